Context: an optimization exercise on an open-source flow, tuned for small area, a short achievable clock period and few clock cycles. The choices shown serve that exercise and are no tape-out recipe. RTL that was checked went through simulation tests only; none was proved equivalent to the original. Runs are listed by start time; runs that overlapped did not see each other's results, and the first one shown may already differ from the original design. Some runs may be left out. An edit can pass the tests and still lose a function that they never use. The RTL of runs 2 and 3 was laid out without a check of its function. Power figures rest on the tool's default switching activity, not on a simulated workload.

===== design/flow/config.mk =====
export PLATFORM = sky130hd
export DESIGN_NAME = zero_run_bitmap_decoder
export DESIGN_NICKNAME = zero_run_bitmap_decoder
export VERILOG_FILES = /design/flow/design.v
export SDC_FILE = /design/flow/constraint.sdc
export NUM_CORES = 4
export LEC_CHECK = 0
export CAP_MARGIN = 20
export CORE_MARGIN = 2
export CORE_UTILIZATION = 40
export SLEW_MARGIN = 20

===== design/flow/constraint.sdc =====
create_clock -name core_clock -period 8.0 [get_ports {clk}]
set_input_delay 1.6000 -clock core_clock [delete_from_list [all_inputs] [get_ports {clk}]]
set_output_delay 1.6000 -clock core_clock [all_outputs]
set_load 0.01 [all_outputs]

===== design/flow/design.v =====
package zrbd_pkg;
    localparam int CMD_W   = 2;
    localparam int BYTE_W  = 8;
    localparam int CNT_W   = 13;
    localparam int BITSEL_W = 3;
    typedef logic [CMD_W-1:0]  cmd_t;
    typedef logic [BYTE_W-1:0] byte_t;
    typedef logic [CNT_W-1:0]  count_t;
    localparam cmd_t CMD_BEGIN = 2'd0;
    localparam cmd_t CMD_BYTE  = 2'd1;
    localparam cmd_t CMD_FILL  = 2'd2;
    localparam cmd_t CMD_QUERY = 2'd3;
    localparam byte_t CLEAR_BYTE = 8'h00;
    localparam byte_t FILL_BYTE  = 8'hff;
    localparam count_t COUNT_RESET = 13'd1;
    localparam int RING_N   = 64;    
    localparam int RING_LEN = 8;     
endpackage
module zrbd_row_store #(
    parameter int RN = 64,
    parameter int RL = 8,
    parameter int RW = 6
) (
    input  logic                  clk,
    input  logic [RN-1:0]         hold,
    input  logic [RN-1:0]         wr,
    input  zrbd_pkg::byte_t       wr_data,
    input  logic [RW-1:0]         rd_ring,
    output logic [RL*8-1:0]       rd_bits
);
    localparam int RB = RL * 8;
    logic [RN*RB-1:0] ring_q;
    genvar j;
    generate
        for (j = 0; j < RN; j++)
        begin : g_ring
            always_ff @(posedge clk)
            begin
                ring_q[j*RB +: RB] <= {ring_q[j*RB +: RB-8],
                                       (ring_q[j*RB+RB-8 +: 8] & {8{hold[j]}}) | (wr_data & {8{wr[j]}})};
            end
        end
    endgenerate
    assign rd_bits = ring_q[rd_ring*RB +: RB];
endmodule
module zero_run_bitmap_decoder #(
    parameter int MAX_CLUSTERS = 4096
) (
    input  logic                    clk,
    input  logic                    rst_n,
    input  logic                    cfg_valid,
    output logic                    cfg_ready,
    input  zrbd_pkg::count_t        cfg_data,
    input  logic                    in_valid,
    output logic                    in_stall,
    input  zrbd_pkg::cmd_t          cmd,
    input  zrbd_pkg::byte_t         data_byte,
    input  zrbd_pkg::count_t        cluster,
    output logic                    out_valid,
    input  logic                    out_stall,
    output logic                    visible
);
    localparam int RN  = zrbd_pkg::RING_N;
    localparam int RL  = zrbd_pkg::RING_LEN;
    localparam int RW  = $clog2(RN);
    localparam int SW  = $clog2(RL);
    localparam int PW  = 10;             
    localparam int OD  = 8;              
    localparam int OW  = $clog2(OD);
    logic               q0_v, q1_v;
    logic               q0_k, q1_k;      
    zrbd_pkg::cmd_t     q0_cmd, q1_cmd;
    zrbd_pkg::byte_t    q0_d, q1_d;
    zrbd_pkg::count_t   q0_cl, q1_cl;
    logic               stall_r;
    logic               take;
    zrbd_pkg::count_t   in_cl;
    logic               head_free, blocked, fire;
    assign in_stall  = stall_r;
    assign cfg_ready = ~stall_r;
    assign take      = (in_valid | cfg_valid) & ~stall_r;
    assign in_cl     = cfg_valid ? cfg_data : cluster;
    logic [12:0]        eff_reg;         
    logic [PW-1:0]      len_reg;         
    logic [PW-1:0]      wpos_reg;
    logic               expect_reg;
    logic               fill_reg;
    logic [SW-1:0]      ph_reg;          
    logic [RL-1:0]      clr_done;        
    logic [RL-1:0]      buf_v;
    logic [RW-1:0]      buf_idx [RL];
    zrbd_pkg::byte_t    buf_d   [RL];
    logic               is_cfg, c_begin, c_byte, c_fill, c_query;
    logic               in_row, lit, skip, zero_b;
    logic [SW-1:0]      w_slot, ins_slot;
    logic [PW:0]        skip_sum;
    logic [12:0]        eff_new;
    logic [PW-1:0]      len_new;
    assign is_cfg  = q0_k;
    assign c_begin = !q0_k && (q0_cmd == zrbd_pkg::CMD_BEGIN);
    assign c_byte  = !q0_k && (q0_cmd == zrbd_pkg::CMD_BYTE);
    assign c_fill  = !q0_k && (q0_cmd == zrbd_pkg::CMD_FILL);
    assign c_query = !q0_k && (q0_cmd == zrbd_pkg::CMD_QUERY);
    assign in_row   = wpos_reg < len_reg;
    assign lit      = c_byte && !expect_reg && in_row && (q0_d != zrbd_pkg::CLEAR_BYTE);
    assign zero_b   = c_byte && !expect_reg && in_row && (q0_d == zrbd_pkg::CLEAR_BYTE);
    assign skip     = c_byte && expect_reg;
    assign w_slot   = wpos_reg[SW-1:0];
    assign ins_slot = ph_reg + SW'(1);
    assign skip_sum = (PW+1)'(wpos_reg) + (PW+1)'(q0_d);
    assign blocked   = lit && buf_v[w_slot] && (w_slot != ins_slot);
    assign fire      = q0_v && !blocked;
    assign head_free = !q0_v || !blocked;
    always_comb
    begin
        if (q0_cl == '0)
        begin
            eff_new = 13'd1;
        end
        else if (q0_cl > 13'(MAX_CLUSTERS))
        begin
            eff_new = 13'(MAX_CLUSTERS);
        end
        else
        begin
            eff_new = q0_cl;
        end
        len_new = PW'((14'(eff_new) + 14'd7) >> 3);
    end
    logic [RN-1:0]      st_hold, st_wr;
    logic               ins_v, clear_now;
    logic [RW-1:0]      ins_idx;
    assign ins_v     = buf_v[ins_slot];
    assign ins_idx   = buf_idx[ins_slot];
    assign clear_now = !clr_done[ins_slot];
    always_comb
    begin
        for (int j = 0; j < RN; j++)
        begin
            st_wr[j]   = ins_v && (ins_idx == RW'(j));
            st_hold[j] = !(clear_now || st_wr[j]);
        end
    end
    logic [RW-1:0]      q_ring;
    logic [SW-1:0]      q_slot;
    logic [2:0]         q_bit;
    logic [RL*8-1:0]    rd_bits;
    assign q_ring = q0_cl[11:6];
    assign q_slot = q0_cl[5:3];
    assign q_bit  = q0_cl[2:0];
    zrbd_row_store #(
        .RN (RN),
        .RL (RL),
        .RW (RW)
    ) u_store (
        .clk     (clk),
        .hold    (st_hold),
        .wr      (st_wr),
        .wr_data (buf_d[ins_slot]),
        .rd_ring (q_ring),
        .rd_bits (rd_bits)
    );
    logic               r1_v;
    logic               r1_inr, r1_fill, r1_fw, r1_fwbit, r1_clr;
    logic [SW+2:0]      r1_sel;
    logic [RL*8-1:0]    r1_bits;
    logic               res;
    assign res = r1_inr && (r1_fill || (r1_fw ? r1_fwbit : (r1_clr && r1_bits[r1_sel])));
    logic               ov_reg, vis_reg;
    logic [OD-1:0]      of_d;
    logic [OW-1:0]      of_rd, of_wr;
    logic [OW:0]        of_n;
    logic               load_head, of_pop, of_push;
    logic [OW+1:0]      pend;
    assign load_head = !ov_reg || !out_stall;
    assign of_pop    = load_head && (of_n != '0);
    assign of_push   = r1_v && !(load_head && (of_n == '0));
    assign pend      = (OW+2)'(of_n) + (OW+2)'(r1_v)
                     + (OW+2)'(q0_v && !q0_k && (q0_cmd == zrbd_pkg::CMD_QUERY))
                     + (OW+2)'(q1_v && !q1_k && (q1_cmd == zrbd_pkg::CMD_QUERY));
    assign out_valid = ov_reg;
    assign visible   = vis_reg;
    always_ff @(posedge clk or negedge rst_n)
    begin
        if (!rst_n)
        begin
            q0_v       <= 1'b0;
            q1_v       <= 1'b0;
            stall_r    <= 1'b0;
            eff_reg    <= 13'd1;
            len_reg    <= PW'(1);
            wpos_reg   <= '0;
            expect_reg <= 1'b0;
            fill_reg   <= 1'b0;
            ph_reg     <= '0;
            clr_done   <= '0;
            buf_v      <= '0;
            r1_v       <= 1'b0;
            ov_reg     <= 1'b0;
            of_rd      <= '0;
            of_wr      <= '0;
            of_n       <= '0;
        end
        else
        begin
            if (head_free)
            begin
                q0_v <= q1_v || take;
                q1_v <= q1_v && take;
            end
            else
            begin
                q1_v <= q1_v || take;
            end
            stall_r <= (head_free ? (q1_v && take) : (q1_v || take))
                    || (pend >= (OW+2)'(OD - 1));
            ph_reg <= ph_reg + SW'(1);
            buf_v[ins_slot]    <= 1'b0;
            clr_done[ins_slot] <= 1'b1;
            if (fire)
            begin
                if (is_cfg)
                begin
                    eff_reg <= eff_new;
                    len_reg <= len_new;
                end
                if (c_begin)
                begin
                    wpos_reg   <= '0;
                    expect_reg <= 1'b0;
                    fill_reg   <= 1'b0;
                    buf_v      <= '0;
                    clr_done   <= '0;
                end
                if (c_fill)
                begin
                    wpos_reg   <= PW'(RN * RL);
                    expect_reg <= 1'b0;
                    fill_reg   <= 1'b1;
                end
                if (skip)
                begin
                    expect_reg <= 1'b0;
                    if (skip_sum > (PW+1)'(len_reg))
                    begin
                        wpos_reg <= len_reg;
                    end
                    else
                    begin
                        wpos_reg <= PW'(skip_sum);
                    end
                end
                if (zero_b)
                begin
                    expect_reg <= 1'b1;
                end
                if (lit)
                begin
                    wpos_reg       <= wpos_reg + PW'(1);
                    buf_v[w_slot]  <= 1'b1;
                end
            end
            r1_v <= fire && c_query;
            if (load_head)
            begin
                ov_reg <= (of_n != '0) || r1_v;
            end
            if (of_pop)
            begin
                of_rd <= of_rd + OW'(1);
            end
            if (of_push)
            begin
                of_wr <= of_wr + OW'(1);
            end
            of_n <= of_n + (OW+1)'(of_push) - (OW+1)'(of_pop);
        end
    end
    always_ff @(posedge clk)
    begin
        if (head_free)
        begin
            if (q1_v)
            begin
                q0_k   <= q1_k;
                q0_cmd <= q1_cmd;
                q0_d   <= q1_d;
                q0_cl  <= q1_cl;
            end
            else
            begin
                q0_k   <= cfg_valid;
                q0_cmd <= cmd;
                q0_d   <= data_byte;
                q0_cl  <= in_cl;
            end
        end
        if (!(q1_v && !head_free))
        begin
            q1_k   <= cfg_valid;
            q1_cmd <= cmd;
            q1_d   <= data_byte;
            q1_cl  <= in_cl;
        end
        if (fire && lit)
        begin
            buf_idx[w_slot] <= wpos_reg[SW+RW-1:SW];
            buf_d[w_slot]   <= q0_d;
        end
        r1_inr   <= (q0_cl < eff_reg);
        r1_fill  <= fill_reg;
        r1_fw    <= buf_v[q_slot] && (buf_idx[q_slot] == q_ring);
        r1_fwbit <= buf_d[q_slot][q_bit];
        r1_clr   <= clr_done[q_slot];
        r1_sel   <= {ph_reg - q_slot, q_bit};
        r1_bits  <= rd_bits;
        if (load_head)
        begin
            vis_reg <= (of_n != '0) ? of_d[of_rd] : res;
        end
        if (of_push)
        begin
            of_d[of_wr] <= res;
        end
    end
endmodule

===== design/flow/run.sh =====
#!/bin/bash
# synth_recipe.tcl (not shown) runs the flow's synth.tcl, then flattens the netlist and writes it again
# the make line also repeats each setting of config.mk as NAME=value (left out here)
make -C /OpenROAD-flow-scripts/flow DESIGN_CONFIG=/design/flow/config.mk WORK_HOME=/design/flow/orfs CLKGATE_MAP_FILE= SYNTH_SCRIPT=/design/flow/synth_recipe.tcl finish

==> impl_results.html, run 1 <==
<table>
<tr><th>Metric</th><th>Value</th></tr>
<tr><th colspan="2">Cells and area</th></tr>
<tr><td>Most common cell after layout, fill and taps aside</td><td>dfxtp_1</td></tr>
<tr><td>Footprint of the multi-input gates</td><td>0.0442 mm2</td></tr>
<tr><td>Register with the highest flop count</td><td>u_store.ring_q</td></tr>
<tr><td>Filler Cell Count</td><td>28.8k</td></tr>
<tr><td>Post-layout nets</td><td>8488</td></tr>
<tr><td>Area delta synth-&gt;final</td><td>14.9%</td></tr>
<tr><td>Highest-count cells in the layout ignoring fill and taps</td><td>4173 x dfxtp_1, 1367 x mux4_2, 427 x mux2i_1, 427 x clkbuf_16, 416 x nand2_1</td></tr>
<tr><td>Area occupied by registers</td><td>0.0904 mm2</td></tr>
<tr><td>Max FFs per register</td><td>a little over 4k</td></tr>
<tr><td>Fraction of layout instances using a drive strength above 1</td><td>26.5%</td></tr>
<tr><td>Largest registers in the final layout</td><td>u_store.ring_q x4096, buf_d x64, r1_bits x64</td></tr>
<tr><th colspan="2">Die</th></tr>
<tr><td>Initial Util</td><td>between 40% and 50%</td></tr>
<tr><td>Number of top-level design ports</td><td>45</td></tr>
<tr><td>Chip Height</td><td>588 um</td></tr>
<tr><td>Total core area</td><td>0.340 mm2</td></tr>
<tr><td>Placement Rows</td><td>214</td></tr>
<tr><td>Horiz. Die Dim</td><td>slightly below 600 um</td></tr>
<tr><td>Die area</td><td>0.346 mm2</td></tr>
<tr><th colspan="2">Worst setup path</th></tr>
<tr><td>Depth of the worst register-to-register path</td><td>11</td></tr>
<tr><td>Endpoint arrival time on the critical path</td><td>roughly 6 ns</td></tr>
<tr><td>Worst reg2reg path startpoint</td><td>ph_reg[0]</td></tr>
<tr><td>CP max stage delay</td><td>0.85 ns</td></tr>
<tr><td>Data required time of the worst path</td><td>8.85 ns</td></tr>
<tr><td>Setup CP Type</td><td>register to register</td></tr>
<tr><td>Most numerous cell on the critical path</td><td>buf_4</td></tr>
<tr><td>First element of the critical path</td><td>ph_reg[0]</td></tr>
<tr><td>Flop-to-flop setup slack</td><td>2.76 ns</td></tr>
<tr><td>Capture point of the worst reg-to-reg path</td><td>u_store.ring_q[519]</td></tr>
<tr><td>Cell breakdown of the critical path</td><td>inv_1 -&gt; ha_2 -&gt; buf_4 -&gt; mux4_2 -&gt; nor3_1 -&gt; a31oi_2 -&gt; nand2b_1 -&gt; or2_1 -&gt; nor2_4 -&gt; buf_4 -&gt; mux2i_1</td></tr>
<tr><td>Worst-path maximum fanout</td><td>37</td></tr>
<tr><td>CP Capture Type</td><td>register</td></tr>
<tr><td>Critical Path Slowest Stage Cell</td><td>dfrtp_4</td></tr>
<tr><td>Startpoint class of the critical path</td><td>register</td></tr>
<tr><td>CP endpoint</td><td>u_store.ring_q[519]</td></tr>
<tr><th colspan="2">Clock tree</th></tr>
<tr><td>Number of setup buffers added after CTS</td><td>0</td></tr>
<tr><td>Clock slew seen by the registers of the worst setup and hold paths</td><td>0.07 ns</td></tr>
<tr><td>Clock Latency Late Sink</td><td>between 0.9 and 1 ns</td></tr>
<tr><td>PostCTS Resize Cnt</td><td>0</td></tr>
<tr><td>Hold buffers post-CTS</td><td>0</td></tr>
<tr><td>Root buffer cell</td><td>clkbuf_16</td></tr>
<tr><td>CTS HTree Levels</td><td>5</td></tr>
<tr><td>Max clock buf depth</td><td>4</td></tr>
<tr><td>Total CTS buffers</td><td>423</td></tr>
<tr><td>TritonCTS clock tree</td><td>done</td></tr>
<tr><td>CTS Sinks</td><td>between 4k and 5k</td></tr>
<tr><th colspan="2">Detailed routing</th></tr>
<tr><td>Via count</td><td>between 70k and 80k</td></tr>
<tr><td>Number of optimization iterations in the first detailed-route pass</td><td>5</td></tr>
<tr><td>Post-route antenna net violation count</td><td>0</td></tr>
<tr><td>Drt initial violations</td><td>around 5.7k</td></tr>
<tr><td>Post-Route WL</td><td>362000 um</td></tr>
<tr><td>Per-cell routed wire length</td><td>approximately 27 um</td></tr>
<tr><td>Post-route DRC violation count</td><td>0</td></tr>
<tr><td>DR vias/cell</td><td>5.31</td></tr>
<tr><th colspan="2">Timing</th></tr>
<tr><td>Final Hold Slack</td><td>0.302 ns</td></tr>
<tr><td>RSZ-0062 raised after global routing</td><td>no</td></tr>
<tr><td>Shortest period the worst path allows</td><td>5.24 ns</td></tr>
<tr><td>Final Max Slew Viols</td><td>0</td></tr>
<tr><td>Peak clock frequency supported by timing</td><td>approximately 0.19 GHz</td></tr>
<tr><td>Final sum of negative setup slack</td><td>0 ns</td></tr>
<tr><td>Headroom to the max-slew limit</td><td>10.6%</td></tr>
<tr><td>Count of final hold-check violations</td><td>0</td></tr>
<tr><td>Finish-stage setup viols</td><td>0</td></tr>
<tr><td>Worst clock skew on the final layout</td><td>0.0789 ns</td></tr>
<tr><td>Fin crit share</td><td>about 66%</td></tr>
<tr><td>Transition time at the pin with the least slew margin</td><td>1.34 ns</td></tr>
<tr><th colspan="2">GRT</th></tr>
<tr><td>Maximum number of pins on one net before global-route repair</td><td>127</td></tr>
<tr><td>Antenna violations before repair</td><td>14</td></tr>
<tr><td>Wire length of the first global-routing pass</td><td>525000 um</td></tr>
<tr><td>Number of global-route vias before repair</td><td>73.6k</td></tr>
<tr><td>Global router's overall resource usage</td><td>between 20 and 25%</td></tr>
<tr><td>Residual overflow from global routing</td><td>0</td></tr>
<tr><th colspan="2">Placed design</th></tr>
<tr><td>Number of buffer cells added on primary ports</td><td>44</td></tr>
<tr><td>HPWL after detailed placement</td><td>around 240000 um</td></tr>
<tr><td>Routability cong.</td><td>~0.85</td></tr>
<tr><th colspan="2">Yosys</th></tr>
<tr><td>Ys flop type</td><td>dfxtp_1</td></tr>
<tr><td>Average footprint of a synthesized cell</td><td>16.5 um2</td></tr>
<tr><td>Sequential fraction of the synthesis area</td><td>approximately two thirds</td></tr>
<tr><td>Distinct cell type count of the synthesized netlist</td><td>76</td></tr>
<tr><td>Summed instance area of the synthesized netlist</td><td>0.137 mm2</td></tr>
<tr><td>Async set-reset flop share out of synthesis</td><td>1.56%</td></tr>
<tr><td>Number of enable-type register cells in the synthesized netlist</td><td>169</td></tr>
<tr><td>Post-synthesis sequential element count</td><td>4412</td></tr>
<tr><td>Nets in the synthesized netlist</td><td>roughly 8.4k</td></tr>
<tr><td>Yosys synthesis warning count</td><td>2</td></tr>
<tr><td>Cells after synthesis</td><td>8298</td></tr>
<tr><th colspan="2">Power</th></tr>
<tr><td>Max IR drop VDD</td><td>0.202 mV</td></tr>
<tr><td>Leakage power</td><td>0.0575 uW</td></tr>
<tr><td>Pwr per Cell Area</td><td>between 200 and 300 mW/mm2</td></tr>
<tr><th colspan="2">Run status</th></tr>
<tr><td>Status</td><td>finished clean</td></tr>
<tr><th colspan="2">Run</th></tr>
<tr><td>Number of max-cap violations</td><td>0</td></tr>
<tr><th colspan="2">Hold path</th></tr>
<tr><td>Kind of path behind the tightest hold check</td><td>register to register</td></tr>
</table>
[power by group]
group	switching [uW]	internal, uW
logic	1860	1160
registers	313	22400
clock network	8600	11900
[through the flow]
stage | setup WS (ns) | total power [uW] | std cells | utilization [%] | instance area (um2)
after global placement | 2.37 | 26200 | 12500 | 41.8 | 142000
after floorplan | 2.89 | 25300 | 8298 | - | 137000
after detailed placement | 2.45 | 26300 | 12500 | 41.9 | 142000
after global routing | 2.55 | 47700 | 13300 | 46.2 | 157000
final | 2.76 | 46300 | 13300 | 46.2 | 157000
after CTS | 2.39 | 46600 | 13300 | 46.2 | 157000
[kinds of logic (layout without fill, tap and decap cells)]
| logic type | after synthesis | count (layout) | share of synthesized area (%) |
|---|---|---|---|
| flip-flops | 4412 | 4412 | 66.1 |
| adder cells (fa/ha/maj) | 68 | 68 | 0.648 |
| multiplexers | 1850 | 1850 | 26.1 |
| other | 0 | 8 | 0 |
| AND/OR/NAND/NOR | 887 | 887 | 3.11 |
| XOR/XNOR | 38 | 38 | 0.249 |
| AO/OA/AOI/OAI | 461 | 461 | 2.05 |
| buffers and inverters | 582 | 1015 | 1.70 |
[how the worst min path moves through the flow]
stage / slack [ns] / endpoint / cells past startpoint / start
global placement: 0.33 / u_store.ring_q[2773] / 0 / u_store.ring_q[2765]
CTS: 0.30 / u_store.ring_q[1429] / 0 / u_store.ring_q[1421]
detailed placement: 0.33 / u_store.ring_q[1958] / 0 / u_store.ring_q[1950]
finish: 0.30 / u_store.ring_q[877] / 0 / u_store.ring_q[869]
global route: 0.31 / u_store.ring_q[1429] / 0 / u_store.ring_q[1421]
floorplan: 0.33 / u_store.ring_q[1160] / 0 / u_store.ring_q[1152]
[cells in the mapped netlist, drive strengths merged, types with 67 or more instances]
master  count  area, um2
a211oi     72        541
a21oi      81        405
buf       187        840
clkbuf    329       1230
dfrtp      67       1680
dfxtp    4174      83600
edfxtp    169       5070
mux2i     436       4360
mux4     1367      30800
nand2     430       1610
nand3     195        976
nor2       83        479
o21ai     230       1160
[area by class of cell]
type / instances / share of cell area, %
flip-flops and latches: 4412 / 57.6
multi-input cells: 3304 / 28.2
clock buffers: 610 / 7.78
well taps: 4536 / 3.62
clock inverters: 166 / 1.44
repair buffers: 173 / 1.24
inverters: 66 / 0.158
diodes: 8 / 0.0128
[layer usage]
metal  global-route usage [%]  vias up  wire length, um
met4                     5.50        0             9500
li1                         -    30900                -
met2                     32.6     1982           169000
met1                     29.4    37100           163000
met3                     3.74      478            21500
met5                        0        -                0
[worst max-delay path, delay by kind of cell (launching register included)]
kind | cells | cell delay [ns]
fa+ha+maj | 1 | 0.68
flops | 1 | 0.85
mux | 2 | 0.65
buf+inv | 3 | 1.02
compound gates | 1 | 0.19
simple gates | 4 | 1.65
Testbench counts, summed over its fixed seeds: cycles 15,652.
==> inputs of run 2 (changes only) <==
--- a/design/flow/design.v
+++ b/design/flow/design.v
@@ -25,7 +25,7 @@
     input  logic [RN-1:0]         hold,
     input  logic [RN-1:0]         wr,
     input  zrbd_pkg::byte_t       wr_data,
-    input  logic [RW-1:0]         rd_ring,
+    input  logic [RN-1:0]         rd_sel,
     output logic [RL*8-1:0]       rd_bits
 );
     localparam int RB = RL * 8;
@@ -41,7 +41,14 @@
             end
         end
     endgenerate
-    assign rd_bits = ring_q[rd_ring*RB +: RB];
+    always_comb
+    begin
+        rd_bits = '0;
+        for (int r = 0; r < RN; r++)
+        begin
+            rd_bits = rd_bits | (ring_q[r*RB +: RB] & {RB{rd_sel[r]}});
+        end
+    end
 endmodule
 module zero_run_bitmap_decoder #(
     parameter int MAX_CLUSTERS = 4096
@@ -72,6 +79,8 @@
     zrbd_pkg::cmd_t     q0_cmd, q1_cmd;
     zrbd_pkg::byte_t    q0_d, q1_d;
     zrbd_pkg::count_t   q0_cl, q1_cl;
+    zrbd_pkg::count_t   q0_cl_nx;
+    logic [RN-1:0]      q0_rsel;         
     logic               stall_r;
     logic               take;
     zrbd_pkg::count_t   in_cl;
@@ -80,6 +89,7 @@
     assign cfg_ready = ~stall_r;
     assign take      = (in_valid | cfg_valid) & ~stall_r;
     assign in_cl     = cfg_valid ? cfg_data : cluster;
+    assign q0_cl_nx  = !head_free ? q0_cl : (q1_v ? q1_cl : in_cl);
     logic [12:0]        eff_reg;         
     logic [PW-1:0]      len_reg;         
     logic [PW-1:0]      wpos_reg;
@@ -108,7 +118,7 @@
     assign w_slot   = wpos_reg[SW-1:0];
     assign ins_slot = ph_reg + SW'(1);
     assign skip_sum = (PW+1)'(wpos_reg) + (PW+1)'(q0_d);
-    assign blocked   = lit && buf_v[w_slot] && (w_slot != ins_slot);
+    assign blocked   = lit && buf_v[w_slot] && (w_slot != nx_slot);
     assign fire      = q0_v && !blocked;
     assign head_free = !q0_v || !blocked;
     always_comb
@@ -127,20 +137,18 @@
         end
         len_new = PW'((14'(eff_new) + 14'd7) >> 3);
     end
-    logic [RN-1:0]      st_hold, st_wr;
-    logic               ins_v, clear_now;
-    logic [RW-1:0]      ins_idx;
-    assign ins_v     = buf_v[ins_slot];
-    assign ins_idx   = buf_idx[ins_slot];
-    assign clear_now = !clr_done[ins_slot];
-    always_comb
-    begin
-        for (int j = 0; j < RN; j++)
-        begin
-            st_wr[j]   = ins_v && (ins_idx == RW'(j));
-            st_hold[j] = !(clear_now || st_wr[j]);
-        end
-    end
+    logic [RN-1:0]      ins_hold_r, ins_wr_r;
+    logic               ins_v_r, ins_clr_r;
+    logic [RW-1:0]      ins_idx_r;
+    zrbd_pkg::byte_t    ins_d_r;
+    logic [SW-1:0]      nx_slot;
+    logic               nx_v, nx_clear, begin_now;
+    logic [RW-1:0]      nx_idx;
+    assign begin_now = fire && c_begin;
+    assign nx_slot   = ph_reg + SW'(2);
+    assign nx_v      = buf_v[nx_slot] && !begin_now;
+    assign nx_idx    = buf_idx[nx_slot];
+    assign nx_clear  = !clr_done[nx_slot] || begin_now;
     logic [RW-1:0]      q_ring;
     logic [SW-1:0]      q_slot;
     logic [2:0]         q_bit;
@@ -154,17 +162,20 @@
         .RW (RW)
     ) u_store (
         .clk     (clk),
-        .hold    (st_hold),
-        .wr      (st_wr),
-        .wr_data (buf_d[ins_slot]),
-        .rd_ring (q_ring),
+        .hold    (ins_hold_r),
+        .wr      (ins_wr_r),
+        .wr_data (ins_d_r),
+        .rd_sel  (q0_rsel),
         .rd_bits (rd_bits)
     );
     logic               r1_v;
     logic               r1_inr, r1_fill, r1_fw, r1_fwbit, r1_clr;
+    logic               fw_buf, fw_ins;
     logic [SW+2:0]      r1_sel;
     logic [RL*8-1:0]    r1_bits;
     logic               res;
+    assign fw_buf = buf_v[q_slot] && (buf_idx[q_slot] == q_ring);
+    assign fw_ins = ins_v_r && (q_slot == ins_slot) && (ins_idx_r == q_ring);
     assign res = r1_inr && (r1_fill || (r1_fw ? r1_fwbit : (r1_clr && r1_bits[r1_sel])));
     logic               ov_reg, vis_reg;
     logic [OD-1:0]      of_d;
@@ -196,6 +207,8 @@
             clr_done   <= '0;
             buf_v      <= '0;
             r1_v       <= 1'b0;
+            ins_v_r    <= 1'b0;
+            ins_clr_r  <= 1'b0;
             ov_reg     <= 1'b0;
             of_rd      <= '0;
             of_wr      <= '0;
@@ -215,8 +228,10 @@
             stall_r <= (head_free ? (q1_v && take) : (q1_v || take))
                     || (pend >= (OW+2)'(OD - 1));
             ph_reg <= ph_reg + SW'(1);
-            buf_v[ins_slot]    <= 1'b0;
-            clr_done[ins_slot] <= 1'b1;
+            buf_v[nx_slot]     <= 1'b0;
+            clr_done[ins_slot] <= clr_done[ins_slot] || ins_clr_r;
+            ins_clr_r          <= nx_clear;
+            ins_v_r            <= nx_v;
             if (fire)
             begin
                 if (is_cfg)
@@ -285,16 +300,19 @@
                 q0_k   <= q1_k;
                 q0_cmd <= q1_cmd;
                 q0_d   <= q1_d;
-                q0_cl  <= q1_cl;
             end
             else
             begin
                 q0_k   <= cfg_valid;
                 q0_cmd <= cmd;
                 q0_d   <= data_byte;
-                q0_cl  <= in_cl;
             end
         end
+        q0_cl <= q0_cl_nx;
+        for (int j = 0; j < RN; j++)
+        begin
+            q0_rsel[j] <= (q0_cl_nx[SW+3 +: RW] == RW'(j));
+        end
         if (!(q1_v && !head_free))
         begin
             q1_k   <= cfg_valid;
@@ -302,6 +320,13 @@
             q1_d   <= data_byte;
             q1_cl  <= in_cl;
         end
+        for (int j = 0; j < RN; j++)
+        begin
+            ins_wr_r[j]   <= nx_v && (nx_idx == RW'(j));
+            ins_hold_r[j] <= !(nx_clear || (nx_v && (nx_idx == RW'(j))));
+        end
+        ins_idx_r <= nx_idx;
+        ins_d_r   <= buf_d[nx_slot];
         if (fire && lit)
         begin
             buf_idx[w_slot] <= wpos_reg[SW+RW-1:SW];
@@ -309,8 +334,8 @@
         end
         r1_inr   <= (q0_cl < eff_reg);
         r1_fill  <= fill_reg;
-        r1_fw    <= buf_v[q_slot] && (buf_idx[q_slot] == q_ring);
-        r1_fwbit <= buf_d[q_slot][q_bit];
+        r1_fw    <= fw_buf || fw_ins;
+        r1_fwbit <= fw_buf ? buf_d[q_slot][q_bit] : ins_d_r[q_bit];
         r1_clr   <= clr_done[q_slot];
         r1_sel   <= {ph_reg - q_slot, q_bit};
         r1_bits  <= rd_bits;
--- a/design/flow/config.mk
+++ b/design/flow/config.mk
@@ -8,4 +8,5 @@
 export CAP_MARGIN = 20
 export CORE_MARGIN = 2
 export CORE_UTILIZATION = 40
+export SETUP_SLACK_MARGIN = 5
 export SLEW_MARGIN = 20
==> run 2 against run 1 <==
Effect of this change:
- critical path type unchanged
- clock power rose by 6%
- cell count grew 7.0%
- combinational power is about 10% higher
- utilization rose by 1.7 points
- register-to-register slack improved by 1.5 ns
- area after synthesis fell by 5.0%
- worst setup slack better by 1.5 ns
- largest cell class unchanged
- sequential power rose by 9.7%
==> impl_results.html, run 2 <==
<table>
<tr><th>Metric</th><th>Value</th></tr>
<tr><th colspan="2">Clock tree</th></tr>
<tr><td>CTS Sinks</td><td>4620 (+4.7%)</td></tr>
<tr><td>Total CTS buffers</td><td>431 (+1.9%)</td></tr>
<tr><td>Clock Latency Late Sink</td><td>1.06 ns (+0.09 ns)</td></tr>
<tr><td>Clock slew seen by the registers of the worst setup and hold paths</td><td>0.07 ns (about the same)</td></tr>
<tr><td>Max clock buf depth</td><td>4 (unchanged)</td></tr>
<tr><td>TritonCTS clock tree</td><td>done</td></tr>
<tr><td>Hold buffers post-CTS</td><td>0 (unchanged)</td></tr>
<tr><td>CTS HTree Levels</td><td>5 (unchanged)</td></tr>
<tr><td>Root buffer cell</td><td>clkbuf_16</td></tr>
<tr><th colspan="2">Timing</th></tr>
<tr><td>Shortest period the worst path allows</td><td>3.78 ns (-1.46 ns)</td></tr>
<tr><td>Transition time at the pin with the least slew margin</td><td>1.27 ns (-0.0745 ns)</td></tr>
<tr><td>Count of final hold-check violations</td><td>0 (unchanged)</td></tr>
<tr><td>Final Max Slew Viols</td><td>0 (unchanged)</td></tr>
<tr><td>Worst clock skew on the final layout</td><td>0.0900 ns (+0.0111 ns)</td></tr>
<tr><td>Finish-stage setup viols</td><td>0 (unchanged)</td></tr>
<tr><td>Headroom to the max-slew limit</td><td>15.6% (+5.1 points)</td></tr>
<tr><td>Final sum of negative setup slack</td><td>0 ns (unchanged)</td></tr>
<tr><td>Peak clock frequency supported by timing</td><td>0.264 GHz (+38%)</td></tr>
<tr><td>Fin crit share</td><td>47.3% (-18 points)</td></tr>
<tr><td>RSZ-0062 raised after global routing</td><td>yes</td></tr>
<tr><th colspan="2">Yosys</th></tr>
<tr><td>Ys flop type</td><td>dfxtp_1</td></tr>
<tr><td>Cell type with the largest total area after synthesis</td><td>dfxtp_1</td></tr>
<tr><td>Sequential fraction of the synthesis area</td><td>72.8% (+6.6 points)</td></tr>
<tr><td>Number of enable-type register cells in the synthesized netlist</td><td>163 (-3.6%)</td></tr>
<tr><td>Nets in the synthesized netlist</td><td>9347 (+11%)</td></tr>
<tr><td>Fraction of synthesized cell area taken by the top area cell type</td><td>67.6% (+6.5 points)</td></tr>
<tr><td>Summed instance area of the synthesized netlist</td><td>0.130 mm2 (-5.0%)</td></tr>
<tr><td>Cells after synthesis</td><td>9234 (+11%)</td></tr>
<tr><td>Most numerous cell in the Yosys netlist</td><td>dfxtp_1</td></tr>
<tr><td>Post-synthesis sequential element count</td><td>4620 (+4.7%)</td></tr>
<tr><td>Area contributors post-synth</td><td>dfxtp_1 68%, a22o_1 10%, a221oi_1 6.9%</td></tr>
<tr><td>Average footprint of a synthesized cell</td><td>14.1 um2 (-15%)</td></tr>
<tr><td>Distinct cell type count of the synthesized netlist</td><td>66 (-13%)</td></tr>
<tr><td>Async set-reset flop share out of synthesis</td><td>1.54% (-0.027 points)</td></tr>
<tr><td>Yosys synthesis warning count</td><td>2 (unchanged)</td></tr>
<tr><td>Top post-synthesis cells by count</td><td>4386 x dfxtp_1, 1538 x a22o_1, 1024 x a221oi_1</td></tr>
<tr><th colspan="2">Detailed routing</th></tr>
<tr><td>Post-route antenna net violation count</td><td>0 (unchanged)</td></tr>
<tr><td>Number of optimization iterations in the first detailed-route pass</td><td>11 (+6)</td></tr>
<tr><td>Post-route DRC violation count</td><td>0 (unchanged)</td></tr>
<tr><td>Post-Route WL</td><td>695000 um (+92%)</td></tr>
<tr><td>DR vias/cell</td><td>7.10 (+34%)</td></tr>
<tr><td>Drt initial violations</td><td>20.2k (+260%)</td></tr>
<tr><td>Per-cell routed wire length</td><td>48.9 um (+79%)</td></tr>
<tr><td>Via count</td><td>101k (+43%)</td></tr>
<tr><th colspan="2">Placed design</th></tr>
<tr><td>Number of buffer cells added on primary ports</td><td>44 (unchanged)</td></tr>
<tr><td>Routability cong.</td><td>1.09 (+28%)</td></tr>
<tr><td>Cell area after placement</td><td>0.136 mm2 (-4.6%)</td></tr>
<tr><td>HPWL after detailed placement</td><td>467000 um (+92%)</td></tr>
<tr><th colspan="2">Cells and area</th></tr>
<tr><td>Post-route cell area</td><td>0.155 mm2 (-1.3%)</td></tr>
<tr><td>Register with the highest flop count</td><td>u_store.ring_q</td></tr>
<tr><td>Area delta synth-&gt;final</td><td>19.4%</td></tr>
<tr><td>Max FFs per register</td><td>4096 (unchanged)</td></tr>
<tr><td>Most common cell after layout, fill and taps aside</td><td>dfxtp_1</td></tr>
<tr><td>Filler Cell Count</td><td>27.7k (-4.0%)</td></tr>
<tr><td>Post-layout nets</td><td>9541 (+12%)</td></tr>
<tr><td>Highest-count cells in the layout ignoring fill and taps</td><td>4293 x dfxtp_1, 1538 x a22o_1, 1017 x a221oi_1</td></tr>
<tr><td>Fraction of layout instances using a drive strength above 1</td><td>17.4% (-9.2 points)</td></tr>
<tr><th colspan="2">Worst setup path</th></tr>
<tr><td>CP Capture Type</td><td>register</td></tr>
<tr><td>Setup CP Type</td><td>register to register</td></tr>
<tr><td>Worst-path maximum fanout</td><td>4 (-89%)</td></tr>
<tr><td>Endpoint arrival time on the critical path</td><td>4.65 ns (-1.44 ns)</td></tr>
<tr><td>Startpoint class of the critical path</td><td>register</td></tr>
<tr><td>Flop-to-flop setup slack</td><td>4.22 ns (+1.46 ns)</td></tr>
<tr><td>Depth of the worst register-to-register path</td><td>17 (+6)</td></tr>
<tr><td>Data required time of the worst path</td><td>8.87 ns (+0.02 ns)</td></tr>
<tr><th colspan="2">Run status</th></tr>
<tr><td>Status</td><td>finished clean</td></tr>
<tr><th colspan="2">GRT</th></tr>
<tr><td>Residual overflow from global routing</td><td>0 (unchanged)</td></tr>
<tr><td>Global router's overall resource usage</td><td>40.2% (+20 points)</td></tr>
<tr><td>Wire length of the first global-routing pass</td><td>886000 um (+69%)</td></tr>
<tr><td>Number of global-route vias before repair</td><td>93.9k (+28%)</td></tr>
<tr><td>Antenna violations before repair</td><td>108 (+94)</td></tr>
<tr><td>Maximum number of pins on one net before global-route repair</td><td>66 (-48%)</td></tr>
<tr><th colspan="2">Hold path</th></tr>
<tr><td>Cell depth of the worst hold path</td><td>0 (unchanged)</td></tr>
<tr><td>Kind of path behind the tightest hold check</td><td>register to register</td></tr>
<tr><th colspan="2">Power</th></tr>
<tr><td>Leakage power</td><td>0.0591 uW (+2.7%)</td></tr>
<tr><td>Pwr per Cell Area</td><td>323 mW/mm2 (+9.5%)</td></tr>
<tr><td>Max IR drop VDD</td><td>0.253 mV (+25%)</td></tr>
<tr><th colspan="2">Die</th></tr>
<tr><td>Placement Rows</td><td>209 (-2.3%)</td></tr>
<tr><td>Initial Util</td><td>40.1% (-0.080 points)</td></tr>
<tr><td>Chip Height</td><td>574 um (-2.5%)</td></tr>
<tr><td>Number of top-level design ports</td><td>45 (unchanged)</td></tr>
<tr><td>Total core area</td><td>0.323 mm2 (-4.8%)</td></tr>
<tr><td>Horiz. Die Dim</td><td>574 um (-2.5%)</td></tr>
<tr><td>Die area</td><td>0.329 mm2 (-5.0%)</td></tr>
<tr><th colspan="2">Run</th></tr>
<tr><td>Number of max-cap violations</td><td>0 (unchanged)</td></tr>
</table>
-- run 2: cell count changes after synthesis, sizes merged, moves of 159 or more --
cell	delta
buf	+159
nand3	-183
mux4	-1272
nand2	-333
a221oi	+1024
o21ai	-189
a22o	+1536
nand4	+256
dfxtp	+212
mux2i	-411
-- run 2: timing repair --
action | 4_1_cts | 5_1_grt
gates cloned | 29 | 12
gates resized for setup | 314 | 181
setup buffers | 85 | 44
pin swaps | 88 | 47
setup endpoints to repair | 444 | 378
-- run 2: per-layer routing --
layer / GRT usage [%] / vias up / wire length (um)
met5: 0.545 / - / 605
met4: 32.5 / 46 / 71200
met3: 18.2 / 3719 / 105000
met2: 55.4 / 11200 / 274000
met1: 48.1 / 50000 / 244000
li1: - / 35900 / -
-- run 2: layout make-up --
| cell class | count | area [um2] | share of cell area (%) |
|---|---|---|---|
| clock inverters | 196 | 2610 | 1.68 |
| repair inverters | 1 | 6.26 | 0.00404 |
| clock buffers | 599 | 12400 | 7.98 |
| inverters | 62 | 240 | 0.155 |
| well taps | 4325 | 5410 | 3.49 |
| repair buffers | 473 | 4740 | 3.06 |
| multi-input cells | 3839 | 34600 | 22.3 |
| diodes | 87 | 218 | 0.140 |
| flip-flops and latches | 4620 | 94800 | 61.2 |
-- run 2: power by group --
part | total (uW) | internal, uW | switching, uW
registers | 24900 | 23500 | 1430
clock network | 21700 | 12400 | 9290
logic | 3320 | 1050 | 2270
-- run 2: final timing paths --
check                                   start            endpoint
max                               wpos_reg[1]         wpos_reg[9]
min                        u_store.ring_q[84]  u_store.ring_q[92]
max reg2reg                       wpos_reg[1]         wpos_reg[9]
min reg2reg                u_store.ring_q[84]  u_store.ring_q[92]
max in group asynchronous               rst_n         wpos_reg[7]
min in group asynchronous               rst_n            buf_v[0]
-- run 2: through the flow --
stage / total power, uW / hold slack (ns) / instances / worst slack, ns / utilization, %
floorplan: 25500 / 0.331 / 9234 / 4.37 / -
global placement: 27700 / 0.333 / 13100 / 2.69 / 42.0
detailed placement: 27700 / 0.337 / 13100 / 2.50 / 42.0
CTS: 49100 / 0.325 / 14100 / 4.30 / 47.5
global route: 50500 / 0.315 / 14100 / 4.06 / 47.8
finish: 50000 / 0.305 / 14200 / 4.22 / 47.9
-- run 2: cell families after synthesis --
group	share of synthesized area (%)
fa+ha+maj	0.731
xor+xnor	0.337
simple gates	3.32
flops	72.8
buf+inv	2.29
compound gates	18.1
mux	2.40
-- run 2: worst max-delay path, stage by stage (launching register included) --
cell and delay, ns:
dfrtp_4 0.51, ha_4 0.24, a21o_1 0.16, a21oi_2 0.20
nor2b_4 0.08, nor4_4 0.16, o31a_1 0.22, xnor2_2 0.14
ha_1 0.27, a21o_1 0.16, a211o_1 0.31, nor2_1 0.10
o211ai_1 0.14, a32oi_2 0.23, buf_4 0.16, mux2_4 0.30
a211oi_2 0.18, o21ai_1 0.08
==> inputs of run 3 (changes only) <==
--- a/design/flow/config.mk
+++ b/design/flow/config.mk
@@ -8,5 +8,7 @@
 export CAP_MARGIN = 20
 export CORE_MARGIN = 2
 export CORE_UTILIZATION = 40
+export CTS_BUF_LIST = sky130_fd_sc_hd__clkbuf_8
+export CTS_CLUSTER_SIZE = 30
 export SETUP_SLACK_MARGIN = 5
 export SLEW_MARGIN = 20
==> run 3 against run 2 <==
Effect of this change:
- register-to-register slack better by 0.05 ns
- sequential power hardly changed
- die area is the same
- critical path type unchanged
==> impl_results.html, run 3 <==
<table>
<tr><th>Metric</th><th>Value</th></tr>
<tr><th colspan="2">Cells and area</th></tr>
<tr><td>Register with the highest flop count</td><td>u_store.ring_q</td></tr>
<tr><td>Highest-count cells in the layout ignoring fill and taps</td><td>4295 x dfxtp_1, 1538 x a22o_1, 1017 x a221oi_1</td></tr>
<tr><td>Max FFs per register</td><td>4096 (unchanged)</td></tr>
<tr><td>Post-route cell area</td><td>0.154 mm2 (-0.42%)</td></tr>
<tr><td>Post-layout nets</td><td>9814 (+2.9%)</td></tr>
<tr><td>Area delta synth-&gt;final</td><td>18.9%</td></tr>
<tr><td>Fraction of layout instances using a drive strength above 1</td><td>19.4% (+2.0 points)</td></tr>
<tr><td>Most common cell after layout, fill and taps aside</td><td>dfxtp_1</td></tr>
<tr><th colspan="2">Timing</th></tr>
<tr><td>Crit path setup slack, layout</td><td>4.27 ns (+0.0548 ns)</td></tr>
<tr><td>Shortest period the worst path allows</td><td>3.73 ns (-0.0548 ns)</td></tr>
<tr><td>Worst clock skew on the final layout</td><td>0.0969 ns (+0.00690 ns)</td></tr>
<tr><td>Finish-stage setup viols</td><td>0 (unchanged)</td></tr>
<tr><td>Fin crit share</td><td>46.6% (-0.68 points)</td></tr>
<tr><td>Final sum of negative setup slack</td><td>0 ns (unchanged)</td></tr>
<tr><td>RSZ-0062 raised after global routing</td><td>yes</td></tr>
<tr><td>Count of final hold-check violations</td><td>0 (unchanged)</td></tr>
<tr><td>Headroom to the max-slew limit</td><td>15.9% (+0.25 points)</td></tr>
<tr><td>Final Hold Slack</td><td>0.285 ns (-0.0207 ns)</td></tr>
<tr><td>Final Max Slew Viols</td><td>0 (unchanged)</td></tr>
<tr><td>Peak clock frequency supported by timing</td><td>0.268 GHz (+1.5%)</td></tr>
<tr><td>Transition time at the pin with the least slew margin</td><td>1.26 ns (-0.00381 ns)</td></tr>
<tr><th colspan="2">Worst setup path</th></tr>
<tr><td>Depth of the worst register-to-register path</td><td>17 (unchanged)</td></tr>
<tr><td>Flop-to-flop setup slack</td><td>4.27 ns (+0.05 ns)</td></tr>
<tr><td>CP Capture Type</td><td>register</td></tr>
<tr><td>Setup CP Type</td><td>register to register</td></tr>
<tr><td>Worst reg2reg path startpoint</td><td>wpos_reg[1]</td></tr>
<tr><td>Capture point of the worst reg-to-reg path</td><td>wpos_reg[9]</td></tr>
<tr><td>First element of the critical path</td><td>wpos_reg[1]</td></tr>
<tr><td>Worst-path maximum fanout</td><td>4 (unchanged)</td></tr>
<tr><td>Data required time of the worst path</td><td>9.14 ns (+0.27 ns)</td></tr>
<tr><td>Startpoint class of the critical path</td><td>register</td></tr>
<tr><td>Endpoint arrival time on the critical path</td><td>4.87 ns (+0.22 ns)</td></tr>
<tr><td>CP endpoint</td><td>wpos_reg[9]</td></tr>
<tr><th colspan="2">Power</th></tr>
<tr><td>Max IR drop VDD</td><td>0.238 mV (-5.9%)</td></tr>
<tr><td>Part of the total power dissipated in the clock network</td><td>40.8% (-2.7 points)</td></tr>
<tr><td>Cell-internal power</td><td>34700 uW (-6.2%)</td></tr>
<tr><td>Pwr per Cell Area</td><td>311 mW/mm2 (-3.6%)</td></tr>
<tr><td>Share of total power in sequential cells</td><td>52.1% (+2.2 points)</td></tr>
<tr><td>Switching power</td><td>13300 uW (+2.2%)</td></tr>
<tr><td>Switching fraction of total power</td><td>27.7% (+1.7 points)</td></tr>
<tr><td>Leakage power</td><td>0.0599 uW (+1.4%)</td></tr>
<tr><td>Part of the total power dissipated in combinational logic</td><td>7.1% (+0.5 points)</td></tr>
<tr><td>Power, Total</td><td>48000 uW (-4.0%)</td></tr>
<tr><th colspan="2">Clock tree</th></tr>
<tr><td>Total CTS buffers</td><td>696 (+61%)</td></tr>
<tr><td>CTS HTree Levels</td><td>6 (+1)</td></tr>
<tr><td>TritonCTS clock tree</td><td>done</td></tr>
<tr><td>Hold buffers post-CTS</td><td>0 (unchanged)</td></tr>
<tr><td>Max clock buf depth</td><td>4 (unchanged)</td></tr>
<tr><td>Clock Latency Late Sink</td><td>1.31 ns (+0.25 ns)</td></tr>
<tr><td>Clock slew seen by the registers of the worst setup and hold paths</td><td>0.06 ns (about the same)</td></tr>
<tr><td>Root buffer cell</td><td>clkbuf_8</td></tr>
<tr><td>CTS Sinks</td><td>4620 (unchanged)</td></tr>
<tr><th colspan="2">Yosys</th></tr>
<tr><td>Async set-reset flop share out of synthesis</td><td>1.54% (unchanged)</td></tr>
<tr><td>Fraction of synthesized cell area taken by the top area cell type</td><td>67.6% (unchanged)</td></tr>
<tr><td>Nets in the synthesized netlist</td><td>9347 (unchanged)</td></tr>
<tr><td>Ys flop type</td><td>dfxtp_1</td></tr>
<tr><td>Top post-synthesis cells by count</td><td>4386 x dfxtp_1, 1538 x a22o_1, 1024 x a221oi_1</td></tr>
<tr><td>Average footprint of a synthesized cell</td><td>14.1 um2 (unchanged)</td></tr>
<tr><td>Cells after synthesis</td><td>9234 (unchanged)</td></tr>
<tr><td>Arithmetic-cell share of the synthesized area counting full adders, half adders and majority gates</td><td>0.731% (unchanged)</td></tr>
<tr><td>Summed instance area of the synthesized netlist</td><td>0.130 mm2 (unchanged)</td></tr>
<tr><td>Share of the synthesized netlist area taken by xor and xnor gates</td><td>0.337% (unchanged)</td></tr>
<tr><td>Area contributors post-synth</td><td>dfxtp_1 68%, a22o_1 10%, a221oi_1 6.9%</td></tr>
<tr><td>Most numerous cell in the Yosys netlist</td><td>dfxtp_1</td></tr>
<tr><td>Post-synthesis sequential element count</td><td>4620 (unchanged)</td></tr>
<tr><td>Simple-gate portion of the synthesized area</td><td>3.32% (unchanged)</td></tr>
<tr><td>Sequential fraction of the synthesis area</td><td>72.8% (unchanged)</td></tr>
<tr><td>Fraction of the mapped netlist area in compound gates</td><td>18.1% (unchanged)</td></tr>
<tr><td>Number of enable-type register cells in the synthesized netlist</td><td>163 (unchanged)</td></tr>
<tr><td>Cell type with the largest total area after synthesis</td><td>dfxtp_1</td></tr>
<tr><td>Yosys synthesis warning count</td><td>2 (unchanged)</td></tr>
<tr><td>Fraction of synthesized area in multiplexers</td><td>2.40% (unchanged)</td></tr>
<tr><td>Dominant combinational cell family by area after synthesis</td><td>compound AO/OA/AOI/OAI gates</td></tr>
<tr><td>Distinct cell type count of the synthesized netlist</td><td>66 (unchanged)</td></tr>
<tr><th colspan="2">Hold path</th></tr>
<tr><td>Kind of path behind the tightest hold check</td><td>register to register</td></tr>
<tr><th colspan="2">Detailed routing</th></tr>
<tr><td>Post-route DRC violation count</td><td>0 (unchanged)</td></tr>
<tr><td>Per-cell routed wire length</td><td>47.9 um (-2.1%)</td></tr>
<tr><td>Post-Route WL</td><td>701000 um (+0.85%)</td></tr>
<tr><td>DR vias/cell</td><td>7.03 (-1.1%)</td></tr>
<tr><td>Number of optimization iterations in the first detailed-route pass</td><td>9 (-2)</td></tr>
<tr><td>Drt initial violations</td><td>20.3k (+0.85%)</td></tr>
<tr><td>Post-route antenna net violation count</td><td>0 (unchanged)</td></tr>
<tr><td>Via count</td><td>103k (+2.0%)</td></tr>
<tr><th colspan="2">Die</th></tr>
<tr><td>Number of top-level design ports</td><td>45 (unchanged)</td></tr>
<tr><td>Chip Height</td><td>574 um (unchanged)</td></tr>
<tr><td>Horiz. Die Dim</td><td>574 um (unchanged)</td></tr>
<tr><td>Die area</td><td>0.329 mm2 (unchanged)</td></tr>
<tr><td>Initial Util</td><td>40.1% (unchanged)</td></tr>
<tr><td>Placement Rows</td><td>209 (unchanged)</td></tr>
<tr><td>Total core area</td><td>0.323 mm2 (unchanged)</td></tr>
<tr><th colspan="2">GRT</th></tr>
<tr><td>Global router's overall resource usage</td><td>40.6% (+0.33 points)</td></tr>
<tr><td>Maximum number of pins on one net before global-route repair</td><td>66 (unchanged)</td></tr>
<tr><td>Antenna violations before repair</td><td>111 (+2.8%)</td></tr>
<tr><td>Residual overflow from global routing</td><td>0 (unchanged)</td></tr>
<tr><td>Wire length of the first global-routing pass</td><td>896000 um (+1.1%)</td></tr>
<tr><td>Number of global-route vias before repair</td><td>96.9k (+3.2%)</td></tr>
<tr><th colspan="2">Placed design</th></tr>
<tr><td>Cell area after placement</td><td>0.136 mm2 (unchanged)</td></tr>
<tr><td>HPWL after detailed placement</td><td>467000 um (unchanged)</td></tr>
<tr><td>Number of buffer cells added on primary ports</td><td>44 (unchanged)</td></tr>
<tr><td>Worst slack, placed</td><td>2.50 ns (unchanged)</td></tr>
<tr><td>Routability cong.</td><td>1.09 (unchanged)</td></tr>
<tr><th colspan="2">Run</th></tr>
<tr><td>Number of max-cap violations</td><td>0 (unchanged)</td></tr>
<tr><th colspan="2">Run status</th></tr>
<tr><td>Status</td><td>finished clean</td></tr>
</table>
-- run 3: layer usage --
layer,global-route usage (%),vias up,routed length [um]
met3,18.8,3652,109000
met5,0.531,-,297
met1,48.1,50900,245000
li1,-,36600,-
met4,33.7,38,71300
met2,55.5,11700,276000
-- run 3: logic make-up (layout without fill, tap and decap cells) --
family / after synthesis / count (layout)
flip-flops: 4620 / 4620
AO/OA/AOI/OAI: 2735 / 2735
AND/OR/NAND/NOR: 786 / 797
buffers and inverters: 786 / 1767
multiplexers: 184 / 184
adder cells (fa/ha/maj): 73 / 73
XOR/XNOR: 50 / 50
other: 0 / 86
-- run 3: repair_timing --
item / in CTS / in global routing
gates resized for setup: 352 / 183
gates cloned: 31 / 8
hold endpoints to repair: 0 / 0
endpoints found under the setup margin: 441 / 418
pin swaps: 114 / 74
setup buffers: 114 / 25
-- run 3: layout make-up --
class | count | area [um2]
Tap cell | 4325 | 5410
Inverter | 62 | 240
Antenna cell | 86 | 215
Sequential cell | 4620 | 94800
Timing Repair Buffer | 481 | 4950
Timing Repair inverter | 1 | 6.26
Clock buffer | 863 | 11900
Fill cell | 28000 | 169000
Clock inverter | 360 | 2120
Multi-Input combinational cell | 3839 | 34700
-- run 3: power groups by stage --
stage	Clock [uW]	Sequential, uW	Combinational, uW
5_1_grt	20500	24800	3310
3_5_place_dp	0	25200	2480
2_1_floorplan	0	24200	1290
3_3_place_gp	0	25200	2440
4_1_cts	19400	24700	2930
6_report	19600	25000	3410
-- run 3: per-stage QoR --
step | std cells | utilization (%)
4_1_cts | 14500 | 47.3
3_3_place_gp | 13100 | 42.0
5_1_grt | 14600 | 47.6
3_5_place_dp | 13100 | 42.0
6_report | 14600 | 47.7
2_1_floorplan | 9234 | -
-- run 3: worst max-delay path: stages, from the launching register on --
cell and delay [ns]:
dfrtp_4 0.51, ha_4 0.27, a21o_1 0.12, a21oi_2 0.08, nor2b_4 0.16, nor4_4 0.05
o31a_1 0.33, xnor2_2 0.16, ha_1 0.31, a21o_1 0.16, a211o_1 0.28, nor2_1 0.10
o211ai_1 0.15, a32oi_2 0.23, buf_4 0.17, mux2_4 0.30, a211oi_2 0.18, o21ai_1 0.08
-- run 3: worst min-delay path by stage --
stage	start	cells after the start	slack [ns]	to
2_1_floorplan	u_store.ring_q[994]	0	0.33	u_store.ring_q[1002]
3_3_place_gp	u_store.ring_q[1503]	0	0.33	u_store.ring_q[1511]
4_1_cts	rst_n	1	0.28	ins_v_r
6_report	u_store.ring_q[3099]	0	0.28	u_store.ring_q[3107]
5_1_grt	u_store.ring_q[2835]	0	0.31	u_store.ring_q[2843]
3_5_place_dp	u_store.ring_q[1350]	0	0.34	u_store.ring_q[1358]
==> inputs of run 4 (changes only) <==
--- a/design/flow/design.v
+++ b/design/flow/design.v
@@ -25,8 +25,8 @@
     input  logic [RN-1:0]         hold,
     input  logic [RN-1:0]         wr,
     input  zrbd_pkg::byte_t       wr_data,
-    input  logic [RN-1:0]         rd_sel,
-    output logic [RL*8-1:0]       rd_bits
+    input  logic [RL*8-1:0]       rd_sel,
+    output logic [RN-1:0]         rd_bits
 );
     localparam int RB = RL * 8;
     logic [RN*RB-1:0] ring_q;
@@ -43,10 +43,9 @@
     endgenerate
     always_comb
     begin
-        rd_bits = '0;
         for (int r = 0; r < RN; r++)
         begin
-            rd_bits = rd_bits | (ring_q[r*RB +: RB] & {RB{rd_sel[r]}});
+            rd_bits[r] = |(ring_q[r*RB +: RB] & rd_sel);
         end
     end
 endmodule
@@ -79,8 +78,8 @@
     zrbd_pkg::cmd_t     q0_cmd, q1_cmd;
     zrbd_pkg::byte_t    q0_d, q1_d;
     zrbd_pkg::count_t   q0_cl, q1_cl;
-    zrbd_pkg::count_t   q0_cl_nx;
-    logic [RN-1:0]      q0_rsel;         
+    logic [RL*8-1:0]    q0_rsel;         
+    logic [RL*8-1:0]    rsel_q1, rsel_in;
     logic               stall_r;
     logic               take;
     zrbd_pkg::count_t   in_cl;
@@ -89,10 +88,19 @@
     assign cfg_ready = ~stall_r;
     assign take      = (in_valid | cfg_valid) & ~stall_r;
     assign in_cl     = cfg_valid ? cfg_data : cluster;
-    assign q0_cl_nx  = !head_free ? q0_cl : (q1_v ? q1_cl : in_cl);
+    always_comb
+    begin
+        for (int j = 0; j < RL*8; j++)
+        begin
+            rsel_q1[j] = ({ph_reg + SW'(1) - q1_cl[5:3], q1_cl[2:0]} == (SW+3)'(j));
+            rsel_in[j] = ({ph_reg + SW'(1) - in_cl[5:3], in_cl[2:0]} == (SW+3)'(j));
+        end
+    end
     logic [12:0]        eff_reg;         
     logic [PW-1:0]      len_reg;         
     logic [PW-1:0]      wpos_reg;
+    logic [PW:0]        rem_reg;         
+    logic               rem_fix;         
     logic               expect_reg;
     logic               fill_reg;
     logic [SW-1:0]      ph_reg;          
@@ -103,7 +111,8 @@
     logic               is_cfg, c_begin, c_byte, c_fill, c_query;
     logic               in_row, lit, skip, zero_b;
     logic [SW-1:0]      w_slot, ins_slot;
-    logic [PW:0]        skip_sum;
+    logic [PW:0]        skip_diff;
+    logic               skip_cap;
     logic [12:0]        eff_new;
     logic [PW-1:0]      len_new;
     assign is_cfg  = q0_k;
@@ -111,14 +120,15 @@
     assign c_byte  = !q0_k && (q0_cmd == zrbd_pkg::CMD_BYTE);
     assign c_fill  = !q0_k && (q0_cmd == zrbd_pkg::CMD_FILL);
     assign c_query = !q0_k && (q0_cmd == zrbd_pkg::CMD_QUERY);
-    assign in_row   = wpos_reg < len_reg;
+    assign in_row   = !rem_reg[PW] && (rem_reg != '0);
     assign lit      = c_byte && !expect_reg && in_row && (q0_d != zrbd_pkg::CLEAR_BYTE);
     assign zero_b   = c_byte && !expect_reg && in_row && (q0_d == zrbd_pkg::CLEAR_BYTE);
     assign skip     = c_byte && expect_reg;
     assign w_slot   = wpos_reg[SW-1:0];
     assign ins_slot = ph_reg + SW'(1);
-    assign skip_sum = (PW+1)'(wpos_reg) + (PW+1)'(q0_d);
-    assign blocked   = lit && buf_v[w_slot] && (w_slot != nx_slot);
+    assign skip_diff = rem_reg - (PW+1)'(q0_d);
+    assign skip_cap  = skip_diff[PW] || (skip_diff == '0);
+    assign blocked   = (c_byte && rem_fix) || (lit && buf_v[w_slot] && (w_slot != nx_slot));
     assign fire      = q0_v && !blocked;
     assign head_free = !q0_v || !blocked;
     always_comb
@@ -152,7 +162,7 @@
     logic [RW-1:0]      q_ring;
     logic [SW-1:0]      q_slot;
     logic [2:0]         q_bit;
-    logic [RL*8-1:0]    rd_bits;
+    logic [RN-1:0]      rd_bits;
     assign q_ring = q0_cl[11:6];
     assign q_slot = q0_cl[5:3];
     assign q_bit  = q0_cl[2:0];
@@ -171,12 +181,12 @@
     logic               r1_v;
     logic               r1_inr, r1_fill, r1_fw, r1_fwbit, r1_clr;
     logic               fw_buf, fw_ins;
-    logic [SW+2:0]      r1_sel;
-    logic [RL*8-1:0]    r1_bits;
+    logic [RW-1:0]      r1_ring;
+    logic [RN-1:0]      r1_bits;
     logic               res;
     assign fw_buf = buf_v[q_slot] && (buf_idx[q_slot] == q_ring);
     assign fw_ins = ins_v_r && (q_slot == ins_slot) && (ins_idx_r == q_ring);
-    assign res = r1_inr && (r1_fill || (r1_fw ? r1_fwbit : (r1_clr && r1_bits[r1_sel])));
+    assign res = r1_inr && (r1_fill || (r1_fw ? r1_fwbit : (r1_clr && r1_bits[r1_ring])));
     logic               ov_reg, vis_reg;
     logic [OD-1:0]      of_d;
     logic [OW-1:0]      of_rd, of_wr;
@@ -201,6 +211,8 @@
             eff_reg    <= 13'd1;
             len_reg    <= PW'(1);
             wpos_reg   <= '0;
+            rem_reg    <= (PW+1)'(1);
+            rem_fix    <= 1'b0;
             expect_reg <= 1'b0;
             fill_reg   <= 1'b0;
             ph_reg     <= '0;
@@ -232,16 +244,23 @@
             clr_done[ins_slot] <= clr_done[ins_slot] || ins_clr_r;
             ins_clr_r          <= nx_clear;
             ins_v_r            <= nx_v;
+            rem_fix <= 1'b0;
+            if (rem_fix)
+            begin
+                rem_reg <= (PW+1)'(len_reg) - (PW+1)'(wpos_reg);
+            end
             if (fire)
             begin
                 if (is_cfg)
                 begin
                     eff_reg <= eff_new;
                     len_reg <= len_new;
+                    rem_fix <= 1'b1;
                 end
                 if (c_begin)
                 begin
                     wpos_reg   <= '0;
+                    rem_reg    <= (PW+1)'(len_reg);
                     expect_reg <= 1'b0;
                     fill_reg   <= 1'b0;
                     buf_v      <= '0;
@@ -250,19 +269,22 @@
                 if (c_fill)
                 begin
                     wpos_reg   <= PW'(RN * RL);
+                    rem_reg    <= '0;
                     expect_reg <= 1'b0;
                     fill_reg   <= 1'b1;
                 end
                 if (skip)
                 begin
                     expect_reg <= 1'b0;
-                    if (skip_sum > (PW+1)'(len_reg))
+                    if (skip_cap)
                     begin
                         wpos_reg <= len_reg;
+                        rem_reg  <= '0;
                     end
                     else
                     begin
-                        wpos_reg <= PW'(skip_sum);
+                        wpos_reg <= wpos_reg + PW'(q0_d);
+                        rem_reg  <= skip_diff;
                     end
                 end
                 if (zero_b)
@@ -272,6 +294,7 @@
                 if (lit)
                 begin
                     wpos_reg       <= wpos_reg + PW'(1);
+                    rem_reg        <= rem_reg - (PW+1)'(1);
                     buf_v[w_slot]  <= 1'b1;
                 end
             end
@@ -308,11 +331,8 @@
                 q0_d   <= data_byte;
             end
         end
-        q0_cl <= q0_cl_nx;
-        for (int j = 0; j < RN; j++)
-        begin
-            q0_rsel[j] <= (q0_cl_nx[SW+3 +: RW] == RW'(j));
-        end
+        q0_cl   <= q1_v ? q1_cl : in_cl;
+        q0_rsel <= q1_v ? rsel_q1 : rsel_in;
         if (!(q1_v && !head_free))
         begin
             q1_k   <= cfg_valid;
@@ -337,7 +357,7 @@
         r1_fw    <= fw_buf || fw_ins;
         r1_fwbit <= fw_buf ? buf_d[q_slot][q_bit] : ins_d_r[q_bit];
         r1_clr   <= clr_done[q_slot];
-        r1_sel   <= {ph_reg - q_slot, q_bit};
+        r1_ring  <= q_ring;
         r1_bits  <= rd_bits;
         if (load_head)
         begin
--- a/design/flow/config.mk
+++ b/design/flow/config.mk
@@ -8,7 +8,5 @@
 export CAP_MARGIN = 20
 export CORE_MARGIN = 2
 export CORE_UTILIZATION = 40
-export CTS_BUF_LIST = sky130_fd_sc_hd__clkbuf_8
-export CTS_CLUSTER_SIZE = 30
 export SETUP_SLACK_MARGIN = 5
 export SLEW_MARGIN = 20
==> run 4 against run 3 <==
Effect of this change:
- still clean
- count of clock-buffer cells in the layout fell by 250
- sequential power hardly changed
- global-route usage is 10 points lower
- synthesized cell count grew 1.9%
- clock skew hardly changed
- register-to-register slack improved by 0.53 ns
- total power up 0.12%
- critical path type unchanged
==> impl_results.html, run 4 <==
<table>
<tr><th>Metric</th><th>Value</th></tr>
<tr><th colspan="2">Die</th></tr>
<tr><td>Horiz. Die Dim</td><td>575 um (+0.31%)</td></tr>
<tr><td>Number of top-level design ports</td><td>45 (unchanged)</td></tr>
<tr><td>Chip Height</td><td>575 um (+0.31%)</td></tr>
<tr><td>Placement Rows</td><td>209 (unchanged)</td></tr>
<tr><td>Die area</td><td>0.331 mm2 (+0.62%)</td></tr>
<tr><td>Total core area</td><td>0.325 mm2 (+0.32%)</td></tr>
<tr><td>Initial Util</td><td>40.3% (+0.12 points)</td></tr>
<tr><th colspan="2">Placed design</th></tr>
<tr><td>Number of buffer cells added on primary ports</td><td>44 (unchanged)</td></tr>
<tr><td>Cell area after placement</td><td>0.135 mm2 (-0.33%)</td></tr>
<tr><td>Routability cong.</td><td>0.904 (-17%)</td></tr>
<tr><td>Worst slack, placed</td><td>2.83 ns (+0.329 ns)</td></tr>
<tr><td>HPWL after detailed placement</td><td>283000 um (-39%)</td></tr>
<tr><th colspan="2">Detailed routing</th></tr>
<tr><td>Drt initial violations</td><td>15.8k (-22%)</td></tr>
<tr><td>Via count</td><td>92.3k (-10%)</td></tr>
<tr><td>Post-route DRC violation count</td><td>0 (unchanged)</td></tr>
<tr><td>Post-route antenna net violation count</td><td>0 (unchanged)</td></tr>
<tr><td>Number of optimization iterations in the first detailed-route pass</td><td>7 (-2)</td></tr>
<tr><td>DR vias/cell</td><td>6.55 (-6.9%)</td></tr>
<tr><td>Per-cell routed wire length</td><td>37.1 um (-22%)</td></tr>
<tr><td>Post-Route WL</td><td>523000 um (-25%)</td></tr>
<tr><th colspan="2">Timing</th></tr>
<tr><td>Headroom to the max-slew limit</td><td>15.6% (-0.28 points)</td></tr>
<tr><td>Final sum of negative setup slack</td><td>0 ns (unchanged)</td></tr>
<tr><td>RSZ-0062 raised after global routing</td><td>yes</td></tr>
<tr><td>Shortest period the worst path allows</td><td>3.20 ns (-0.531 ns)</td></tr>
<tr><td>Finish-stage setup viols</td><td>0 (unchanged)</td></tr>
<tr><td>Count of final hold-check violations</td><td>0 (unchanged)</td></tr>
<tr><td>Crit path setup slack, layout</td><td>4.80 ns (+0.531 ns)</td></tr>
<tr><td>Fin crit share</td><td>40.0% (-6.6 points)</td></tr>
<tr><td>Worst clock skew on the final layout</td><td>0.0973 ns (+0.000431 ns)</td></tr>
<tr><td>Final Hold Slack</td><td>0.303 ns (+0.0186 ns)</td></tr>
<tr><td>Peak clock frequency supported by timing</td><td>0.313 GHz (+17%)</td></tr>
<tr><td>Transition time at the pin with the least slew margin</td><td>1.27 ns (+0.00415 ns)</td></tr>
<tr><td>Final Max Slew Viols</td><td>0 (unchanged)</td></tr>
<tr><th colspan="2">Yosys</th></tr>
<tr><td>Distinct cell type count of the synthesized netlist</td><td>74 (+12%)</td></tr>
<tr><td>Number of enable-type register cells in the synthesized netlist</td><td>156 (-4.3%)</td></tr>
<tr><td>Average footprint of a synthesized cell</td><td>13.9 um2 (-1.3%)</td></tr>
<tr><td>Cells after synthesis</td><td>9410 (+1.9%)</td></tr>
<tr><td>Post-synthesis sequential element count</td><td>4629 (+0.19%)</td></tr>
<tr><td>Async set-reset flop share out of synthesis</td><td>1.79% (+0.26 points)</td></tr>
<tr><td>Nets in the synthesized netlist</td><td>9527 (+1.9%)</td></tr>
<tr><td>Area contributors post-synth</td><td>dfxtp_1 67%, a22o_1 10%, a221oi_1 6.8%</td></tr>
<tr><td>Sequential fraction of the synthesis area</td><td>72.4% (-0.32 points)</td></tr>
<tr><td>Fraction of synthesized cell area taken by the top area cell type</td><td>67.3% (-0.36 points)</td></tr>
<tr><td>Cell type with the largest total area after synthesis</td><td>dfxtp_1</td></tr>
<tr><td>Summed instance area of the synthesized netlist</td><td>0.131 mm2 (+0.63%)</td></tr>
<tr><td>Most numerous cell in the Yosys netlist</td><td>dfxtp_1</td></tr>
<tr><td>Top post-synthesis cells by count</td><td>4390 x dfxtp_1, 1527 x a22o_1, 1018 x a221oi_1</td></tr>
<tr><td>Yosys synthesis warning count</td><td>2 (unchanged)</td></tr>
<tr><td>Ys flop type</td><td>dfxtp_1</td></tr>
<tr><th colspan="2">Clock tree</th></tr>
<tr><td>TritonCTS clock tree</td><td>done</td></tr>
<tr><td>Max clock buf depth</td><td>4 (unchanged)</td></tr>
<tr><td>CTS Sinks</td><td>4629 (+0.19%)</td></tr>
<tr><td>Total CTS buffers</td><td>426 (-39%)</td></tr>
<tr><td>Clock Latency Late Sink</td><td>0.98 ns (-0.33 ns)</td></tr>
<tr><td>Root buffer cell</td><td>clkbuf_16</td></tr>
<tr><td>Clock slew seen by the registers of the worst setup and hold paths</td><td>0.07 ns (about the same)</td></tr>
<tr><td>Hold buffers post-CTS</td><td>0 (unchanged)</td></tr>
<tr><td>CTS HTree Levels</td><td>5 (-1)</td></tr>
<tr><th colspan="2">Cells and area</th></tr>
<tr><td>Post-layout nets</td><td>9527 (-2.9%)</td></tr>
<tr><td>Filler Cell Count</td><td>27.9k (-0.43%)</td></tr>
<tr><td>Area occupied by registers</td><td>0.0949 mm2 (+0.18%)</td></tr>
<tr><td>Post-route cell area</td><td>0.152 mm2 (-1.8%)</td></tr>
<tr><td>Area delta synth-&gt;final</td><td>16.1%</td></tr>
<tr><td>Fraction of layout instances using a drive strength above 1</td><td>12.9% (-6.4 points)</td></tr>
<tr><td>Footprint of the multi-input gates</td><td>0.0338 mm2 (-2.7%)</td></tr>
<tr><td>Max FFs per register</td><td>4096 (unchanged)</td></tr>
<tr><td>Most common cell after layout, fill and taps aside</td><td>dfxtp_1</td></tr>
<tr><td>Highest-count cells in the layout ignoring fill and taps</td><td>4314 x dfxtp_1, 1527 x a22o_1, 1017 x a221oi_1</td></tr>
<tr><td>Register with the highest flop count</td><td>u_store.ring_q</td></tr>
<tr><th colspan="2">Power</th></tr>
<tr><td>Pwr per Cell Area</td><td>317 mW/mm2 (+1.9%)</td></tr>
<tr><td>Max IR drop VDD</td><td>0.207 mV (-13%)</td></tr>
<tr><td>Leakage power</td><td>0.0574 uW (-4.2%)</td></tr>
<tr><th colspan="2">Worst setup path</th></tr>
<tr><td>Depth of the worst register-to-register path</td><td>8 (-9)</td></tr>
<tr><td>Startpoint class of the critical path</td><td>register</td></tr>
<tr><td>Critical Path Slowest Stage Cell</td><td>mux4_2</td></tr>
<tr><td>Data required time of the worst path</td><td>8.71 ns (-0.43 ns)</td></tr>
<tr><td>CP Capture Type</td><td>register</td></tr>
<tr><td>Worst-path maximum fanout</td><td>7 (+3)</td></tr>
<tr><td>Endpoint arrival time on the critical path</td><td>3.91 ns (-0.96 ns)</td></tr>
<tr><td>CP max stage delay</td><td>0.63 ns (+0.12 ns)</td></tr>
<tr><td>Setup CP Type</td><td>register to register</td></tr>
<tr><td>Cell breakdown of the critical path</td><td>buf_12 -&gt; mux4_2 -&gt; mux4_2 -&gt; mux2_4 -&gt; o211ai_4 -&gt; o21ai_4 -&gt; o21a_4 -&gt; mux2_4</td></tr>
<tr><th colspan="2">GRT</th></tr>
<tr><td>Number of global-route vias before repair</td><td>90.4k (-6.7%)</td></tr>
<tr><td>Residual overflow from global routing</td><td>0 (unchanged)</td></tr>
<tr><td>Maximum number of pins on one net before global-route repair</td><td>73 (+11%)</td></tr>
<tr><td>Global router's overall resource usage</td><td>30.2% (-10 points)</td></tr>
<tr><td>Wire length of the first global-routing pass</td><td>710000 um (-21%)</td></tr>
<tr><td>Antenna violations before repair</td><td>35 (-68%)</td></tr>
<tr><th colspan="2">Hold path</th></tr>
<tr><td>Kind of path behind the tightest hold check</td><td>register to register</td></tr>
<tr><td>Cell depth of the worst hold path</td><td>0 (unchanged)</td></tr>
<tr><th colspan="2">Run status</th></tr>
<tr><td>Status</td><td>finished clean</td></tr>
<tr><th colspan="2">Run</th></tr>
<tr><td>Number of max-cap violations</td><td>0 (unchanged)</td></tr>
</table>
## run 4: timing repair
item	4_1_cts	5_1_grt
gates cloned	6	6
setup buffers	43	31
pin swaps	28	38
resized for setup	132	112
setup endpoints to repair	448	331
## run 4: metal layers
metal	part of all wire, %	GRT usage, %	vias up
li1	-	-	36000
met3	13	7.94	2098
met2	42	44.8	7838
met4	7.1	18.6	24
met5	0.029	0	-
met1	38	39.3	46300
## run 4: final timing paths
kind	start	end	slack, ns
worst max-delay path	r1_ring[0]	of_d[2]	4.80
max in group asynchronous	rst_n	q1_v	6.48
worst min register to register	u_store.ring_q[3229]	u_store.ring_q[3237]	0.30
worst max register to register	r1_ring[0]	of_d[2]	4.80
worst min-delay path	u_store.ring_q[3229]	u_store.ring_q[3237]	0.30
min in group asynchronous	rst_n	rem_reg[8]	0.49
## run 4: through the flow
| step | utilization [%] | total power, uW | std cells |
|---|---|---|---|
| 2_1_floorplan | - | 26000 | 9410 |
| 3_3_place_gp | 41.7 | 27000 | 13200 |
| 3_5_place_dp | 41.7 | 27100 | 13200 |
| 4_1_cts | 46.5 | 47700 | 14000 |
| 5_1_grt | 46.7 | 49100 | 14100 |
| 6_report | 46.7 | 48000 | 14100 |
## run 4: logic make-up after synthesis
family,Yosys count,synth area share (%)
flops,4629,72.4
compound gates,2773,18.2
simple gates,889,3.46
buf+inv,786,2.30
mux,179,2.29
xor+xnor,77,0.516
fa+ha+maj,77,0.782
## run 4: power breakdown
group,internal [uW],total (uW),switching (uW)
logic,950,2410,1460
registers,23600,24700,1110
clock network,12000,21000,8960
## run 4: cell type report
| class | count | share of cell area, % |
|---|---|---|
| flip-flops and latches | 4629 | 62.6 |
| repair buffers | 278 | 1.81 |
| diodes | 9 | 0.0149 |
| well taps | 4325 | 3.57 |
| clock inverters | 166 | 1.31 |
| inverters | 74 | 0.193 |
| multi-input cells | 4001 | 22.3 |
| clock buffers | 613 | 8.18 |
## run 4: critical path: cells and delay by family, from the launching register on
| family | cells | cell delay (ns) |
|---|---|---|
| flip-flops | 1 | 0.43 |
| AO/OA/AOI/OAI | 3 | 0.69 |
| buffers and inverters | 1 | 0.13 |
| multiplexers | 4 | 1.71 |
Testbench counts for the RTL of run 4, summed over its fixed seeds: cycles 15,652.
==> inputs of run 5 (changes only) <==
--- a/design/flow/config.mk
+++ b/design/flow/config.mk
@@ -7,6 +7,6 @@
 export LEC_CHECK = 0
 export CAP_MARGIN = 20
 export CORE_MARGIN = 2
-export CORE_UTILIZATION = 40
+export CORE_UTILIZATION = 60
 export SETUP_SLACK_MARGIN = 5
 export SLEW_MARGIN = 20
==> run 5 against run 4 <==
Effect of this change:
- non-clock buffer count is 19 lower
- worst setup slack better by 0.028 ns
- wire length is 1.8% lower
- utilization is 23 points higher
- register-to-register slack better by 0.05 ns
- clock skew is 0.0037 ns lower
- cell count is 10% lower
- sequential share of layout area is 0.56 points higher
- total power is 1.1% higher
- die area is 33% lower
- critical endpoint is now visible
- area after synthesis stayed put
- clock power is 3% higher
- still clean on timing, DRC and antenna
==> impl_results.html, run 5 <==
<table>
<tr><th>Metric</th><th>Value</th></tr>
<tr><th colspan="2">Run status</th></tr>
<tr><td>Status</td><td>finished clean</td></tr>
<tr><th colspan="2">Worst setup path</th></tr>
<tr><td>Data required time of the worst path</td><td>6.40 ns (-2.31 ns)</td></tr>
<tr><td>Flop-to-flop setup slack</td><td>4.85 ns (+0.05 ns)</td></tr>
<tr><td>Worst reg2reg path startpoint</td><td>r1_ring[0]</td></tr>
<tr><td>Worst-path maximum fanout</td><td>1 (-6)</td></tr>
<tr><td>Crit path buf inv count</td><td>1 (unchanged)</td></tr>
<tr><td>CP Capture Type</td><td>output pin</td></tr>
<tr><td>Startpoint class of the critical path</td><td>register</td></tr>
<tr><td>Critical Path Slowest Stage Cell</td><td>edfxtp_1</td></tr>
<tr><td>Capture point of the worst reg-to-reg path</td><td>of_d[6]</td></tr>
<tr><td>Setup CP Type</td><td>register to output pin</td></tr>
<tr><td>Endpoint arrival time on the critical path</td><td>1.57 ns (-2.34 ns)</td></tr>
<tr><td>Cell breakdown of the critical path</td><td>buf_2</td></tr>
<tr><td>CP max stage delay</td><td>0.37 ns (-0.26 ns)</td></tr>
<tr><td>Delay-heaviest family, CP</td><td>flip-flops</td></tr>
<tr><td>Depth of the worst register-to-register path</td><td>10 (+2)</td></tr>
<tr><th colspan="2">Cells and area</th></tr>
<tr><td>Most common cell after layout, fill and taps aside</td><td>dfxtp_1</td></tr>
<tr><td>Final Instance Count excl. Fillers</td><td>12.6k (-10%)</td></tr>
<tr><td>Register with the highest flop count</td><td>u_store.ring_q</td></tr>
<tr><td>Max FFs per register</td><td>4096 (unchanged)</td></tr>
<tr><td>Filler Cell Count</td><td>15.0k (-46%)</td></tr>
<tr><td>Area delta synth-&gt;final</td><td>15.0%</td></tr>
<tr><td>Final core utilization</td><td>69.3% (+23 points)</td></tr>
<tr><td>Highest-count cells in the layout ignoring fill and taps</td><td>4314 x dfxtp_1, 1527 x a22o_1, 1017 x a221oi_1</td></tr>
<tr><td>Post-route cell area</td><td>0.150 mm2 (-0.89%)</td></tr>
<tr><td>Fraction of layout instances using a drive strength above 1</td><td>12.8% (-0.15 points)</td></tr>
<tr><td>Post-layout nets</td><td>9520 (-0.073%)</td></tr>
<tr><th colspan="2">Clock tree</th></tr>
<tr><td>TritonCTS clock tree</td><td>done</td></tr>
<tr><td>Root buffer cell</td><td>clkbuf_16</td></tr>
<tr><td>Clock Latency Late Sink</td><td>1.05 ns (+0.07 ns)</td></tr>
<tr><td>Clock slew seen by the registers of the worst setup and hold paths</td><td>0.06 ns (about the same)</td></tr>
<tr><td>Max clock buf depth</td><td>4 (unchanged)</td></tr>
<tr><td>Total CTS buffers</td><td>440 (+3.3%)</td></tr>
<tr><td>CTS Sinks</td><td>4629 (unchanged)</td></tr>
<tr><td>Hold buffers post-CTS</td><td>0 (unchanged)</td></tr>
<tr><td>CTS HTree Levels</td><td>5 (unchanged)</td></tr>
<tr><th colspan="2">Timing</th></tr>
<tr><td>Final Max Slew Viols</td><td>0 (unchanged)</td></tr>
<tr><td>Worst clock skew on the final layout</td><td>0.0937 ns (-0.00369 ns)</td></tr>
<tr><td>Peak clock frequency supported by timing</td><td>0.315 GHz (+0.89%)</td></tr>
<tr><td>RSZ-0062 raised after global routing</td><td>yes</td></tr>
<tr><td>Count of final hold-check violations</td><td>0 (unchanged)</td></tr>
<tr><td>Transition time at the pin with the least slew margin</td><td>1.22 ns (-0.0443 ns)</td></tr>
<tr><td>Crit path setup slack, layout</td><td>4.83 ns (+0.0283 ns)</td></tr>
<tr><td>Shortest period the worst path allows</td><td>3.17 ns (-0.0283 ns)</td></tr>
<tr><td>Finish-stage setup viols</td><td>0 (unchanged)</td></tr>
<tr><td>Headroom to the max-slew limit</td><td>18.6% (+3.0 points)</td></tr>
<tr><td>Final sum of negative setup slack</td><td>0 ns (unchanged)</td></tr>
<tr><td>Fin crit share</td><td>39.6% (-0.35 points)</td></tr>
<tr><th colspan="2">Yosys</th></tr>
<tr><td>Number of enable-type register cells in the synthesized netlist</td><td>156 (unchanged)</td></tr>
<tr><td>Cells after synthesis</td><td>9410 (unchanged)</td></tr>
<tr><td>Summed instance area of the synthesized netlist</td><td>0.131 mm2 (unchanged)</td></tr>
<tr><td>Ys flop type</td><td>dfxtp_1</td></tr>
<tr><td>Async set-reset flop share out of synthesis</td><td>1.79% (unchanged)</td></tr>
<tr><td>Area contributors post-synth</td><td>dfxtp_1 67%, a22o_1 10%, a221oi_1 6.8%</td></tr>
<tr><td>Fraction of synthesized cell area taken by the top area cell type</td><td>67.3% (unchanged)</td></tr>
<tr><td>Sequential fraction of the synthesis area</td><td>72.4% (unchanged)</td></tr>
<tr><td>Yosys synthesis warning count</td><td>2 (unchanged)</td></tr>
<tr><td>Nets in the synthesized netlist</td><td>9527 (unchanged)</td></tr>
<tr><td>Cell type with the largest total area after synthesis</td><td>dfxtp_1</td></tr>
<tr><td>Post-synthesis sequential element count</td><td>4629 (unchanged)</td></tr>
<tr><td>Distinct cell type count of the synthesized netlist</td><td>74 (unchanged)</td></tr>
<tr><td>Average footprint of a synthesized cell</td><td>13.9 um2 (unchanged)</td></tr>
<tr><td>Most numerous cell in the Yosys netlist</td><td>dfxtp_1</td></tr>
<tr><td>Top post-synthesis cells by count</td><td>4390 x dfxtp_1, 1527 x a22o_1, 1018 x a221oi_1</td></tr>
<tr><th colspan="2">Detailed routing</th></tr>
<tr><td>Drt initial violations</td><td>16.4k (+4.1%)</td></tr>
<tr><td>Via count</td><td>92.4k (+0.092%)</td></tr>
<tr><td>DR vias/cell</td><td>7.32 (+12%)</td></tr>
<tr><td>Post-route antenna net violation count</td><td>0 (unchanged)</td></tr>
<tr><td>Post-Route WL</td><td>514000 um (-1.8%)</td></tr>
<tr><td>Number of optimization iterations in the first detailed-route pass</td><td>8 (+1)</td></tr>
<tr><td>Post-route DRC violation count</td><td>0 (unchanged)</td></tr>
<tr><td>Per-cell routed wire length</td><td>40.7 um (+9.7%)</td></tr>
<tr><th colspan="2">Die</th></tr>
<tr><td>Die area</td><td>0.221 mm2 (-33%)</td></tr>
<tr><td>Placement Rows</td><td>171 (-18%)</td></tr>
<tr><td>Initial Util</td><td>60.3% (+20 points)</td></tr>
<tr><td>Horiz. Die Dim</td><td>471 um (-18%)</td></tr>
<tr><td>Total core area</td><td>0.217 mm2 (-33%)</td></tr>
<tr><td>Number of top-level design ports</td><td>45 (unchanged)</td></tr>
<tr><td>Chip Height</td><td>471 um (-18%)</td></tr>
<tr><th colspan="2">GRT</th></tr>
<tr><td>Wire length of the first global-routing pass</td><td>697000 um (-1.9%)</td></tr>
<tr><td>Number of global-route vias before repair</td><td>89.0k (-1.6%)</td></tr>
<tr><td>Global router's overall resource usage</td><td>44.8% (+15 points)</td></tr>
<tr><td>Residual overflow from global routing</td><td>0 (unchanged)</td></tr>
<tr><td>Antenna violations before repair</td><td>32 (-8.6%)</td></tr>
<tr><td>Maximum number of pins on one net before global-route repair</td><td>65 (-11%)</td></tr>
<tr><th colspan="2">Placed design</th></tr>
<tr><td>Number of placed instances with taps included</td><td>11.7k (-11%)</td></tr>
<tr><td>Number of buffer cells added on primary ports</td><td>44 (unchanged)</td></tr>
<tr><td>HPWL after detailed placement</td><td>277000 um (-2.1%)</td></tr>
<tr><td>Worst slack, placed</td><td>3.14 ns (+0.312 ns)</td></tr>
<tr><td>Cell area after placement</td><td>0.134 mm2 (-1.2%)</td></tr>
<tr><td>Routability cong.</td><td>0.918 (+1.5%)</td></tr>
<tr><th colspan="2">Power</th></tr>
<tr><td>Part of the total power dissipated in the clock network</td><td>44.5% (+0.9 points)</td></tr>
<tr><td>Max IR drop VDD</td><td>0.224 mV (+8.2%)</td></tr>
<tr><td>Leakage power</td><td>0.0576 uW (+0.28%)</td></tr>
<tr><td>Switching power</td><td>11400 uW (-1.4%)</td></tr>
<tr><td>Share of total power in sequential cells</td><td>50.7% (-0.7 points)</td></tr>
<tr><td>Pwr per Cell Area</td><td>323 mW/mm2 (+2.0%)</td></tr>
<tr><td>Switching fraction of total power</td><td>23.4% (-0.60 points)</td></tr>
<tr><td>Part of the total power dissipated in combinational logic</td><td>4.8% (-0.2 points)</td></tr>
<tr><td>Cell-internal power</td><td>37200 uW (+1.9%)</td></tr>
<tr><th colspan="2">Run</th></tr>
<tr><td>Number of max-cap violations</td><td>0 (unchanged)</td></tr>
<tr><th colspan="2">Hold path</th></tr>
<tr><td>Kind of path behind the tightest hold check</td><td>register to register</td></tr>
<tr><td>Worst Hold End</td><td>u_store.ring_q[3156]</td></tr>
<tr><td>Cell depth of the worst hold path</td><td>0 (unchanged)</td></tr>
<tr><td>Worst Hold Launch</td><td>u_store.ring_q[3148]</td></tr>
</table>
[run 5: cells by family after synthesis]
family | share of synthesized area [%]
mux | 2.29
xor+xnor | 0.516
simple gates | 3.46
buf+inv | 2.30
flops | 72.4
fa+ha+maj | 0.782
compound gates | 18.2
[run 5: routing by layer]
| layer | share of wire, % | global-route usage [%] | vias up |
|---|---|---|---|
| met4 | 6.5 | 24.8 | 32 |
| met3 | 14 | 13.1 | 1954 |
| met1 | 37 | 60.5 | 46100 |
| met5 | 0.043 | 0.0865 | - |
| met2 | 42 | 64.9 | 8280 |
| li1 | - | - | 36000 |
[run 5: how the worst max path moves through the flow]
stage	start	to	slack, ns	depth (start not counted)
after floorplan	cfg_valid	q0_rsel[10]	4.24	11
after CTS	vis_reg	visible	4.80	1
after global placement	ph_reg[2]	buf_d[6][2]	3.15	10
after detailed placement	ph_reg[2]	buf_d[6][2]	3.14	10
after global routing	q0_d[0]	wpos_reg[4]	4.78	13
final	vis_reg	visible	4.83	1
[run 5: power groups by stage]
stage	Clock [uW]	Sequential, uW	Combinational [uW]
after floorplan	0	24300	1700
after global placement	0	25100	1870
after detailed placement	0	25100	1910
after CTS	21500	24600	2140
after global routing	22500	24600	2490
final	21600	24600	2340
[run 5: repair_timing]
item,in CTS,in global routing
gates cloned,7,2
endpoints found under the setup margin,429,203
pin swaps,28,14
setup buffers,45,27
gates resized for setup,127,62
[run 5: area by class of cell]
| cell class | count | area (um2) | area share (%) |
|---|---|---|---|
| clock buffers | 618 | 12800 | 8.50 |
| repair buffers | 259 | 2840 | 1.89 |
| inverters | 74 | 298 | 0.198 |
| clock inverters | 176 | 2260 | 1.50 |
| well taps | 2854 | 3570 | 2.38 |
| diodes | 12 | 30.0 | 0.0200 |
| multi-input cells | 3999 | 33500 | 22.3 |
| flip-flops and latches | 4629 | 94900 | 63.2 |
[run 5: through the flow]
| step | power, uW | hold WS, ns |
|---|---|---|
| floorplan | 26000 | 0.331 |
| global placement | 26900 | 0.332 |
| detailed placement | 27000 | 0.337 |
| CTS | 48200 | 0.284 |
| global route | 49600 | 0.279 |
| finish | 48600 | 0.277 |
==> inputs of run 6 (changes only) <==
--- a/design/flow/design.v
+++ b/design/flow/design.v
@@ -81,12 +81,15 @@
     logic [RL*8-1:0]    q0_rsel;         
     logic [RL*8-1:0]    rsel_q1, rsel_in;
     logic               stall_r;
+    logic               cfg_ready_r;     
+    logic               stall_nx;
     logic               take;
     zrbd_pkg::count_t   in_cl;
     logic               head_free, blocked, fire;
     assign in_stall  = stall_r;
-    assign cfg_ready = ~stall_r;
+    assign cfg_ready = cfg_ready_r;
     assign take      = (in_valid | cfg_valid) & ~stall_r;
+    assign stall_nx  = (head_free ? (q1_v && take) : (q1_v || take)) || (pend >= (OW+2)'(OD - 1));
     assign in_cl     = cfg_valid ? cfg_data : cluster;
     always_comb
     begin
@@ -208,6 +211,7 @@
             q0_v       <= 1'b0;
             q1_v       <= 1'b0;
             stall_r    <= 1'b0;
+            cfg_ready_r <= 1'b1;
             eff_reg    <= 13'd1;
             len_reg    <= PW'(1);
             wpos_reg   <= '0;
@@ -237,8 +241,8 @@
             begin
                 q1_v <= q1_v || take;
             end
-            stall_r <= (head_free ? (q1_v && take) : (q1_v || take))
-                    || (pend >= (OW+2)'(OD - 1));
+            stall_r     <= stall_nx;
+            cfg_ready_r <= !stall_nx;
             ph_reg <= ph_reg + SW'(1);
             buf_v[nx_slot]     <= 1'b0;
             clr_done[ins_slot] <= clr_done[ins_slot] || ins_clr_r;
--- a/design/flow/config.mk
+++ b/design/flow/config.mk
@@ -7,6 +7,6 @@
 export LEC_CHECK = 0
 export CAP_MARGIN = 20
 export CORE_MARGIN = 2
-export CORE_UTILIZATION = 60
+export CORE_UTILIZATION = 40
 export SETUP_SLACK_MARGIN = 5
 export SLEW_MARGIN = 20
==> run 6 against run 5 <==
Effect of this change:
- still clean on timing, DRC and antenna
- wire length grew 0.97%
- global-route usage shrank 15 points
- critical path depth is the same
- non-clock buffer count grew 27
- critical endpoint is now cfg_ready
==> impl_results.html, run 6 <==
<table>
<tr><th>Metric</th><th>Value</th></tr>
<tr><th colspan="2">Run status</th></tr>
<tr><td>Status</td><td>finished clean</td></tr>
<tr><th colspan="2">Cells and area</th></tr>
<tr><td>Highest-count cells in the layout ignoring fill and taps</td><td>4313 x dfxtp_1, 1539 x a22o_1, 1024 x a221oi_1</td></tr>
<tr><td>Area delta synth-&gt;final</td><td>16.3%</td></tr>
<tr><td>Register with the highest flop count</td><td>u_store.ring_q</td></tr>
<tr><td>Final Instance Count excl. Fillers</td><td>14.1k (+12%)</td></tr>
<tr><td>Max FFs per register</td><td>4096 (unchanged)</td></tr>
<tr><td>Post-layout nets</td><td>9497 (-0.24%)</td></tr>
<tr><td>Most common cell after layout, fill and taps aside</td><td>dfxtp_1</td></tr>
<tr><td>Filler Cell Count</td><td>28.1k (+87%)</td></tr>
<tr><td>Post-route cell area</td><td>0.152 mm2 (+1.2%)</td></tr>
<tr><td>Fraction of layout instances using a drive strength above 1</td><td>13.4% (+0.64 points)</td></tr>
<tr><th colspan="2">Yosys</th></tr>
<tr><td>Number of enable-type register cells in the synthesized netlist</td><td>156 (unchanged)</td></tr>
<tr><td>Area contributors post-synth</td><td>dfxtp_1 67%, a22o_1 10%, a221oi_1 6.9%</td></tr>
<tr><td>Share of the synthesized netlist area taken by xor and xnor gates</td><td>0.482% (-0.034 points)</td></tr>
<tr><td>Distinct cell type count of the synthesized netlist</td><td>89 (+20%)</td></tr>
<tr><td>Async set-reset flop share out of synthesis</td><td>1.81% (+0.021 points)</td></tr>
<tr><td>Arithmetic-cell share of the synthesized area counting full adders, half adders and majority gates</td><td>0.781% (-0.00095 points)</td></tr>
<tr><td>Yosys synthesis warning count</td><td>2 (unchanged)</td></tr>
<tr><td>Sequential fraction of the synthesis area</td><td>72.4% (about the same)</td></tr>
<tr><td>Summed instance area of the synthesized netlist</td><td>0.131 mm2 (+0.12%)</td></tr>
<tr><td>Simple-gate portion of the synthesized area</td><td>3.40% (-0.067 points)</td></tr>
<tr><td>Fraction of synthesized area in multiplexers</td><td>2.44% (+0.15 points)</td></tr>
<tr><td>Post-synthesis sequential element count</td><td>4630 (+0.022%)</td></tr>
<tr><td>Fraction of synthesized cell area taken by the top area cell type</td><td>67.2% (-0.082 points)</td></tr>
<tr><td>Top post-synthesis cells by count</td><td>4390 x dfxtp_1, 1539 x a22o_1, 1033 x a221oi_1</td></tr>
<tr><td>Most numerous cell in the Yosys netlist</td><td>dfxtp_1</td></tr>
<tr><td>Cell type with the largest total area after synthesis</td><td>dfxtp_1</td></tr>
<tr><td>Nets in the synthesized netlist</td><td>9494 (-0.35%)</td></tr>
<tr><td>Average footprint of a synthesized cell</td><td>13.9 um2 (+0.47%)</td></tr>
<tr><td>Cells after synthesis</td><td>9377 (-0.35%)</td></tr>
<tr><td>Dominant combinational cell family by area after synthesis</td><td>compound AO/OA/AOI/OAI gates</td></tr>
<tr><td>Fraction of the mapped netlist area in compound gates</td><td>18.2% (about the same)</td></tr>
<tr><td>Ys flop type</td><td>dfxtp_1</td></tr>
<tr><th colspan="2">Timing</th></tr>
<tr><td>Worst clock skew on the final layout</td><td>0.0720 ns (-0.0217 ns)</td></tr>
<tr><td>Headroom to the max-slew limit</td><td>15.7% (-2.8 points)</td></tr>
<tr><td>Count of final hold-check violations</td><td>0 (unchanged)</td></tr>
<tr><td>Final sum of negative setup slack</td><td>0 ns (unchanged)</td></tr>
<tr><td>Crit path setup slack, layout</td><td>4.81 ns (-0.0141 ns)</td></tr>
<tr><td>RSZ-0062 raised after global routing</td><td>yes</td></tr>
<tr><td>Peak clock frequency supported by timing</td><td>0.314 GHz (-0.44%)</td></tr>
<tr><td>Fin crit share</td><td>39.8% (+0.18 points)</td></tr>
<tr><td>Shortest period the worst path allows</td><td>3.19 ns (+0.0141 ns)</td></tr>
<tr><td>Transition time at the pin with the least slew margin</td><td>1.26 ns (+0.0382 ns)</td></tr>
<tr><td>Final Max Slew Viols</td><td>0 (unchanged)</td></tr>
<tr><td>Finish-stage setup viols</td><td>0 (unchanged)</td></tr>
<tr><th colspan="2">Detailed routing</th></tr>
<tr><td>Drt initial violations</td><td>15.2k (-7.6%)</td></tr>
<tr><td>Post-route DRC violation count</td><td>0 (unchanged)</td></tr>
<tr><td>Number of optimization iterations in the first detailed-route pass</td><td>7 (-1)</td></tr>
<tr><td>Post-route antenna net violation count</td><td>0 (unchanged)</td></tr>
<tr><td>Post-Route WL</td><td>519000 um (+0.97%)</td></tr>
<tr><td>Via count</td><td>91.7k (-0.71%)</td></tr>
<tr><td>Per-cell routed wire length</td><td>36.9 um (-9.5%)</td></tr>
<tr><td>DR vias/cell</td><td>6.51 (-11%)</td></tr>
<tr><th colspan="2">Power</th></tr>
<tr><td>Part of the total power dissipated in combinational logic</td><td>5.4% (+0.6 points)</td></tr>
<tr><td>Max IR drop VDD</td><td>0.204 mV (-8.9%)</td></tr>
<tr><td>Switching power</td><td>11600 uW (+1.9%)</td></tr>
<tr><td>Share of total power in sequential cells</td><td>50.9% (+0.2 points)</td></tr>
<tr><td>Leakage power</td><td>0.0576 uW (about the same)</td></tr>
<tr><td>Part of the total power dissipated in the clock network</td><td>43.7% (-0.8 points)</td></tr>
<tr><td>Pwr per Cell Area</td><td>318 mW/mm2 (-1.6%)</td></tr>
<tr><td>Switching fraction of total power</td><td>23.9% (+0.54 points)</td></tr>
<tr><td>Cell-internal power</td><td>36800 uW (-1.1%)</td></tr>
<tr><th colspan="2">GRT</th></tr>
<tr><td>Maximum number of pins on one net before global-route repair</td><td>69 (+6.2%)</td></tr>
<tr><td>Number of global-route vias before repair</td><td>89.8k (+0.90%)</td></tr>
<tr><td>Residual overflow from global routing</td><td>0 (unchanged)</td></tr>
<tr><td>Wire length of the first global-routing pass</td><td>705000 um (+1.2%)</td></tr>
<tr><td>Antenna violations before repair</td><td>34 (+6.3%)</td></tr>
<tr><td>Global router's overall resource usage</td><td>29.9% (-15 points)</td></tr>
<tr><th colspan="2">Die</th></tr>
<tr><td>Total core area</td><td>0.325 mm2 (+50%)</td></tr>
<tr><td>Horiz. Die Dim</td><td>576 um (+22%)</td></tr>
<tr><td>Die area</td><td>0.332 mm2 (+50%)</td></tr>
<tr><td>Initial Util</td><td>40.3% (-20 points)</td></tr>
<tr><td>Placement Rows</td><td>209 (+22%)</td></tr>
<tr><td>Chip Height</td><td>576 um (+22%)</td></tr>
<tr><td>Number of top-level design ports</td><td>45 (unchanged)</td></tr>
<tr><th colspan="2">Worst setup path</th></tr>
<tr><td>Critical Path Slowest Stage Cell</td><td>dfstp_2</td></tr>
<tr><td>Delay-heaviest family, CP</td><td>flip-flops</td></tr>
<tr><td>Data required time of the worst path</td><td>6.40 ns (about the same)</td></tr>
<tr><td>Startpoint class of the critical path</td><td>register</td></tr>
<tr><td>Endpoint arrival time on the critical path</td><td>1.59 ns (+0.02 ns)</td></tr>
<tr><td>Worst-path maximum fanout</td><td>1 (unchanged)</td></tr>
<tr><td>Setup CP Type</td><td>register to output pin</td></tr>
<tr><td>Cell breakdown of the critical path</td><td>buf_6</td></tr>
<tr><td>CP Depth</td><td>1 (unchanged)</td></tr>
<tr><td>CP max stage delay</td><td>0.53 ns (+0.16 ns)</td></tr>
<tr><td>CP Capture Type</td><td>output pin</td></tr>
<tr><td>Crit path buf inv count</td><td>1 (unchanged)</td></tr>
<tr><td>Depth of the worst register-to-register path</td><td>14 (+4)</td></tr>
<tr><th colspan="2">Clock tree</th></tr>
<tr><td>CTS Sinks</td><td>4630 (+0.022%)</td></tr>
<tr><td>Clock slew seen by the registers of the worst setup and hold paths</td><td>0.06 ns (about the same)</td></tr>
<tr><td>Max clock buf depth</td><td>4 (unchanged)</td></tr>
<tr><td>Root buffer cell</td><td>clkbuf_16</td></tr>
<tr><td>Clock Latency Late Sink</td><td>0.96 ns (-0.09 ns)</td></tr>
<tr><td>Hold buffers post-CTS</td><td>0 (unchanged)</td></tr>
<tr><td>TritonCTS clock tree</td><td>done</td></tr>
<tr><td>CTS HTree Levels</td><td>5 (unchanged)</td></tr>
<tr><td>Total CTS buffers</td><td>427 (-3.0%)</td></tr>
<tr><th colspan="2">Run</th></tr>
<tr><td>Number of max-cap violations</td><td>0 (unchanged)</td></tr>
<tr><th colspan="2">Hold path</th></tr>
<tr><td>Kind of path behind the tightest hold check</td><td>register to register</td></tr>
<tr><td>Cell depth of the worst hold path</td><td>0 (unchanged)</td></tr>
<tr><th colspan="2">Placed design</th></tr>
<tr><td>HPWL after detailed placement</td><td>282000 um (+2.0%)</td></tr>
<tr><td>Number of buffer cells added on primary ports</td><td>44 (unchanged)</td></tr>
<tr><td>Cell area after placement</td><td>0.136 mm2 (+1.4%)</td></tr>
<tr><td>Number of placed instances with taps included</td><td>13.2k (+12%)</td></tr>
<tr><td>Routability cong.</td><td>0.912 (-0.68%)</td></tr>
<tr><td>Worst slack, placed</td><td>3.12 ns (-0.0208 ns)</td></tr>
</table>
## run 6: cell types whose count changed in the layout (fill, tap and decap cells not counted), sizes merged, moves of 11 or more
| cell | previous run | this run |
|---|---|---|
| nand2 | 186 | 131 |
| buf | 216 | 241 |
| a22oi | 23 | 1 |
| a221oi | 1018 | 1034 |
| inv | 75 | 90 |
| nor2 | 258 | 273 |
| a22o | 1527 | 1540 |
| bufinv | 51 | 38 |
| o21ai | 67 | 55 |
| diode | 12 | 23 |
## run 6: cell families (layout without fill, tap and decap cells)
logic type / count (synthesis) / count (layout)
AOI/OAI and AO/OA: 2763 / 2763
adders and majority gates: 77 / 77
other: 0 / 23
xor gates and xnor gates: 72 / 72
DFF: 4630 / 4630
and+or+nand+nor: 847 / 849
buffers and inverters: 794 / 1145
muxes: 194 / 194
## run 6: routing by layer
| layer | vias to the layer above | part of all wire [%] | track usage [%] |
|---|---|---|---|
| li1 | 35900 | - | - |
| met3 | 1910 | 13 | 8.11 |
| met2 | 7673 | 43 | 44.9 |
| met4 | 34 | 6.6 | 17.0 |
| met1 | 46200 | 38 | 38.8 |
| met5 | - | 0.052 | 0 |
## run 6: power by group through the flow
stage | clock (uW) | combinational (uW) | sequential (uW)
after global routing | 22100 | 2770 | 24600
after floorplan | 0 | 1830 | 24300
after detailed placement | 0 | 2110 | 25100
after global placement | 0 | 2060 | 25100
after CTS | 21100 | 2250 | 24600
final | 21100 | 2620 | 24600
## run 6: timing repair
action	4_1_cts	5_1_grt
endpoints found under the setup margin	421	219
resized for setup	125	83
pin swaps	32	36
gates cloned	2	7
setup buffers	44	39
## run 6: cell type report
class | count | area (um2) | share of cell area, %
repair buffers | 286 | 2900 | 1.90
flip-flops and latches | 4630 | 95000 | 62.5
well taps | 4325 | 5410 | 3.56
inverters | 80 | 317 | 0.208
clock buffers | 621 | 12600 | 8.28
clock inverters | 158 | 2040 | 1.34
diodes | 23 | 57.6 | 0.0378
multi-input cells | 3955 | 33800 | 22.2
## run 6: final timing paths
kind / from / slack [ns] / end
worst max register to register: rem_reg[0] / 4.85 / rem_reg[3]
worst min register to register: u_store.ring_q[1478] / 0.31 / u_store.ring_q[1486]
worst max-delay path: cfg_ready_r / 4.81 / cfg_ready
max in group asynchronous: rst_n / 6.08 / wpos_reg[0]
min in group asynchronous: rst_n / 0.49 / q1_v
worst min-delay path: u_store.ring_q[1478] / 0.31 / u_store.ring_q[1486]
## run 6: metrics by stage
stage / util, % / power [uW] / hold slack (ns)
floorplan: - / 26100 / 0.331
global placement: 41.8 / 27200 / 0.332
detailed placement: 41.8 / 27200 / 0.335
CTS: 46.6 / 48000 / 0.302
global route: 46.8 / 49500 / 0.312
finish: 46.8 / 48400 / 0.314
Testbench counts for the RTL of run 6, summed over its fixed seeds: cycles 15,652.
==> inputs of run 7 (changes only) <==
--- a/design/flow/config.mk
+++ b/design/flow/config.mk
@@ -8,5 +8,7 @@
 export CAP_MARGIN = 20
 export CORE_MARGIN = 2
 export CORE_UTILIZATION = 40
+export CTS_CLUSTER_DIAMETER = 80
+export CTS_CLUSTER_SIZE = 24
 export SETUP_SLACK_MARGIN = 5
 export SLEW_MARGIN = 20
==> run 7 against run 6 <==
Effect of this change:
- largest power group unchanged
- final area shrank 5.7%
- sequential cell count did not move
- area after synthesis stayed put
- utilization is 2.7 points lower
- maximum frequency increased by 0.52%
- sequential share of layout area grew 3.7 points
==> impl_results.html, run 7 <==
<table>
<tr><th>Metric</th><th>Value</th></tr>
<tr><th colspan="2">Detailed routing</th></tr>
<tr><td>Via count</td><td>89.5k (-2.4%)</td></tr>
<tr><td>Post-route antenna net violation count</td><td>0 (unchanged)</td></tr>
<tr><td>Drt initial violations</td><td>14.8k (-2.7%)</td></tr>
<tr><td>Post-Route WL</td><td>511000 um (-1.5%)</td></tr>
<tr><td>Number of optimization iterations in the first detailed-route pass</td><td>7 (unchanged)</td></tr>
<tr><td>DR vias/cell</td><td>6.60 (+1.3%)</td></tr>
<tr><td>Per-cell routed wire length</td><td>37.7 um (+2.3%)</td></tr>
<tr><td>Post-route DRC violation count</td><td>0 (unchanged)</td></tr>
<tr><th colspan="2">Clock tree</th></tr>
<tr><td>Max clock buf depth</td><td>4 (unchanged)</td></tr>
<tr><td>Clock Latency Late Sink</td><td>0.98 ns (+0.02 ns)</td></tr>
<tr><td>CTS Sinks</td><td>4630 (unchanged)</td></tr>
<tr><td>CTS HTree Levels</td><td>4 (-1)</td></tr>
<tr><td>Clock slew seen by the registers of the worst setup and hold paths</td><td>0.09 ns (+0.03 ns)</td></tr>
<tr><td>TritonCTS clock tree</td><td>done</td></tr>
<tr><td>Root buffer cell</td><td>clkbuf_16</td></tr>
<tr><td>Total CTS buffers</td><td>225 (-47%)</td></tr>
<tr><th colspan="2">Die</th></tr>
<tr><td>Die area</td><td>0.332 mm2 (unchanged)</td></tr>
<tr><td>Number of top-level design ports</td><td>45 (unchanged)</td></tr>
<tr><td>Initial Util</td><td>40.3% (unchanged)</td></tr>
<tr><td>Horiz. Die Dim</td><td>576 um (unchanged)</td></tr>
<tr><td>Placement Rows</td><td>209 (unchanged)</td></tr>
<tr><td>Chip Height</td><td>576 um (unchanged)</td></tr>
<tr><td>Total core area</td><td>0.325 mm2 (unchanged)</td></tr>
<tr><th colspan="2">Yosys</th></tr>
<tr><td>Average footprint of a synthesized cell</td><td>13.9 um2 (unchanged)</td></tr>
<tr><td>Cells after synthesis</td><td>9377 (unchanged)</td></tr>
<tr><td>Async set-reset flop share out of synthesis</td><td>1.81% (unchanged)</td></tr>
<tr><td>Area contributors post-synth</td><td>dfxtp_1 67%, a22o_1 10%, a221oi_1 6.9%</td></tr>
<tr><td>Top post-synthesis cells by count</td><td>4390 x dfxtp_1, 1539 x a22o_1, 1033 x a221oi_1</td></tr>
<tr><td>Fraction of synthesized cell area taken by the top area cell type</td><td>67.2% (unchanged)</td></tr>
<tr><td>Post-synthesis sequential element count</td><td>4630 (unchanged)</td></tr>
<tr><td>Most numerous cell in the Yosys netlist</td><td>dfxtp_1</td></tr>
<tr><td>Ys flop type</td><td>dfxtp_1</td></tr>
<tr><td>Nets in the synthesized netlist</td><td>9494 (unchanged)</td></tr>
<tr><td>Cell type with the largest total area after synthesis</td><td>dfxtp_1</td></tr>
<tr><td>Number of enable-type register cells in the synthesized netlist</td><td>156 (unchanged)</td></tr>
<tr><td>Distinct cell type count of the synthesized netlist</td><td>89 (unchanged)</td></tr>
<tr><td>Summed instance area of the synthesized netlist</td><td>0.131 mm2 (unchanged)</td></tr>
<tr><td>Yosys synthesis warning count</td><td>2 (unchanged)</td></tr>
<tr><td>Sequential fraction of the synthesis area</td><td>72.4% (unchanged)</td></tr>
<tr><th colspan="2">Cells and area</th></tr>
<tr><td>Max FFs per register</td><td>4096 (unchanged)</td></tr>
<tr><td>Post-layout nets</td><td>9294 (-2.1%)</td></tr>
<tr><td>Register with the highest flop count</td><td>u_store.ring_q</td></tr>
<tr><td>Fraction of layout instances using a drive strength above 1</td><td>9.32% (-4.1 points)</td></tr>
<tr><td>Area delta synth-&gt;final</td><td>9.68%</td></tr>
<tr><td>Highest-count cells in the layout ignoring fill and taps</td><td>4313 x dfxtp_1, 1539 x a22o_1, 1024 x a221oi_1</td></tr>
<tr><td>Most common cell after layout, fill and taps aside</td><td>dfxtp_1</td></tr>
<tr><td>Final Instance Count excl. Fillers</td><td>13.6k (-3.7%)</td></tr>
<tr><th colspan="2">Power</th></tr>
<tr><td>Part of the total power dissipated in the clock network</td><td>31.5% (-12 points)</td></tr>
<tr><td>Switching power</td><td>9870 uW (-15%)</td></tr>
<tr><td>Part of the total power dissipated in combinational logic</td><td>6.4% (+1.0 points)</td></tr>
<tr><td>Power, Total</td><td>39600 uW (-18%)</td></tr>
<tr><td>Cell-internal power</td><td>29800 uW (-19%)</td></tr>
<tr><td>Max IR drop VDD</td><td>0.220 mV (+8.0%)</td></tr>
<tr><td>Pwr per Cell Area</td><td>276 mW/mm2 (-13%)</td></tr>
<tr><td>Share of total power in sequential cells</td><td>62.1% (+11 points)</td></tr>
<tr><td>Switching fraction of total power</td><td>24.9% (+0.97 points)</td></tr>
<tr><td>Leakage power</td><td>0.0533 uW (-7.4%)</td></tr>
<tr><th colspan="2">Worst setup path</th></tr>
<tr><td>Startpoint class of the critical path</td><td>register</td></tr>
<tr><td>CP endpoint</td><td>cfg_ready</td></tr>
<tr><td>First element of the critical path</td><td>cfg_ready_r</td></tr>
<tr><td>CP Depth</td><td>1 (unchanged)</td></tr>
<tr><td>Setup CP Type</td><td>register to output pin</td></tr>
<tr><td>Delay-heaviest family, CP</td><td>flip-flops</td></tr>
<tr><td>Critical Path Slowest Stage Cell</td><td>dfstp_2</td></tr>
<tr><td>Worst-path maximum fanout</td><td>1 (unchanged)</td></tr>
<tr><td>CP max stage delay</td><td>0.53 ns (about the same)</td></tr>
<tr><td>Depth of the worst register-to-register path</td><td>14 (unchanged)</td></tr>
<tr><td>Data required time of the worst path</td><td>6.40 ns (about the same)</td></tr>
<tr><td>Cell breakdown of the critical path</td><td>buf_6</td></tr>
<tr><td>CP Capture Type</td><td>output pin</td></tr>
<tr><td>Capture point of the worst reg-to-reg path</td><td>wpos_reg[1]</td></tr>
<tr><td>Endpoint arrival time on the critical path</td><td>1.57 ns (-0.02 ns)</td></tr>
<tr><td>Crit path buf inv count</td><td>1 (unchanged)</td></tr>
<tr><td>Flop-to-flop setup slack</td><td>4.84 ns (about the same)</td></tr>
<tr><td>Worst reg2reg path startpoint</td><td>rem_reg[0]</td></tr>
<tr><th colspan="2">Timing</th></tr>
<tr><td>Final Max Slew Viols</td><td>0 (unchanged)</td></tr>
<tr><td>Final Hold Slack</td><td>0.299 ns (-0.0152 ns)</td></tr>
<tr><td>Finish-stage setup viols</td><td>0 (unchanged)</td></tr>
<tr><td>Headroom to the max-slew limit</td><td>17.0% (+1.3 points)</td></tr>
<tr><td>Worst clock skew on the final layout</td><td>0.0947 ns (+0.0227 ns)</td></tr>
<tr><td>Shortest period the worst path allows</td><td>3.17 ns (-0.0164 ns)</td></tr>
<tr><td>Peak clock frequency supported by timing</td><td>0.316 GHz (+0.52%)</td></tr>
<tr><td>Transition time at the pin with the least slew margin</td><td>1.24 ns (-0.0151 ns)</td></tr>
<tr><td>RSZ-0062 raised after global routing</td><td>yes</td></tr>
<tr><td>Count of final hold-check violations</td><td>0 (unchanged)</td></tr>
<tr><td>Fin crit share</td><td>39.6% (-0.21 points)</td></tr>
<tr><td>Crit path setup slack, layout</td><td>4.83 ns (+0.0164 ns)</td></tr>
<tr><td>Final sum of negative setup slack</td><td>0 ns (unchanged)</td></tr>
<tr><th colspan="2">Placed design</th></tr>
<tr><td>Worst slack, placed</td><td>3.12 ns (unchanged)</td></tr>
<tr><td>Routability cong.</td><td>0.912 (unchanged)</td></tr>
<tr><td>Number of placed instances with taps included</td><td>13.2k (unchanged)</td></tr>
<tr><td>Number of buffer cells added on primary ports</td><td>44 (unchanged)</td></tr>
<tr><td>HPWL after detailed placement</td><td>282000 um (unchanged)</td></tr>
<tr><th colspan="2">GRT</th></tr>
<tr><td>Residual overflow from global routing</td><td>0 (unchanged)</td></tr>
<tr><td>Number of global-route vias before repair</td><td>87.4k (-2.6%)</td></tr>
<tr><td>Maximum number of pins on one net before global-route repair</td><td>69 (unchanged)</td></tr>
<tr><td>Global router's overall resource usage</td><td>29.6% (-0.30 points)</td></tr>
<tr><td>Antenna violations before repair</td><td>26 (-24%)</td></tr>
<tr><td>Wire length of the first global-routing pass</td><td>696000 um (-1.3%)</td></tr>
<tr><th colspan="2">Run</th></tr>
<tr><td>Number of max-cap violations</td><td>0 (unchanged)</td></tr>
<tr><th colspan="2">Run status</th></tr>
<tr><td>Status</td><td>finished clean</td></tr>
<tr><th colspan="2">Hold path</th></tr>
<tr><td>Kind of path behind the tightest hold check</td><td>register to register</td></tr>
</table>
## run 7: changes by cell type in the layout (fill, tap and decap cells not counted), moves of 4 or more
| cell | delta |
|---|---|
| bufinv_16 | -38 |
| clkbuf_1 | -79 |
| clkbuf_16 | -211 |
| clkbuf_8 | -94 |
| clkinv_2 | -78 |
| clkinv_4 | -5 |
| clkinvlp_4 | -11 |
| or4_1 | +4 |
| or4_4 | -4 |
## run 7: worst min-delay path by stage
stage | start | to | depth (start not counted) | slack (ns)
after floorplan | u_store.ring_q[5] | u_store.ring_q[13] | 0 | 0.33
after global placement | u_store.ring_q[3609] | u_store.ring_q[3617] | 0 | 0.33
after detailed placement | u_store.ring_q[332] | u_store.ring_q[340] | 0 | 0.34
after CTS | u_store.ring_q[1038] | u_store.ring_q[1046] | 0 | 0.30
after global routing | u_store.ring_q[1038] | u_store.ring_q[1046] | 0 | 0.31
final | u_store.ring_q[1038] | u_store.ring_q[1046] | 0 | 0.30
## run 7: cells by family (layout without fill, tap and decap cells)
group                      Yosys count  in the layout  synth area share [%]
and+or+nand+nor                    847            850                  3.40
xor gates and xnor gates            72             72                 0.482
adders and majority gates           77             77                 0.781
AOI/OAI and AO/OA                 2763           2763                  18.2
other                                0             22                     0
buffers and inverters              794            623                  2.32
DFF                               4630           4630                  72.4
muxes                              194            194                  2.44
## run 7: repair_timing
action,in CTS,in global routing
endpoints found under the setup margin,427,237
hold endpoints to repair,0,0
hold buffers,0,0
gates resized for setup,129,76
setup buffers,51,32
pin swaps,38,34
cloned,3,5
## run 7: metal layers
metal	part of all wire [%]	wire, um	up-vias	GRT usage (%)
met4	6.4	32500	20	15.9
met1	38	195000	45300	38.8
met5	0.036	183	-	0
met3	12	63400	1792	7.54
met2	43	220000	7271	44.8
li1	-	-	35100	-
## run 7: cell type report
type	instances	area, um2
Clock buffer	239	5770
Multi-Input combinational cell	3956	33800
Inverter	80	309
Timing Repair Buffer	284	2860
Antenna cell	22	55.1
Sequential cell	4630	95000
Clock inverter	20	268
Tap cell	4325	5410
Fill cell	28900	181000
## run 7: per-stage QoR
step | util (%) | area [um2]
2_1_floorplan | - | 131000
3_3_place_gp | 41.8 | 136000
3_5_place_dp | 41.8 | 136000
4_1_cts | 43.9 | 143000
5_1_grt | 44.2 | 143000
6_report | 44.2 | 143000
## run 7: power by group through the flow
stage / logic [uW] / clock network, uW / registers, uW
floorplan: 1830 / 0 / 24300
global placement: 2060 / 0 / 25100
detailed placement: 2110 / 0 / 25100
CTS: 2330 / 12500 / 24600
global route: 2710 / 13300 / 24600
finish: 2540 / 12500 / 24600
## run 7: worst reg2reg max path, stage by stage (launching register included)
cell       delay (ns)
dfstp_2          0.40
inv_2            0.08
ha_4             0.14
inv_2            0.03
fa_2             0.37
a211oi_4         0.28
o21ai_2          0.08
a21o_1           0.23
a2111oi_4        0.36
xor2_2           0.14
a31oi_4          0.23
buf_12           0.14
mux2_4           0.30
a221oi_2         0.21
a21oi_1          0.07
==> inputs of run 8 (changes only) <==
--- a/design/flow/config.mk
+++ b/design/flow/config.mk
@@ -10,5 +10,5 @@
 export CORE_UTILIZATION = 40
 export CTS_CLUSTER_DIAMETER = 80
 export CTS_CLUSTER_SIZE = 24
-export SETUP_SLACK_MARGIN = 5
+export SETUP_SLACK_MARGIN = 4.8
 export SLEW_MARGIN = 20
==> run 8 against run 7 <==
Effect of this change:
- clock power about the same
- wire length is 1.2% higher
- sequential cell count unchanged
- register-to-register slack got worse by 0.16 ns
- highest routed layer unchanged
- critical path depth is 5 higher
- synthesized cell count unchanged
- still clean on timing, DRC and antenna
==> impl_results.html, run 8 <==
<table>
<tr><th>Metric</th><th>Value</th></tr>
<tr><th colspan="2">Timing</th></tr>
<tr><td>Final Max Slew Viols</td><td>0 (unchanged)</td></tr>
<tr><td>RSZ-0062 raised after global routing</td><td>yes</td></tr>
<tr><td>Shortest period the worst path allows</td><td>3.32 ns (+0.154 ns)</td></tr>
<tr><td>Peak clock frequency supported by timing</td><td>0.301 GHz (-4.6%)</td></tr>
<tr><td>Fin crit share</td><td>41.5% (+1.9 points)</td></tr>
<tr><td>Count of final hold-check violations</td><td>0 (unchanged)</td></tr>
<tr><td>Transition time at the pin with the least slew margin</td><td>1.23 ns (-0.0145 ns)</td></tr>
<tr><td>Final sum of negative setup slack</td><td>0 ns (unchanged)</td></tr>
<tr><td>Headroom to the max-slew limit</td><td>18.0% (+0.97 points)</td></tr>
<tr><td>Final Hold Slack</td><td>0.268 ns (-0.0312 ns)</td></tr>
<tr><td>Finish-stage setup viols</td><td>0 (unchanged)</td></tr>
<tr><td>Crit path setup slack, layout</td><td>4.68 ns (-0.154 ns)</td></tr>
<tr><td>Worst clock skew on the final layout</td><td>0.108 ns (+0.0131 ns)</td></tr>
<tr><th colspan="2">Worst setup path</th></tr>
<tr><td>Worst-path maximum fanout</td><td>24 (+23)</td></tr>
<tr><td>CP Capture Type</td><td>register</td></tr>
<tr><td>Setup CP Type</td><td>register to register</td></tr>
<tr><td>Cell breakdown of the critical path</td><td>buf_4 -&gt; buf_6 -&gt; a22o_1 -&gt; a221oi_1 -&gt; nand4_1 -&gt; or4_1</td></tr>
<tr><td>Startpoint class of the critical path</td><td>register</td></tr>
<tr><td>CP max stage delay</td><td>0.89 ns (+0.36 ns)</td></tr>
<tr><td>Data required time of the worst path</td><td>8.83 ns (+2.43 ns)</td></tr>
<tr><td>Delay-heaviest family, CP</td><td>buffers and inverters</td></tr>
<tr><td>Endpoint arrival time on the critical path</td><td>4.15 ns (+2.58 ns)</td></tr>
<tr><td>Crit path buf inv count</td><td>2 (+1)</td></tr>
<tr><td>Critical Path Slowest Stage Cell</td><td>dfxtp_4</td></tr>
<tr><th colspan="2">Cells and area</th></tr>
<tr><td>Filler Cell Count</td><td>28.8k (-0.17%)</td></tr>
<tr><td>Post-layout nets</td><td>9262 (-0.34%)</td></tr>
<tr><td>Fraction of layout instances using a drive strength above 1</td><td>8.72% (-0.60 points)</td></tr>
<tr><td>Footprint of the multi-input gates</td><td>0.0336 mm2 (-0.77%)</td></tr>
<tr><td>Most common cell after layout, fill and taps aside</td><td>dfxtp_1</td></tr>
<tr><td>Area delta synth-&gt;final</td><td>9.32%</td></tr>
<tr><td>Register with the highest flop count</td><td>u_store.ring_q</td></tr>
<tr><td>Area occupied by registers</td><td>0.0950 mm2 (about the same)</td></tr>
<tr><td>Highest-count cells in the layout ignoring fill and taps</td><td>4314 x dfxtp_1, 1539 x a22o_1, 1028 x a221oi_1</td></tr>
<tr><td>Max FFs per register</td><td>4096 (unchanged)</td></tr>
<tr><th colspan="2">Detailed routing</th></tr>
<tr><td>Post-route antenna net violation count</td><td>0 (unchanged)</td></tr>
<tr><td>Post-Route WL</td><td>517000 um (+1.2%)</td></tr>
<tr><td>WL met1</td><td>202000 um (+3.4%)</td></tr>
<tr><td>Per-cell routed wire length</td><td>38.2 um (+1.4%)</td></tr>
<tr><td>Met3 Routed Length</td><td>70500 um (+11%)</td></tr>
<tr><td>Highest signal layer in the routed design</td><td>met5</td></tr>
<tr><td>Via count</td><td>90.1k (+0.65%)</td></tr>
<tr><td>Met2 wire len</td><td>217000 um (-1.3%)</td></tr>
<tr><td>Number of optimization iterations in the first detailed-route pass</td><td>9 (+2)</td></tr>
<tr><td>Drt initial violations</td><td>15.9k (+7.5%)</td></tr>
<tr><td>Post-route DRC violation count</td><td>0 (unchanged)</td></tr>
<tr><td>DR vias/cell</td><td>6.66 (+0.86%)</td></tr>
<tr><th colspan="2">Placed design</th></tr>
<tr><td>Routability cong.</td><td>0.909 (-0.29%)</td></tr>
<tr><td>Number of buffer cells added on primary ports</td><td>44 (unchanged)</td></tr>
<tr><td>Worst slack, placed</td><td>3.20 ns (+0.0798 ns)</td></tr>
<tr><td>HPWL after detailed placement</td><td>287000 um (+1.6%)</td></tr>
<tr><th colspan="2">GRT</th></tr>
<tr><td>Global router's overall resource usage</td><td>29.8% (+0.25 points)</td></tr>
<tr><td>Residual overflow from global routing</td><td>0 (unchanged)</td></tr>
<tr><td>Antenna violations before repair</td><td>34 (+31%)</td></tr>
<tr><td>Wire length of the first global-routing pass</td><td>700000 um (+0.63%)</td></tr>
<tr><td>Maximum number of pins on one net before global-route repair</td><td>66 (-4.3%)</td></tr>
<tr><td>Number of global-route vias before repair</td><td>87.5k (+0.055%)</td></tr>
<tr><th colspan="2">Power</th></tr>
<tr><td>Max IR drop VDD</td><td>0.200 mV (-9.1%)</td></tr>
<tr><td>Pwr per Cell Area</td><td>277 mW/mm2 (+0.25%)</td></tr>
<tr><td>Leakage power</td><td>0.0531 uW (-0.40%)</td></tr>
<tr><td>Part of the total power dissipated in the clock network</td><td>31.4% (about the same)</td></tr>
<tr><td>Switching fraction of total power</td><td>25.3% (+0.39 points)</td></tr>
<tr><td>Part of the total power dissipated in combinational logic</td><td>6.1% (-0.3 points)</td></tr>
<tr><td>Switching power</td><td>10000 uW (+1.5%)</td></tr>
<tr><td>Power, Total</td><td>39600 uW (about the same)</td></tr>
<tr><td>Cell-internal power</td><td>29600 uW (-0.59%)</td></tr>
<tr><td>Share of total power in sequential cells</td><td>62.4% (+0.3 points)</td></tr>
<tr><th colspan="2">Clock tree</th></tr>
<tr><td>CTS HTree Levels</td><td>4 (unchanged)</td></tr>
<tr><td>Max clock buf depth</td><td>4 (unchanged)</td></tr>
<tr><td>Total CTS buffers</td><td>220 (-2.2%)</td></tr>
<tr><td>Root buffer cell</td><td>clkbuf_16</td></tr>
<tr><td>Clock Latency Late Sink</td><td>0.99 ns (about the same)</td></tr>
<tr><td>CTS Sinks</td><td>4630 (unchanged)</td></tr>
<tr><td>Clock slew seen by the registers of the worst setup and hold paths</td><td>0.10 ns (about the same)</td></tr>
<tr><td>Hold buffers post-CTS</td><td>0 (unchanged)</td></tr>
<tr><td>TritonCTS clock tree</td><td>done</td></tr>
<tr><th colspan="2">Yosys</th></tr>
<tr><td>Most numerous cell in the Yosys netlist</td><td>dfxtp_1</td></tr>
<tr><td>Async set-reset flop share out of synthesis</td><td>1.81% (unchanged)</td></tr>
<tr><td>Post-synthesis sequential element count</td><td>4630 (unchanged)</td></tr>
<tr><td>Distinct cell type count of the synthesized netlist</td><td>89 (unchanged)</td></tr>
<tr><td>Number of enable-type register cells in the synthesized netlist</td><td>156 (unchanged)</td></tr>
<tr><td>Top post-synthesis cells by count</td><td>4390 x dfxtp_1, 1539 x a22o_1, 1033 x a221oi_1</td></tr>
<tr><td>Fraction of synthesized cell area taken by the top area cell type</td><td>67.2% (unchanged)</td></tr>
<tr><td>Ys flop type</td><td>dfxtp_1</td></tr>
<tr><td>Area contributors post-synth</td><td>dfxtp_1 67%, a22o_1 10%, a221oi_1 6.9%</td></tr>
<tr><td>Sequential fraction of the synthesis area</td><td>72.4% (unchanged)</td></tr>
<tr><td>Cell type with the largest total area after synthesis</td><td>dfxtp_1</td></tr>
<tr><td>Summed instance area of the synthesized netlist</td><td>0.131 mm2 (unchanged)</td></tr>
<tr><td>Average footprint of a synthesized cell</td><td>13.9 um2 (unchanged)</td></tr>
<tr><td>Nets in the synthesized netlist</td><td>9494 (unchanged)</td></tr>
<tr><td>Yosys synthesis warning count</td><td>2 (unchanged)</td></tr>
<tr><td>Cells after synthesis</td><td>9377 (unchanged)</td></tr>
<tr><th colspan="2">Run</th></tr>
<tr><td>Number of max-cap violations</td><td>0 (unchanged)</td></tr>
<tr><th colspan="2">Run status</th></tr>
<tr><td>Status</td><td>finished clean</td></tr>
<tr><th colspan="2">Hold path</th></tr>
<tr><td>Kind of path behind the tightest hold check</td><td>register to register</td></tr>
<tr><th colspan="2">Die</th></tr>
<tr><td>Die area</td><td>0.332 mm2 (unchanged)</td></tr>
<tr><td>Total core area</td><td>0.325 mm2 (unchanged)</td></tr>
<tr><td>Number of top-level design ports</td><td>45 (unchanged)</td></tr>
<tr><td>Chip Height</td><td>576 um (unchanged)</td></tr>
<tr><td>Horiz. Die Dim</td><td>576 um (unchanged)</td></tr>
<tr><td>Initial Util</td><td>40.3% (unchanged)</td></tr>
<tr><td>Placement Rows</td><td>209 (unchanged)</td></tr>
</table>
==> run 8: worst paths after layout <==
kind | from | endpoint | slack (ns) | depth (start not counted)
max | q0_rsel[12] | r1_bits[33] | 4.68 | 6
min | u_store.ring_q[2185] | u_store.ring_q[2193] | 0.27 | 0
max reg2reg | q0_rsel[12] | r1_bits[33] | 4.68 | 6
min reg2reg | u_store.ring_q[2185] | u_store.ring_q[2193] | 0.27 | 0
max in group asynchronous | rst_n | wpos_reg[0] | 6.21 | 2
min in group asynchronous | rst_n | of_n[0] | 0.62 | 1
==> run 8: stage by stage <==
step	std cells	instance area (um2)	util (%)
detailed placement	13200	136000	41.8
finish	13500	143000	44.0
CTS	13500	143000	43.9
global placement	13200	136000	41.8
floorplan	9377	131000	-
global route	13500	143000	44.0
==> run 8: logic make-up (layout without fill, tap and decap cells) <==
group           count (synthesis)  in the layout  synth area share [%]
simple gates                  847            848                  3.40
other cells                     0             19                     0
mux                           194            194                  2.44
flops                        4630           4630                  72.4
xor+xnor                       72             72                 0.482
compound gates               2763           2763                  18.2
fa+ha+maj                      77             77                 0.781
buf+inv                       794            600                  2.32
==> run 8: layer usage <==
layer  track usage (%)  up-vias
li1                  -    35100
met1              40.3    45700
met2              44.1     7557
met3              8.73     1699
met4              13.3       28
met5             0.143        -
==> run 8: power by group through the flow <==
| stage | Sequential (uW) | Clock, uW | Combinational, uW |
|---|---|---|---|
| floorplan | 24300 | 0 | 1770 |
| global placement | 25200 | 0 | 1990 |
| detailed placement | 25200 | 0 | 2030 |
| CTS | 24700 | 12400 | 2230 |
| global route | 24700 | 13200 | 2580 |
| finish | 24700 | 12400 | 2430 |
==> run 8: timing repair <==
| action | 4_1_cts | 5_1_grt |
|---|---|---|
| pin swaps | 25 | 20 |
| endpoints found under the setup margin | 412 | 233 |
| gates resized for setup | 92 | 46 |
| gates cloned | 5 | 2 |
| setup buffers | 54 | 10 |
==> run 8: cell type report <==
cell class / instances / area share, %
clock inverter: 23 / 0.209
sequential: 4630 / 66.4
antenna: 19 / 0.0332
clock buffer: 238 / 3.96
timing repair buffer: 259 / 1.92
tap: 4325 / 3.78
multi-input combinational: 3954 / 23.5
inverter: 80 / 0.213
==> inputs of run 9 (changes only) <==
--- a/design/flow/design.v
+++ b/design/flow/design.v
@@ -81,15 +81,16 @@
     logic [RL*8-1:0]    q0_rsel;         
     logic [RL*8-1:0]    rsel_q1, rsel_in;
     logic               stall_r;
-    logic               cfg_ready_r;     
-    logic               stall_nx;
+    logic               cfg_ready_r;
+    logic               stall_nx, q_full_nx;
     logic               take;
     zrbd_pkg::count_t   in_cl;
     logic               head_free, blocked, fire;
     assign in_stall  = stall_r;
     assign cfg_ready = cfg_ready_r;
-    assign take      = (in_valid | cfg_valid) & ~stall_r;
-    assign stall_nx  = (head_free ? (q1_v && take) : (q1_v || take)) || (pend >= (OW+2)'(OD - 1));
+    assign take      = (in_valid & ~stall_r) | (cfg_valid & cfg_ready_r);
+    assign q_full_nx = head_free ? (q1_v && take) : (q1_v || take);
+    assign stall_nx  = q_full_nx || (pend >= (OW+2)'(OD - 1));
     assign in_cl     = cfg_valid ? cfg_data : cluster;
     always_comb
     begin
@@ -150,7 +151,7 @@
         end
         len_new = PW'((14'(eff_new) + 14'd7) >> 3);
     end
-    logic [RN-1:0]      ins_hold_r, ins_wr_r;
+    logic [RN-1:0]      ins_hold, ins_wr_r;
     logic               ins_v_r, ins_clr_r;
     logic [RW-1:0]      ins_idx_r;
     zrbd_pkg::byte_t    ins_d_r;
@@ -162,6 +163,7 @@
     assign nx_v      = buf_v[nx_slot] && !begin_now;
     assign nx_idx    = buf_idx[nx_slot];
     assign nx_clear  = !clr_done[nx_slot] || begin_now;
+    assign ins_hold  = ~(ins_wr_r | {RN{ins_clr_r}});
     logic [RW-1:0]      q_ring;
     logic [SW-1:0]      q_slot;
     logic [2:0]         q_bit;
@@ -175,7 +177,7 @@
         .RW (RW)
     ) u_store (
         .clk     (clk),
-        .hold    (ins_hold_r),
+        .hold    (ins_hold),
         .wr      (ins_wr_r),
         .wr_data (ins_d_r),
         .rd_sel  (q0_rsel),
@@ -242,7 +244,7 @@
                 q1_v <= q1_v || take;
             end
             stall_r     <= stall_nx;
-            cfg_ready_r <= !stall_nx;
+            cfg_ready_r <= !q_full_nx;
             ph_reg <= ph_reg + SW'(1);
             buf_v[nx_slot]     <= 1'b0;
             clr_done[ins_slot] <= clr_done[ins_slot] || ins_clr_r;
@@ -347,7 +349,6 @@
         for (int j = 0; j < RN; j++)
         begin
             ins_wr_r[j]   <= nx_v && (nx_idx == RW'(j));
-            ins_hold_r[j] <= !(nx_clear || (nx_v && (nx_idx == RW'(j))));
         end
         ins_idx_r <= nx_idx;
         ins_d_r   <= buf_d[nx_slot];
--- a/design/flow/config.mk
+++ b/design/flow/config.mk
@@ -10,5 +10,5 @@
 export CORE_UTILIZATION = 40
 export CTS_CLUSTER_DIAMETER = 80
 export CTS_CLUSTER_SIZE = 24
-export SETUP_SLACK_MARGIN = 4.8
+export SETUP_SLACK_MARGIN = 5
 export SLEW_MARGIN = 20
==> run 9 against run 8 <==
Effect of this change:
- still clean
- die area fell by 1.3%
- wire length decreased by 1.1%
- clock skew shrank 0.030 ns
- clock power is essentially flat
- sequential share of layout area down 0.34 points
- final area is 0.83% lower
- area after synthesis fell by 1.3%
- largest cell class unchanged
- highest routed layer unchanged
==> impl_results.html, run 9 <==
<table>
<tr><th>Metric</th><th>Value</th></tr>
<tr><th colspan="2">Placed design</th></tr>
<tr><td>Routability cong.</td><td>0.897 (-1.3%)</td></tr>
<tr><td>Cell area after placement</td><td>0.134 mm2 (-1.1%)</td></tr>
<tr><td>Number of buffer cells added on primary ports</td><td>44 (unchanged)</td></tr>
<tr><td>HPWL after detailed placement</td><td>279000 um (-2.9%)</td></tr>
<tr><th colspan="2">Worst setup path</th></tr>
<tr><td>Worst reg2reg path startpoint</td><td>r1_ring[0]</td></tr>
<tr><td>Crit path buf inv count</td><td>1 (-1)</td></tr>
<tr><td>Critical Path Slowest Stage Cell</td><td>dfstp_2</td></tr>
<tr><td>Data required time of the worst path</td><td>6.40 ns (-2.43 ns)</td></tr>
<tr><td>Endpoint arrival time on the critical path</td><td>1.60 ns (-2.55 ns)</td></tr>
<tr><td>Setup CP Type</td><td>register to output pin</td></tr>
<tr><td>Capture point of the worst reg-to-reg path</td><td>of_d[0]</td></tr>
<tr><td>Depth of the worst register-to-register path</td><td>8 (+2)</td></tr>
<tr><td>Cell breakdown of the critical path</td><td>buf_6</td></tr>
<tr><td>Delay-heaviest family, CP</td><td>flip-flops</td></tr>
<tr><td>CP max stage delay</td><td>0.57 ns (-0.32 ns)</td></tr>
<tr><td>Worst-path maximum fanout</td><td>2 (-92%)</td></tr>
<tr><td>Flop-to-flop setup slack</td><td>4.80 ns (+0.12 ns)</td></tr>
<tr><td>CP Capture Type</td><td>output pin</td></tr>
<tr><td>Startpoint class of the critical path</td><td>register</td></tr>
<tr><th colspan="2">Timing</th></tr>
<tr><td>Peak clock frequency supported by timing</td><td>0.312 GHz (+3.8%)</td></tr>
<tr><td>Final sum of negative setup slack</td><td>0 ns (unchanged)</td></tr>
<tr><td>Final Hold Slack</td><td>0.302 ns (+0.0344 ns)</td></tr>
<tr><td>Transition time at the pin with the least slew margin</td><td>1.30 ns (+0.0738 ns)</td></tr>
<tr><td>Fin crit share</td><td>40.0% (-1.5 points)</td></tr>
<tr><td>Final Max Slew Viols</td><td>0 (unchanged)</td></tr>
<tr><td>Finish-stage setup viols</td><td>0 (unchanged)</td></tr>
<tr><td>Worst clock skew on the final layout</td><td>0.0778 ns (-0.0300 ns)</td></tr>
<tr><td>RSZ-0062 raised after global routing</td><td>yes</td></tr>
<tr><td>Count of final hold-check violations</td><td>0 (unchanged)</td></tr>
<tr><td>Shortest period the worst path allows</td><td>3.20 ns (-0.121 ns)</td></tr>
<tr><td>Headroom to the max-slew limit</td><td>13.1% (-4.9 points)</td></tr>
<tr><th colspan="2">Run status</th></tr>
<tr><td>Status</td><td>finished clean</td></tr>
<tr><th colspan="2">Yosys</th></tr>
<tr><td>Post-synthesis sequential element count</td><td>4566 (-1.4%)</td></tr>
<tr><td>Area contributors post-synth</td><td>dfxtp_1 67%, a22o_1 10%, a221oi_1 7.0%</td></tr>
<tr><td>Cell type with the largest total area after synthesis</td><td>dfxtp_1</td></tr>
<tr><td>Yosys synthesis warning count</td><td>2 (unchanged)</td></tr>
<tr><td>Async set-reset flop share out of synthesis</td><td>1.84% (+0.025 points)</td></tr>
<tr><td>Cells after synthesis</td><td>9238 (-1.5%)</td></tr>
<tr><td>Fraction of synthesized cell area taken by the top area cell type</td><td>67.1% (-0.089 points)</td></tr>
<tr><td>Top post-synthesis cells by count</td><td>4326 x dfxtp_1, 1542 x a22o_1, 1028 x a221oi_1</td></tr>
<tr><td>Distinct cell type count of the synthesized netlist</td><td>72 (-19%)</td></tr>
<tr><td>Most numerous cell in the Yosys netlist</td><td>dfxtp_1</td></tr>
<tr><td>Nets in the synthesized netlist</td><td>9355 (-1.5%)</td></tr>
<tr><td>Sequential fraction of the synthesis area</td><td>72.4% (about the same)</td></tr>
<tr><td>Number of enable-type register cells in the synthesized netlist</td><td>156 (unchanged)</td></tr>
<tr><td>Average footprint of a synthesized cell</td><td>14.0 um2 (+0.16%)</td></tr>
<tr><td>Ys flop type</td><td>dfxtp_1</td></tr>
<tr><td>Summed instance area of the synthesized netlist</td><td>0.129 mm2 (-1.3%)</td></tr>
<tr><th colspan="2">Die</th></tr>
<tr><td>Initial Util</td><td>40.2% (-0.085 points)</td></tr>
<tr><td>Number of top-level design ports</td><td>45 (unchanged)</td></tr>
<tr><td>Chip Height</td><td>572 um (-0.66%)</td></tr>
<tr><td>Die area</td><td>0.327 mm2 (-1.3%)</td></tr>
<tr><td>Placement Rows</td><td>208 (-0.48%)</td></tr>
<tr><td>Total core area</td><td>0.321 mm2 (-1.1%)</td></tr>
<tr><td>Horiz. Die Dim</td><td>572 um (-0.66%)</td></tr>
<tr><th colspan="2">Cells and area</th></tr>
<tr><td>Area delta synth-&gt;final</td><td>9.88%</td></tr>
<tr><td>Post-layout nets</td><td>9225 (-0.40%)</td></tr>
<tr><td>Max FFs per register</td><td>4096 (unchanged)</td></tr>
<tr><td>Register with the highest flop count</td><td>u_store.ring_q</td></tr>
<tr><td>Fraction of layout instances using a drive strength above 1</td><td>9.28% (+0.56 points)</td></tr>
<tr><td>Most common cell after layout, fill and taps aside</td><td>dfxtp_1</td></tr>
<tr><td>Highest-count cells in the layout ignoring fill and taps</td><td>4249 x dfxtp_1, 1541 x a22o_1, 1024 x a221oi_1</td></tr>
<tr><td>Post-route cell area</td><td>0.142 mm2 (-0.83%)</td></tr>
<tr><th colspan="2">Detailed routing</th></tr>
<tr><td>Number of optimization iterations in the first detailed-route pass</td><td>7 (-2)</td></tr>
<tr><td>Post-Route WL</td><td>512000 um (-1.1%)</td></tr>
<tr><td>Via count</td><td>90.0k (-0.14%)</td></tr>
<tr><td>Highest signal layer in the routed design</td><td>met5</td></tr>
<tr><td>WL met1</td><td>196000 um (-2.8%)</td></tr>
<tr><td>Per-cell routed wire length</td><td>38.0 um (-0.71%)</td></tr>
<tr><td>Met3 Routed Length</td><td>67400 um (-4.4%)</td></tr>
<tr><td>Met2 wire len</td><td>216000 um (-0.54%)</td></tr>
<tr><td>Post-route antenna net violation count</td><td>0 (unchanged)</td></tr>
<tr><td>Post-route DRC violation count</td><td>0 (unchanged)</td></tr>
<tr><td>DR vias/cell</td><td>6.68 (+0.25%)</td></tr>
<tr><td>Drt initial violations</td><td>14.9k (-6.3%)</td></tr>
<tr><th colspan="2">Clock tree</th></tr>
<tr><td>Root buffer cell</td><td>clkbuf_16</td></tr>
<tr><td>Total CTS buffers</td><td>217 (-1.4%)</td></tr>
<tr><td>Max clock buf depth</td><td>4 (unchanged)</td></tr>
<tr><td>Clock Latency Late Sink</td><td>0.99 ns (about the same)</td></tr>
<tr><td>CTS Sinks</td><td>4566 (-1.4%)</td></tr>
<tr><td>Clock slew seen by the registers of the worst setup and hold paths</td><td>0.09 ns (about the same)</td></tr>
<tr><td>Hold buffers post-CTS</td><td>0 (unchanged)</td></tr>
<tr><td>TritonCTS clock tree</td><td>done</td></tr>
<tr><td>CTS HTree Levels</td><td>4 (unchanged)</td></tr>
<tr><th colspan="2">Power</th></tr>
<tr><td>Leakage power</td><td>0.0526 uW (-0.86%)</td></tr>
<tr><td>Pwr per Cell Area</td><td>281 mW/mm2 (+1.5%)</td></tr>
<tr><td>Max IR drop VDD</td><td>0.203 mV (+1.6%)</td></tr>
<tr><th colspan="2">Hold path</th></tr>
<tr><td>Worst Hold Launch</td><td>u_store.ring_q[801]</td></tr>
<tr><td>Worst Hold End</td><td>u_store.ring_q[809]</td></tr>
<tr><td>Cell depth of the worst hold path</td><td>0 (unchanged)</td></tr>
<tr><td>Kind of path behind the tightest hold check</td><td>register to register</td></tr>
<tr><th colspan="2">GRT</th></tr>
<tr><td>Global router's overall resource usage</td><td>30.0% (+0.18 points)</td></tr>
<tr><td>Residual overflow from global routing</td><td>0 (unchanged)</td></tr>
<tr><td>Number of global-route vias before repair</td><td>87.1k (-0.39%)</td></tr>
<tr><td>Maximum number of pins on one net before global-route repair</td><td>65 (-1.5%)</td></tr>
<tr><td>Antenna violations before repair</td><td>36 (+5.9%)</td></tr>
<tr><td>Wire length of the first global-routing pass</td><td>693000 um (-0.95%)</td></tr>
<tr><th colspan="2">Run</th></tr>
<tr><td>Number of max-cap violations</td><td>0 (unchanged)</td></tr>
</table>
run 9: how the worst max path moves through the flow:
stage / slack [ns] / startpoint / cells after the start / to
CTS: 4.71 / cfg_ready_r / 1 / cfg_ready
detailed placement: 3.23 / ph_reg[1] / 10 / len_reg[0]
global route: 4.73 / cfg_ready_r / 1 / cfg_ready
floorplan: 4.24 / cfg_valid / 11 / q0_rsel[10]
finish: 4.80 / cfg_ready_r / 1 / cfg_ready
global placement: 3.28 / ph_reg[1] / 10 / len_reg[0]
run 9: through the flow:
stage | std cells | util, % | setup WS [ns] | power (uW)
finish | 13500 | 44.2 | 4.80 | 39900
global route | 13500 | 44.1 | 4.73 | 40800
CTS | 13400 | 43.9 | 4.71 | 39500
detailed placement | 13100 | 41.8 | 3.23 | 27500
global placement | 13100 | 41.8 | 3.28 | 27500
floorplan | 9238 | - | 4.24 | 26000
run 9: what timing repair did:
action	CTS	global route
hold endpoints to repair	0	0
resized for setup	124	67
endpoints found under the setup margin	399	230
gates cloned	5	4
pin swaps	33	38
setup buffers	51	43
run 9: logic make-up (layout without fill, tap and decap cells):
kind of cell	count (synthesis)	after routing	synth area share, %
flops	4566	4566	72.4
compound gates	2777	2779	18.5
simple gates	834	838	3.37
buf+inv	730	630	2.14
mux	185	185	2.39
fa+ha+maj	77	77	0.791
xor+xnor	69	69	0.468
other cells	0	27	0
run 9: power by group:
group          switching, uW  internal [uW]  total, uW
Combinational           2550           1180       3730
Sequential               697          23200      23900
Clock                   7260           5040      12300
Total                  10500          29400      39900
run 9: cell type report:
class                           count  area, um2
Timing Repair Buffer              296       2890
Clock buffer                      229       5540
Sequential cell                  4566      93700
Fill cell                       28700     179000
Tap cell                         4305       5390
Inverter                           79        308
Antenna cell                       27       67.6
Clock inverter                     26        355
Multi-Input combinational cell   3948      33600
run 9: worst register-to-register path, cell delays in order, from the launching register on:
cell      delay, ns
dfxtp_4        0.40
buf_12         0.14
mux4_2         0.51
mux4_2         0.49
mux4_2         0.60
nand4b_1       0.22
nand3_4        0.17
buf_4          0.19
mux2_2         0.25
run 9: layer usage:
layer | vias to the layer above | track usage, %
met5 | - | 0
met4 | 27 | 15.8
met3 | 1845 | 8.82
met2 | 7669 | 44.4
met1 | 45400 | 39.5
li1 | 35000 | -
Testbench counts for the RTL of run 9, summed over its fixed seeds: cycles 15,652.
==> inputs of run 10 (changes only) <==
--- a/design/flow/config.mk
+++ b/design/flow/config.mk
@@ -7,7 +7,7 @@
 export LEC_CHECK = 0
 export CAP_MARGIN = 20
 export CORE_MARGIN = 2
-export CORE_UTILIZATION = 40
+export CORE_UTILIZATION = 55
 export CTS_CLUSTER_DIAMETER = 80
 export CTS_CLUSTER_SIZE = 24
 export SETUP_SLACK_MARGIN = 5
==> run 10 against run 9 <==
Effect of this change:
- synthesized cell count unchanged
- largest cell class unchanged
- sequential cell count did not move
- sequential share of layout area increased by 0.63 points
- sequential power about the same
- combinational power is 4% higher
- register-to-register slack is essentially flat
- area after synthesis unchanged
- highest routed layer unchanged
==> impl_results.html, run 10 <==
<table>
<tr><th>Metric</th><th>Value</th></tr>
<tr><th colspan="2">GRT</th></tr>
<tr><td>Wire length of the first global-routing pass</td><td>692000 um (-0.24%)</td></tr>
<tr><td>Antenna violations before repair</td><td>35 (-2.8%)</td></tr>
<tr><td>Maximum number of pins on one net before global-route repair</td><td>65 (unchanged)</td></tr>
<tr><td>Number of global-route vias before repair</td><td>84.9k (-2.5%)</td></tr>
<tr><td>Global router's overall resource usage</td><td>41.7% (+12 points)</td></tr>
<tr><td>Residual overflow from global routing</td><td>0 (unchanged)</td></tr>
<tr><th colspan="2">Timing</th></tr>
<tr><td>Crit path setup slack, layout</td><td>4.78 ns (-0.0149 ns)</td></tr>
<tr><td>Fin crit share</td><td>40.2% (+0.19 points)</td></tr>
<tr><td>Shortest period the worst path allows</td><td>3.22 ns (+0.0149 ns)</td></tr>
<tr><td>Count of final hold-check violations</td><td>0 (unchanged)</td></tr>
<tr><td>Worst clock skew on the final layout</td><td>0.0470 ns (-0.0308 ns)</td></tr>
<tr><td>Headroom to the max-slew limit</td><td>18.9% (+5.9 points)</td></tr>
<tr><td>RSZ-0062 raised after global routing</td><td>yes</td></tr>
<tr><td>Transition time at the pin with the least slew margin</td><td>1.22 ns (-0.0879 ns)</td></tr>
<tr><td>Peak clock frequency supported by timing</td><td>0.311 GHz (-0.46%)</td></tr>
<tr><td>Final Max Slew Viols</td><td>0 (unchanged)</td></tr>
<tr><td>Finish-stage setup viols</td><td>0 (unchanged)</td></tr>
<tr><td>Final sum of negative setup slack</td><td>0 ns (unchanged)</td></tr>
<tr><th colspan="2">Detailed routing</th></tr>
<tr><td>Post-Route WL</td><td>512000 um (about the same)</td></tr>
<tr><td>Number of optimization iterations in the first detailed-route pass</td><td>7 (unchanged)</td></tr>
<tr><td>Post-route antenna net violation count</td><td>0 (unchanged)</td></tr>
<tr><td>DR vias/cell</td><td>7.24 (+8.4%)</td></tr>
<tr><td>Via count</td><td>89.0k (-1.1%)</td></tr>
<tr><td>Post-route DRC violation count</td><td>0 (unchanged)</td></tr>
<tr><td>Drt initial violations</td><td>14.0k (-6.1%)</td></tr>
<tr><td>Per-cell routed wire length</td><td>41.6 um (+9.7%)</td></tr>
<tr><th colspan="2">Cells and area</th></tr>
<tr><td>Register with the highest flop count</td><td>u_store.ring_q</td></tr>
<tr><td>Filler Cell Count</td><td>18.1k (-37%)</td></tr>
<tr><td>Max FFs per register</td><td>4096 (unchanged)</td></tr>
<tr><td>Area delta synth-&gt;final</td><td>8.83%</td></tr>
<tr><td>Fraction of layout instances using a drive strength above 1</td><td>9.27% (-0.014 points)</td></tr>
<tr><td>Highest-count cells in the layout ignoring fill and taps</td><td>4249 x dfxtp_1, 1541 x a22o_1, 1024 x a221oi_1</td></tr>
<tr><td>Most common cell after layout, fill and taps aside</td><td>dfxtp_1</td></tr>
<tr><td>Post-layout nets</td><td>9223 (-0.022%)</td></tr>
<tr><th colspan="2">Die</th></tr>
<tr><td>Chip Height</td><td>488 um (-15%)</td></tr>
<tr><td>Horiz. Die Dim</td><td>488 um (-15%)</td></tr>
<tr><td>Total core area</td><td>0.233 mm2 (-27%)</td></tr>
<tr><td>Number of top-level design ports</td><td>45 (unchanged)</td></tr>
<tr><td>Initial Util</td><td>55.4% (+15 points)</td></tr>
<tr><td>Die area</td><td>0.239 mm2 (-27%)</td></tr>
<tr><td>Placement Rows</td><td>177 (-15%)</td></tr>
<tr><th colspan="2">Clock tree</th></tr>
<tr><td>TritonCTS clock tree</td><td>done</td></tr>
<tr><td>Total CTS buffers</td><td>210 (-3.2%)</td></tr>
<tr><td>CTS HTree Levels</td><td>4 (unchanged)</td></tr>
<tr><td>Clock Latency Late Sink</td><td>0.94 ns (-0.05 ns)</td></tr>
<tr><td>Clock slew seen by the registers of the worst setup and hold paths</td><td>0.09 ns (about the same)</td></tr>
<tr><td>Root buffer cell</td><td>clkbuf_16</td></tr>
<tr><td>Max clock buf depth</td><td>3 (-1)</td></tr>
<tr><td>CTS Sinks</td><td>4566 (unchanged)</td></tr>
<tr><th colspan="2">Placed design</th></tr>
<tr><td>HPWL after detailed placement</td><td>280000 um (+0.53%)</td></tr>
<tr><td>Number of buffer cells added on primary ports</td><td>44 (unchanged)</td></tr>
<tr><td>Routability cong.</td><td>0.896 (-0.16%)</td></tr>
<tr><td>Worst slack, placed</td><td>3.16 ns (-0.0751 ns)</td></tr>
<tr><th colspan="2">Yosys</th></tr>
<tr><td>Summed instance area of the synthesized netlist</td><td>0.129 mm2 (unchanged)</td></tr>
<tr><td>Async set-reset flop share out of synthesis</td><td>1.84% (unchanged)</td></tr>
<tr><td>Yosys synthesis warning count</td><td>2 (unchanged)</td></tr>
<tr><td>Fraction of synthesized cell area taken by the top area cell type</td><td>67.1% (unchanged)</td></tr>
<tr><td>Number of enable-type register cells in the synthesized netlist</td><td>156 (unchanged)</td></tr>
<tr><td>Most numerous cell in the Yosys netlist</td><td>dfxtp_1</td></tr>
<tr><td>Top post-synthesis cells by count</td><td>4326 x dfxtp_1, 1542 x a22o_1, 1028 x a221oi_1</td></tr>
<tr><td>Distinct cell type count of the synthesized netlist</td><td>72 (unchanged)</td></tr>
<tr><td>Area contributors post-synth</td><td>dfxtp_1 67%, a22o_1 10%, a221oi_1 7.0%</td></tr>
<tr><td>Nets in the synthesized netlist</td><td>9355 (unchanged)</td></tr>
<tr><td>Ys flop type</td><td>dfxtp_1</td></tr>
<tr><td>Cells after synthesis</td><td>9238 (unchanged)</td></tr>
<tr><td>Cell type with the largest total area after synthesis</td><td>dfxtp_1</td></tr>
<tr><td>Average footprint of a synthesized cell</td><td>14.0 um2 (unchanged)</td></tr>
<tr><td>Post-synthesis sequential element count</td><td>4566 (unchanged)</td></tr>
<tr><td>Sequential fraction of the synthesis area</td><td>72.4% (unchanged)</td></tr>
<tr><th colspan="2">Run</th></tr>
<tr><td>Number of max-cap violations</td><td>0 (unchanged)</td></tr>
<tr><th colspan="2">Worst setup path</th></tr>
<tr><td>Endpoint arrival time on the critical path</td><td>3.91 ns (+2.31 ns)</td></tr>
<tr><td>CP Capture Type</td><td>register</td></tr>
<tr><td>Data required time of the worst path</td><td>8.69 ns (+2.29 ns)</td></tr>
<tr><td>Setup CP Type</td><td>register to register</td></tr>
<tr><td>Worst-path maximum fanout</td><td>6 (+4)</td></tr>
<tr><td>Startpoint class of the critical path</td><td>register</td></tr>
<tr><th colspan="2">Power</th></tr>
<tr><td>Max IR drop VDD</td><td>0.230 mV (+13%)</td></tr>
<tr><td>Pwr per Cell Area</td><td>283 mW/mm2 (+0.54%)</td></tr>
<tr><td>Leakage power</td><td>0.0526 uW (about the same)</td></tr>
<tr><th colspan="2">Hold path</th></tr>
<tr><td>Kind of path behind the tightest hold check</td><td>register to register</td></tr>
<tr><th colspan="2">Run status</th></tr>
<tr><td>Status</td><td>finished clean</td></tr>
</table>
run 10: worst max-delay path: stages (launching register included):
cell and delay (ns):
dfxtp_4 0.40, buf_12 0.14, mux4_2 0.51, mux4_2 0.50, mux4_2 0.61, nand4b_1 0.20, nand3_4 0.17, nor4bb_4 0.21
a22o_1 0.23
run 10: metrics by stage:
step	hold slack [ns]	total power, uW	instance area (um2)	std cells	utilization, %
2_1_floorplan	0.331	26000	129000	9238	-
3_3_place_gp	0.332	27500	133000	11900	57.0
3_5_place_dp	0.337	27600	133000	11900	57.0
4_1_cts	0.326	39300	140000	12200	59.9
5_1_grt	0.332	40600	140000	12300	60.3
6_report	0.328	39700	140000	12300	60.3
run 10: cell families after synthesis:
group           count (synthesis)  share of synthesized area, %
buf+inv                       730                          2.14
xor+xnor                       69                         0.468
fa+ha+maj                      77                         0.791
simple gates                  834                          3.37
compound gates               2777                          18.5
mux                           185                          2.39
flops                        4566                          72.4
run 10: what timing repair did:
item / 4_1_cts / 5_1_grt
hold buffers: 0 / 0
hold endpoints to repair: 0 / 0
gates resized for setup: 152 / 56
setup buffers: 48 / 58
gates cloned: 6 / 5
pin swaps: 26 / 36
setup endpoints to repair: 400 / 178
run 10: final cells by class:
type / count / area (um2) / share of cell area [%]
sequential: 4566 / 93700 / 66.7
multi-input combinational: 3947 / 33600 / 23.9
clock inverter: 23 / 443 / 0.315
clock buffer: 230 / 5330 / 3.79
antenna: 12 / 30.0 / 0.0214
timing repair buffer: 302 / 3120 / 2.22
tap: 3132 / 3920 / 2.79
inverter: 79 / 310 / 0.221
run 10: per-layer routing:
layer	part of all wire [%]	vias to the layer above	GRT usage, %
li1	-	35000	-
met1	38	45100	55.3
met2	43	7147	61.5
met3	13	1705	11.9
met4	6.4	28	22.6
met5	0.068	-	0
run 10: worst paths after layout:
path,end,cells after the start,start,slack (ns)
max,of_d[2],8,r1_ring[0],4.78
min,u_store.ring_q[4024],0,u_store.ring_q[4016],0.33
max reg2reg,of_d[2],8,r1_ring[0],4.78
min reg2reg,u_store.ring_q[4024],0,u_store.ring_q[4016],0.33
max in group asynchronous,ins_clr_r,2,rst_n,6.08
min in group asynchronous,wpos_reg[6],1,rst_n,0.62
run 10: power by group:
part | internal (uW) | switching [uW]
combinational | 1240 | 2630
clock | 4850 | 7190
sequential | 23200 | 646
total | 29200 | 10500
==> inputs of run 11 (changes only) <==
--- a/design/flow/design.v
+++ b/design/flow/design.v
@@ -79,19 +79,48 @@
     zrbd_pkg::byte_t    q0_d, q1_d;
     zrbd_pkg::count_t   q0_cl, q1_cl;
     logic [RL*8-1:0]    q0_rsel;         
-    logic [RL*8-1:0]    rsel_q1, rsel_in;
     logic               stall_r;
-    logic               cfg_ready_r;
+    logic               cfg_block_r;     
+    logic [12:0]        eff_reg;         
+    logic [PW-1:0]      len_reg;         
+    logic [PW-1:0]      wpos_reg;
+    logic [PW:0]        rem_reg;         
+    logic               rem_fix;         
+    logic               expect_reg;
+    logic               fill_reg;
+    logic [SW-1:0]      ph_reg;          
+    logic [RL-1:0]      nx_oh;           
+    logic [RL-1:0]      clr_done;        
+    logic [RL-1:0]      buf_v;
+    logic [RW-1:0]      buf_idx [RL];
+    zrbd_pkg::byte_t    buf_d   [RL];
+    logic [RN-1:0]      ins_wr_r;
+    logic               ins_v_r, ins_clr_r;
+    logic [RW-1:0]      ins_idx_r;
+    zrbd_pkg::byte_t    ins_d_r;
+    logic               r1_v;
+    logic               r1_one;          
+    logic               r1_use;          
+    logic [7:0]         r1_lo, r1_hi;    
+    logic [RN-1:0]      r1_bits;
+    logic               ov_reg, vis_reg;
+    logic [OD-1:0]      of_d;
+    logic [OW-1:0]      of_rd, of_wr;
+    logic [OW:0]        of_n;
+    logic               take, head_free, blocked, fire;
     logic               stall_nx, q_full_nx;
-    logic               take;
     zrbd_pkg::count_t   in_cl;
-    logic               head_free, blocked, fire;
+    logic [RL*8-1:0]    rsel_q1, rsel_in;
+    logic [OW+1:0]      pend;
     assign in_stall  = stall_r;
-    assign cfg_ready = cfg_ready_r;
-    assign take      = (in_valid & ~stall_r) | (cfg_valid & cfg_ready_r);
+    assign cfg_ready = !cfg_block_r;
+    assign take      = (in_valid & ~stall_r) | (cfg_valid & ~cfg_block_r);
+    assign in_cl     = cfg_valid ? cfg_data : cluster;
+    assign pend      = (OW+2)'(of_n) + (OW+2)'(r1_v)
+                     + (OW+2)'(q0_v && !q0_k && (q0_cmd == zrbd_pkg::CMD_QUERY))
+                     + (OW+2)'(q1_v && !q1_k && (q1_cmd == zrbd_pkg::CMD_QUERY));
     assign q_full_nx = head_free ? (q1_v && take) : (q1_v || take);
     assign stall_nx  = q_full_nx || (pend >= (OW+2)'(OD - 1));
-    assign in_cl     = cfg_valid ? cfg_data : cluster;
     always_comb
     begin
         for (int j = 0; j < RL*8; j++)
@@ -100,18 +129,6 @@
             rsel_in[j] = ({ph_reg + SW'(1) - in_cl[5:3], in_cl[2:0]} == (SW+3)'(j));
         end
     end
-    logic [12:0]        eff_reg;         
-    logic [PW-1:0]      len_reg;         
-    logic [PW-1:0]      wpos_reg;
-    logic [PW:0]        rem_reg;         
-    logic               rem_fix;         
-    logic               expect_reg;
-    logic               fill_reg;
-    logic [SW-1:0]      ph_reg;          
-    logic [RL-1:0]      clr_done;        
-    logic [RL-1:0]      buf_v;
-    logic [RW-1:0]      buf_idx [RL];
-    zrbd_pkg::byte_t    buf_d   [RL];
     logic               is_cfg, c_begin, c_byte, c_fill, c_query;
     logic               in_row, lit, skip, zero_b;
     logic [SW-1:0]      w_slot, ins_slot;
@@ -124,15 +141,15 @@
     assign c_byte  = !q0_k && (q0_cmd == zrbd_pkg::CMD_BYTE);
     assign c_fill  = !q0_k && (q0_cmd == zrbd_pkg::CMD_FILL);
     assign c_query = !q0_k && (q0_cmd == zrbd_pkg::CMD_QUERY);
-    assign in_row   = !rem_reg[PW] && (rem_reg != '0);
-    assign lit      = c_byte && !expect_reg && in_row && (q0_d != zrbd_pkg::CLEAR_BYTE);
-    assign zero_b   = c_byte && !expect_reg && in_row && (q0_d == zrbd_pkg::CLEAR_BYTE);
-    assign skip     = c_byte && expect_reg;
-    assign w_slot   = wpos_reg[SW-1:0];
-    assign ins_slot = ph_reg + SW'(1);
+    assign in_row    = !rem_reg[PW] && (rem_reg != '0);
+    assign lit       = c_byte && !expect_reg && in_row && (q0_d != zrbd_pkg::CLEAR_BYTE);
+    assign zero_b    = c_byte && !expect_reg && in_row && (q0_d == zrbd_pkg::CLEAR_BYTE);
+    assign skip      = c_byte && expect_reg;
+    assign w_slot    = wpos_reg[SW-1:0];
+    assign ins_slot  = ph_reg + SW'(1);
     assign skip_diff = rem_reg - (PW+1)'(q0_d);
     assign skip_cap  = skip_diff[PW] || (skip_diff == '0);
-    assign blocked   = (c_byte && rem_fix) || (lit && buf_v[w_slot] && (w_slot != nx_slot));
+    assign blocked   = (c_byte && rem_fix) || (lit && buf_v[w_slot] && !nx_oh[w_slot]);
     assign fire      = q0_v && !blocked;
     assign head_free = !q0_v || !blocked;
     always_comb
@@ -151,23 +168,30 @@
         end
         len_new = PW'((14'(eff_new) + 14'd7) >> 3);
     end
-    logic [RN-1:0]      ins_hold, ins_wr_r;
-    logic               ins_v_r, ins_clr_r;
-    logic [RW-1:0]      ins_idx_r;
-    zrbd_pkg::byte_t    ins_d_r;
-    logic [SW-1:0]      nx_slot;
     logic               nx_v, nx_clear, begin_now;
     logic [RW-1:0]      nx_idx;
+    zrbd_pkg::byte_t    nx_d;
+    logic [RN-1:0]      ins_hold;
     assign begin_now = fire && c_begin;
-    assign nx_slot   = ph_reg + SW'(2);
-    assign nx_v      = buf_v[nx_slot] && !begin_now;
-    assign nx_idx    = buf_idx[nx_slot];
-    assign nx_clear  = !clr_done[nx_slot] || begin_now;
+    always_comb
+    begin
+        nx_idx = '0;
+        nx_d   = '0;
+        for (int k = 0; k < RL; k++)
+        begin
+            nx_idx = nx_idx | (buf_idx[k] & {RW{nx_oh[k]}});
+            nx_d   = nx_d | (buf_d[k] & {8{nx_oh[k]}});
+        end
+    end
+    assign nx_v      = |(buf_v & nx_oh) && !begin_now;
+    assign nx_clear  = !(|(clr_done & nx_oh)) || begin_now;
     assign ins_hold  = ~(ins_wr_r | {RN{ins_clr_r}});
     logic [RW-1:0]      q_ring;
     logic [SW-1:0]      q_slot;
     logic [2:0]         q_bit;
     logic [RN-1:0]      rd_bits;
+    logic               fw_buf, fw_ins, fw_bit, q_inr;
+    logic               bit_sel, res;
     assign q_ring = q0_cl[11:6];
     assign q_slot = q0_cl[5:3];
     assign q_bit  = q0_cl[2:0];
@@ -183,54 +207,51 @@
         .rd_sel  (q0_rsel),
         .rd_bits (rd_bits)
     );
-    logic               r1_v;
-    logic               r1_inr, r1_fill, r1_fw, r1_fwbit, r1_clr;
-    logic               fw_buf, fw_ins;
-    logic [RW-1:0]      r1_ring;
-    logic [RN-1:0]      r1_bits;
-    logic               res;
     assign fw_buf = buf_v[q_slot] && (buf_idx[q_slot] == q_ring);
     assign fw_ins = ins_v_r && (q_slot == ins_slot) && (ins_idx_r == q_ring);
-    assign res = r1_inr && (r1_fill || (r1_fw ? r1_fwbit : (r1_clr && r1_bits[r1_ring])));
-    logic               ov_reg, vis_reg;
-    logic [OD-1:0]      of_d;
-    logic [OW-1:0]      of_rd, of_wr;
-    logic [OW:0]        of_n;
+    assign fw_bit = fw_buf ? buf_d[q_slot][q_bit] : ins_d_r[q_bit];
+    assign q_inr  = q0_cl < eff_reg;
+    always_comb
+    begin
+        bit_sel = 1'b0;
+        for (int g = 0; g < 8; g++)
+        begin
+            bit_sel = bit_sel | (r1_hi[g] && |(r1_bits[g*8 +: 8] & r1_lo));
+        end
+    end
+    assign res = r1_one || (r1_use && bit_sel);
     logic               load_head, of_pop, of_push;
-    logic [OW+1:0]      pend;
     assign load_head = !ov_reg || !out_stall;
     assign of_pop    = load_head && (of_n != '0);
     assign of_push   = r1_v && !(load_head && (of_n == '0));
-    assign pend      = (OW+2)'(of_n) + (OW+2)'(r1_v)
-                     + (OW+2)'(q0_v && !q0_k && (q0_cmd == zrbd_pkg::CMD_QUERY))
-                     + (OW+2)'(q1_v && !q1_k && (q1_cmd == zrbd_pkg::CMD_QUERY));
     assign out_valid = ov_reg;
     assign visible   = vis_reg;
     always_ff @(posedge clk or negedge rst_n)
     begin
         if (!rst_n)
         begin
-            q0_v       <= 1'b0;
-            q1_v       <= 1'b0;
-            stall_r    <= 1'b0;
-            cfg_ready_r <= 1'b1;
-            eff_reg    <= 13'd1;
-            len_reg    <= PW'(1);
-            wpos_reg   <= '0;
-            rem_reg    <= (PW+1)'(1);
-            rem_fix    <= 1'b0;
-            expect_reg <= 1'b0;
-            fill_reg   <= 1'b0;
-            ph_reg     <= '0;
-            clr_done   <= '0;
-            buf_v      <= '0;
-            r1_v       <= 1'b0;
-            ins_v_r    <= 1'b0;
-            ins_clr_r  <= 1'b0;
-            ov_reg     <= 1'b0;
-            of_rd      <= '0;
-            of_wr      <= '0;
-            of_n       <= '0;
+            q0_v        <= 1'b0;
+            q1_v        <= 1'b0;
+            stall_r     <= 1'b0;
+            cfg_block_r <= 1'b0;
+            eff_reg     <= 13'd1;
+            len_reg     <= PW'(1);
+            wpos_reg    <= '0;
+            rem_reg     <= (PW+1)'(1);
+            rem_fix     <= 1'b0;
+            expect_reg  <= 1'b0;
+            fill_reg    <= 1'b0;
+            ph_reg      <= '0;
+            nx_oh       <= RL'(4);
+            clr_done    <= '0;
+            buf_v       <= '0;
+            r1_v        <= 1'b0;
+            ins_v_r     <= 1'b0;
+            ins_clr_r   <= 1'b0;
+            ov_reg      <= 1'b0;
+            of_rd       <= '0;
+            of_wr       <= '0;
+            of_n        <= '0;
         end
         else
         begin
@@ -244,12 +265,13 @@
                 q1_v <= q1_v || take;
             end
             stall_r     <= stall_nx;
-            cfg_ready_r <= !q_full_nx;
-            ph_reg <= ph_reg + SW'(1);
-            buf_v[nx_slot]     <= 1'b0;
-            clr_done[ins_slot] <= clr_done[ins_slot] || ins_clr_r;
-            ins_clr_r          <= nx_clear;
-            ins_v_r            <= nx_v;
+            cfg_block_r <= q_full_nx;
+            ph_reg   <= ph_reg + SW'(1);
+            nx_oh    <= {nx_oh[RL-2:0], nx_oh[RL-1]};
+            buf_v    <= buf_v & ~nx_oh;
+            clr_done <= clr_done | ({nx_oh[0], nx_oh[RL-1:1]} & {RL{ins_clr_r}});
+            ins_clr_r <= nx_clear;
+            ins_v_r   <= nx_v;
             rem_fix <= 1'b0;
             if (rem_fix)
             begin
@@ -348,22 +370,23 @@
         end
         for (int j = 0; j < RN; j++)
         begin
-            ins_wr_r[j]   <= nx_v && (nx_idx == RW'(j));
+            ins_wr_r[j] <= nx_v && (nx_idx == RW'(j));
         end
         ins_idx_r <= nx_idx;
-        ins_d_r   <= buf_d[nx_slot];
+        ins_d_r   <= nx_d;
         if (fire && lit)
         begin
             buf_idx[w_slot] <= wpos_reg[SW+RW-1:SW];
             buf_d[w_slot]   <= q0_d;
         end
-        r1_inr   <= (q0_cl < eff_reg);
-        r1_fill  <= fill_reg;
-        r1_fw    <= fw_buf || fw_ins;
-        r1_fwbit <= fw_buf ? buf_d[q_slot][q_bit] : ins_d_r[q_bit];
-        r1_clr   <= clr_done[q_slot];
-        r1_ring  <= q_ring;
-        r1_bits  <= rd_bits;
+        r1_one  <= q_inr && (fill_reg || ((fw_buf || fw_ins) && fw_bit));
+        r1_use  <= q_inr && !fill_reg && !(fw_buf || fw_ins) && clr_done[q_slot];
+        for (int g = 0; g < 8; g++)
+        begin
+            r1_lo[g] <= (q_ring[2:0] == 3'(g));
+            r1_hi[g] <= (q_ring[5:3] == 3'(g));
+        end
+        r1_bits <= rd_bits;
         if (load_head)
         begin
             vis_reg <= (of_n != '0) ? of_d[of_rd] : res;
--- a/design/flow/config.mk
+++ b/design/flow/config.mk
@@ -7,7 +7,7 @@
 export LEC_CHECK = 0
 export CAP_MARGIN = 20
 export CORE_MARGIN = 2
-export CORE_UTILIZATION = 55
+export CORE_UTILIZATION = 40
 export CTS_CLUSTER_DIAMETER = 80
 export CTS_CLUSTER_SIZE = 24
 export SETUP_SLACK_MARGIN = 5
==> run 11 against run 10 <==
Effect of this change:
- synthesized cell count rose by 0.50%
- register-to-register slack improved by 0.096 ns
- sequential power fell by 2%
- via count rose by 1.3%
- worst setup slack improved by 0.056 ns
- critical path depth fell by 6
- clock skew rose by 0.045 ns
- wire length rose by 0.29%
- cell count rose by 9.8%
- sequential cell count rose by 14
- still clean
- final area rose by 0.38%
==> impl_results.html, run 11 <==
<table>
<tr><th>Metric</th><th>Value</th></tr>
<tr><th colspan="2">Run status</th></tr>
<tr><td>Status</td><td>finished clean</td></tr>
<tr><th colspan="2">Timing</th></tr>
<tr><td>Finish-stage setup viols</td><td>0 (unchanged)</td></tr>
<tr><td>Headroom to the max-slew limit</td><td>16.0% (-2.9 points)</td></tr>
<tr><td>Fin crit share</td><td>39.5% (-0.70 points)</td></tr>
<tr><td>RSZ-0062 raised after global routing</td><td>yes</td></tr>
<tr><td>Final Max Slew Viols</td><td>0 (unchanged)</td></tr>
<tr><td>Peak clock frequency supported by timing</td><td>0.316 GHz (+1.8%)</td></tr>
<tr><td>Worst clock skew on the final layout</td><td>0.0923 ns (+0.0454 ns)</td></tr>
<tr><td>Final sum of negative setup slack</td><td>0 ns (unchanged)</td></tr>
<tr><td>Shortest period the worst path allows</td><td>3.16 ns (-0.0557 ns)</td></tr>
<tr><td>Crit path setup slack, layout</td><td>4.84 ns (+0.0557 ns)</td></tr>
<tr><td>Count of final hold-check violations</td><td>0 (unchanged)</td></tr>
<tr><td>Transition time at the pin with the least slew margin</td><td>1.26 ns (+0.0433 ns)</td></tr>
<tr><th colspan="2">Yosys</th></tr>
<tr><td>Fraction of synthesized cell area taken by the top area cell type</td><td>67.4% (+0.27 points)</td></tr>
<tr><td>Ys flop type</td><td>dfxtp_1</td></tr>
<tr><td>Top post-synthesis cells by count</td><td>4333 x dfxtp_1, 1541 x a22o_1, 1026 x a221oi_1</td></tr>
<tr><td>Summed instance area of the synthesized netlist</td><td>0.129 mm2 (-0.25%)</td></tr>
<tr><td>Number of enable-type register cells in the synthesized netlist</td><td>156 (unchanged)</td></tr>
<tr><td>Yosys synthesis warning count</td><td>2 (unchanged)</td></tr>
<tr><td>Sequential fraction of the synthesis area</td><td>72.8% (+0.42 points)</td></tr>
<tr><td>Area contributors post-synth</td><td>dfxtp_1 67%, a22o_1 10%, a221oi_1 7.0%</td></tr>
<tr><td>Simple-gate portion of the synthesized area</td><td>3.53% (+0.16 points)</td></tr>
<tr><td>Async set-reset flop share out of synthesis</td><td>1.99% (+0.15 points)</td></tr>
<tr><td>Cell type with the largest total area after synthesis</td><td>dfxtp_1</td></tr>
<tr><td>Average footprint of a synthesized cell</td><td>13.9 um2 (-0.74%)</td></tr>
<tr><td>Post-synthesis sequential element count</td><td>4580 (+0.31%)</td></tr>
<tr><td>Share of the synthesized netlist area taken by xor and xnor gates</td><td>0.442% (-0.026 points)</td></tr>
<tr><td>Most numerous cell in the Yosys netlist</td><td>dfxtp_1</td></tr>
<tr><td>Fraction of synthesized area in multiplexers</td><td>1.40% (-0.99 points)</td></tr>
<tr><td>Arithmetic-cell share of the synthesized area counting full adders, half adders and majority gates</td><td>0.698% (-0.093 points)</td></tr>
<tr><td>Nets in the synthesized netlist</td><td>9392 (+0.40%)</td></tr>
<tr><td>Fraction of the mapped netlist area in compound gates</td><td>19.0% (+0.49 points)</td></tr>
<tr><td>Dominant combinational cell family by area after synthesis</td><td>compound AO/OA/AOI/OAI gates</td></tr>
<tr><td>Cells after synthesis</td><td>9284 (+0.50%)</td></tr>
<tr><td>Distinct cell type count of the synthesized netlist</td><td>69 (-4.2%)</td></tr>
<tr><th colspan="2">Worst setup path</th></tr>
<tr><td>Flop-to-flop setup slack</td><td>4.88 ns (+0.10 ns)</td></tr>
<tr><td>Setup CP Type</td><td>register to output pin</td></tr>
<tr><td>Endpoint arrival time on the critical path</td><td>1.56 ns (-2.35 ns)</td></tr>
<tr><td>Startpoint class of the critical path</td><td>register</td></tr>
<tr><td>Worst reg2reg path startpoint</td><td>q0_rsel[11]</td></tr>
<tr><td>Depth of the worst register-to-register path</td><td>6 (-2)</td></tr>
<tr><td>Worst-path maximum fanout</td><td>2 (-4)</td></tr>
<tr><td>CP Capture Type</td><td>output pin</td></tr>
<tr><td>Data required time of the worst path</td><td>6.40 ns (-2.29 ns)</td></tr>
<tr><td>Capture point of the worst reg-to-reg path</td><td>r1_bits[59]</td></tr>
<tr><th colspan="2">Clock tree</th></tr>
<tr><td>Root buffer cell</td><td>clkbuf_16</td></tr>
<tr><td>Clock Latency Late Sink</td><td>1.00 ns (+0.06 ns)</td></tr>
<tr><td>CTS HTree Levels</td><td>4 (unchanged)</td></tr>
<tr><td>Total CTS buffers</td><td>218 (+3.8%)</td></tr>
<tr><td>Clock slew seen by the registers of the worst setup and hold paths</td><td>0.10 ns (about the same)</td></tr>
<tr><td>CTS Sinks</td><td>4580 (+0.31%)</td></tr>
<tr><td>Max clock buf depth</td><td>4 (+1)</td></tr>
<tr><td>TritonCTS clock tree</td><td>done</td></tr>
<tr><th colspan="2">Power</th></tr>
<tr><td>Pwr per Cell Area</td><td>268 mW/mm2 (-5.0%)</td></tr>
<tr><td>Max IR drop VDD</td><td>0.178 mV (-23%)</td></tr>
<tr><td>Leakage power</td><td>0.0524 uW (-0.28%)</td></tr>
<tr><th colspan="2">Cells and area</th></tr>
<tr><td>Most common cell after layout, fill and taps aside</td><td>dfxtp_1</td></tr>
<tr><td>Highest-count cells in the layout ignoring fill and taps</td><td>4258 x dfxtp_1, 1541 x a22o_1, 1025 x a221oi_1</td></tr>
<tr><td>Filler Cell Count</td><td>28.8k (+59%)</td></tr>
<tr><td>Max FFs per register</td><td>4096 (unchanged)</td></tr>
<tr><td>Fraction of layout instances using a drive strength above 1</td><td>8.06% (-1.2 points)</td></tr>
<tr><td>Register with the highest flop count</td><td>u_store.ring_q</td></tr>
<tr><td>Area delta synth-&gt;final</td><td>9.51%</td></tr>
<tr><td>Post-layout nets</td><td>9234 (+0.12%)</td></tr>
<tr><th colspan="2">Placed design</th></tr>
<tr><td>Routability cong.</td><td>0.901 (+0.51%)</td></tr>
<tr><td>HPWL after detailed placement</td><td>279000 um (-0.50%)</td></tr>
<tr><td>Worst slack, placed</td><td>3.09 ns (-0.0716 ns)</td></tr>
<tr><td>Number of buffer cells added on primary ports</td><td>44 (unchanged)</td></tr>
<tr><th colspan="2">Die</th></tr>
<tr><td>Placement Rows</td><td>208 (+18%)</td></tr>
<tr><td>Chip Height</td><td>571 um (+17%)</td></tr>
<tr><td>Total core area</td><td>0.321 mm2 (+38%)</td></tr>
<tr><td>Number of top-level design ports</td><td>45 (unchanged)</td></tr>
<tr><td>Horiz. Die Dim</td><td>571 um (+17%)</td></tr>
<tr><td>Initial Util</td><td>40.2% (-15 points)</td></tr>
<tr><td>Die area</td><td>0.326 mm2 (+37%)</td></tr>
<tr><th colspan="2">Detailed routing</th></tr>
<tr><td>Per-cell routed wire length</td><td>38.0 um (-8.6%)</td></tr>
<tr><td>Number of optimization iterations in the first detailed-route pass</td><td>8 (+1)</td></tr>
<tr><td>Post-route antenna net violation count</td><td>0 (unchanged)</td></tr>
<tr><td>Via count</td><td>90.1k (+1.3%)</td></tr>
<tr><td>DR vias/cell</td><td>6.68 (-7.7%)</td></tr>
<tr><td>Drt initial violations</td><td>15.7k (+12%)</td></tr>
<tr><td>Post-Route WL</td><td>513000 um (+0.29%)</td></tr>
<tr><td>Post-route DRC violation count</td><td>0 (unchanged)</td></tr>
<tr><th colspan="2">GRT</th></tr>
<tr><td>Residual overflow from global routing</td><td>0 (unchanged)</td></tr>
<tr><td>Maximum number of pins on one net before global-route repair</td><td>65 (unchanged)</td></tr>
<tr><td>Number of global-route vias before repair</td><td>87.0k (+2.5%)</td></tr>
<tr><td>Global router's overall resource usage</td><td>30.2% (-11 points)</td></tr>
<tr><td>Wire length of the first global-routing pass</td><td>697000 um (+0.72%)</td></tr>
<tr><td>Antenna violations before repair</td><td>28 (-20%)</td></tr>
<tr><th colspan="2">Hold path</th></tr>
<tr><td>Worst Hold Launch</td><td>u_store.ring_q[3100]</td></tr>
<tr><td>Cell depth of the worst hold path</td><td>0 (unchanged)</td></tr>
<tr><td>Kind of path behind the tightest hold check</td><td>register to register</td></tr>
<tr><td>Worst Hold End</td><td>u_store.ring_q[3108]</td></tr>
<tr><th colspan="2">Run</th></tr>
<tr><td>Number of max-cap violations</td><td>0 (unchanged)</td></tr>
</table>
-- run 11: changes by cell type after synthesis, sizes merged, moves of 12 or more --
| cell | previous run | this run |
|---|---|---|
| nor2 | 250 | 263 |
| mux4 | 93 | 40 |
| o22ai | 14 | 1 |
| nand4 | 262 | 286 |
| a22oi | 1 | 101 |
| nor3b | 3 | 15 |
-- run 11: cells by family after synthesis --
logic type | Yosys count
flops | 4580
xor+xnor | 65
buf+inv | 730
fa+ha+maj | 67
compound gates | 2859
mux | 116
simple gates | 867
-- run 11: power breakdown --
part / internal, uW / total [uW] / switching, uW
logic: 805 / 2080 / 1280
registers: 23100 / 23400 / 361
clock network: 5060 / 12300 / 7270
-- run 11: cell type report --
class | instances | area, um2 | area share (%)
clock inverter | 23 | 354 | 0.251
sequential | 4580 | 94000 | 66.7
multi-input combinational | 3977 | 32800 | 23.3
antenna | 23 | 57.6 | 0.0408
tap | 4305 | 5390 | 3.82
clock buffer | 235 | 5570 | 3.95
inverter | 77 | 302 | 0.214
timing repair buffer | 272 | 2500 | 1.78
-- run 11: per-stage QoR --
| step | utilization, % | area [um2] | std cells | total power [uW] | hold WS (ns) |
|---|---|---|---|---|---|
| floorplan | - | 129000 | 9284 | 24900 | 0.331 |
| global placement | 41.7 | 134000 | 13100 | 25600 | 0.333 |
| detailed placement | 41.7 | 134000 | 13100 | 25600 | 0.337 |
| CTS | 43.8 | 140000 | 13400 | 37600 | 0.313 |
| global route | 44.0 | 141000 | 13500 | 38700 | 0.321 |
| finish | 44.0 | 141000 | 13500 | 37900 | 0.295 |
-- run 11: worst max path at each step --
stage | startpoint | end | cells past startpoint
finish | cfg_block_r | cfg_ready | 2
global route | rem_reg[0] | wpos_reg[8] | 15
CTS | cfg_block_r | cfg_ready | 2
detailed placement | cfg_valid | q0_rsel[11] | 9
global placement | cfg_valid | q0_rsel[11] | 9
floorplan | cfg_valid | q0_rsel[10] | 10
-- run 11: timing repair --
item	CTS	global route
endpoints found under the setup margin	296	229
pin swaps	28	36
resized for setup	125	59
cloned	4	3
setup buffers	39	27
hold buffers	0	0
-- run 11: critical path, cell delays in order, from the launching register on --
cell and delay [ns]:
dfrtp_1 0.42, clkinv_4 0.08, buf_6 0.12
-- run 11: per-layer routing --
layer  vias up  global-route usage, %  part of all wire (%)
li1      35100                      -                     -
met3      1875                   7.75                    13
met2      7765                   44.3                    42
met4        18                   16.4                   6.3
met1     45400                   40.7                    39
met5         -                      0                 0.022
Testbench counts for the RTL of run 11, summed over its fixed seeds: cycles 15,652.
==> inputs of run 12 (changes only) <==
--- a/design/flow/config.mk
+++ b/design/flow/config.mk
@@ -8,7 +8,7 @@
 export CAP_MARGIN = 20
 export CORE_MARGIN = 2
 export CORE_UTILIZATION = 40
-export CTS_CLUSTER_DIAMETER = 80
-export CTS_CLUSTER_SIZE = 24
+export CTS_CLUSTER_DIAMETER = 90
+export CTS_CLUSTER_SIZE = 28
 export SETUP_SLACK_MARGIN = 5
 export SLEW_MARGIN = 20
==> run 12 against run 11 <==
Effect of this change:
- critical endpoint unchanged
- die area unchanged
- largest cell class unchanged
- critical path depth is the same
- sequential power barely moved
- maximum frequency rose by 0.43%
- still clean on timing, DRC and antenna
- largest power group unchanged
- clock power shrank 6%
- first-iteration DRC count grew 1.7%
==> impl_results.html, run 12 <==
<table>
<tr><th>Metric</th><th>Value</th></tr>
<tr><th colspan="2">Die</th></tr>
<tr><td>Initial Util</td><td>40.2% (unchanged)</td></tr>
<tr><td>Chip Height</td><td>571 um (unchanged)</td></tr>
<tr><td>Horiz. Die Dim</td><td>571 um (unchanged)</td></tr>
<tr><td>Die area</td><td>0.326 mm2 (unchanged)</td></tr>
<tr><td>Number of top-level design ports</td><td>45 (unchanged)</td></tr>
<tr><td>Placement Rows</td><td>208 (unchanged)</td></tr>
<tr><td>Total core area</td><td>0.321 mm2 (unchanged)</td></tr>
<tr><th colspan="2">Run</th></tr>
<tr><td>Number of max-cap violations</td><td>0 (unchanged)</td></tr>
<tr><th colspan="2">Timing</th></tr>
<tr><td>Shortest period the worst path allows</td><td>3.15 ns (-0.0136 ns)</td></tr>
<tr><td>Final sum of negative setup slack</td><td>0 ns (unchanged)</td></tr>
<tr><td>RSZ-0062 raised after global routing</td><td>yes</td></tr>
<tr><td>Count of final hold-check violations</td><td>0 (unchanged)</td></tr>
<tr><td>Finish-stage setup viols</td><td>0 (unchanged)</td></tr>
<tr><td>Worst clock skew on the final layout</td><td>0.0751 ns (-0.0173 ns)</td></tr>
<tr><td>Peak clock frequency supported by timing</td><td>0.318 GHz (+0.43%)</td></tr>
<tr><td>Transition time at the pin with the least slew margin</td><td>1.26 ns (+0.000900 ns)</td></tr>
<tr><td>Fin crit share</td><td>39.3% (-0.17 points)</td></tr>
<tr><td>Final Max Slew Viols</td><td>0 (unchanged)</td></tr>
<tr><td>Final Hold Slack</td><td>0.295 ns (-0.000698 ns)</td></tr>
<tr><td>Crit path setup slack, layout</td><td>4.85 ns (+0.0136 ns)</td></tr>
<tr><td>Headroom to the max-slew limit</td><td>16.0% (-0.060 points)</td></tr>
<tr><th colspan="2">Yosys</th></tr>
<tr><td>Most numerous cell in the Yosys netlist</td><td>dfxtp_1</td></tr>
<tr><td>Summed instance area of the synthesized netlist</td><td>0.129 mm2 (unchanged)</td></tr>
<tr><td>Distinct cell type count of the synthesized netlist</td><td>69 (unchanged)</td></tr>
<tr><td>Cell type with the largest total area after synthesis</td><td>dfxtp_1</td></tr>
<tr><td>Yosys synthesis warning count</td><td>2 (unchanged)</td></tr>
<tr><td>Fraction of synthesized cell area taken by the top area cell type</td><td>67.4% (unchanged)</td></tr>
<tr><td>Nets in the synthesized netlist</td><td>9392 (unchanged)</td></tr>
<tr><td>Average footprint of a synthesized cell</td><td>13.9 um2 (unchanged)</td></tr>
<tr><td>Async set-reset flop share out of synthesis</td><td>1.99% (unchanged)</td></tr>
<tr><td>Cells after synthesis</td><td>9284 (unchanged)</td></tr>
<tr><td>Sequential fraction of the synthesis area</td><td>72.8% (unchanged)</td></tr>
<tr><td>Number of enable-type register cells in the synthesized netlist</td><td>156 (unchanged)</td></tr>
<tr><td>Post-synthesis sequential element count</td><td>4580 (unchanged)</td></tr>
<tr><td>Area contributors post-synth</td><td>dfxtp_1 67%, a22o_1 10%, a221oi_1 7.0%</td></tr>
<tr><td>Ys flop type</td><td>dfxtp_1</td></tr>
<tr><td>Top post-synthesis cells by count</td><td>4333 x dfxtp_1, 1541 x a22o_1, 1026 x a221oi_1</td></tr>
<tr><th colspan="2">Clock tree</th></tr>
<tr><td>CTS Sinks</td><td>4580 (unchanged)</td></tr>
<tr><td>Max clock buf depth</td><td>4 (unchanged)</td></tr>
<tr><td>Clock slew seen by the registers of the worst setup and hold paths</td><td>0.11 ns (about the same)</td></tr>
<tr><td>Clock Latency Late Sink</td><td>0.95 ns (-0.05 ns)</td></tr>
<tr><td>Hold buffers post-CTS</td><td>0 (unchanged)</td></tr>
<tr><td>CTS HTree Levels</td><td>4 (unchanged)</td></tr>
<tr><td>Root buffer cell</td><td>clkbuf_16</td></tr>
<tr><td>TritonCTS clock tree</td><td>done</td></tr>
<tr><td>Total CTS buffers</td><td>189 (-13%)</td></tr>
<tr><th colspan="2">Detailed routing</th></tr>
<tr><td>Per-cell routed wire length</td><td>38.1 um (+0.20%)</td></tr>
<tr><td>Via count</td><td>90.2k (+0.10%)</td></tr>
<tr><td>DR vias/cell</td><td>6.71 (+0.42%)</td></tr>
<tr><td>Number of optimization iterations in the first detailed-route pass</td><td>8 (unchanged)</td></tr>
<tr><td>Post-Route WL</td><td>513000 um (-0.12%)</td></tr>
<tr><td>Post-route antenna net violation count</td><td>0 (unchanged)</td></tr>
<tr><td>Drt initial violations</td><td>15.9k (+1.7%)</td></tr>
<tr><td>Post-route DRC violation count</td><td>0 (unchanged)</td></tr>
<tr><th colspan="2">GRT</th></tr>
<tr><td>Global router's overall resource usage</td><td>30.2% (-0.032 points)</td></tr>
<tr><td>Number of global-route vias before repair</td><td>87.0k (-0.10%)</td></tr>
<tr><td>Wire length of the first global-routing pass</td><td>696000 um (about the same)</td></tr>
<tr><td>Maximum number of pins on one net before global-route repair</td><td>65 (unchanged)</td></tr>
<tr><td>Antenna violations before repair</td><td>29 (+3.6%)</td></tr>
<tr><td>Residual overflow from global routing</td><td>0 (unchanged)</td></tr>
<tr><th colspan="2">Worst setup path</th></tr>
<tr><td>Depth of the worst register-to-register path</td><td>6 (unchanged)</td></tr>
<tr><td>Critical Path Slowest Stage Cell</td><td>dfrtp_1</td></tr>
<tr><td>CP Depth</td><td>2 (unchanged)</td></tr>
<tr><td>Worst-path maximum fanout</td><td>2 (unchanged)</td></tr>
<tr><td>CP max stage delay</td><td>0.45 ns (+0.03 ns)</td></tr>
<tr><td>Endpoint arrival time on the critical path</td><td>1.55 ns (about the same)</td></tr>
<tr><td>Startpoint class of the critical path</td><td>register</td></tr>
<tr><td>Crit path buf inv count</td><td>2 (unchanged)</td></tr>
<tr><td>Setup CP Type</td><td>register to output pin</td></tr>
<tr><td>Delay-heaviest family, CP</td><td>flip-flops</td></tr>
<tr><td>Data required time of the worst path</td><td>6.40 ns (about the same)</td></tr>
<tr><td>CP Capture Type</td><td>output pin</td></tr>
<tr><td>Cell breakdown of the critical path</td><td>clkinv_4 -&gt; buf_6</td></tr>
<tr><th colspan="2">Cells and area</th></tr>
<tr><td>Most common cell after layout, fill and taps aside</td><td>dfxtp_1</td></tr>
<tr><td>Fraction of layout instances using a drive strength above 1</td><td>7.81% (-0.25 points)</td></tr>
<tr><td>Final core utilization</td><td>43.7% (-0.25 points)</td></tr>
<tr><td>Highest-count cells in the layout ignoring fill and taps</td><td>4257 x dfxtp_1, 1541 x a22o_1, 1025 x a221oi_1</td></tr>
<tr><td>Filler Cell Count</td><td>28.9k (+0.14%)</td></tr>
<tr><td>Post-layout nets</td><td>9204 (-0.32%)</td></tr>
<tr><td>Register with the highest flop count</td><td>u_store.ring_q</td></tr>
<tr><td>Area delta synth-&gt;final</td><td>8.88%</td></tr>
<tr><td>Max FFs per register</td><td>4096 (unchanged)</td></tr>
<tr><th colspan="2">Power</th></tr>
<tr><td>Leakage power</td><td>0.0520 uW (-0.74%)</td></tr>
<tr><td>Pwr per Cell Area</td><td>265 mW/mm2 (-1.4%)</td></tr>
<tr><td>Max IR drop VDD</td><td>0.186 mV (+4.9%)</td></tr>
<tr><td>Power, Total</td><td>37100 uW (-2.0%)</td></tr>
<tr><th colspan="2">Placed design</th></tr>
<tr><td>HPWL after detailed placement</td><td>279000 um (unchanged)</td></tr>
<tr><td>Number of buffer cells added on primary ports</td><td>44 (unchanged)</td></tr>
<tr><td>Worst slack, placed</td><td>3.09 ns (unchanged)</td></tr>
<tr><td>Routability cong.</td><td>0.901 (unchanged)</td></tr>
<tr><th colspan="2">Hold path</th></tr>
<tr><td>Cell depth of the worst hold path</td><td>0 (unchanged)</td></tr>
<tr><td>Kind of path behind the tightest hold check</td><td>register to register</td></tr>
<tr><th colspan="2">Run status</th></tr>
<tr><td>Status</td><td>finished clean</td></tr>
</table>
## run 12: cell counts after synthesis
Identical to the previous run, type by type.
## run 12: final timing paths
check / start / to / slack (ns)
worst min-delay path: u_store.ring_q[3370] / u_store.ring_q[3378] / 0.29
min in group asynchronous: rst_n / stall_r / 0.68
max in group asynchronous: rst_n / nx_oh[0] / 6.06
worst max-delay path: cfg_block_r / cfg_ready / 4.85
worst max register to register: q0_rsel[55] / r1_bits[56] / 4.88
worst min register to register: u_store.ring_q[3370] / u_store.ring_q[3378] / 0.29
## run 12: cell type report
class / count / area, um2 / share of cell area [%]
sequential: 4580 / 94000 / 67.1
multi-input combinational: 3976 / 32800 / 23.4
tap: 4305 / 5390 / 3.84
clock buffer: 204 / 4840 / 3.45
timing repair buffer: 271 / 2460 / 1.75
clock inverter: 18 / 313 / 0.223
inverter: 77 / 302 / 0.215
antenna: 18 / 45.0 / 0.0321
timing repair inverter: 1 / 7.51 / 0.00536
## run 12: worst register-to-register path, stage by stage (launching register included)
cell and delay (ns):
dfxtp_4 0.51, buf_4 0.50, buf_4 0.65, a22o_1 0.30, a221oi_1 0.29, nand4_1 0.14, or4_1 0.62
## run 12: timing repair
item | CTS | global route
endpoints found under the setup margin | 298 | 255
gates resized for setup | 124 | 77
gates cloned | 4 | 2
pin swaps | 27 | 26
setup buffers | 36 | 30
## run 12: layer usage
layer	routed length, um	global-route usage [%]
met1	198000	40.5
met2	214000	44.1
met3	67200	7.79
met4	33500	16.9
met5	61	0
## run 12: kinds of logic (layout without fill, tap and decap cells)
group | after synthesis | in the layout | synth area share, %
multiplexers | 116 | 116 | 1.40
adder cells (fa/ha/maj) | 67 | 67 | 0.698
AO/OA/AOI/OAI | 2859 | 2859 | 19.0
AND/OR/NAND/NOR | 867 | 869 | 3.53
flip-flops | 4580 | 4580 | 72.8
XOR/XNOR | 65 | 65 | 0.442
buffers and inverters | 730 | 571 | 2.17
other | 0 | 18 | 0
## run 12: power breakdown
group	total, uW	internal [uW]	leakage [uW]	switching (uW)
sequential	23500	23100	0.0376	364
combinational	2100	810	0.0119	1290
clock	11600	4450	0.00252	7110
total	37100	28300	0.0520	8760
## run 12: stage by stage
stage | cell area (um2) | instances
5_1_grt | 140000 | 13400
3_3_place_gp | 134000 | 13100
6_report | 140000 | 13500
2_1_floorplan | 129000 | 9284
3_5_place_dp | 134000 | 13100
4_1_cts | 140000 | 13400
==> inputs of run 13 (changes only) <==
--- a/design/flow/config.mk
+++ b/design/flow/config.mk
@@ -10,5 +10,6 @@
 export CORE_UTILIZATION = 40
 export CTS_CLUSTER_DIAMETER = 90
 export CTS_CLUSTER_SIZE = 28
+export PLACE_DENSITY = 0.75
 export SETUP_SLACK_MARGIN = 5
 export SLEW_MARGIN = 20
==> run 13 against run 12 <==
Effect of this change:
- critical endpoint unchanged
- sequential cell count stayed put
- highest routed layer unchanged
- utilization about the same
- clock power about the same
- synthesized cell count is the same
==> impl_results.html, run 13 <==
<table>
<tr><th>Metric</th><th>Value</th></tr>
<tr><th colspan="2">Yosys</th></tr>
<tr><td>Simple-gate portion of the synthesized area</td><td>3.53% (unchanged)</td></tr>
<tr><td>Arithmetic-cell share of the synthesized area counting full adders, half adders and majority gates</td><td>0.698% (unchanged)</td></tr>
<tr><td>Nets in the synthesized netlist</td><td>9392 (unchanged)</td></tr>
<tr><td>Ys flop type</td><td>dfxtp_1</td></tr>
<tr><td>Share of the synthesized netlist area taken by xor and xnor gates</td><td>0.442% (unchanged)</td></tr>
<tr><td>Top post-synthesis cells by count</td><td>4333 x dfxtp_1, 1541 x a22o_1, 1026 x a221oi_1</td></tr>
<tr><td>Summed instance area of the synthesized netlist</td><td>0.129 mm2 (unchanged)</td></tr>
<tr><td>Async set-reset flop share out of synthesis</td><td>1.99% (unchanged)</td></tr>
<tr><td>Yosys synthesis warning count</td><td>2 (unchanged)</td></tr>
<tr><td>Sequential fraction of the synthesis area</td><td>72.8% (unchanged)</td></tr>
<tr><td>Average footprint of a synthesized cell</td><td>13.9 um2 (unchanged)</td></tr>
<tr><td>Cell type with the largest total area after synthesis</td><td>dfxtp_1</td></tr>
<tr><td>Number of enable-type register cells in the synthesized netlist</td><td>156 (unchanged)</td></tr>
<tr><td>Dominant combinational cell family by area after synthesis</td><td>compound AO/OA/AOI/OAI gates</td></tr>
<tr><td>Fraction of synthesized cell area taken by the top area cell type</td><td>67.4% (unchanged)</td></tr>
<tr><td>Cells after synthesis</td><td>9284 (unchanged)</td></tr>
<tr><td>Fraction of the mapped netlist area in compound gates</td><td>19.0% (unchanged)</td></tr>
<tr><td>Fraction of synthesized area in multiplexers</td><td>1.40% (unchanged)</td></tr>
<tr><td>Post-synthesis sequential element count</td><td>4580 (unchanged)</td></tr>
<tr><td>Most numerous cell in the Yosys netlist</td><td>dfxtp_1</td></tr>
<tr><td>Distinct cell type count of the synthesized netlist</td><td>69 (unchanged)</td></tr>
<tr><td>Area contributors post-synth</td><td>dfxtp_1 67%, a22o_1 10%, a221oi_1 7.0%</td></tr>
<tr><th colspan="2">GRT</th></tr>
<tr><td>Global router's overall resource usage</td><td>28.2% (-2.0 points)</td></tr>
<tr><td>GRT met2 Usage</td><td>39.9% (-4.2 points)</td></tr>
<tr><td>Number of global-route vias before repair</td><td>88.7k (+2.0%)</td></tr>
<tr><td>Wire length of the first global-routing pass</td><td>664000 um (-4.6%)</td></tr>
<tr><td>Met3 Use GR</td><td>11.4% (+3.7 points)</td></tr>
<tr><td>Antenna violations before repair</td><td>26 (-10%)</td></tr>
<tr><td>Residual overflow from global routing</td><td>0 (unchanged)</td></tr>
<tr><td>GRT met1 Usage</td><td>35.9% (-4.6 points)</td></tr>
<tr><td>Layer carrying the most global-route usage</td><td>met2</td></tr>
<tr><td>Maximum number of pins on one net before global-route repair</td><td>65 (unchanged)</td></tr>
<tr><th colspan="2">Timing</th></tr>
<tr><td>Shortest period the worst path allows</td><td>3.20 ns (+0.0550 ns)</td></tr>
<tr><td>Finish-stage setup viols</td><td>0 (unchanged)</td></tr>
<tr><td>RSZ-0062 raised after global routing</td><td>yes</td></tr>
<tr><td>Final sum of negative setup slack</td><td>0 ns (unchanged)</td></tr>
<tr><td>Headroom to the max-slew limit</td><td>16.2% (+0.22 points)</td></tr>
<tr><td>Transition time at the pin with the least slew margin</td><td>1.26 ns (-0.00327 ns)</td></tr>
<tr><td>Final Max Slew Viols</td><td>0 (unchanged)</td></tr>
<tr><td>Count of final hold-check violations</td><td>0 (unchanged)</td></tr>
<tr><td>Fin crit share</td><td>40.0% (+0.69 points)</td></tr>
<tr><td>Peak clock frequency supported by timing</td><td>0.312 GHz (-1.7%)</td></tr>
<tr><td>Worst clock skew on the final layout</td><td>0.113 ns (+0.0377 ns)</td></tr>
<tr><th colspan="2">Die</th></tr>
<tr><td>Initial Util</td><td>40.2% (unchanged)</td></tr>
<tr><td>Die area</td><td>0.326 mm2 (unchanged)</td></tr>
<tr><td>Total core area</td><td>0.321 mm2 (unchanged)</td></tr>
<tr><td>Number of top-level design ports</td><td>45 (unchanged)</td></tr>
<tr><td>Horiz. Die Dim</td><td>571 um (unchanged)</td></tr>
<tr><td>Chip Height</td><td>571 um (unchanged)</td></tr>
<tr><td>Placement Rows</td><td>208 (unchanged)</td></tr>
<tr><th colspan="2">Detailed routing</th></tr>
<tr><td>DR vias/cell</td><td>6.88 (+2.6%)</td></tr>
<tr><td>Per-cell routed wire length</td><td>36.0 um (-5.5%)</td></tr>
<tr><td>Post-route antenna net violation count</td><td>0 (unchanged)</td></tr>
<tr><td>Drt initial violations</td><td>18.3k (+15%)</td></tr>
<tr><td>Post-Route WL</td><td>484000 um (-5.6%)</td></tr>
<tr><td>Number of optimization iterations in the first detailed-route pass</td><td>9 (+1)</td></tr>
<tr><td>Via count</td><td>92.5k (+2.5%)</td></tr>
<tr><td>Post-route DRC violation count</td><td>0 (unchanged)</td></tr>
<tr><th colspan="2">Cells and area</th></tr>
<tr><td>Post-route cell area</td><td>0.140 mm2 (about the same)</td></tr>
<tr><td>Register with the highest flop count</td><td>u_store.ring_q</td></tr>
<tr><td>Filler Cell Count</td><td>28.2k (-2.4%)</td></tr>
<tr><td>Area delta synth-&gt;final</td><td>8.82% (about the same)</td></tr>
<tr><td>Post-layout nets</td><td>9194 (-0.11%)</td></tr>
<tr><td>Most common cell after layout, fill and taps aside</td><td>dfxtp_1</td></tr>
<tr><td>Highest-count cells in the layout ignoring fill and taps</td><td>4253 x dfxtp_1, 1541 x a22o_1, 1026 x a221oi_1</td></tr>
<tr><td>Final core utilization</td><td>43.7% (about the same)</td></tr>
<tr><td>Fraction of layout instances using a drive strength above 1</td><td>7.60% (-0.22 points)</td></tr>
<tr><td>Max FFs per register</td><td>4096 (unchanged)</td></tr>
<tr><th colspan="2">Worst setup path</th></tr>
<tr><td>Data required time of the worst path</td><td>6.40 ns (about the same)</td></tr>
<tr><td>Worst-path maximum fanout</td><td>7 (+5)</td></tr>
<tr><td>First element of the critical path</td><td>cfg_block_r</td></tr>
<tr><td>Setup CP Type</td><td>register to output pin</td></tr>
<tr><td>Worst reg2reg path startpoint</td><td>q0_rsel[63]</td></tr>
<tr><td>CP Capture Type</td><td>output pin</td></tr>
<tr><td>Startpoint class of the critical path</td><td>register</td></tr>
<tr><td>Endpoint arrival time on the critical path</td><td>1.60 ns (+0.05 ns)</td></tr>
<tr><th colspan="2">Run status</th></tr>
<tr><td>Status</td><td>finished clean</td></tr>
<tr><th colspan="2">Power</th></tr>
<tr><td>Max IR drop VDD</td><td>0.214 mV (+15%)</td></tr>
<tr><td>Pwr per Cell Area</td><td>263 mW/mm2 (-0.75%)</td></tr>
<tr><td>Power, Total</td><td>36800 uW (-0.81%)</td></tr>
<tr><td>Leakage power</td><td>0.0520 uW (-0.13%)</td></tr>
<tr><th colspan="2">Placed design</th></tr>
<tr><td>Routability cong.</td><td>0.945 (+4.9%)</td></tr>
<tr><td>Cell area after placement</td><td>0.134 mm2 (about the same)</td></tr>
<tr><td>Number of buffer cells added on primary ports</td><td>44 (unchanged)</td></tr>
<tr><td>HPWL after detailed placement</td><td>263000 um (-5.5%)</td></tr>
<tr><th colspan="2">Clock tree</th></tr>
<tr><td>Max clock buf depth</td><td>4 (unchanged)</td></tr>
<tr><td>CTS HTree Levels</td><td>4 (unchanged)</td></tr>
<tr><td>Total CTS buffers</td><td>191 (+1.1%)</td></tr>
<tr><td>Root buffer cell</td><td>clkbuf_16</td></tr>
<tr><td>TritonCTS clock tree</td><td>done</td></tr>
<tr><td>Clock slew seen by the registers of the worst setup and hold paths</td><td>0.11 ns (about the same)</td></tr>
<tr><td>Clock Latency Late Sink</td><td>0.95 ns (about the same)</td></tr>
<tr><td>CTS Sinks</td><td>4580 (unchanged)</td></tr>
<tr><th colspan="2">Run</th></tr>
<tr><td>Number of max-cap violations</td><td>0 (unchanged)</td></tr>
<tr><th colspan="2">Hold path</th></tr>
<tr><td>Kind of path behind the tightest hold check</td><td>register to register</td></tr>
<tr><td>Worst Hold Launch</td><td>u_store.ring_q[882]</td></tr>
</table>
==> run 13: timing repair <==
action	4_1_cts	5_1_grt
pin swaps	24	30
endpoints found under the setup margin	289	268
hold endpoints to repair	0	0
setup buffers	33	31
gates cloned	4	2
hold buffers	0	0
gates resized for setup	97	103
==> run 13: critical path, stage by stage, from the launching register on <==
cell       delay [ns]
dfrtp_1          0.41
buf_12           0.14
clkinv_16        0.06
buf_6            0.11
==> run 13: routing by layer <==
layer  part of all wire (%)  up-vias  wire length, um
met3                     17     2602            82600
met5                  0.036        -              172
met2                     40     9926           193000
met4                    7.8       24            37500
met1                     35    45000           171000
li1                       -    35000                -
==> run 13: worst paths after layout <==
kind | end | slack [ns] | cells past startpoint
worst max register to register | r1_bits[59] | 4.81 | 5
worst min-delay path | u_store.ring_q[890] | 0.30 | 0
worst min register to register | u_store.ring_q[890] | 0.30 | 0
max in group asynchronous | ins_clr_r | 6.03 | 2
min in group asynchronous | of_n[2] | 0.65 | 1
worst max-delay path | cfg_ready | 4.80 | 3
==> run 13: layout make-up <==
cell class              instances  area (um2)  share of cell area (%)
diodes                         22        55.1                  0.0393
repair buffers                260        2450                    1.75
clock inverters                10         135                  0.0965
inverters                      77         323                   0.230
clock buffers                 208        4910                    3.50
well taps                    4305        5390                    3.84
repair inverters                1        7.51                 0.00536
multi-input cells            3975       32800                    23.4
flip-flops and latches       4580       94000                    67.1
==> run 13: kinds of logic after synthesis <==
family          after synthesis
simple gates                867
mux                         116
compound gates             2859
xor+xnor                     65
fa+ha+maj                    67
flops                      4580
buf+inv                     730
==> run 13: through the flow <==
step	hold WS [ns]	worst slack [ns]	instances
finish	0.300	4.80	13400
global route	0.312	4.74	13400
CTS	0.300	4.72	13400
detailed placement	0.337	3.13	13100
global placement	0.332	3.16	13100
floorplan	0.331	4.38	9284
==> run 13: power breakdown <==
group | internal, uW | switching [uW] | total, uW
sequential | 23100 | 399 | 23500
clock | 4430 | 6920 | 11300
combinational | 767 | 1210 | 1980
total | 28300 | 8530 | 36800
==> inputs of run 14 (changes only) <==
--- a/design/flow/config.mk
+++ b/design/flow/config.mk
@@ -8,8 +8,8 @@
 export CAP_MARGIN = 20
 export CORE_MARGIN = 2
 export CORE_UTILIZATION = 40
+export CTS_BUF_LIST = sky130_fd_sc_hd__clkbuf_16
 export CTS_CLUSTER_DIAMETER = 90
 export CTS_CLUSTER_SIZE = 28
-export PLACE_DENSITY = 0.75
 export SETUP_SLACK_MARGIN = 5
 export SLEW_MARGIN = 20
==> run 14 against run 13 <==
Effect of this change:
- still clean on timing, DRC and antenna
- count of clock-buffer cells in the layout is 17 lower
- clock skew shrank 0.031 ns
- sequential share of layout area is essentially flat
- area after synthesis unchanged
- combinational power increased by 6%
- first-iteration DRC count is 16% lower
- maximum frequency grew 1.8%
- largest power group unchanged
==> impl_results.html, run 14 <==
<table>
<tr><th>Metric</th><th>Value</th></tr>
<tr><th colspan="2">Run status</th></tr>
<tr><td>Status</td><td>finished clean</td></tr>
<tr><th colspan="2">Die</th></tr>
<tr><td>Total core area</td><td>0.321 mm2 (unchanged)</td></tr>
<tr><td>Initial Util</td><td>40.2% (unchanged)</td></tr>
<tr><td>Die area</td><td>0.326 mm2 (unchanged)</td></tr>
<tr><td>Chip Height</td><td>571 um (unchanged)</td></tr>
<tr><td>Placement Rows</td><td>208 (unchanged)</td></tr>
<tr><td>Number of top-level design ports</td><td>45 (unchanged)</td></tr>
<tr><td>Horiz. Die Dim</td><td>571 um (unchanged)</td></tr>
<tr><th colspan="2">Timing</th></tr>
<tr><td>Peak clock frequency supported by timing</td><td>0.318 GHz (+1.8%)</td></tr>
<tr><td>Count of final hold-check violations</td><td>0 (unchanged)</td></tr>
<tr><td>Worst clock skew on the final layout</td><td>0.0813 ns (-0.0315 ns)</td></tr>
<tr><td>Finish-stage setup viols</td><td>0 (unchanged)</td></tr>
<tr><td>Final Hold Slack</td><td>0.284 ns (-0.0158 ns)</td></tr>
<tr><td>Crit path setup slack, layout</td><td>4.86 ns (+0.0580 ns)</td></tr>
<tr><td>Transition time at the pin with the least slew margin</td><td>1.28 ns (+0.0182 ns)</td></tr>
<tr><td>Shortest period the worst path allows</td><td>3.14 ns (-0.0580 ns)</td></tr>
<tr><td>Headroom to the max-slew limit</td><td>15.0% (-1.2 points)</td></tr>
<tr><td>Final Max Slew Viols</td><td>0 (unchanged)</td></tr>
<tr><td>Fin crit share</td><td>39.3% (-0.72 points)</td></tr>
<tr><td>RSZ-0062 raised after global routing</td><td>yes</td></tr>
<tr><td>Final sum of negative setup slack</td><td>0 ns (unchanged)</td></tr>
<tr><th colspan="2">Worst setup path</th></tr>
<tr><td>Endpoint arrival time on the critical path</td><td>1.54 ns (-0.06 ns)</td></tr>
<tr><td>Startpoint class of the critical path</td><td>register</td></tr>
<tr><td>Cell breakdown of the critical path</td><td>clkinv_4 -&gt; buf_6</td></tr>
<tr><td>Worst reg2reg path startpoint</td><td>q0_rsel[26]</td></tr>
<tr><td>Depth of the worst register-to-register path</td><td>6 (+1)</td></tr>
<tr><td>CP Capture Type</td><td>output pin</td></tr>
<tr><td>Critical Path Slowest Stage Cell</td><td>dfrtp_1</td></tr>
<tr><td>Flop-to-flop setup slack</td><td>4.88 ns (+0.07 ns)</td></tr>
<tr><td>CP max stage delay</td><td>0.44 ns (+0.03 ns)</td></tr>
<tr><td>Capture point of the worst reg-to-reg path</td><td>r1_bits[4]</td></tr>
<tr><td>Setup CP Type</td><td>register to output pin</td></tr>
<tr><td>Delay-heaviest family, CP</td><td>flip-flops</td></tr>
<tr><td>Worst-path maximum fanout</td><td>2 (-5)</td></tr>
<tr><td>Data required time of the worst path</td><td>6.40 ns (about the same)</td></tr>
<tr><td>Crit path buf inv count</td><td>2 (-1)</td></tr>
<tr><th colspan="2">Yosys</th></tr>
<tr><td>Post-synthesis sequential element count</td><td>4580 (unchanged)</td></tr>
<tr><td>Fraction of synthesized cell area taken by the top area cell type</td><td>67.4% (unchanged)</td></tr>
<tr><td>Number of enable-type register cells in the synthesized netlist</td><td>156 (unchanged)</td></tr>
<tr><td>Arithmetic-cell share of the synthesized area counting full adders, half adders and majority gates</td><td>0.698% (unchanged)</td></tr>
<tr><td>Share of the synthesized netlist area taken by xor and xnor gates</td><td>0.442% (unchanged)</td></tr>
<tr><td>Ys flop type</td><td>dfxtp_1</td></tr>
<tr><td>Fraction of synthesized area in multiplexers</td><td>1.40% (unchanged)</td></tr>
<tr><td>Area contributors post-synth</td><td>dfxtp_1 67%, a22o_1 10%, a221oi_1 7.0%</td></tr>
<tr><td>Cell type with the largest total area after synthesis</td><td>dfxtp_1</td></tr>
<tr><td>Async set-reset flop share out of synthesis</td><td>1.99% (unchanged)</td></tr>
<tr><td>Top post-synthesis cells by count</td><td>4333 x dfxtp_1, 1541 x a22o_1, 1026 x a221oi_1</td></tr>
<tr><td>Yosys synthesis warning count</td><td>2 (unchanged)</td></tr>
<tr><td>Summed instance area of the synthesized netlist</td><td>0.129 mm2 (unchanged)</td></tr>
<tr><td>Dominant combinational cell family by area after synthesis</td><td>compound AO/OA/AOI/OAI gates</td></tr>
<tr><td>Sequential fraction of the synthesis area</td><td>72.8% (unchanged)</td></tr>
<tr><td>Fraction of the mapped netlist area in compound gates</td><td>19.0% (unchanged)</td></tr>
<tr><td>Nets in the synthesized netlist</td><td>9392 (unchanged)</td></tr>
<tr><td>Simple-gate portion of the synthesized area</td><td>3.53% (unchanged)</td></tr>
<tr><td>Cells after synthesis</td><td>9284 (unchanged)</td></tr>
<tr><td>Average footprint of a synthesized cell</td><td>13.9 um2 (unchanged)</td></tr>
<tr><td>Distinct cell type count of the synthesized netlist</td><td>69 (unchanged)</td></tr>
<tr><td>Most numerous cell in the Yosys netlist</td><td>dfxtp_1</td></tr>
<tr><th colspan="2">GRT</th></tr>
<tr><td>Maximum number of pins on one net before global-route repair</td><td>65 (unchanged)</td></tr>
<tr><td>Antenna violations before repair</td><td>29 (+12%)</td></tr>
<tr><td>Number of global-route vias before repair</td><td>86.9k (-2.0%)</td></tr>
<tr><td>Global router's overall resource usage</td><td>30.2% (+2.0 points)</td></tr>
<tr><td>Wire length of the first global-routing pass</td><td>696000 um (+4.8%)</td></tr>
<tr><td>Residual overflow from global routing</td><td>0 (unchanged)</td></tr>
<tr><th colspan="2">Placed design</th></tr>
<tr><td>Routability cong.</td><td>0.901 (-4.7%)</td></tr>
<tr><td>HPWL after detailed placement</td><td>279000 um (+5.8%)</td></tr>
<tr><td>Number of placed instances with taps included</td><td>13.1k (+0.084%)</td></tr>
<tr><td>Worst slack, placed</td><td>3.09 ns (-0.0425 ns)</td></tr>
<tr><td>Number of buffer cells added on primary ports</td><td>44 (unchanged)</td></tr>
<tr><th colspan="2">Detailed routing</th></tr>
<tr><td>Post-route antenna net violation count</td><td>0 (unchanged)</td></tr>
<tr><td>WL met1</td><td>197000 um (+16%)</td></tr>
<tr><td>Via count</td><td>90.2k (-2.5%)</td></tr>
<tr><td>Drt initial violations</td><td>15.4k (-16%)</td></tr>
<tr><td>Number of optimization iterations in the first detailed-route pass</td><td>7 (-2)</td></tr>
<tr><td>Per-cell routed wire length</td><td>38.1 um (+5.7%)</td></tr>
<tr><td>DR vias/cell</td><td>6.70 (-2.6%)</td></tr>
<tr><td>Post-route DRC violation count</td><td>0 (unchanged)</td></tr>
<tr><td>Met3 Routed Length</td><td>67400 um (-18%)</td></tr>
<tr><td>Met2 wire len</td><td>214000 um (+11%)</td></tr>
<tr><td>Post-Route WL</td><td>513000 um (+5.9%)</td></tr>
<tr><td>Highest signal layer in the routed design</td><td>met5</td></tr>
<tr><th colspan="2">Power</th></tr>
<tr><td>Max IR drop VDD</td><td>0.187 mV (-13%)</td></tr>
<tr><td>Leakage power</td><td>0.0521 uW (+0.23%)</td></tr>
<tr><td>Pwr per Cell Area</td><td>264 mW/mm2 (+0.66%)</td></tr>
<tr><th colspan="2">Cells and area</th></tr>
<tr><td>Final core utilization</td><td>43.7% (about the same)</td></tr>
<tr><td>Highest-count cells in the layout ignoring fill and taps</td><td>4257 x dfxtp_1, 1541 x a22o_1, 1025 x a221oi_1</td></tr>
<tr><td>Final Instance Count excl. Fillers</td><td>13.5k (+0.13%)</td></tr>
<tr><td>Fraction of layout instances using a drive strength above 1</td><td>7.88% (+0.28 points)</td></tr>
<tr><td>Area delta synth-&gt;final</td><td>8.89% (about the same)</td></tr>
<tr><td>Post-layout nets</td><td>9206 (+0.13%)</td></tr>
<tr><td>Max FFs per register</td><td>4096 (unchanged)</td></tr>
<tr><td>Filler Cell Count</td><td>28.9k (+2.5%)</td></tr>
<tr><td>Register with the highest flop count</td><td>u_store.ring_q</td></tr>
<tr><td>Most common cell after layout, fill and taps aside</td><td>dfxtp_1</td></tr>
<tr><th colspan="2">Clock tree</th></tr>
<tr><td>Clock Latency Late Sink</td><td>0.95 ns (about the same)</td></tr>
<tr><td>Root buffer cell</td><td>clkbuf_16</td></tr>
<tr><td>Hold buffers post-CTS</td><td>0 (unchanged)</td></tr>
<tr><td>Max clock buf depth</td><td>4 (unchanged)</td></tr>
<tr><td>TritonCTS clock tree</td><td>done</td></tr>
<tr><td>CTS HTree Levels</td><td>4 (unchanged)</td></tr>
<tr><td>Clock slew seen by the registers of the worst setup and hold paths</td><td>0.11 ns (about the same)</td></tr>
<tr><td>CTS Sinks</td><td>4580 (unchanged)</td></tr>
<tr><td>Total CTS buffers</td><td>189 (-1.0%)</td></tr>
<tr><th colspan="2">Hold path</th></tr>
<tr><td>Worst Hold End</td><td>u_store.ring_q[3378]</td></tr>
<tr><td>Cell depth of the worst hold path</td><td>0 (unchanged)</td></tr>
<tr><td>Worst Hold Launch</td><td>u_store.ring_q[3370]</td></tr>
<tr><td>Kind of path behind the tightest hold check</td><td>register to register</td></tr>
<tr><th colspan="2">Run</th></tr>
<tr><td>Number of max-cap violations</td><td>0 (unchanged)</td></tr>
</table>
## run 14: layout make-up
cell class / count / area, um2 / share of cell area (%)
Sequential cell: 4580 / 94000 / 67.1
Multi-Input combinational cell: 3976 / 32800 / 23.4
Tap cell: 4305 / 5390 / 3.84
Clock buffer: 191 / 4780 / 3.41
Timing Repair Buffer: 273 / 2470 / 1.76
Clock inverter: 31 / 362 / 0.258
Inverter: 77 / 302 / 0.215
Antenna cell: 21 / 52.6 / 0.0375
Timing Repair inverter: 1 / 7.51 / 0.00535
## run 14: layer usage
metal / vias up / global-route usage [%]
met3: 1829 / 7.79
li1: 35000 / -
met2: 7650 / 44.1
met1: 45700 / 40.5
met4: 10 / 16.9
met5: - / 0
## run 14: what timing repair did
action,in CTS,in global routing
pin swaps,28,27
endpoints found under the setup margin,298,255
cloned,4,2
gates resized for setup,124,82
endpoints found under the hold margin,0,0
setup buffers,36,32
## run 14: worst max path at each step
stage,cells after the start,endpoint,startpoint
after global placement,9,q0_rsel[11],cfg_valid
after global routing,14,wpos_reg[8],rem_reg[0]
final,2,cfg_ready,cfg_block_r
after floorplan,10,q0_rsel[10],cfg_valid
after detailed placement,9,q0_rsel[11],cfg_valid
after CTS,2,cfg_ready,cfg_block_r
## run 14: where the power goes
group	total, uW	leakage, uW	switching, uW	internal [uW]
sequential	23500	0.0376	365	23100
clock	11500	0.00256	7110	4420
combinational	2090	0.0119	1290	809
total	37100	0.0521	8760	28300
## run 14: logic make-up after synthesis
group	count (synthesis)
flip-flops	4580
adder cells (fa/ha/maj)	67
XOR/XNOR	65
AND/OR/NAND/NOR	867
multiplexers	116
AO/OA/AOI/OAI	2859
buffers and inverters	730
## run 14: stage by stage
step	power, uW	area [um2]
final	37100	140000
after global routing	37900	140000
after CTS	36800	140000
after detailed placement	25600	134000
after global placement	25600	134000
after floorplan	24900	129000
==> inputs of run 15 (changes only) <==
--- a/design/flow/config.mk
+++ b/design/flow/config.mk
@@ -7,8 +7,7 @@
 export LEC_CHECK = 0
 export CAP_MARGIN = 20
 export CORE_MARGIN = 2
-export CORE_UTILIZATION = 40
-export CTS_BUF_LIST = sky130_fd_sc_hd__clkbuf_16
+export CORE_UTILIZATION = 47
 export CTS_CLUSTER_DIAMETER = 90
 export CTS_CLUSTER_SIZE = 28
 export SETUP_SLACK_MARGIN = 5
==> run 15 against run 14 <==
Effect of this change:
- combinational power grew 3%
- worst hold slack improved by 0.042 ns
- clock power down 3%
- cell count decreased by 5.3%
- die area decreased by 15%
- non-clock buffer count rose by 19
- critical path depth rose by 1
- global-route usage up 5.3 points
- via count is 0.48% lower
- total power down 0.76%
- count of clock-buffer cells in the layout increased by 6
- largest cell class unchanged
- highest routed layer unchanged
==> impl_results.html, run 15 <==
<table>
<tr><th>Metric</th><th>Value</th></tr>
<tr><th colspan="2">Cells and area</th></tr>
<tr><td>Register with the highest flop count</td><td>u_store.ring_q</td></tr>
<tr><td>Most common cell after layout, fill and taps aside</td><td>dfxtp_1</td></tr>
<tr><td>Fraction of layout instances using a drive strength above 1</td><td>8.06% (+0.19 points)</td></tr>
<tr><td>Area occupied by registers</td><td>0.0940 mm2 (unchanged)</td></tr>
<tr><td>Area delta synth-&gt;final</td><td>8.28%</td></tr>
<tr><td>Final Instance Count excl. Fillers</td><td>12.7k (-5.3%)</td></tr>
<tr><td>Post-route cell area</td><td>0.139 mm2 (-0.56%)</td></tr>
<tr><td>Post-layout nets</td><td>9217 (+0.12%)</td></tr>
<tr><td>Filler Cell Count</td><td>22.5k (-22%)</td></tr>
<tr><td>Footprint of the multi-input gates</td><td>0.0329 mm2 (+0.29%)</td></tr>
<tr><td>Max FFs per register</td><td>4096 (unchanged)</td></tr>
<tr><td>Highest-count cells in the layout ignoring fill and taps</td><td>4255 x dfxtp_1, 1541 x a22o_1, 1025 x a221oi_1</td></tr>
<tr><th colspan="2">Detailed routing</th></tr>
<tr><td>Post-route DRC violation count</td><td>0 (unchanged)</td></tr>
<tr><td>Post-Route WL</td><td>513000 um (+0.11%)</td></tr>
<tr><td>Via count</td><td>89.7k (-0.48%)</td></tr>
<tr><td>Drt initial violations</td><td>15.1k (-1.9%)</td></tr>
<tr><td>Per-cell routed wire length</td><td>40.3 um (+5.7%)</td></tr>
<tr><td>Number of optimization iterations in the first detailed-route pass</td><td>8 (+1)</td></tr>
<tr><td>Post-route antenna net violation count</td><td>0 (unchanged)</td></tr>
<tr><td>DR vias/cell</td><td>7.04 (+5.1%)</td></tr>
<tr><th colspan="2">Placed design</th></tr>
<tr><td>Cell area after placement</td><td>0.133 mm2 (-0.69%)</td></tr>
<tr><td>Number of placed instances with taps included</td><td>12.4k (-5.5%)</td></tr>
<tr><td>Routability cong.</td><td>0.906 (+0.57%)</td></tr>
<tr><td>HPWL after detailed placement</td><td>283000 um (+1.4%)</td></tr>
<tr><td>Number of buffer cells added on primary ports</td><td>44 (unchanged)</td></tr>
<tr><th colspan="2">Timing</th></tr>
<tr><td>Headroom to the max-slew limit</td><td>13.5% (-1.4 points)</td></tr>
<tr><td>Shortest period the worst path allows</td><td>3.23 ns (+0.0846 ns)</td></tr>
<tr><td>Final Max Slew Viols</td><td>0 (unchanged)</td></tr>
<tr><td>Transition time at the pin with the least slew margin</td><td>1.30 ns (+0.0217 ns)</td></tr>
<tr><td>Peak clock frequency supported by timing</td><td>0.310 GHz (-2.6%)</td></tr>
<tr><td>Worst clock skew on the final layout</td><td>0.0449 ns (-0.0364 ns)</td></tr>
<tr><td>RSZ-0062 raised after global routing</td><td>yes</td></tr>
<tr><td>Count of final hold-check violations</td><td>0 (unchanged)</td></tr>
<tr><td>Finish-stage setup viols</td><td>0 (unchanged)</td></tr>
<tr><td>Fin crit share</td><td>40.4% (+1.1 points)</td></tr>
<tr><td>Final sum of negative setup slack</td><td>0 ns (unchanged)</td></tr>
<tr><th colspan="2">Yosys</th></tr>
<tr><td>Post-synthesis sequential element count</td><td>4580 (unchanged)</td></tr>
<tr><td>Cells after synthesis</td><td>9284 (unchanged)</td></tr>
<tr><td>Share of the synthesized netlist area taken by xor and xnor gates</td><td>0.442% (unchanged)</td></tr>
<tr><td>Simple-gate portion of the synthesized area</td><td>3.53% (unchanged)</td></tr>
<tr><td>Fraction of synthesized area in multiplexers</td><td>1.40% (unchanged)</td></tr>
<tr><td>Number of enable-type register cells in the synthesized netlist</td><td>156 (unchanged)</td></tr>
<tr><td>Sequential fraction of the synthesis area</td><td>72.8% (unchanged)</td></tr>
<tr><td>Cell type with the largest total area after synthesis</td><td>dfxtp_1</td></tr>
<tr><td>Summed instance area of the synthesized netlist</td><td>0.129 mm2 (unchanged)</td></tr>
<tr><td>Nets in the synthesized netlist</td><td>9392 (unchanged)</td></tr>
<tr><td>Arithmetic-cell share of the synthesized area counting full adders, half adders and majority gates</td><td>0.698% (unchanged)</td></tr>
<tr><td>Ys flop type</td><td>dfxtp_1</td></tr>
<tr><td>Area contributors post-synth</td><td>dfxtp_1 67%, a22o_1 10%, a221oi_1 7.0%</td></tr>
<tr><td>Async set-reset flop share out of synthesis</td><td>1.99% (unchanged)</td></tr>
<tr><td>Fraction of the mapped netlist area in compound gates</td><td>19.0% (unchanged)</td></tr>
<tr><td>Distinct cell type count of the synthesized netlist</td><td>69 (unchanged)</td></tr>
<tr><td>Most numerous cell in the Yosys netlist</td><td>dfxtp_1</td></tr>
<tr><td>Top post-synthesis cells by count</td><td>4333 x dfxtp_1, 1541 x a22o_1, 1026 x a221oi_1</td></tr>
<tr><td>Fraction of synthesized cell area taken by the top area cell type</td><td>67.4% (unchanged)</td></tr>
<tr><td>Average footprint of a synthesized cell</td><td>13.9 um2 (unchanged)</td></tr>
<tr><td>Dominant combinational cell family by area after synthesis</td><td>compound AO/OA/AOI/OAI gates</td></tr>
<tr><td>Yosys synthesis warning count</td><td>2 (unchanged)</td></tr>
<tr><th colspan="2">Worst setup path</th></tr>
<tr><td>Critical Path Slowest Stage Cell</td><td>dfrtp_1</td></tr>
<tr><td>Cell breakdown of the critical path</td><td>buf_12 -&gt; clkinv_16 -&gt; buf_6</td></tr>
<tr><td>CP max stage delay</td><td>0.41 ns (-0.03 ns)</td></tr>
<tr><td>Data required time of the worst path</td><td>6.40 ns (about the same)</td></tr>
<tr><td>Setup CP Type</td><td>register to output pin</td></tr>
<tr><td>Delay-heaviest family, CP</td><td>flip-flops</td></tr>
<tr><td>Startpoint class of the critical path</td><td>register</td></tr>
<tr><td>Crit path buf inv count</td><td>3 (+1)</td></tr>
<tr><td>Endpoint arrival time on the critical path</td><td>1.63 ns (+0.09 ns)</td></tr>
<tr><td>Worst-path maximum fanout</td><td>6 (+4)</td></tr>
<tr><td>CP Capture Type</td><td>output pin</td></tr>
<tr><th colspan="2">GRT</th></tr>
<tr><td>Global router's overall resource usage</td><td>35.4% (+5.3 points)</td></tr>
<tr><td>Wire length of the first global-routing pass</td><td>692000 um (-0.54%)</td></tr>
<tr><td>Maximum number of pins on one net before global-route repair</td><td>65 (unchanged)</td></tr>
<tr><td>GRT met2 Usage</td><td>52.5% (+8.4 points)</td></tr>
<tr><td>Number of global-route vias before repair</td><td>85.8k (-1.3%)</td></tr>
<tr><td>Met3 Use GR</td><td>9.73% (+1.9 points)</td></tr>
<tr><td>Antenna violations before repair</td><td>22 (-24%)</td></tr>
<tr><td>Residual overflow from global routing</td><td>0 (unchanged)</td></tr>
<tr><td>GRT met1 Usage</td><td>47.2% (+6.7 points)</td></tr>
<tr><td>Layer carrying the most global-route usage</td><td>met2</td></tr>
<tr><th colspan="2">Power</th></tr>
<tr><td>Share of total power in sequential cells</td><td>63.8% (+0.5 points)</td></tr>
<tr><td>Switching power</td><td>8630 uW (-1.5%)</td></tr>
<tr><td>Max IR drop VDD</td><td>0.219 mV (+17%)</td></tr>
<tr><td>Pwr per Cell Area</td><td>264 mW/mm2 (-0.20%)</td></tr>
<tr><td>Part of the total power dissipated in combinational logic</td><td>5.9% (+0.3 points)</td></tr>
<tr><td>Cell-internal power</td><td>28200 uW (-0.55%)</td></tr>
<tr><td>Part of the total power dissipated in the clock network</td><td>30.3% (-0.8 points)</td></tr>
<tr><td>Switching fraction of total power</td><td>23.5% (-0.17 points)</td></tr>
<tr><td>Leakage power</td><td>0.0521 uW (about the same)</td></tr>
<tr><th colspan="2">Clock tree</th></tr>
<tr><td>CTS HTree Levels</td><td>4 (unchanged)</td></tr>
<tr><td>Clock slew seen by the registers of the worst setup and hold paths</td><td>0.11 ns (about the same)</td></tr>
<tr><td>CTS Sinks</td><td>4580 (unchanged)</td></tr>
<tr><td>Clock Latency Late Sink</td><td>0.92 ns (-0.03 ns)</td></tr>
<tr><td>TritonCTS clock tree</td><td>done</td></tr>
<tr><td>Total CTS buffers</td><td>183 (-3.2%)</td></tr>
<tr><td>Hold buffers post-CTS</td><td>0 (unchanged)</td></tr>
<tr><td>Root buffer cell</td><td>clkbuf_16</td></tr>
<tr><td>Max clock buf depth</td><td>3 (-1)</td></tr>
<tr><th colspan="2">Die</th></tr>
<tr><td>Total core area</td><td>0.273 mm2 (-15%)</td></tr>
<tr><td>Horiz. Die Dim</td><td>527 um (-7.7%)</td></tr>
<tr><td>Chip Height</td><td>527 um (-7.7%)</td></tr>
<tr><td>Die area</td><td>0.278 mm2 (-15%)</td></tr>
<tr><td>Number of top-level design ports</td><td>45 (unchanged)</td></tr>
<tr><td>Initial Util</td><td>47.1% (+7.0 points)</td></tr>
<tr><td>Placement Rows</td><td>192 (-7.7%)</td></tr>
<tr><th colspan="2">Run</th></tr>
<tr><td>Number of max-cap violations</td><td>0 (unchanged)</td></tr>
<tr><th colspan="2">Run status</th></tr>
<tr><td>Status</td><td>finished clean</td></tr>
<tr><th colspan="2">Hold path</th></tr>
<tr><td>Kind of path behind the tightest hold check</td><td>register to register</td></tr>
</table>
## run 15: cell counts after synthesis
Identical to the previous run, type by type.
## run 15: power by group through the flow
stage	logic (uW)	clock network (uW)	registers [uW]
2_1_floorplan	1190	0	23700
3_3_place_gp	1650	0	24000
3_5_place_dp	1680	0	24000
4_1_cts	1870	11100	23500
5_1_grt	2300	11900	23500
6_report	2160	11100	23500
## run 15: worst paths after layout
path / start / to / slack, ns / depth (start not counted)
worst max-delay path: cfg_block_r / cfg_ready / 4.77 / 3
worst min-delay path: u_store.ring_q[3958] / u_store.ring_q[3966] / 0.33 / 0
worst max register to register: q0_k / ins_wr_r[61] / 4.89 / 7
worst min register to register: u_store.ring_q[3958] / u_store.ring_q[3966] / 0.33 / 0
max in group asynchronous: rst_n / nx_oh[1] / 6.06 / 2
min in group asynchronous: rst_n / of_n[2] / 0.71 / 1
## run 15: through the flow
stage / utilization, % / setup slack (ns) / power, uW / hold WS (ns)
floorplan: - / 4.38 / 24900 / 0.331
global placement: 48.6 / 3.23 / 25600 / 0.332
detailed placement: 48.6 / 3.20 / 25700 / 0.337
CTS: 50.7 / 4.66 / 36400 / 0.328
global route: 51.0 / 4.71 / 37700 / 0.339
finish: 51.0 / 4.77 / 36800 / 0.326
## run 15: metal layers
layer | part of all wire (%) | wire length [um]
met1 | 38 | 196000
met2 | 42 | 217000
met3 | 13 | 67600
met4 | 6.3 | 32300
met5 | 0.033 | 168
## run 15: layout make-up
cell class                      instances  area share, %
Sequential cell                      4580           67.4
Clock inverter                         20          0.169
Clock buffer                          197           3.32
Multi-Input combinational cell       3975           23.6
Tap cell                             3589           3.22
Timing Repair Buffer                  292           1.99
Antenna cell                           10         0.0180
Inverter                               77          0.232
## run 15: what timing repair did
| item | CTS | global route |
|---|---|---|
| resized for setup | 146 | 99 |
| endpoints found under the setup margin | 543 | 262 |
| pin swaps | 28 | 41 |
| setup buffers | 39 | 46 |
| cloned | 4 | 3 |
## run 15: cells by family after synthesis
kind of cell | after synthesis
mux | 116
compound gates | 2859
fa+ha+maj | 67
flops | 4580
simple gates | 867
buf+inv | 730
xor+xnor | 65
## run 15: worst reg2reg max path, delay by kind of cell, from the launching register on
| kind | cells | cell delay [ns] |
|---|---|---|
| buffers and inverters | 1 | 0.20 |
| flip-flops | 1 | 0.61 |
| AND/OR/NAND/NOR | 6 | 2.21 |
==> inputs of run 16 (changes only) <==
--- a/design/flow/config.mk
+++ b/design/flow/config.mk
@@ -7,7 +7,7 @@
 export LEC_CHECK = 0
 export CAP_MARGIN = 20
 export CORE_MARGIN = 2
-export CORE_UTILIZATION = 47
+export CORE_UTILIZATION = 35
 export CTS_CLUSTER_DIAMETER = 90
 export CTS_CLUSTER_SIZE = 28
 export SETUP_SLACK_MARGIN = 5
==> run 16 against run 15 <==
Effect of this change:
- worst hold slack got worse by 0.021 ns
- sequential power is essentially flat
- area after synthesis unchanged
- via count up 0.32%
- critical path depth did not move
- total power increased by 0.72%
- still clean
- synthesized cell count unchanged
==> impl_results.html, run 16 <==
<table>
<tr><th>Metric</th><th>Value</th></tr>
<tr><th colspan="2">Run status</th></tr>
<tr><td>Status</td><td>finished clean</td></tr>
<tr><th colspan="2">Yosys</th></tr>
<tr><td>Top post-synthesis cells by count</td><td>4333 x dfxtp_1, 1541 x a22o_1, 1026 x a221oi_1</td></tr>
<tr><td>Async set-reset flop share out of synthesis</td><td>1.99% (unchanged)</td></tr>
<tr><td>Summed instance area of the synthesized netlist</td><td>0.129 mm2 (unchanged)</td></tr>
<tr><td>Distinct cell type count of the synthesized netlist</td><td>69 (unchanged)</td></tr>
<tr><td>Cells after synthesis</td><td>9284 (unchanged)</td></tr>
<tr><td>Yosys synthesis warning count</td><td>2 (unchanged)</td></tr>
<tr><td>Average footprint of a synthesized cell</td><td>13.9 um2 (unchanged)</td></tr>
<tr><td>Cell type with the largest total area after synthesis</td><td>dfxtp_1</td></tr>
<tr><td>Sequential fraction of the synthesis area</td><td>72.8% (unchanged)</td></tr>
<tr><td>Number of enable-type register cells in the synthesized netlist</td><td>156 (unchanged)</td></tr>
<tr><td>Fraction of synthesized cell area taken by the top area cell type</td><td>67.4% (unchanged)</td></tr>
<tr><td>Nets in the synthesized netlist</td><td>9392 (unchanged)</td></tr>
<tr><td>Most numerous cell in the Yosys netlist</td><td>dfxtp_1</td></tr>
<tr><td>Area contributors post-synth</td><td>dfxtp_1 67%, a22o_1 10%, a221oi_1 7.0%</td></tr>
<tr><td>Ys flop type</td><td>dfxtp_1</td></tr>
<tr><td>Post-synthesis sequential element count</td><td>4580 (unchanged)</td></tr>
<tr><th colspan="2">Timing</th></tr>
<tr><td>Final sum of negative setup slack</td><td>0 ns (unchanged)</td></tr>
<tr><td>Fin crit share</td><td>40.2% (-0.17 points)</td></tr>
<tr><td>Peak clock frequency supported by timing</td><td>0.311 GHz (+0.41%)</td></tr>
<tr><td>Headroom to the max-slew limit</td><td>17.5% (+4.0 points)</td></tr>
<tr><td>Transition time at the pin with the least slew margin</td><td>1.24 ns (-0.0593 ns)</td></tr>
<tr><td>Final Max Slew Viols</td><td>0 (unchanged)</td></tr>
<tr><td>Count of final hold-check violations</td><td>0 (unchanged)</td></tr>
<tr><td>Shortest period the worst path allows</td><td>3.22 ns (-0.0132 ns)</td></tr>
<tr><td>RSZ-0062 raised after global routing</td><td>yes</td></tr>
<tr><td>Finish-stage setup viols</td><td>0 (unchanged)</td></tr>
<tr><td>Worst clock skew on the final layout</td><td>0.0862 ns (+0.0413 ns)</td></tr>
<tr><th colspan="2">Clock tree</th></tr>
<tr><td>Clock slew seen by the registers of the worst setup and hold paths</td><td>0.11 ns (about the same)</td></tr>
<tr><td>TritonCTS clock tree</td><td>done</td></tr>
<tr><td>Root buffer cell</td><td>clkbuf_16</td></tr>
<tr><td>Clock Latency Late Sink</td><td>0.97 ns (+0.05 ns)</td></tr>
<tr><td>Total CTS buffers</td><td>190 (+3.8%)</td></tr>
<tr><td>Hold buffers post-CTS</td><td>0 (unchanged)</td></tr>
<tr><td>CTS HTree Levels</td><td>4 (unchanged)</td></tr>
<tr><td>CTS Sinks</td><td>4580 (unchanged)</td></tr>
<tr><td>Max clock buf depth</td><td>4 (+1)</td></tr>
<tr><th colspan="2">Detailed routing</th></tr>
<tr><td>Post-route antenna net violation count</td><td>0 (unchanged)</td></tr>
<tr><td>Post-route DRC violation count</td><td>0 (unchanged)</td></tr>
<tr><td>DR vias/cell</td><td>6.44 (-8.5%)</td></tr>
<tr><td>Via count</td><td>90.0k (+0.32%)</td></tr>
<tr><td>Number of optimization iterations in the first detailed-route pass</td><td>6 (-2)</td></tr>
<tr><td>Per-cell routed wire length</td><td>36.8 um (-8.6%)</td></tr>
<tr><td>Post-Route WL</td><td>515000 um (+0.30%)</td></tr>
<tr><td>Drt initial violations</td><td>15.0k (-0.45%)</td></tr>
<tr><th colspan="2">Power</th></tr>
<tr><td>Part of the total power dissipated in the clock network</td><td>31.1% (+0.8 points)</td></tr>
<tr><td>Switching fraction of total power</td><td>23.5% (+0.072 points)</td></tr>
<tr><td>Share of total power in sequential cells</td><td>63.3% (-0.5 points)</td></tr>
<tr><td>Switching power</td><td>8720 uW (+1.0%)</td></tr>
<tr><td>Part of the total power dissipated in combinational logic</td><td>5.6% (-0.3 points)</td></tr>
<tr><td>Max IR drop VDD</td><td>0.185 mV (-15%)</td></tr>
<tr><td>Cell-internal power</td><td>28300 uW (+0.63%)</td></tr>
<tr><td>Pwr per Cell Area</td><td>263 mW/mm2 (-0.53%)</td></tr>
<tr><td>Leakage power</td><td>0.0522 uW (+0.19%)</td></tr>
<tr><th colspan="2">Worst setup path</th></tr>
<tr><td>Cell breakdown of the critical path</td><td>buf_12 -&gt; clkinv_16 -&gt; buf_6</td></tr>
<tr><td>Worst-path maximum fanout</td><td>2 (-4)</td></tr>
<tr><td>Capture point of the worst reg-to-reg path</td><td>wpos_reg[7]</td></tr>
<tr><td>Data required time of the worst path</td><td>6.40 ns (about the same)</td></tr>
<tr><td>CP max stage delay</td><td>0.40 ns (about the same)</td></tr>
<tr><td>Worst reg2reg path startpoint</td><td>rem_reg[0]</td></tr>
<tr><td>Setup CP Type</td><td>register to output pin</td></tr>
<tr><td>Startpoint class of the critical path</td><td>register</td></tr>
<tr><td>Endpoint arrival time on the critical path</td><td>1.62 ns (about the same)</td></tr>
<tr><td>CP Capture Type</td><td>output pin</td></tr>
<tr><td>Critical Path Slowest Stage Cell</td><td>dfrtp_1</td></tr>
<tr><td>Flop-to-flop setup slack</td><td>4.88 ns (about the same)</td></tr>
<tr><td>Depth of the worst register-to-register path</td><td>14 (+7)</td></tr>
<tr><th colspan="2">GRT</th></tr>
<tr><td>Antenna violations before repair</td><td>31 (+41%)</td></tr>
<tr><td>Residual overflow from global routing</td><td>0 (unchanged)</td></tr>
<tr><td>Wire length of the first global-routing pass</td><td>695000 um (+0.42%)</td></tr>
<tr><td>GRT met2 Usage</td><td>39.2% (-13 points)</td></tr>
<tr><td>Number of global-route vias before repair</td><td>86.4k (+0.67%)</td></tr>
<tr><td>Global router's overall resource usage</td><td>26.3% (-9.2 points)</td></tr>
<tr><td>Maximum number of pins on one net before global-route repair</td><td>59 (-9.2%)</td></tr>
<tr><td>Layer carrying the most global-route usage</td><td>met2</td></tr>
<tr><td>GRT met1 Usage</td><td>34.3% (-13 points)</td></tr>
<tr><td>Met3 Use GR</td><td>6.99% (-2.7 points)</td></tr>
<tr><th colspan="2">Cells and area</th></tr>
<tr><td>Register with the highest flop count</td><td>u_store.ring_q</td></tr>
<tr><td>Final Instance Count excl. Fillers</td><td>14.0k (+9.7%)</td></tr>
<tr><td>Max FFs per register</td><td>4096 (unchanged)</td></tr>
<tr><td>Area delta synth-&gt;final</td><td>9.64%</td></tr>
<tr><td>Fraction of layout instances using a drive strength above 1</td><td>7.86% (-0.21 points)</td></tr>
<tr><td>Final core utilization</td><td>38.6% (-12 points)</td></tr>
<tr><td>Most common cell after layout, fill and taps aside</td><td>dfxtp_1</td></tr>
<tr><td>Filler Cell Count</td><td>33.7k (+50%)</td></tr>
<tr><td>Post-layout nets</td><td>9214 (-0.033%)</td></tr>
<tr><td>Highest-count cells in the layout ignoring fill and taps</td><td>4257 x dfxtp_1, 1541 x a22o_1, 1026 x a221oi_1</td></tr>
<tr><th colspan="2">Hold path</th></tr>
<tr><td>Kind of path behind the tightest hold check</td><td>register to register</td></tr>
<tr><td>Worst Hold End</td><td>u_store.ring_q[1554]</td></tr>
<tr><td>Cell depth of the worst hold path</td><td>0 (unchanged)</td></tr>
<tr><td>Worst Hold Launch</td><td>u_store.ring_q[1546]</td></tr>
<tr><th colspan="2">Run</th></tr>
<tr><td>Number of max-cap violations</td><td>0 (unchanged)</td></tr>
<tr><th colspan="2">Die</th></tr>
<tr><td>Number of top-level design ports</td><td>45 (unchanged)</td></tr>
<tr><td>Horiz. Die Dim</td><td>611 um (+16%)</td></tr>
<tr><td>Chip Height</td><td>611 um (+16%)</td></tr>
<tr><td>Placement Rows</td><td>222 (+16%)</td></tr>
<tr><td>Initial Util</td><td>35.2% (-12 points)</td></tr>
<tr><td>Total core area</td><td>0.366 mm2 (+34%)</td></tr>
<tr><td>Die area</td><td>0.373 mm2 (+34%)</td></tr>
<tr><th colspan="2">Placed design</th></tr>
<tr><td>HPWL after detailed placement</td><td>280000 um (-0.88%)</td></tr>
<tr><td>Routability cong.</td><td>0.899 (-0.74%)</td></tr>
<tr><td>Number of buffer cells added on primary ports</td><td>44 (unchanged)</td></tr>
<tr><td>Number of placed instances with taps included</td><td>13.7k (+9.9%)</td></tr>
</table>
run 16: cell counts after synthesis:
Identical to the previous run, type by type.
run 16: worst max path at each step:
stage / start / to / depth (start not counted)
floorplan: cfg_valid / q0_rsel[10] / 10
global placement: cfg_valid / q0_rsel[8] / 9
detailed placement: cfg_valid / q0_rsel[13] / 9
CTS: cfg_block_r / cfg_ready / 3
global route: cfg_block_r / cfg_ready / 3
finish: cfg_block_r / cfg_ready / 3
run 16: logic make-up after synthesis:
kind of cell	count (synthesis)	share of synthesized area [%]
and+or+nand+nor	867	3.53
muxes	116	1.40
buffers and inverters	730	2.17
xor gates and xnor gates	65	0.442
DFF	4580	72.8
AOI/OAI and AO/OA	2859	19.0
adders and majority gates	67	0.698
run 16: power by group through the flow:
stage	logic, uW	registers (uW)	clock network, uW
after floorplan	1190	23700	0
after global placement	1680	23900	0
after detailed placement	1700	23900	0
after CTS	1910	23400	11500
after global routing	2210	23500	12300
final	2070	23400	11500
run 16: routing by layer:
layer,up-vias,wire (um),share of wire [%]
li1,35000,-,-
met1,45300,196000,38
met2,7809,218000,42
met3,1865,66400,13
met4,20,34000,6.6
met5,-,159,0.031
run 16: layout make-up:
| type | instances | area (um2) | share of cell area (%) |
|---|---|---|---|
| Tap cell | 4816 | 6030 | 4.27 |
| Timing Repair Buffer | 278 | 2680 | 1.90 |
| Timing Repair inverter | 1 | 7.51 | 0.00532 |
| Multi-Input combinational cell | 3978 | 32900 | 23.3 |
| Clock inverter | 22 | 315 | 0.223 |
| Antenna cell | 18 | 45.0 | 0.0319 |
| Sequential cell | 4580 | 94000 | 66.6 |
| Inverter | 77 | 322 | 0.228 |
| Clock buffer | 203 | 4850 | 3.43 |
run 16: repair_timing:
item                                    4_1_cts  5_1_grt
setup buffers                                41       28
endpoints found under the setup margin      322      289
gates resized for setup                     138       81
cloned                                        7        3
pin swaps                                    26       34
run 16: metrics by stage:
stage,hold WS (ns),setup slack (ns),instance area [um2],total power [uW]
2_1_floorplan,0.331,4.38,129000,24900
3_3_place_gp,0.332,3.07,134000,25600
3_5_place_dp,0.337,2.98,134000,25600
4_1_cts,0.295,4.76,141000,36800
5_1_grt,0.299,4.75,141000,38000
6_report,0.305,4.78,141000,37100
run 16: critical path, delay by kind of cell (launching register included):
kind	cells	cell delay, ns
flip-flops	1	0.40
buffers and inverters	3	0.30

==> static timing again, ports no longer ideal <==
No port has a modelled driver above. Below, the same layouts with a new extraction and two added sets of constraints. Step 1 (the two cells are an assumption about what drives the block):
set clk [get_ports {clk}]
set_driving_cell -lib_cell sky130_fd_sc_hd__clkbuf_16 $clk
set_driving_cell -lib_cell sky130_fd_sc_hd__buf_2 [delete_from_list [all_inputs] $clk]
Step 2 also shifts input and output timing later by t, the mid clock arrival at the registers, as if the neighbouring blocks saw the same clock. Slacks: ideal ports / drivers / drivers and shift; pairs: ideal ports / drivers.
run | t (ns) | setup slack, ns | worst hold slack (ns) | worst setup path at the end | worst register clock-pin slew, ns
run 1 | 1.030 | 2.759 / 2.759 / 2.759 | 0.302 / 0.302 / 0.302 | register to register | 0.07 / 0.07
run 2 | 1.116 | 4.215 / 4.215 / 3.909 | 0.305 / 0.305 / 0.305 | input to register | 0.07 / 0.07
run 3 | 1.371 | 4.270 / 4.270 / 3.622 | 0.285 / 0.213 / 0.285 | input to register | 0.07 / 0.07
run 4 | 1.027 | 4.801 / 4.728 / 4.081 | 0.303 / 0.303 / 0.303 | input to register | 0.07 / 0.07
run 5 | 1.109 | 4.829 / 4.724 / 4.016 | 0.277 / 0.277 / 0.277 | input to register | 0.07 / 0.07
run 6 | 1.020 | 4.815 / 4.720 / 4.059 | 0.314 / 0.314 / 0.314 | input to register | 0.07 / 0.07
run 7 | 1.030 | 4.831 / 4.735 / 4.091 | 0.299 / 0.299 / 0.299 | input to register | 0.10 / 0.10
run 8 | 1.034 | 4.678 / 4.678 / 3.926 | 0.268 / 0.268 / 0.268 | input to register | 0.10 / 0.10
run 9 | 1.038 | 4.799 / 4.704 / 4.104 | 0.302 / 0.302 / 0.302 | input to register | 0.10 / 0.10
run 10 | 1.005 | 4.784 / 4.752 / 4.126 | 0.328 / 0.328 / 0.328 | input to register | 0.10 / 0.10
run 11 | 1.039 | 4.839 / 4.752 / 4.058 | 0.295 / 0.295 / 0.295 | input to register | 0.10 / 0.10
run 12 | 1.012 | 4.853 / 4.751 / 4.072 | 0.295 / 0.295 / 0.295 | input to register | 0.11 / 0.11
run 13 | 0.997 | 4.798 / 4.699 / 4.096 | 0.300 / 0.300 / 0.300 | input to register | 0.11 / 0.11
run 14 | 1.010 | 4.856 / 4.755 / 4.063 | 0.284 / 0.284 / 0.284 | input to register | 0.11 / 0.11
run 15 | 0.993 | 4.771 / 4.673 / 4.171 | 0.326 / 0.326 / 0.326 | input to register | 0.11 / 0.11
run 16 | 1.028 | 4.785 / 4.687 / 4.109 | 0.305 / 0.305 / 0.305 | input to register | 0.11 / 0.11
After both steps setup and hold are still met in every run listed. For run 5, which loses most, drivers alone change the setup slack by -0.105 ns; drivers and shift together by -0.813 ns.
